This is an optimization exercise on Yosys and OpenROAD, whose aim is small area, a short achievable clock period and few clock cycles, not a production implementation.
At most, simulation tests tie the RTL to the original design; equivalence was not proved.
The runs stand in the order in which they began. Some may have run side by side, so a run need not build on the results above it, and the first need not be the original design.
The series may have gaps, and a smaller design here may also do less where the tests do not look.
For run 1, only the layout was checked, not whether the RTL still works.
No activity file was given, so power comes from the tool's default toggle rates.

[design/flow/config.mk]
export PLATFORM = sky130hd
export DESIGN_NAME = sha1_byte_stream_digest
export DESIGN_NICKNAME = sha1_byte_stream_digest
export VERILOG_FILES = /design/flow/design.v
export SDC_FILE = /design/flow/constraint.sdc
export NUM_CORES = 4
export LEC_CHECK = 0
export CAP_MARGIN = 20
export CORE_MARGIN = 2
export CORE_UTILIZATION = 40
export SLEW_MARGIN = 20
[design/flow/constraint.sdc]
create_clock -name core_clock -period 9.0 [get_ports {clk}]
set_input_delay 1.8000 -clock core_clock [delete_from_list [all_inputs] [get_ports {clk}]]
set_output_delay 1.8000 -clock core_clock [all_outputs]
set_load 0.01 [all_outputs]
[design/flow/design.v]
package sha1bsd_pkg;
  localparam logic [31:0] K_0 = 32'h5a827999;
  localparam logic [31:0] K_1 = 32'h6ed9eba1;
  localparam logic [31:0] K_2 = 32'h8f1bbcdc;
  localparam logic [31:0] K_3 = 32'hca62c1d6;
  localparam logic [31:0] H0_INIT = 32'h67452301;
  localparam logic [31:0] H1_INIT = 32'hefcdab89;
  localparam logic [31:0] H2_INIT = 32'h98badcfe;
  localparam logic [31:0] H3_INIT = 32'h10325476;
  localparam logic [31:0] H4_INIT = 32'hc3d2e1f0;
endpackage
import sha1bsd_pkg::*;
module sha1bsd_core
(
  input  logic        clk,
  input  logic        push,       
  input  logic [31:0] win_in,
  output logic [31:0] sched,      
  input  logic        shift,      
  input  logic        inject,     
  input  logic [31:0] inj_val,
  input  logic [1:0]  gsel,       
  output logic [31:0] d_out       
);
  logic [31:0] win [16];
  logic [31:0] a_r, b_r, c_r, d_r, g_r;
  logic [31:0] t_sum, f_n, k_n, g_n, a_n;
  logic [31:0] sx;
  assign sx    = win[13] ^ win[8] ^ win[2] ^ win[0];
  assign sched = {sx[30:0], sx[31]};
  assign d_out = d_r;
  always_ff @(posedge clk) begin
    if (push) begin
      for (int i = 0; i < 15; i++) win[i] <= win[i+1];
      win[15] <= win_in;
    end
  end
  logic [31:0] fb, fc, fd;
  assign fb = a_r;
  assign fc = {b_r[1:0], b_r[31:2]};
  assign fd = {c_r[1:0], c_r[31:2]};
  always_comb begin
    unique case (gsel)
      2'd0:    begin f_n = fd ^ (fb & (fc ^ fd));            k_n = K_0; end
      2'd1:    begin f_n = fb ^ fc ^ fd;                     k_n = K_1; end
      2'd2:    begin f_n = (fb & fc) | (fd & (fb | fc));     k_n = K_2; end
      default: begin f_n = fb ^ fc ^ fd;                     k_n = K_3; end
    endcase
    g_n   = f_n + {d_r[1:0], d_r[31:2]} + k_n;
    t_sum = {a_r[26:0], a_r[31:27]} + g_r + win[15];
    a_n   = inject ? inj_val : t_sum;
  end
  always_ff @(posedge clk) begin
    if (shift) begin
      a_r <= a_n;
      b_r <= a_r;
      c_r <= b_r;
      d_r <= c_r;
      g_r <= g_n;
    end
  end
endmodule
import sha1bsd_pkg::*;
module sha1_byte_stream_digest
(
  input  logic      clk,
  input  logic      rst_n,
  input  logic      in_valid,
  output logic      in_ready,
  input  logic [8:0]  in_data,
  output logic      out_valid,
  input  logic      out_ready,
  output logic [36:0] out_data
);
  localparam logic [159:0] H_INIT = {H4_INIT, H3_INIT, H2_INIT, H1_INIT, H0_INIT};
  logic [7:0]  wb_r [4];        
  logic [1:0]  bpos_r;          
  logic        wfull_r;         
  logic        finp_r;          
  logic        finp_rep_r;      
  logic        fin_r;           
  logic        nonempty_r;      
  logic        cstart_r;        
  logic        inc_r, newm_r;   
  logic [60:0] total_r;         
  logic [6:0]  p_r;             
  logic        pad_r;           
  logic        padfirst_r;      
  logic        lenok_r;         
  logic        pfinal_r;        
  logic        wpend_r;         
  logic [6:0]  r_r;             
  logic [1:0]  gsel_r;          
  logic        inj_r;           
  logic [2:0]  ic_r;            
  logic        hwr_r;           
  logic        rfirst_r;        
  logic        rfinal_r;        
  logic [31:0] h_r [5];
  logic [31:0] s_r;             
  logic [31:0] hr_r;            
  logic [4:0]  hsel_r;          
  logic        hcon_r;          
  logic        hprep_r;         
  logic        fin_inflight_r;  
  logic        oprep_r;         
  logic        out_busy_r;
  logic [2:0]  out_idx_r;
  logic        out_empty_r;
  logic p_lt16, p_is14, p_is15, p_is80, r_is79;
  logic round_go, r79_go, push_avail, push_go, push_data, pad_push;
  logic xfer, app, fin;
  logic proc_rep, proc_real;
  logic hr_load;
  logic out_fire;
  logic [31:0] sched, d_out, win_in, inj_val, xadd, sum, hmux;
  logic [31:0] pword;
  assign p_lt16 = (p_r[6:4] == 3'd0);
  assign p_is14 = (p_r == 7'd14);
  assign p_is15 = (p_r == 7'd15);
  assign p_is80 = (p_r == 7'd80);
  assign r_is79 = (r_r == 7'd79);
  assign round_go = wpend_r && !inj_r &&
                    (!r_is79 || (hprep_r && !out_busy_r && !oprep_r));
  assign r79_go   = round_go && r_is79;
  assign push_avail = p_lt16 ? (pad_r || wfull_r) : !p_is80;
  assign push_go    = push_avail && (!wpend_r || round_go);
  assign push_data  = push_go && p_lt16 && !pad_r;
  assign pad_push   = push_go && p_lt16 && pad_r;
  assign in_ready = !finp_r && !pad_r && (!wfull_r || (p_lt16 && (!wpend_r || !inj_r)));
  assign xfer     = in_valid && in_ready;
  assign app      = xfer && !in_data[8];
  assign fin      = xfer && in_data[8];
  assign proc_rep  = finp_r && finp_rep_r && !fin_inflight_r && !out_busy_r &&
                     !oprep_r && !inj_r;
  assign proc_real = finp_r && !finp_rep_r && !fin_inflight_r && !wfull_r;
  assign out_fire = out_busy_r && out_ready;
  assign hr_load  = !(out_busy_r && !out_ready) && !(hprep_r && !r79_go);
  always_comb begin
    for (int j = 0; j < 4; j++) begin
      if (!pad_r || (j < bpos_r))                    pword[31-8*j -: 8] = wb_r[j];
      else if (padfirst_r && (j == bpos_r))          pword[31-8*j -: 8] = 8'h80;
      else                                           pword[31-8*j -: 8] = 8'h00;
    end
    if (!p_lt16)                                     win_in = sched;
    else if (!pad_r || padfirst_r)                   win_in = pword;
    else if (lenok_r && p_is14)                      win_in = total_r[60:29];
    else if (lenok_r && p_is15)                      win_in = {total_r[28:0], 3'b000};
    else                                             win_in = 32'h0;
  end
  assign xadd = (r79_go || (inj_r && !ic_r[1])) ? {d_out[1:0], d_out[31:2]} : d_out;
  assign sum  = hr_r + xadd;
  always_comb begin
    if (rfinal_r) begin
      unique case (ic_r)
        3'd0:    inj_val = {H4_INIT[29:0], H4_INIT[31:30]};
        3'd1:    inj_val = {H3_INIT[29:0], H3_INIT[31:30]};
        3'd2:    inj_val = {H2_INIT[29:0], H2_INIT[31:30]};
        3'd3:    inj_val = H1_INIT;
        default: inj_val = H0_INIT;
      endcase
    end else if (ic_r[2] || (ic_r == 3'd3)) begin
      inj_val = s_r;
    end else begin
      inj_val = {s_r[29:0], s_r[31:30]};
    end
  end
  always_comb begin
    hmux = '0;
    for (int i = 0; i < 5; i++)
      if (hsel_r[i]) hmux = hmux | (hcon_r ? H_INIT[32*i +: 32] : h_r[i]);
  end
  sha1bsd_core u_core (
    .clk     (clk),
    .push    (push_go),
    .win_in  (win_in),
    .sched   (sched),
    .shift   (round_go || inj_r),
    .inject  (inj_r),
    .inj_val (inj_val),
    .gsel    (gsel_r),
    .d_out   (d_out)
  );
  always_ff @(posedge clk) begin
    for (int j = 0; j < 4; j++)
      if (in_ready && (bpos_r == j)) wb_r[j] <= in_data[7:0];
    if (inc_r) begin
      if (newm_r)          total_r <= 61'd1;
      else if (!(&total_r)) total_r <= total_r + 61'd1;
    end
    s_r <= sum;
    if (r79_go)                                  h_r[4] <= sum;
    if (inj_r && hwr_r && (ic_r == 3'd0))        h_r[3] <= sum;
    if (inj_r && hwr_r && (ic_r == 3'd1))        h_r[2] <= sum;
    if (inj_r && hwr_r && (ic_r == 3'd2))        h_r[1] <= sum;
    if (inj_r && hwr_r && (ic_r == 3'd3))        h_r[0] <= sum;
    if (hr_load) hr_r <= hmux;
  end
  always_ff @(posedge clk) begin
    if (!rst_n) begin
      bpos_r         <= '0;
      wfull_r        <= 1'b0;
      finp_r         <= 1'b0;
      finp_rep_r     <= 1'b0;
      fin_r          <= 1'b0;
      nonempty_r     <= 1'b0;
      cstart_r       <= 1'b1;
      inc_r          <= 1'b0;
      newm_r         <= 1'b0;
      p_r            <= '0;
      pad_r          <= 1'b0;
      padfirst_r     <= 1'b0;
      lenok_r        <= 1'b0;
      pfinal_r       <= 1'b0;
      wpend_r        <= 1'b0;
      r_r            <= '0;
      gsel_r         <= '0;
      inj_r          <= 1'b1;
      ic_r           <= '0;
      hwr_r          <= 1'b0;
      rfirst_r       <= 1'b1;
      rfinal_r       <= 1'b1;
      hsel_r         <= '0;
      hcon_r         <= 1'b0;
      hprep_r        <= 1'b0;
      fin_inflight_r <= 1'b0;
      oprep_r        <= 1'b0;
      out_busy_r     <= 1'b0;
      out_idx_r      <= '0;
      out_empty_r    <= 1'b0;
    end else begin
      inc_r  <= app;
      newm_r <= cstart_r;
      if (app) begin
        bpos_r     <= bpos_r + 2'd1;
        nonempty_r <= 1'b1;
        fin_r      <= 1'b0;
        cstart_r   <= 1'b0;
      end
      if (fin) begin
        finp_r     <= 1'b1;
        finp_rep_r <= fin_r || !nonempty_r;
        fin_r      <= 1'b1;
        cstart_r   <= 1'b1;
      end
      if (push_data)                     wfull_r <= 1'b0;
      else if (app && (bpos_r == 2'd3))  wfull_r <= 1'b1;
      if (proc_real) begin
        finp_r         <= 1'b0;
        pad_r          <= 1'b1;
        padfirst_r     <= 1'b1;
        lenok_r        <= !(p_is14 || p_is15);
        fin_inflight_r <= 1'b1;
      end
      if (proc_rep) begin
        finp_r      <= 1'b0;
        oprep_r     <= 1'b1;
        out_empty_r <= !nonempty_r;
      end
      if (pad_push) begin
        padfirst_r <= 1'b0;
        if (padfirst_r) bpos_r <= '0;
        if (p_is15) begin
          if (lenok_r) begin
            pad_r    <= 1'b0;
            pfinal_r <= 1'b1;
          end else begin
            lenok_r  <= 1'b1;
          end
        end
      end
      if (r79_go)       p_r <= '0;
      else if (push_go) p_r <= p_r + 7'd1;
      if (push_go)       wpend_r <= 1'b1;
      else if (round_go) wpend_r <= 1'b0;
      if (round_go) begin
        r_r <= r_is79 ? 7'd0 : r_r + 7'd1;
        if (r_r == 7'd18) gsel_r <= 2'd1;
        if (r_r == 7'd38) gsel_r <= 2'd2;
        if (r_r == 7'd58) gsel_r <= 2'd3;
        if (r_is79)       gsel_r <= 2'd0;
      end
      if (r79_go) begin
        inj_r    <= 1'b1;
        ic_r     <= '0;
        hwr_r    <= 1'b1;
        rfinal_r <= pfinal_r;
        pfinal_r <= 1'b0;
      end
      if (inj_r) begin
        ic_r <= ic_r + 3'd1;
        if (ic_r == 3'd4) begin
          inj_r    <= 1'b0;
          rfirst_r <= rfinal_r;
          if (rfinal_r && hwr_r) begin
            fin_inflight_r <= 1'b0;
            out_busy_r     <= 1'b1;
            out_idx_r      <= '0;
            out_empty_r    <= 1'b0;
          end
        end
      end
      if (oprep_r) begin
        oprep_r    <= 1'b0;
        out_busy_r <= 1'b1;
        out_idx_r  <= '0;
      end
      if (out_fire) begin
        if (out_idx_r == 3'd4) begin
          out_busy_r <= 1'b0;
          out_idx_r  <= '0;
        end else begin
          out_idx_r  <= out_idx_r + 3'd1;
        end
      end
      if (inj_r || r79_go || proc_rep || oprep_r || out_busy_r)
        hprep_r <= 1'b0;
      else if (!hprep_r)
        hprep_r <= (hsel_r == 5'b10000) && (hcon_r == rfirst_r);
      if (inj_r) begin
        unique case (ic_r)
          3'd0: begin hsel_r <= 5'b00010; hcon_r <= rfirst_r; end
          3'd1: begin hsel_r <= 5'b00001; hcon_r <= rfirst_r; end
          3'd2: begin hsel_r <= 5'b00001; hcon_r <= rfirst_r; end
          3'd3: begin
            hsel_r <= (rfinal_r && hwr_r) ? 5'b00001 : 5'b10000;
            hcon_r <= rfinal_r && !hwr_r;
          end
          default: begin
            hsel_r <= (rfinal_r && hwr_r) ? 5'b00010 : 5'b10000;
            hcon_r <= rfinal_r && !hwr_r;
          end
        endcase
      end else if (r79_go) begin
        hsel_r <= 5'b00100;
        hcon_r <= rfirst_r;
      end else if (proc_rep) begin
        hsel_r <= nonempty_r ? 5'b00001 : 5'b00000;
        hcon_r <= 1'b0;
      end else if (oprep_r) begin
        hsel_r <= {hsel_r[3:0], 1'b0};
      end else if (out_busy_r) begin
        if (out_fire) begin
          if (out_idx_r == 3'd4) begin
            hsel_r <= 5'b10000;
            hcon_r <= rfirst_r;
          end else begin
            hsel_r <= {hsel_r[3:0], 1'b0};
          end
        end
      end else if (hprep_r || ((hsel_r == 5'b10000) && (hcon_r == rfirst_r))) begin
        hsel_r <= 5'b01000;
        hcon_r <= rfirst_r;
      end else begin
        hsel_r <= 5'b10000;
        hcon_r <= rfirst_r;
      end
    end
  end
  assign out_valid = out_busy_r;
  assign out_data  = {hr_r, out_idx_r, (out_idx_r == 3'd4), out_empty_r};
endmodule
[design/flow/run.sh]
#!/bin/bash
# synth_recipe.tcl (not shown) runs the flow's synth.tcl, then flattens the netlist and writes it again
# the make line also repeats each setting of config.mk as NAME=value (left out here)
make -C /OpenROAD-flow-scripts/flow DESIGN_CONFIG=/design/flow/config.mk WORK_HOME=/design/flow/orfs CLKGATE_MAP_FILE= SYNTH_SCRIPT=/design/flow/synth_recipe.tcl finish
==> impl_metrics.toml, run 1 <==
[worst_setup_path]
max_stage_delay_ns = 0.58
crit_family = "compound AO/OA/AOI/OAI gates"
cp_slowest_cell = "a211oi_1"
crit_path_start_kind = "flop"
critPathMaxFanout = 54
path_buf_inv = 3
required_ns = 9.38
worstSetupEndpointType = "flop"
crit_chain = "ha_1 -> nor4bb_1 -> nand3_1 -> nor3_2 -> buf_4 -> a21oi_4 -> buf_4 -> mux2_2 -> ha_1 -> inv_1 -> fa_1 -> nand2b_1 -> a21o_1 -> a22oi_1 -> a21o_1 -> a21oi_1 -> o21ai_0 -> a31oi_1 -> a211oi_1"
arrival_ns = 5.69
worstSetupPathType = "reg -> reg"

[outcome]
status = "complete, no violations"

[min_path]
min_path_type = "reg -> reg"

[floorplanning]
dieArea_mm2 = 0.118
core-area_mm2 = 0.114
dieHeight_um = 344
ioPinCount = 52
rows = 124
initial_utilization = 0.404
die_w_um = 344

[pwr]
powerDensity_mw_per_mm2 = 339
p_sw_uw = 6380
swShare = 0.364
clockPowerShare = 0.244
p_leak_uw = 0.0183
pwr-share-comb = 0.352
finalPower_uw = 17500
intPower_uw = 11200
p_seq_frac = 0.404
vdd_drop_max_v = 0.000198

[job]
cap_violations = 0

[synthesis]
yosys_register_bits = 1041
synth-simple-area-share = 0.0622
synth_top_area_share = 0.623
avgSynthCellArea_um2 = 13.8
synth_xor_area_frac = 0.0528
yosys.area.top_type = "edfxtp_1"
synth-edff-count = 957
async_flop_share = 0
synthDistinctLibCells = 81
seq_area_frac_synth = 0.659
ys_warn_count = 5
syn_inst = 3333
syn-num-nets = 3594
synth_area_mm2 = 0.0461
synth_compound_area_frac = 0.103
synthFlopType = "edfxtp_1"
synth_mux_area_frac = 0.0174
synth.top_cells.by_area = "edfxtp_1, ha_1, dfxtp_1, xnor2_1, fa_1"
synth_fa_ha_area_frac = 0.0772
synth_comb_area_leader = "compound AO/OA/AOI/OAI gates"

[sta]
final-hold-violation-count = 0
worstMarginPinSlew_ns = 1.04
rsz0062_at_grt = "false"
min_period_ns = 5.30
whs_ns = 0.414
final-setup-viol-count = 0
final_max_slew_viol_count = 0
final.period_utilization = 0.589
finClkSkew_ns = 0.0282
setup_tns_ns = 0
fmax_mhz = 189
relSlewSlack = 0.304

[clock_tree]
clock-sinks = 1041
cts_buffers = 104
clock_latency_ns = 0.68
htreeDepth = 3
post_cts_buffers = 0
clk_path_buf_depth = 3
hold_buffers = 0
clkTransAtPathRegs_ns = 0.06
tritoncts = "built"
ctsResizeCount = 0
clockRootBuffer = "clkbuf_16"

[detailed_routing]
drc = 0
vias = 26800
wl_per_cell_um = 21.1
viasPerCell = 5.35
wl_mm = 106
drt_first_pass_iters = 5
drtAntennaViolNets = 0
drt_iter0_drc = 2564

[finish]
final_nets = 3667
final_common_cell = "edfxtp_1"
regMostFlops = "u_core.win"
area_delta_synth_final_pct = 12.3
multiInputGateArea_mm2 = 0.0145
final_cell_mix = "edfxtp_1, inv_1, o21ai_0"
layout-drive-gt1-share = 0.0707
antenna_cells = 0
largest_reg_flops = 512
reg_top3 = "u_core.win x512, h_r x160, total_r x61"
regArea_mm2 = 0.0304
final_core_util = 0.453
nFillCells = 10100

[placed_design]
dp_hpwl_mm = 71.7
io_buffers = 51
gp_congestion = 0.892

[global_route]
antenna_found_initial = 2
grt-ovfl-total = 0
grt_pass1_vias = 25300
grt_pass1_wl_mm = 159
grt_max_degree = 188
grt.total_usage = 0.177
path summary, 6_finish.rpt:
kind / slack, ns / endpoint / cells past startpoint / start
worst min register to register: 0.41 / u_core.win[10][28] / 0 / u_core.win[11][28]
worst max register to register: 3.70 / h_r[0][16] / 19 / r_r[0]
worst min-delay path: 0.41 / u_core.win[10][28] / 0 / u_core.win[11][28]
worst max-delay path: 3.70 / h_r[0][16] / 19 / r_r[0]
power groups by stage:
stage | clock network (uW) | registers, uW | logic (uW)
2_1_floorplan | 0 | 6970 | 4210
3_3_place_gp | 0 | 7180 | 6040
3_5_place_dp | 0 | 7180 | 6060
4_1_cts | 4380 | 7090 | 6110
5_1_grt | 4570 | 7160 | 6790
6_report | 4270 | 7100 | 6170
synth_stat cells, types with 6 or more instances:
cell type    n
a211oi_1    16
a21o_1      41
a21oi_1    198
a221oi_1    49
a222oi_1    19
a22o_1      26
a22oi_1     22
a31oi_1     18
and2_1      13
and3_1      29
buf_1        9
clkbuf_1   107
dfxtp_1     84
edfxtp_1   957
fa_1        61
ha_1       187
inv_1      220
mux2_2      24
mux2i_1     53
nand2_1    196
nand2b_1    13
nand3_1     50
nand3b_1     6
nand4_1     33
nor2_1     152
nor2b_1     35
nor3_1      37
o211ai_1    36
o21a_1      15
o21ai_0    208
o21bai_1    15
o221ai_1    13
o31a_1       6
o31ai_1      6
or3_1       17
xnor2_1    164
xor2_1     114
layout make-up:
class / instances / share of cell area
clock inverters: 69 / 0.0120
inverters: 221 / 0.0160
well taps: 1512 / 0.0365
multi-input cells: 1953 / 0.280
clock buffers: 124 / 0.0529
repair buffers: 85 / 0.0153
flip-flops and latches: 1041 / 0.587
cells by family (layout without fill, tap and decap cells):
family | Yosys count | count (layout)
fa+ha+maj | 248 | 248
compound gates | 743 | 743
mux | 77 | 77
flops | 1041 | 1041
xor+xnor | 278 | 278
buf+inv | 339 | 499
simple gates | 607 | 607
worst register-to-register path, cell delays in order (launching register included):
cell and delay [ns]:
dfxtp_1 0.38, ha_1 0.19, nor4bb_1 0.26, nand3_1 0.19
nor3_2 0.20, buf_4 0.55, a21oi_4 0.05, buf_4 0.31
mux2_2 0.31, ha_1 0.16, inv_1 0.06, fa_1 0.39
nand2b_1 0.18, a21o_1 0.19, a22oi_1 0.26, a21o_1 0.16
a21oi_1 0.09, o21ai_0 0.35, a31oi_1 0.15, a211oi_1 0.58
per-stage QoR:
stage	instance area (um2)	setup WS, ns	std cells
floorplan	46100	0.0801	3333
global placement	48400	3.73	4812
detailed placement	48400	3.70	4812
CTS	51800	3.65	5005
global route	51800	3.34	5005
finish	51800	3.70	5005
per-layer routing:
| layer | vias to the layer above | global-route usage | wire (um) |
|---|---|---|---|
| met5 | - | 0 | 0 |
| met2 | 721 | 0.266 | 46600 |
| met3 | 140 | 0.0206 | 5210 |
| met4 | 0 | 0.0496 | 2560 |
| li1 | 12500 | - | - |
| met1 | 13400 | 0.270 | 51200 |
==> run 2, diff against run 1 <==
--- a/design/flow/design.v
+++ b/design/flow/design.v
@@ -22,2 +22,3 @@
   input  logic [1:0]  gsel,       
+  input  logic [1:0]  gsel2,      
   output logic [31:0] d_out       
@@ -25,4 +26,4 @@
   logic [31:0] win [16];
-  logic [31:0] a_r, b_r, c_r, d_r, g_r;
-  logic [31:0] t_sum, f_n, k_n, g_n, a_n;
+  logic [31:0] a_r, b_r, c_r, d_r, g_r, dk_r;
+  logic [31:0] t_sum, f_n, k2_n, g_n, a_n;
   logic [31:0] sx;
@@ -43,8 +44,14 @@
     unique case (gsel)
-      2'd0:    begin f_n = fd ^ (fb & (fc ^ fd));            k_n = K_0; end
-      2'd1:    begin f_n = fb ^ fc ^ fd;                     k_n = K_1; end
-      2'd2:    begin f_n = (fb & fc) | (fd & (fb | fc));     k_n = K_2; end
-      default: begin f_n = fb ^ fc ^ fd;                     k_n = K_3; end
+      2'd0:    f_n = fd ^ (fb & (fc ^ fd));
+      2'd1:    f_n = fb ^ fc ^ fd;
+      2'd2:    f_n = (fb & fc) | (fd & (fb | fc));
+      default: f_n = fb ^ fc ^ fd;
     endcase
-    g_n   = f_n + {d_r[1:0], d_r[31:2]} + k_n;
+    unique case (gsel2)
+      2'd0:    k2_n = K_0;
+      2'd1:    k2_n = K_1;
+      2'd2:    k2_n = K_2;
+      default: k2_n = K_3;
+    endcase
+    g_n   = f_n + dk_r;
     t_sum = {a_r[26:0], a_r[31:27]} + g_r + win[15];
@@ -59,2 +66,3 @@
       g_r <= g_n;
+      dk_r <= {c_r[1:0], c_r[31:2]} + k2_n;
     end
@@ -93,2 +101,7 @@
   logic [1:0]  gsel_r;          
+  logic [1:0]  gsel2_r;         
+  logic        r79_r;           
+  logic        plt16_r;         
+  logic        xrot_r;          
+  logic        acc_r;           
   logic        inj_r;           
@@ -114,2 +127,3 @@
   logic hr_load;
+  logic finp_n, pad_n;
   logic out_fire;
@@ -117,3 +131,3 @@
   logic [31:0] pword;
-  assign p_lt16 = (p_r[6:4] == 3'd0);
+  assign p_lt16 = plt16_r;
   assign p_is14 = (p_r == 7'd14);
@@ -121,3 +135,3 @@
   assign p_is80 = (p_r == 7'd80);
-  assign r_is79 = (r_r == 7'd79);
+  assign r_is79 = r79_r;
   assign round_go = wpend_r && !inj_r &&
@@ -125,7 +139,7 @@
   assign r79_go   = round_go && r_is79;
-  assign push_avail = p_lt16 ? (pad_r || wfull_r) : !p_is80;
-  assign push_go    = push_avail && (!wpend_r || round_go);
+  assign push_avail = p_lt16 ? (pad_r || wfull_r) : !r_is79;
+  assign push_go    = push_avail && !(wpend_r && inj_r);
   assign push_data  = push_go && p_lt16 && !pad_r;
   assign pad_push   = push_go && p_lt16 && pad_r;
-  assign in_ready = !finp_r && !pad_r && (!wfull_r || (p_lt16 && (!wpend_r || !inj_r)));
+  assign in_ready = acc_r && (!wfull_r || (p_lt16 && !(wpend_r && inj_r)));
   assign xfer     = in_valid && in_ready;
@@ -137,2 +151,4 @@
   assign out_fire = out_busy_r && out_ready;
+  assign finp_n   = fin || (finp_r && !proc_real && !proc_rep);
+  assign pad_n    = proc_real || (pad_r && !(pad_push && p_is15 && lenok_r));
   assign hr_load  = !(out_busy_r && !out_ready) && !(hprep_r && !r79_go);
@@ -150,3 +166,3 @@
   end
-  assign xadd = (r79_go || (inj_r && !ic_r[1])) ? {d_out[1:0], d_out[31:2]} : d_out;
+  assign xadd = xrot_r ? {d_out[1:0], d_out[31:2]} : d_out;
   assign sum  = hr_r + xadd;
@@ -181,2 +197,3 @@
     .gsel    (gsel_r),
+    .gsel2   (gsel2_r),
     .d_out   (d_out)
@@ -217,2 +234,7 @@
       gsel_r         <= '0;
+      gsel2_r        <= '0;
+      r79_r          <= 1'b0;
+      plt16_r        <= 1'b1;
+      xrot_r         <= 1'b0;
+      acc_r          <= 1'b1;
       inj_r          <= 1'b1;
@@ -271,4 +293,10 @@
       end
-      if (r79_go)       p_r <= '0;
-      else if (push_go) p_r <= p_r + 7'd1;
+      acc_r <= !finp_n && !pad_n;
+      if (r79_go) begin
+        p_r     <= '0;
+        plt16_r <= 1'b1;
+      end else if (push_go) begin
+        p_r     <= p_r + 7'd1;
+        plt16_r <= (p_r[6:4] == 3'd0) && (p_r[3:0] != 4'd15);
+      end
       if (push_go)       wpend_r <= 1'b1;
@@ -277,2 +305,8 @@
         r_r <= r_is79 ? 7'd0 : r_r + 7'd1;
+        r79_r <= (r_r == 7'd78);
+        if (r_r == 7'd78) xrot_r <= 1'b1;
+        if (r_r == 7'd17) gsel2_r <= 2'd1;
+        if (r_r == 7'd37) gsel2_r <= 2'd2;
+        if (r_r == 7'd57) gsel2_r <= 2'd3;
+        if (r_r == 7'd77) gsel2_r <= 2'd0;
         if (r_r == 7'd18) gsel_r <= 2'd1;
@@ -291,2 +325,3 @@
         ic_r <= ic_r + 3'd1;
+        if (ic_r == 3'd1) xrot_r <= 1'b0;
         if (ic_r == 3'd4) begin
--- a/design/flow/config.mk
+++ b/design/flow/config.mk
@@ -10,2 +10,3 @@
 export CORE_UTILIZATION = 40
+export SETUP_SLACK_MARGIN = 5
 export SLEW_MARGIN = 20
==> impl_metrics.toml, run 2 <==
[outcome]
status = "complete, no violations"

[worst_setup_path]
critPathMaxFanout = 13
worstSetupPathType = "reg -> out"
path_buf_inv = 1
arrival_ns = 2.07
crit_chain = "nand2_1 -> a21boi_2 -> clkbuf_2"
crit_family = "flip-flops"
cp_slowest_cell = "dfxtp_4"
worstSetupEndpointType = "output pin"
max_stage_delay_ns = 0.55
required_ns = 7.20
crit_path_start_kind = "flop"

[synthesis]
ys_warn_count = 5
avgSynthCellArea_um2 = 13.9
yosys_register_bits = 1079
synthDistinctLibCells = 81
yosys-top-cells-count = "edfxtp_1, nor2_1, ha_1"
syn-num-nets = 3712
yosysMostFrequentCell = "edfxtp_1"
seq_area_frac_synth = 0.658
synth_area_mm2 = 0.0479
async_flop_share = 0
yosys.area.top_type = "edfxtp_1"
synth.top_cells.by_area = "edfxtp_1, ha_1, dfxtp_1, xnor2_1, a21oi_1"
synth_top_area_share = 0.620
synthFlopType = "edfxtp_1"
syn_inst = 3456
synth-edff-count = 989

[clock_tree]
clock_latency_ns = 0.73
cts_buffers = 110
clockRootBuffer = "clkbuf_16"
htreeDepth = 3
clock-sinks = 1079
tritoncts = "built"
clk_path_buf_depth = 3
clkTransAtPathRegs_ns = 0.06

[detailed_routing]
wl_mm = 118
drc = 0
wl_per_cell_um = 22.5
drt_first_pass_iters = 8
viasPerCell = 5.47
vias = 28600
drt_iter0_drc = 3142
drtAntennaViolNets = 0

[placed_design]
place_area_mm2 = 0.0503
place_ws_ns = 4.42
dp.cells = 5022
dp_hpwl_mm = 80.8
io_buffers = 51
gp_congestion = 0.900

[sta]
min_period_ns = 3.87
fmax_mhz = 258
relSlewSlack = 0.278
rsz0062_at_grt = "false"
final-setup-viol-count = 0
setup_tns_ns = 0
finClkSkew_ns = 0.0345
fin_ws_ns = 5.13
final.period_utilization = 0.431
final-hold-violation-count = 0
final_max_slew_viol_count = 0
worstMarginPinSlew_ns = 1.07

[floorplanning]
ioPinCount = 52
rows = 126
core-area_mm2 = 0.118
dieHeight_um = 350
dieArea_mm2 = 0.123
initial_utilization = 0.405
die_w_um = 350

[finish]
reg_top3 = "u_core.win x512, h_r x160, total_r x61"
nFillCells = 10500
final_cell_area_mm2 = 0.0541
layout-drive-gt1-share = 0.0779
layout.cells.non_filler = 5236
final_cell_mix = "edfxtp_1, nor2_1, ha_1"
area_delta_synth_final_pct = 12.9
final_nets = 3799
final_common_cell = "edfxtp_1"
regMostFlops = "u_core.win"
largest_reg_flops = 512

[global_route]
grt-ovfl-total = 0
antenna_found_initial = 6
grt_pass1_vias = 26900
grt.total_usage = 0.190
grt_pass1_wl_mm = 174
grt_max_degree = 125

[job]
cap_violations = 0

[pwr]
p_leak_uw = 0.0190
powerDensity_mw_per_mm2 = 323
finalPower_uw = 17500
vdd_drop_max_v = 0.000249

[min_path]
min_path_type = "reg -> reg"
[run 2: changes by cell type after synthesis, moves of 24 or more]
cell	delta
xnor2_1	+35
o21ai_0	-120
o21ai_1	+33
nor2_1	+85
fa_1	-26
nor3_1	+36
inv_1	-93
a22o_1	-24
edfxtp_1	+32
nand2_1	-31
nor2b_1	+29
[run 2: worst paths after layout]
kind / startpoint / end / depth (start not counted) / slack, ns
max reg2reg: u_core.a_r[28] / u_core.a_r[29] / 12 / 5.21
min: u_core.win[11][0] / u_core.win[10][0] / 0 / 0.40
max: plt16_r / in_ready / 3 / 5.13
min reg2reg: u_core.win[11][0] / u_core.win[10][0] / 0 / 0.40
[run 2: report_power, final]
part	internal (uW)	switching, uW	total, uW	leakage (uW)
registers	6630	734	7370	0.0101
logic	2210	3380	5590	0.00720
clock network	2570	1940	4510	0.00173
total	11400	6050	17500	0.0190
[run 2: timing repair]
item	CTS	global route
pin swaps	1	1
hold buffers	0	0
endpoints found under the setup margin	19	66
setup buffers	2	4
gates resized for setup	9	21
endpoints found under the hold margin	0	0
[run 2: cell type report]
class	count	area (um2)	area share
flip-flops and latches	1079	31500	0.582
multi-input cells	2130	15600	0.289
clock buffers	135	2890	0.0534
well taps	1600	2000	0.0370
repair buffers	91	907	0.0168
clock inverters	68	663	0.0123
inverters	131	492	0.00909
diodes	2	5.00	0.0000925
[run 2: through the flow]
step,utilization,hold slack [ns]
final,0.457,0.402
after global routing,0.457,0.402
after CTS,0.455,0.388
after detailed placement,0.425,0.405
after global placement,0.425,0.400
after floorplan,-,0.400
[run 2: cell families (layout without fill, tap and decap cells)]
family | count (synthesis) | in the layout | share of synthesized area
flops | 1079 | 1079 | 0.658
other cells | 0 | 2 | 0
xor+xnor | 296 | 296 | 0.0541
buf+inv | 247 | 425 | 0.0195
simple gates | 770 | 770 | 0.0781
mux | 97 | 97 | 0.0213
fa+ha+maj | 243 | 243 | 0.0690
compound gates | 724 | 724 | 0.100
[run 2: layer usage]
metal | track usage | up-vias | part of all wire
met1 | 0.270 | 14300 | 0.45
met3 | 0.0352 | 172 | 0.062
met4 | 0.0599 | 6 | 0.029
li1 | - | 13300 | -
met2 | 0.295 | 849 | 0.46
met5 | 0 | - | 0.00029
[run 2: worst register-to-register path, delay by kind of cell, from the launching register on]
kind            cells  cell delay (ns)
compound gates      5             1.37
fa+ha+maj           3             0.90
buf+inv             1             0.08
flops               1             0.51
mux                 1             0.14
simple gates        2             0.54
Testbench counts for the RTL of run 2, summed over its fixed seeds: cycles 34,281.
==> run 3, diff against run 2 <==
==> design/flow/flow/run.sh (new file) <==
#!/bin/bash
bash standard.sh SETUP_SLACK_MARGIN=6 finish > standard.log 2>&1
==> design/flow/standard.sh (new file) <==
#!/bin/bash
# synth_recipe.tcl (not shown) runs the flow's synth.tcl, then flattens the netlist and writes it again
# the make line also repeats each setting of config.mk as NAME=value (left out here)
make -C /OpenROAD-flow-scripts/flow DESIGN_CONFIG=/design/flow/config.mk WORK_HOME=/design/flow/orfs CLKGATE_MAP_FILE= SYNTH_SCRIPT=/design/flow/synth_recipe.tcl "${@:-finish}"
removed: design/flow/run.sh
==> impl_metrics.toml, run 3 <==
[outcome]
status = "complete, no violations"

[synthesis]
synth_top_area_share = 0.620
synth_area_mm2 = 0.0479
synthDistinctLibCells = 81
synthFlopType = "edfxtp_1"
yosys-top-cells-count = "edfxtp_1, nor2_1, ha_1"
yosysMostFrequentCell = "edfxtp_1"
synth.top_cells.by_area = "edfxtp_1, ha_1, dfxtp_1, xnor2_1, a21oi_1"
avgSynthCellArea_um2 = 13.9
async_flop_share = 0
syn_inst = 3456
ys_warn_count = 5
yosys_register_bits = 1079
seq_area_frac_synth = 0.658
synth-edff-count = 989
yosys.area.top_type = "edfxtp_1"
syn-num-nets = 3712

[floorplanning]
die_w_um = 350
dieHeight_um = 350
initial_utilization = 0.405
ioPinCount = 52
rows = 126
core-area_mm2 = 0.118
dieArea_mm2 = 0.123

[min_path]
min_path_type = "reg -> reg"

[finish]
final_nets = 4005
final_core_util = 0.492
layout-drive-gt1-share = 0.218
nFillCells = 10000
final_common_cell = "edfxtp_1"
largest_reg_flops = 512
reg_top3 = "u_core.win x512, h_r x160, total_r x61"
final_cell_mix = "edfxtp_1, nor2_1, buf_4"
regMostFlops = "u_core.win"
final_cell_area_mm2 = 0.0582
layout.cells.non_filler = 5445
area_delta_synth_final_pct = 21.5

[sta]
rsz0062_at_grt = "true"
final-setup-viol-count = 0
whs_ns = 0.385
final-hold-violation-count = 0
worstMarginPinSlew_ns = 1.08
finClkSkew_ns = 0.0853
relSlewSlack = 0.278
final_max_slew_viol_count = 0
final.period_utilization = 0.400
setup_tns_ns = 0
min_period_ns = 3.60
fmax_mhz = 278

[placed_design]
dp_hpwl_mm = 79.6
dp.cells = 5019
gp_congestion = 0.903
io_buffers = 51
place_area_mm2 = 0.0505

[worst_setup_path]
worstSetupEndpointType = "flop"
worstSetupPathType = "reg -> reg"
max_stage_delay_ns = 0.55
critPathMaxFanout = 6
arrival_ns = 3.98
crit_family = "compound AO/OA/AOI/OAI gates"
cp_slowest_cell = "fa_1"
path_buf_inv = 1
crit_path_start_kind = "flop"
required_ns = 9.38
crit_chain = "fa_1 -> ha_1 -> and3_1 -> and2_1 -> a221oi_2 -> o21ai_0 -> a31oi_4 -> buf_4 -> xor2_1 -> o221ai_1"

[detailed_routing]
wl_per_cell_um = 22.5
drt_iter0_drc = 3024
viasPerCell = 5.46
drc = 0
drt_first_pass_iters = 5
vias = 29700
wl_mm = 123
drtAntennaViolNets = 0

[clock_tree]
clock_latency_ns = 0.74
clk_path_buf_depth = 3
hold_buffers = 0
clkTransAtPathRegs_ns = 0.06
tritoncts = "built"
cts_buffers = 109
clockRootBuffer = "clkbuf_16"
clock-sinks = 1079
htreeDepth = 3

[pwr]
swShare = 0.354
clockPowerShare = 0.238
p_leak_uw = 0.0206
vdd_drop_max_v = 0.000186
intPower_uw = 12700
p_sw_uw = 6950
powerDensity_mw_per_mm2 = 338
pwr-share-comb = 0.392
p_seq_frac = 0.370

[job]
cap_violations = 0

[global_route]
grt_max_degree = 100
grt_pass1_wl_mm = 179
antenna_found_initial = 6
grt_pass1_vias = 28000
grt.total_usage = 0.195
grt-ovfl-total = 0
==> run 3: what timing repair did <==
action | CTS | global route
pin swaps | 87 | 132
resized for setup | 419 | 223
setup buffers | 139 | 75
hold endpoints to repair | 0 | 0
setup endpoints to repair | 875 | 613
cloned | 4 | 1
==> run 3: path summary, 6_finish.rpt <==
path / endpoint / from / cells past startpoint / slack (ns)
max: u_core.a_r[25] / u_core.win[15][17] / 10 / 5.40
min: u_core.win[13][7] / u_core.win[14][7] / 0 / 0.38
max reg2reg: u_core.a_r[25] / u_core.win[15][17] / 10 / 5.40
min reg2reg: u_core.win[13][7] / u_core.win[14][7] / 0 / 0.38
==> run 3: logic make-up (layout without fill, tap and decap cells) <==
group | count (synthesis) | count (layout) | share of synthesized area
XOR/XNOR | 296 | 296 | 0.0541
adder cells (fa/ha/maj) | 243 | 243 | 0.0690
other | 0 | 2 | 0
buffers and inverters | 247 | 633 | 0.0195
AO/OA/AOI/OAI | 724 | 724 | 0.100
AND/OR/NAND/NOR | 770 | 771 | 0.0781
flip-flops | 1079 | 1079 | 0.658
multiplexers | 97 | 97 | 0.0213
==> run 3: power groups by stage <==
stage	Combinational (uW)	Clock (uW)	Sequential [uW]
floorplan	4020	0	7040
global placement	5520	0	7440
detailed placement	5550	0	7430
CTS	6610	4790	7280
global route	8220	4970	7320
finish	7700	4680	7280
==> run 3: per-stage QoR <==
| step | worst slack [ns] | power (uW) |
|---|---|---|
| 2_1_floorplan | 5.62 | 11100 |
| 3_3_place_gp | 5.03 | 13000 |
| 3_5_place_dp | 4.94 | 13000 |
| 4_1_cts | 5.42 | 18700 |
| 5_1_grt | 5.31 | 20500 |
| 6_report | 5.40 | 19700 |
==> run 3: final cells by class <==
type | instances | area [um2] | area share
flip-flops and latches | 1079 | 31500 | 0.542
multi-input cells | 2131 | 17800 | 0.305
clock buffers | 129 | 2820 | 0.0485
repair buffers | 297 | 2600 | 0.0446
well taps | 1600 | 2000 | 0.0344
clock inverters | 76 | 925 | 0.0159
inverters | 131 | 531 | 0.00912
diodes | 2 | 5.00 | 0.0000860
==> run 3: per-layer routing <==
layer  global-route usage  up-vias  wire (um)
li1                     -    13700          -
met1                0.283    14800      55500
met2                0.293     1001      54400
met3               0.0280      215       7650
met4               0.0793        4       4990
met5                    0        -         27
==> run 4, diff against run 3 <==
--- a/design/flow/design.v
+++ b/design/flow/design.v
@@ -93,2 +93,5 @@
   logic [60:0] total_r;         
+  logic        sat_r;           
+  logic        in_ready_r;      
+  logic        olast_r;         
   logic [6:0]  p_r;             
@@ -127,3 +130,3 @@
   logic hr_load;
-  logic finp_n, pad_n;
+  logic finp_n, pad_n, wfull_n, plt16_n, wpend_n, inj_n;
   logic out_fire;
@@ -143,3 +146,3 @@
   assign pad_push   = push_go && p_lt16 && pad_r;
-  assign in_ready = acc_r && (!wfull_r || (p_lt16 && !(wpend_r && inj_r)));
+  assign in_ready = in_ready_r;
   assign xfer     = in_valid && in_ready;
@@ -153,2 +156,6 @@
   assign pad_n    = proc_real || (pad_r && !(pad_push && p_is15 && lenok_r));
+  assign wfull_n  = !push_data && ((app && (bpos_r == 2'd3)) || wfull_r);
+  assign plt16_n  = r79_go || (push_go ? ((p_r[6:4] == 3'd0) && (p_r[3:0] != 4'd15)) : plt16_r);
+  assign wpend_n  = push_go || (wpend_r && !round_go);
+  assign inj_n    = r79_go || (inj_r && (ic_r != 3'd4));
   assign hr_load  = !(out_busy_r && !out_ready) && !(hprep_r && !r79_go);
@@ -204,4 +211,4 @@
     if (inc_r) begin
-      if (newm_r)          total_r <= 61'd1;
-      else if (!(&total_r)) total_r <= total_r + 61'd1;
+      if (newm_r)      total_r <= 61'd1;
+      else if (!sat_r) total_r <= total_r + 61'd1;
     end
@@ -226,2 +233,5 @@
       newm_r         <= 1'b0;
+      sat_r          <= 1'b0;
+      in_ready_r     <= 1'b1;
+      olast_r        <= 1'b0;
       p_r            <= '0;
@@ -255,2 +265,4 @@
       newm_r <= cstart_r;
+      if (inc_r) sat_r <= !newm_r && (sat_r || (total_r == {{60{1'b1}}, 1'b0}));
+      in_ready_r <= !finp_n && !pad_n && (!wfull_n || (plt16_n && !(wpend_n && inj_n)));
       if (app) begin
@@ -343,2 +355,3 @@
       if (out_fire) begin
+        olast_r <= (out_idx_r == 3'd3);
         if (out_idx_r == 3'd4) begin
@@ -395,3 +408,3 @@
   assign out_valid = out_busy_r;
-  assign out_data  = {hr_r, out_idx_r, (out_idx_r == 3'd4), out_empty_r};
+  assign out_data  = {hr_r, out_idx_r, olast_r, out_empty_r};
 endmodule
==> design/flow/run.sh (new file) <==
#!/bin/bash
# synth_recipe.tcl (not shown) runs the flow's synth.tcl, then flattens the netlist and writes it again
# the make line also repeats each setting of config.mk as NAME=value (left out here)
make -C /OpenROAD-flow-scripts/flow DESIGN_CONFIG=/design/flow/config.mk WORK_HOME=/design/flow/orfs CLKGATE_MAP_FILE= SYNTH_SCRIPT=/design/flow/synth_recipe.tcl finish
removed: design/flow/flow/run.sh
removed: design/flow/standard.sh
==> impl_metrics.toml, run 4 <==
[placed_design]
dp_hpwl_mm = 75.5
io_buffers = 51
place_ws_ns = 4.55
gp_congestion = 0.921
dp.cells = 5024

[global_route]
grt.total_usage = 0.179
grt_pass1_wl_mm = 166
grt_pass1_vias = 26700
use_met3 = 0.0292
antenna_found_initial = 3
grt_max_degree = 196
grt-ovfl-total = 0
met2_usage = 0.271
use_met1 = 0.263
top_usage_layer = "met2"

[synthesis]
yosys-top-cells-count = "edfxtp_1, nor2_1, ha_1"
syn_inst = 3450
yosysMostFrequentCell = "edfxtp_1"
avgSynthCellArea_um2 = 13.9
synth_comb_area_leader = "compound AO/OA/AOI/OAI gates"
ys_warn_count = 5
synth-simple-area-share = 0.0728
synth_mux_area_frac = 0.0224
synthFlopType = "edfxtp_1"
synthDistinctLibCells = 82
yosys.area.top_type = "edfxtp_1"
synth-edff-count = 989
synth_top_area_share = 0.620
synth_fa_ha_area_frac = 0.0694
syn-num-nets = 3708
synth_xor_area_frac = 0.0566
async_flop_share = 0
synth.top_cells.by_area = "edfxtp_1, ha_1, dfxtp_1, xnor2_1, xor2_1"
yosys_register_bits = 1081
seq_area_frac_synth = 0.658
synth_area_mm2 = 0.0479
synth_compound_area_frac = 0.0990

[finish]
final_nets = 3813
final_cell_mix = "edfxtp_1, nor2_1, ha_1"
layout.cells.non_filler = 5262
reg_top3 = "u_core.win x512, h_r x160, total_r x61"
layout-drive-gt1-share = 0.0967
regMostFlops = "u_core.win"
nFillCells = 10600
final_common_cell = "edfxtp_1"
largest_reg_flops = 512
area_delta_synth_final_pct = 13.5
antenna_cells = 0

[sta]
min_period_ns = 3.87
fin_ws_ns = 5.13
final.period_utilization = 0.430
whs_ns = 0.407
final_max_slew_viol_count = 0
final-hold-violation-count = 0
relSlewSlack = 0.319
setup_tns_ns = 0
final-setup-viol-count = 0
rsz0062_at_grt = "false"
worstMarginPinSlew_ns = 1.01
fmax_mhz = 258
finClkSkew_ns = 0.0304

[worst_setup_path]
reg2reg_depth = 15
r2r_start = "gsel_r[0]"
rrSetupSlack_ns = 5.13
r2r_end = "u_core.g_r[25]"
worstSetupEndpointType = "flop"
worstSetupPathType = "reg -> reg"
crit_path_start_kind = "flop"
startpoint = "gsel_r[0]"
critPathMaxFanout = 18
required_ns = 9.46
arrival_ns = 4.33

[floorplanning]
initial_utilization = 0.402
rows = 127
die_w_um = 350
dieArea_mm2 = 0.123
core-area_mm2 = 0.119
ioPinCount = 52
dieHeight_um = 350

[pwr]
vdd_drop_max_v = 0.000226
swShare = 0.356
p_seq_frac = 0.424
p_leak_uw = 0.0192
clockPowerShare = 0.228
pwr-share-comb = 0.348
powerDensity_mw_per_mm2 = 362
p_sw_uw = 7000
intPower_uw = 12700

[min_path]
hold_path_end = "u_core.win[5][5]"
min_path_type = "reg -> reg"
worstHoldPathCells = 0
hp-start = "u_core.win[6][5]"

[clock_tree]
clock-sinks = 1081
cts_buffers = 109
clock_latency_ns = 0.71
clk_path_buf_depth = 3
tritoncts = "built"
clkTransAtPathRegs_ns = 0.06
htreeDepth = 3
clockRootBuffer = "clkbuf_16"
hold_buffers = 0

[detailed_routing]
drt_first_pass_iters = 8
wl_mm = 111
drt_iter0_drc = 2515
viasPerCell = 5.33
drc = 0
vias = 28000
drtAntennaViolNets = 0
wl_per_cell_um = 21.2

[outcome]
status = "complete, no violations"

[job]
cap_violations = 0
[run 4: cell families (layout without fill, tap and decap cells)]
logic type	count (synthesis)	after routing
buffers and inverters	271	471
XOR/XNOR	310	310
AO/OA/AOI/OAI	720	720
adder cells (fa/ha/maj)	245	245
flip-flops	1081	1081
AND/OR/NAND/NOR	722	722
multiplexers	101	101
[run 4: final cells by class]
class	count	area (um2)	share of cell area
Multi-Input combinational cell	2098	15600	0.287
Clock buffer	139	2940	0.0541
Timing Repair Buffer	118	1110	0.0205
Inverter	147	559	0.0103
Tap cell	1612	2020	0.0371
Sequential cell	1081	31600	0.580
Clock inverter	67	602	0.0111
[run 4: power groups by stage]
stage,combinational [uW],sequential [uW],clock (uW)
CTS,6570,8350,4610
detailed placement,6480,8430,0
global placement,6420,8410,0
global route,7530,8450,4790
finish,6850,8340,4490
floorplan,4680,8200,0
[run 4: metal layers]
layer,wire length [um],up-vias,part of all wire
li1,-,13200,-
met1,52800,13900,0.47
met2,49700,736,0.45
met3,5890,176,0.053
met4,3040,2,0.027
met5,13,-,0.00012
[run 4: worst max-delay path by stage]
| stage | endpoint | depth (start not counted) |
|---|---|---|
| after floorplan | u_core.win[0][0] | 5 |
| final | u_core.g_r[25] | 15 |
| after CTS | u_core.dk_r[30] | 15 |
| after global routing | u_core.a_r[29] | 14 |
| after global placement | u_core.dk_r[30] | 15 |
| after detailed placement | u_core.dk_r[30] | 15 |
[run 4: timing repair]
item | 4_1_cts | 5_1_grt
setup buffers | 0 | 29
gates resized for setup | 21 | 42
pin swaps | 2 | 12
endpoints found under the setup margin | 164 | 369
gates cloned | 0 | 2
[run 4: worst max-delay path, cell delays in order (launching register included)]
cell,delay [ns]
dfxtp_4,0.41
buf_12,0.18
nand2b_4,0.21
buf_12,0.18
nor3_1,0.08
a221oi_2,0.23
ha_1,0.29
a211oi_1,0.34
nor3_1,0.12
nor2_2,0.26
a31oi_2,0.19
a211o_1,0.36
a31o_2,0.26
a31o_2,0.24
a21oi_1,0.17
xnor2_1,0.08
[run 4: per-stage QoR]
| step | area (um2) | power, uW | util |
|---|---|---|---|
| floorplan | 48000 | 12900 | - |
| global route | 54400 | 20800 | 0.456 |
| global placement | 50300 | 14800 | 0.422 |
| CTS | 54000 | 19500 | 0.452 |
| finish | 54400 | 19700 | 0.456 |
| detailed placement | 50300 | 14900 | 0.422 |
Testbench counts for the RTL of run 4, summed over its fixed seeds: cycles 34,281.
==> run 5, diff against run 4 <==
--- a/design/flow/design.v
+++ b/design/flow/design.v
@@ -20,2 +20,3 @@
   input  logic        inject,     
+  input  logic        drot,       
   input  logic [31:0] inj_val,
@@ -56,4 +57,5 @@
     g_n   = f_n + dk_r;
-    t_sum = {a_r[26:0], a_r[31:27]} + g_r + win[15];
-    a_n   = inject ? inj_val : t_sum;
+    t_sum = (inject ? 32'h0 : {a_r[26:0], a_r[31:27]}) + (inject ? 32'h0 : g_r) +
+            (inject ? inj_val : win[15]);
+    a_n   = t_sum;
   end
@@ -64,3 +66,3 @@
       c_r <= b_r;
-      d_r <= c_r;
+      d_r <= drot ? {c_r[1:0], c_r[31:2]} : c_r;
       g_r <= g_n;
@@ -107,3 +109,3 @@
   logic        plt16_r;         
-  logic        xrot_r;          
+  logic        drot_r;          
   logic        acc_r;           
@@ -173,3 +175,3 @@
   end
-  assign xadd = xrot_r ? {d_out[1:0], d_out[31:2]} : d_out;
+  assign xadd = d_out;
   assign sum  = hr_r + xadd;
@@ -202,2 +204,3 @@
     .inject  (inj_r),
+    .drot    (drot_r),
     .inj_val (inj_val),
@@ -247,3 +250,3 @@
       plt16_r        <= 1'b1;
-      xrot_r         <= 1'b0;
+      drot_r         <= 1'b0;
       acc_r          <= 1'b1;
@@ -318,3 +321,3 @@
         r79_r <= (r_r == 7'd78);
-        if (r_r == 7'd78) xrot_r <= 1'b1;
+        if (r_r == 7'd77) drot_r <= 1'b1;
         if (r_r == 7'd17) gsel2_r <= 2'd1;
@@ -337,3 +340,3 @@
         ic_r <= ic_r + 3'd1;
-        if (ic_r == 3'd1) xrot_r <= 1'b0;
+        if (ic_r == 3'd0) drot_r <= 1'b0;
         if (ic_r == 3'd4) begin
==> impl_metrics.toml, run 5 <==
[finish]
final_common_cell = "edfxtp_1"
reg_top3 = "u_core.win x512, h_r x160, total_r x61"
layout-drive-gt1-share = 0.117
final_core_util = 0.461
final_nets = 3974
final_cell_area_mm2 = 0.0554
final_cell_mix = "edfxtp_1, nor2_1, a21oi_1"
nFillCells = 10600
layout.cells.non_filler = 5421
regMostFlops = "u_core.win"
largest_reg_flops = 512
area_delta_synth_final_pct = 14.3

[synthesis]
synth_fa_ha_area_frac = 0.0684
yosys.area.top_type = "edfxtp_1"
yosys-top-cells-count = "edfxtp_1, nor2_1, a21oi_1"
seq_area_frac_synth = 0.651
async_flop_share = 0
synth-simple-area-share = 0.0785
syn_inst = 3596
synth_xor_area_frac = 0.0549
synth_top_area_share = 0.613
synth-edff-count = 989
synth_compound_area_frac = 0.101
synth_comb_area_leader = "compound AO/OA/AOI/OAI gates"
synth_mux_area_frac = 0.0217
synth_area_mm2 = 0.0485
syn-num-nets = 3853
avgSynthCellArea_um2 = 13.5
synthFlopType = "edfxtp_1"
ys_warn_count = 5
synth.top_cells.by_area = "edfxtp_1, ha_1, dfxtp_1, xnor2_1, a21oi_1"
yosysMostFrequentCell = "edfxtp_1"
synthDistinctLibCells = 93
yosys_register_bits = 1081

[sta]
final.period_utilization = 0.465
setup_tns_ns = 0
min_period_ns = 4.18
rsz0062_at_grt = "true"
fmax_mhz = 239
relSlewSlack = 0.281
final-setup-viol-count = 0
worstMarginPinSlew_ns = 1.08
final-hold-violation-count = 0
whs_ns = 0.411
finClkSkew_ns = 0.0377
final_max_slew_viol_count = 0

[clock_tree]
clkTransAtPathRegs_ns = 0.07
clock_latency_ns = 0.71
htreeDepth = 3
clock-sinks = 1081
tritoncts = "built"
clk_path_buf_depth = 3
clockRootBuffer = "clkbuf_16"
cts_buffers = 106

[detailed_routing]
met2_length_mm = 51.8
drt_first_pass_iters = 7
wl_per_cell_um = 21.3
drt_iter0_drc = 2594
wl_met3_mm = 6.52
topRoutingLayerUsed = "met4"
drtAntennaViolNets = 0
wl_mm = 115
vias = 29000
wl_met1_mm = 54.0
drc = 0
viasPerCell = 5.34

[outcome]
status = "complete, no violations"

[floorplanning]
die_w_um = 352
core-area_mm2 = 0.120
initial_utilization = 0.404
dieHeight_um = 352
dieArea_mm2 = 0.124
rows = 127
ioPinCount = 52

[global_route]
grt_pass1_vias = 27600
grt_max_degree = 148
antenna_found_initial = 4
grt-ovfl-total = 0
grt_pass1_wl_mm = 172
grt.total_usage = 0.180

[placed_design]
place_area_mm2 = 0.0509
dp_hpwl_mm = 77.0
dp.cells = 5159
io_buffers = 51
gp_congestion = 0.870

[worst_setup_path]
arrival_ns = 4.61
worstSetupEndpointType = "flop"
required_ns = 9.42
worstSetupPathType = "reg -> reg"
crit_path_start_kind = "flop"
critPathMaxFanout = 9

[pwr]
powerDensity_mw_per_mm2 = 308
p_leak_uw = 0.0197
vdd_drop_max_v = 0.000219

[job]
cap_violations = 0

[min_path]
min_path_type = "reg -> reg"
-- run 5: cell types whose count changed after synthesis, sizes merged, moves of 9 or more --
cell    previous run  this run
o211ai            42        28
nor2             221       283
and2              28        13
nand3             70        54
mux2i             52        42
o21a              23        14
a21oi            199       233
a211oi            10        19
a21o              48        65
or3               11        20
inv              146       184
xor2             117       108
nand2            162       206
-- run 5: critical path: stages, from the launching register on --
cell and delay [ns]:
dfxtp_4 0.38, ha_4 0.15, inv_2 0.04, ha_4 0.18, buf_6 0.14, buf_12 0.13, a211oi_2 0.17, a21oi_1 0.06
mux2_4 0.28, fa_1 0.48, ha_4 0.31, buf_6 0.10, a21oi_4 0.04, o21a_1 0.19, o31a_2 0.31, o31a_4 0.37
o21bai_4 0.12, a221o_2 0.24, a211oi_2 0.09, xnor2_1 0.13
-- run 5: path summary, 6_finish.rpt --
check | startpoint | slack (ns) | to | cells after the start
max | ic_r[1] | 4.82 | u_core.a_r[28] | 19
min | u_core.win[10][11] | 0.41 | u_core.win[9][11] | 0
max reg2reg | ic_r[1] | 4.82 | u_core.a_r[28] | 19
min reg2reg | u_core.win[10][11] | 0.41 | u_core.win[9][11] | 0
-- run 5: power by group --
part	total (uW)	switching (uW)	internal (uW)
registers	7640	848	6790
logic	4990	2950	2040
clock network	4440	1920	2520
total	17100	5720	11300
-- run 5: routing by layer --
layer,vias up,GRT usage
met5,-,0
li1,13600,-
met2,847,0.277
met4,0,0.0491
met3,150,0.0279
met1,14400,0.265
-- run 5: logic make-up after synthesis --
group | count (synthesis)
buffers and inverters | 315
DFF | 1081
and+or+nand+nor | 818
adders and majority gates | 244
muxes | 98
xor gates and xnor gates | 304
AOI/OAI and AO/OA | 736
-- run 5: through the flow --
step,setup WS [ns],total power (uW)
floorplan,4.95,10700
global placement,4.30,12400
detailed placement,4.27,12500
global route,4.64,17900
CTS,4.76,17000
finish,4.82,17100
-- run 5: timing repair --
item | 4_1_cts | 5_1_grt
setup endpoints to repair | 204 | 344
setup buffers | 41 | 18
hold endpoints to repair | 0 | 0
pin swaps | 34 | 39
hold buffers | 0 | 0
resized for setup | 68 | 48
cloned | 2 | 1
-- run 5: final cells by class --
cell class / count / area (um2) / share of cell area
flip-flops and latches: 1081 / 31600 / 0.569
multi-input cells: 2203 / 16400 / 0.295
clock buffers: 136 / 2900 / 0.0523
well taps: 1612 / 2020 / 0.0364
repair buffers: 140 / 1300 / 0.0235
inverters: 185 / 704 / 0.0127
clock inverters: 63 / 581 / 0.0105
diodes: 1 / 2.50 / 0.0000451
Testbench counts for the RTL of run 5, summed over its fixed seeds: cycles 34,281.
==> run 6, diff against run 5 <==
==> design/flow/flow/run.sh (new file) <==
#!/bin/bash
bash standard.sh SETUP_SLACK_MARGIN=6 finish > standard.log 2>&1
==> design/flow/standard.sh (new file) <==
#!/bin/bash
# synth_recipe.tcl (not shown) runs the flow's synth.tcl, then flattens the netlist and writes it again
# the make line also repeats each setting of config.mk as NAME=value (left out here)
make -C /OpenROAD-flow-scripts/flow DESIGN_CONFIG=/design/flow/config.mk WORK_HOME=/design/flow/orfs CLKGATE_MAP_FILE= SYNTH_SCRIPT=/design/flow/synth_recipe.tcl "${@:-finish}"
removed: design/flow/run.sh
==> impl_metrics.toml, run 6 <==
[outcome]
status = "complete, no violations"

[synthesis]
synthDistinctLibCells = 93
synth_area_mm2 = 0.0485
syn-num-nets = 3853
yosys-top-cells-count = "edfxtp_1, nor2_1, a21oi_1"
yosys.area.top_type = "edfxtp_1"
async_flop_share = 0
ys_warn_count = 5
synth.top_cells.by_area = "edfxtp_1, ha_1, dfxtp_1, xnor2_1, a21oi_1"
synth_top_area_share = 0.613
syn_inst = 3596
synthFlopType = "edfxtp_1"
yosysMostFrequentCell = "edfxtp_1"
yosys_register_bits = 1081
synth-edff-count = 989
avgSynthCellArea_um2 = 13.5
seq_area_frac_synth = 0.651

[floorplanning]
ioPinCount = 52
die_w_um = 352
initial_utilization = 0.404
dieArea_mm2 = 0.124
rows = 127
core-area_mm2 = 0.120
dieHeight_um = 352

[sta]
relSlewSlack = 0.315
min_period_ns = 4.23
final.period_utilization = 0.471
fmax_mhz = 236
final-setup-viol-count = 0
worstMarginPinSlew_ns = 1.02
finClkSkew_ns = 0.0760
setup_tns_ns = 0
rsz0062_at_grt = "true"
final-hold-violation-count = 0
final_max_slew_viol_count = 0

[worst_setup_path]
rrSetupSlack_ns = 4.77
cp_slowest_cell = "fa_1"
critPathMaxFanout = 6
arrival_ns = 4.62
crit_path_start_kind = "flop"
required_ns = 9.38
path_common_cell = "ha_4"
worstSetupEndpointType = "flop"
r2r_start = "ic_r[0]"
max_stage_delay_ns = 0.46
crit_end = "u_core.a_r[31]"
startpoint = "ic_r[0]"
r2r_end = "u_core.a_r[31]"
worstSetupPathType = "reg -> reg"
crit_chain = "ha_4 -> inv_2 -> ha_4 -> buf_6 -> buf_12 -> nor2b_2 -> a211oi_1 -> a211oi_2 -> a21oi_2 -> fa_1 -> inv_1 -> ha_2 -> o21ai_0 -> nand2b_1 -> a31oi_4 -> a211oi_4 -> a221oi_4 -> o31ai_4 -> a221oi_2 -> xnor2_1"
reg2reg_depth = 20

[global_route]
grt_pass1_vias = 28400
grt-ovfl-total = 0
grt_max_degree = 98
grt.total_usage = 0.189
antenna_found_initial = 8
grt_pass1_wl_mm = 179

[clock_tree]
hold_buffers = 0
tritoncts = "built"
cts_buffers = 104
clk_path_buf_depth = 3
clock-sinks = 1081
clockRootBuffer = "clkbuf_16"
clock_latency_ns = 0.71
htreeDepth = 3
clkTransAtPathRegs_ns = 0.06

[detailed_routing]
viasPerCell = 5.40
drt_first_pass_iters = 7
drc = 0
drt_iter0_drc = 2677
wl_per_cell_um = 21.7
vias = 30100
drtAntennaViolNets = 0
wl_mm = 121

[pwr]
vdd_drop_max_v = 0.000273
p_leak_uw = 0.0210
powerDensity_mw_per_mm2 = 319

[min_path]
worstHoldPathCells = 0
min_path_type = "reg -> reg"

[finish]
final_cell_mix = "edfxtp_1, nor2_1, buf_4"
final_nets = 4153
area_delta_synth_final_pct = 20.3
antenna_cells = 0
final_core_util = 0.485
reg_top3 = "u_core.win x512, h_r x160, total_r x61"
layout-drive-gt1-share = 0.213
final_common_cell = "edfxtp_1"
regMostFlops = "u_core.win"
largest_reg_flops = 512

[job]
cap_violations = 0

[placed_design]
io_buffers = 51
dp_hpwl_mm = 77.1
gp_congestion = 0.886
-- run 6: logic make-up after synthesis --
logic type | after synthesis | synth area share
mux | 98 | 0.0217
flops | 1081 | 0.651
fa+ha+maj | 244 | 0.0684
simple gates | 818 | 0.0785
compound gates | 736 | 0.101
buf+inv | 315 | 0.0246
xor+xnor | 304 | 0.0549
-- run 6: worst min path at each step --
stage | end | from | slack, ns
final | u_core.win[13][30] | u_core.win[14][30] | 0.41
after global routing | u_core.win[10][2] | u_core.win[11][2] | 0.42
after CTS | u_core.win[5][29] | u_core.win[6][29] | 0.42
after detailed placement | u_core.win[10][22] | u_core.win[11][22] | 0.40
after global placement | u_core.win[11][29] | u_core.win[12][29] | 0.40
after floorplan | u_core.win[0][0] | u_core.win[1][0] | 0.40
-- run 6: through the flow --
stage                     instance area [um2]  hold WS, ns  setup slack [ns]  power, uW  instances
final                                   58300        0.414              4.77      18600       5587
after global routing                    58300        0.420              4.60      19400       5587
after global placement                  51000        0.400              4.23      12500       5159
after detailed placement                51000        0.405              4.16      12600       5159
after floorplan                         48800        0.400              4.97      10800       3596
after CTS                               57000        0.415              4.70      17900       5520
-- run 6: what timing repair did --
item                       CTS  global route
pin swaps                  117           110
cloned                       6             0
gates resized for setup    462           163
setup buffers              170            67
setup endpoints to repair  521           399
-- run 6: routing by layer --
metal	vias up	global-route usage	routed length (um)
met2	884	0.286	54100
met3	204	0.0273	7430
li1	14000	-	-
met1	15100	0.277	55700
met5	-	0	13
met4	2	0.0652	4070
-- run 6: cell type report --
| type | count | area [um2] |
|---|---|---|
| multi-input combinational | 2201 | 17800 |
| tap | 1612 | 2020 |
| inverter | 185 | 721 |
| clock buffer | 132 | 2740 |
| clock inverter | 53 | 562 |
| sequential | 1081 | 31600 |
| timing repair buffer | 323 | 2940 |
| fill | 10400 | 61800 |
-- run 6: critical path, delay by kind of cell, from the launching register on --
| kind | cells | cell delay, ns |
|---|---|---|
| AOI/OAI and AO/OA | 9 | 1.82 |
| adders and majority gates | 4 | 1.10 |
| DFF | 1 | 0.37 |
| buffers and inverters | 4 | 0.36 |
| and+or+nand+nor | 2 | 0.17 |
| xor gates and xnor gates | 1 | 0.10 |
-- run 6: power breakdown --
group	internal (uW)	leakage [uW]	switching [uW]
clock network	2360	0.00157	1900
logic	3080	0.00929	3680
registers	6780	0.0101	794
==> run 7, diff against run 6 <==
--- a/design/flow/design.v
+++ b/design/flow/design.v
@@ -74,2 +74,3 @@
 module sha1_byte_stream_digest
+#(parameter int FB = 8)          
 (
@@ -95,2 +96,9 @@
   logic [60:0] total_r;         
+  logic [31:0] fq_r [FB];       
+  logic [3:0]  fcnt_r;
+  logic        fnz_r;           
+  logic        fnf_r;           
+  logic        fwr, fpop;
+  logic [3:0]  fcnt_n;
+  logic [31:0] dword;
   logic        sat_r;           
@@ -117,3 +125,3 @@
   logic [31:0] h_r [5];
-  logic [31:0] s_r;             
+  logic [31:0] iv_r;            
   logic [31:0] hr_r;            
@@ -144,3 +152,3 @@
   assign r79_go   = round_go && r_is79;
-  assign push_avail = p_lt16 ? (pad_r || wfull_r) : !r_is79;
+  assign push_avail = p_lt16 ? (pad_r || wfull_r || fnz_r) : !r_is79;
   assign push_go    = push_avail && !(wpend_r && inj_r);
@@ -154,3 +162,3 @@
                      !oprep_r && !inj_r;
-  assign proc_real = finp_r && !finp_rep_r && !fin_inflight_r && !wfull_r;
+  assign proc_real = finp_r && !finp_rep_r && !fin_inflight_r && !wfull_r && !fnz_r;
   assign out_fire = out_busy_r && out_ready;
@@ -158,3 +166,3 @@
   assign pad_n    = proc_real || (pad_r && !(pad_push && p_is15 && lenok_r));
-  assign wfull_n  = !push_data && ((app && (bpos_r == 2'd3)) || wfull_r);
+  assign wfull_n  = !((push_data && !fnz_r) || fwr) && ((app && (bpos_r == 2'd3)) || wfull_r);
   assign plt16_n  = r79_go || (push_go ? ((p_r[6:4] == 3'd0) && (p_r[3:0] != 4'd15)) : plt16_r);
@@ -163,5 +171,9 @@
   assign hr_load  = !(out_busy_r && !out_ready) && !(hprep_r && !r79_go);
+  assign dword  = fnz_r ? fq_r[fcnt_r - 4'd1] : {wb_r[0], wb_r[1], wb_r[2], wb_r[3]};
+  assign fpop   = push_data && fnz_r;
+  assign fwr    = wfull_r && !(push_data && !fnz_r) && (fnf_r || fpop);
+  assign fcnt_n = fcnt_r + {3'd0, fwr} - {3'd0, fpop};
   always_comb begin
     for (int j = 0; j < 4; j++) begin
-      if (!pad_r || (j < bpos_r))                    pword[31-8*j -: 8] = wb_r[j];
+      if (!pad_r || (j < bpos_r))                    pword[31-8*j -: 8] = dword[31-8*j -: 8];
       else if (padfirst_r && (j == bpos_r))          pword[31-8*j -: 8] = 8'h80;
@@ -177,17 +189,23 @@
   assign sum  = hr_r + xadd;
+  logic [2:0]  ic_nx;
+  logic        rf_nx;
+  logic [31:0] iv_n;
+  assign ic_nx = (!rst_n || r79_go) ? 3'd0 : ic_r + 3'd1;
+  assign rf_nx = !rst_n || (r79_go ? pfinal_r : rfinal_r);
   always_comb begin
-    if (rfinal_r) begin
-      unique case (ic_r)
-        3'd0:    inj_val = {H4_INIT[29:0], H4_INIT[31:30]};
-        3'd1:    inj_val = {H3_INIT[29:0], H3_INIT[31:30]};
-        3'd2:    inj_val = {H2_INIT[29:0], H2_INIT[31:30]};
-        3'd3:    inj_val = H1_INIT;
-        default: inj_val = H0_INIT;
+    if (rf_nx) begin
+      unique case (ic_nx)
+        3'd0:    iv_n = {H4_INIT[29:0], H4_INIT[31:30]};
+        3'd1:    iv_n = {H3_INIT[29:0], H3_INIT[31:30]};
+        3'd2:    iv_n = {H2_INIT[29:0], H2_INIT[31:30]};
+        3'd3:    iv_n = H1_INIT;
+        default: iv_n = H0_INIT;
       endcase
-    end else if (ic_r[2] || (ic_r == 3'd3)) begin
-      inj_val = s_r;
+    end else if (ic_nx[2] || (ic_nx == 3'd3)) begin
+      iv_n = sum;
     end else begin
-      inj_val = {s_r[29:0], s_r[31:30]};
+      iv_n = {sum[29:0], sum[31:30]};
     end
   end
+  assign inj_val = iv_r;
   always_comb begin
@@ -217,3 +235,7 @@
     end
-    s_r <= sum;
+    iv_r <= iv_n;
+    if (fwr) begin
+      for (int i = FB-1; i > 0; i--) fq_r[i] <= fq_r[i-1];
+      fq_r[0] <= {wb_r[0], wb_r[1], wb_r[2], wb_r[3]};
+    end
     if (r79_go)                                  h_r[4] <= sum;
@@ -228,2 +250,5 @@
       bpos_r         <= '0;
+      fcnt_r         <= '0;
+      fnz_r          <= 1'b0;
+      fnf_r          <= 1'b1;
       wfull_r        <= 1'b0;
@@ -269,3 +294,4 @@
       if (inc_r) sat_r <= !newm_r && (sat_r || (total_r == {{60{1'b1}}, 1'b0}));
-      in_ready_r <= !finp_n && !pad_n && (!wfull_n || (plt16_n && !(wpend_n && inj_n)));
+      in_ready_r <= !finp_n && !pad_n && (!wfull_n || (fcnt_n != FB) ||
+                    ((fcnt_n == 4'd0) && plt16_n && !(wpend_n && inj_n)));
       if (app) begin
@@ -282,4 +308,6 @@
       end
-      if (push_data)                     wfull_r <= 1'b0;
-      else if (app && (bpos_r == 2'd3))  wfull_r <= 1'b1;
+      wfull_r <= wfull_n;
+      fcnt_r  <= fcnt_n;
+      fnz_r   <= (fcnt_n != 4'd0);
+      fnf_r   <= (fcnt_n != FB);
       if (proc_real) begin
==> design/flow/run.sh (new file) <==
#!/bin/bash
# synth_recipe.tcl (not shown) runs the flow's synth.tcl, then flattens the netlist and writes it again
# the make line also repeats each setting of config.mk as NAME=value (left out here)
make -C /OpenROAD-flow-scripts/flow DESIGN_CONFIG=/design/flow/config.mk WORK_HOME=/design/flow/orfs CLKGATE_MAP_FILE= SYNTH_SCRIPT=/design/flow/synth_recipe.tcl finish
removed: design/flow/flow/run.sh
removed: design/flow/standard.sh
==> impl_metrics.toml, run 7 <==
[synthesis]
async_flop_share = 0
yosys-top-cells-count = "edfxtp_1, o21ai_0, nor2_1"
synthDistinctLibCells = 96
synth.top_cells.by_area = "edfxtp_1, ha_1, dfxtp_1, xnor2_1, o21ai_0"
seq_area_frac_synth = 0.670
synth-edff-count = 1245
ys_warn_count = 6
yosysMostFrequentCell = "edfxtp_1"
synthFlopType = "edfxtp_1"
yosys.area.top_type = "edfxtp_1"
avgSynthCellArea_um2 = 14.2
synth_area_mm2 = 0.0587
synth_top_area_share = 0.637
syn-num-nets = 4390
syn_inst = 4130
yosys_register_bits = 1343

[sta]
rsz0062_at_grt = "true"
fmax_mhz = 253
final-setup-viol-count = 0
final-hold-violation-count = 0
finClkSkew_ns = 0.0234
final_max_slew_viol_count = 0
relSlewSlack = 0.182
min_period_ns = 3.95
final.period_utilization = 0.439
worstMarginPinSlew_ns = 1.22

[global_route]
grt_pass1_wl_mm = 208
top_usage_layer = "met2"
grt-ovfl-total = 0
antenna_found_initial = 9
met2_usage = 0.283
use_met1 = 0.262
grt.total_usage = 0.182
use_met3 = 0.0284
grt_pass1_vias = 32800
grt_max_degree = 180

[floorplanning]
die_w_um = 387
dieArea_mm2 = 0.150
dieHeight_um = 387
rows = 140
ioPinCount = 52
core-area_mm2 = 0.146
initial_utilization = 0.403

[job]
cap_violations = 0

[worst_setup_path]
rrSetupSlack_ns = 5.05
required_ns = 9.50
critPathMaxFanout = 6
worstSetupPathType = "reg -> reg"
startpoint = "gsel2_r[0]"
worstSetupEndpointType = "flop"
r2r_start = "gsel2_r[0]"
reg2reg_depth = 16
crit_path_start_kind = "flop"
r2r_end = "u_core.dk_r[30]"
arrival_ns = 4.45

[pwr]
vdd_drop_max_v = 0.000217
clockPowerShare = 0.253
p_seq_frac = 0.467
swShare = 0.335
pwr-share-comb = 0.280
p_leak_uw = 0.0234
intPower_uw = 15200
powerDensity_mw_per_mm2 = 343
p_sw_uw = 7670
finalPower_uw = 22900

[clock_tree]
clkTransAtPathRegs_ns = 0.07
hold_buffers = 0
htreeDepth = 4
tritoncts = "built"
clock-sinks = 1343
clock_latency_ns = 0.77
clockRootBuffer = "clkbuf_16"
clk_path_buf_depth = 3
cts_buffers = 137

[min_path]
worstHoldPathCells = 0
hold_path_end = "u_core.win[10][2]"
hp-start = "u_core.win[11][2]"
min_path_type = "reg -> reg"

[finish]
largest_reg_flops = 512
final_cell_area_mm2 = 0.0668
final_common_cell = "edfxtp_1"
nFillCells = 12800
reg_top3 = "u_core.win x512, fq_r x256, h_r x160"
layout-drive-gt1-share = 0.113
area_delta_synth_final_pct = 13.9
final_cell_mix = "edfxtp_1, o21ai_0, nor2_1"
final_nets = 4500
regMostFlops = "u_core.win"

[detailed_routing]
wl_per_cell_um = 22.2
drtAntennaViolNets = 0
drt_first_pass_iters = 10
drc = 0
viasPerCell = 5.46
vias = 34300
drt_iter0_drc = 3219
wl_mm = 139

[placed_design]
io_buffers = 51
place_area_mm2 = 0.0614
dp_hpwl_mm = 91.2
gp_congestion = 0.876

[outcome]
status = "complete, no violations"
[run 7: area by class of cell]
class                   instances  area [um2]  share of cell area
clock buffers                 160        3560              0.0532
well taps                    1917        2400              0.0359
diodes                          1        2.50           0.0000374
clock inverters                91        1060              0.0159
multi-input cells            2447       18400               0.276
repair buffers                127        1320              0.0198
flip-flops and latches       1343       39400               0.589
inverters                     184         702              0.0105
[run 7: worst max-delay path by stage]
| stage | to | cells past startpoint |
|---|---|---|
| after floorplan | p_r[6] | 6 |
| after global placement | u_core.a_r[28] | 13 |
| after detailed placement | u_core.a_r[28] | 13 |
| after CTS | u_core.a_r[28] | 13 |
| after global routing | u_core.dk_r[30] | 16 |
| final | u_core.dk_r[30] | 16 |
[run 7: cell families (layout without fill, tap and decap cells)]
group,after synthesis,after routing,synth area share
flip-flops,1343,1343,0.670
AND/OR/NAND/NOR,884,884,0.0753
AO/OA/AOI/OAI,862,862,0.0979
buffers and inverters,340,562,0.0224
XOR/XNOR,294,294,0.0439
adder cells (fa/ha/maj),247,247,0.0573
multiplexers,160,160,0.0328
other,0,1,0
[run 7: power groups by stage]
stage | combinational [uW] | clock [uW] | sequential, uW
3_5_place_dp | 6130 | 0 | 10800
6_report | 6410 | 5800 | 10700
3_3_place_gp | 6050 | 0 | 10800
5_1_grt | 7030 | 6190 | 10900
4_1_cts | 6280 | 5950 | 10700
2_1_floorplan | 4360 | 0 | 10500
[run 7: what timing repair did]
| item | in CTS | in global routing |
|---|---|---|
| gates resized for setup | 44 | 33 |
| gates cloned | 5 | 1 |
| setup endpoints to repair | 48 | 114 |
| pin swaps | 13 | 24 |
| setup buffers | 11 | 18 |
[run 7: metal layers]
layer  part of all wire  vias to the layer above
met2               0.46                     1008
met3              0.058                      201
met4              0.028                        0
met5                  0                        -
met1               0.46                    17200
li1                   -                    15900
[run 7: worst max-delay path, stage by stage, from the launching register on]
cell	delay, ns
dfxtp_4	0.43
inv_1	0.14
ha_1	0.26
nor2_1	0.14
nor2_2	0.08
ha_1	0.24
inv_1	0.09
fa_1	0.21
nor2b_1	0.07
o31a_1	0.31
o41ai_4	0.47
o31ai_4	0.16
o41ai_4	0.30
a21oi_2	0.13
a41oi_2	0.29
nor4_2	0.08
a211o_1	0.30
[run 7: per-stage QoR]
stage	hold WS [ns]	cells	util	setup slack, ns	TNS, ns
floorplan	0.400	4130	-	-1.16	-306.69
global placement	0.400	5983	0.421	4.02	0
detailed placement	0.405	5983	0.421	3.95	0
CTS	0.395	6250	0.456	4.99	0
global route	0.406	6269	0.459	4.90	0
finish	0.399	6270	0.459	5.05	0
Testbench counts for the RTL of run 7, summed over its fixed seeds: cycles 27,482.
==> run 8, diff against run 7 <==
--- a/design/flow/design.v
+++ b/design/flow/design.v
@@ -74,3 +74,2 @@
 module sha1_byte_stream_digest
-#(parameter int FB = 8)          
 (
@@ -96,9 +95,2 @@
   logic [60:0] total_r;         
-  logic [31:0] fq_r [FB];       
-  logic [3:0]  fcnt_r;
-  logic        fnz_r;           
-  logic        fnf_r;           
-  logic        fwr, fpop;
-  logic [3:0]  fcnt_n;
-  logic [31:0] dword;
   logic        sat_r;           
@@ -152,3 +144,3 @@
   assign r79_go   = round_go && r_is79;
-  assign push_avail = p_lt16 ? (pad_r || wfull_r || fnz_r) : !r_is79;
+  assign push_avail = p_lt16 ? (pad_r || wfull_r) : !r_is79;
   assign push_go    = push_avail && !(wpend_r && inj_r);
@@ -162,3 +154,3 @@
                      !oprep_r && !inj_r;
-  assign proc_real = finp_r && !finp_rep_r && !fin_inflight_r && !wfull_r && !fnz_r;
+  assign proc_real = finp_r && !finp_rep_r && !fin_inflight_r && !wfull_r;
   assign out_fire = out_busy_r && out_ready;
@@ -166,3 +158,3 @@
   assign pad_n    = proc_real || (pad_r && !(pad_push && p_is15 && lenok_r));
-  assign wfull_n  = !((push_data && !fnz_r) || fwr) && ((app && (bpos_r == 2'd3)) || wfull_r);
+  assign wfull_n  = !push_data && ((app && (bpos_r == 2'd3)) || wfull_r);
   assign plt16_n  = r79_go || (push_go ? ((p_r[6:4] == 3'd0) && (p_r[3:0] != 4'd15)) : plt16_r);
@@ -171,9 +163,5 @@
   assign hr_load  = !(out_busy_r && !out_ready) && !(hprep_r && !r79_go);
-  assign dword  = fnz_r ? fq_r[fcnt_r - 4'd1] : {wb_r[0], wb_r[1], wb_r[2], wb_r[3]};
-  assign fpop   = push_data && fnz_r;
-  assign fwr    = wfull_r && !(push_data && !fnz_r) && (fnf_r || fpop);
-  assign fcnt_n = fcnt_r + {3'd0, fwr} - {3'd0, fpop};
   always_comb begin
     for (int j = 0; j < 4; j++) begin
-      if (!pad_r || (j < bpos_r))                    pword[31-8*j -: 8] = dword[31-8*j -: 8];
+      if (!pad_r || (j < bpos_r))                    pword[31-8*j -: 8] = wb_r[j];
       else if (padfirst_r && (j == bpos_r))          pword[31-8*j -: 8] = 8'h80;
@@ -236,6 +224,2 @@
     iv_r <= iv_n;
-    if (fwr) begin
-      for (int i = FB-1; i > 0; i--) fq_r[i] <= fq_r[i-1];
-      fq_r[0] <= {wb_r[0], wb_r[1], wb_r[2], wb_r[3]};
-    end
     if (r79_go)                                  h_r[4] <= sum;
@@ -250,5 +234,2 @@
       bpos_r         <= '0;
-      fcnt_r         <= '0;
-      fnz_r          <= 1'b0;
-      fnf_r          <= 1'b1;
       wfull_r        <= 1'b0;
@@ -294,4 +275,3 @@
       if (inc_r) sat_r <= !newm_r && (sat_r || (total_r == {{60{1'b1}}, 1'b0}));
-      in_ready_r <= !finp_n && !pad_n && (!wfull_n || (fcnt_n != FB) ||
-                    ((fcnt_n == 4'd0) && plt16_n && !(wpend_n && inj_n)));
+      in_ready_r <= !finp_n && !pad_n && (!wfull_n || (plt16_n && !(wpend_n && inj_n)));
       if (app) begin
@@ -308,6 +288,4 @@
       end
-      wfull_r <= wfull_n;
-      fcnt_r  <= fcnt_n;
-      fnz_r   <= (fcnt_n != 4'd0);
-      fnf_r   <= (fcnt_n != FB);
+      if (push_data)                     wfull_r <= 1'b0;
+      else if (app && (bpos_r == 2'd3))  wfull_r <= 1'b1;
       if (proc_real) begin
==> impl_metrics.toml, run 8 <==
[outcome]
status = "complete, no violations"

[worst_setup_path]
worstSetupPathType = "reg -> reg"
worstSetupEndpointType = "flop"
critPathMaxFanout = 3
path_buf_inv = 0
max_stage_delay_ns = 0.50
crit_family = "compound AO/OA/AOI/OAI gates"
cp_slowest_cell = "edfxtp_1"
crit_path_start_kind = "flop"
crit_chain = "ha_1 -> a211o_1 -> a211oi_4 -> o211ai_2 -> a2111oi_2 -> nor4_1 -> or3_4 -> a311oi_2 -> xor2_1 -> o22ai_1"
required_ns = 9.49
arrival_ns = 4.40

[sta]
final-hold-violation-count = 0
final_max_slew_viol_count = 0
setup_tns_ns = 0
rsz0062_at_grt = "true"
finClkSkew_ns = 0.0389
fin_ws_ns = 5.09
relSlewSlack = 0.211
worstMarginPinSlew_ns = 1.18
fmax_mhz = 256
final.period_utilization = 0.434
min_period_ns = 3.91
final-setup-viol-count = 0

[synthesis]
synth-edff-count = 989
syn-num-nets = 3818
seq_area_frac_synth = 0.651
yosys.area.top_type = "edfxtp_1"
ys_warn_count = 5
syn_inst = 3561
avgSynthCellArea_um2 = 13.6
yosysMostFrequentCell = "edfxtp_1"
synth.top_cells.by_area = "edfxtp_1, ha_1, dfxtp_1, xnor2_1, a21oi_1"
yosys_register_bits = 1081
yosys-top-cells-count = "edfxtp_1, nor2_1, a21oi_1"
synth_top_area_share = 0.613
synth_area_mm2 = 0.0484
synthFlopType = "edfxtp_1"
async_flop_share = 0
synthDistinctLibCells = 85

[detailed_routing]
wl_per_cell_um = 21.2
wl_met1_mm = 54.2
wl_met3_mm = 6.40
vias = 28800
drtAntennaViolNets = 0
drc = 0
wl_mm = 114
met2_length_mm = 49.8
viasPerCell = 5.36
drt_first_pass_iters = 6
topRoutingLayerUsed = "met4"
drt_iter0_drc = 2939

[clock_tree]
clock-sinks = 1081
hold_buffers = 0
clock_latency_ns = 0.71
cts_buffers = 109
clk_path_buf_depth = 3
clkTransAtPathRegs_ns = 0.06
tritoncts = "built"
htreeDepth = 3
clockRootBuffer = "clkbuf_16"

[placed_design]
dp.cells = 5136
gp_congestion = 0.911
io_buffers = 51
place_area_mm2 = 0.0508
place_ws_ns = 4.21
dp_hpwl_mm = 76.0

[global_route]
antenna_found_initial = 2
grt-ovfl-total = 0
grt_pass1_vias = 27100
grt_max_degree = 216
grt_pass1_wl_mm = 169
grt.total_usage = 0.178

[pwr]
finalPower_uw = 18000
intPower_uw = 11900
pwr-share-comb = 0.289
powerDensity_mw_per_mm2 = 327
swShare = 0.338
p_sw_uw = 6100
p_seq_frac = 0.460
vdd_drop_max_v = 0.000220
clockPowerShare = 0.251
p_leak_uw = 0.0198

[job]
cap_violations = 0

[floorplanning]
initial_utilization = 0.404
die_w_um = 352
ioPinCount = 52
rows = 127
dieArea_mm2 = 0.124
dieHeight_um = 352
core-area_mm2 = 0.120

[finish]
layout-drive-gt1-share = 0.0904
area_delta_synth_final_pct = 13.6
layout.cells.non_filler = 5373
final_nets = 3928
largest_reg_flops = 512
final_common_cell = "edfxtp_1"
final_cell_mix = "edfxtp_1, nor2_1, a21oi_1"
final_cell_area_mm2 = 0.0550
reg_top3 = "u_core.win x512, h_r x160, total_r x61"
regMostFlops = "u_core.win"
antenna_cells = 0

[min_path]
min_path_type = "reg -> reg"
==> run 8: cell types whose count changed after synthesis, sizes merged, moves of 25 or more <==
| cell | change |
|---|---|
| edfxtp | -256 |
| o21ai | -102 |
| nand2 | -53 |
| nand2b | +49 |
| a21oi | +44 |
| mux2 | -43 |
| nor2b | -30 |
| a22oi | +25 |
==> run 8: final cells by class <==
class	count	area (um2)
fill	10500	65000
sequential	1081	31600
multi-input combinational	2161	15900
clock buffer	131	2830
tap	1612	2020
timing repair buffer	120	1200
inverter	198	743
clock inverter	70	729
==> run 8: what timing repair did <==
action	in CTS	in global routing
setup endpoints to repair	41	180
setup buffers	7	25
pin swaps	0	16
resized for setup	20	42
cloned	1	2
==> run 8: final timing paths <==
kind,from,endpoint,slack (ns),cells after the start
worst min register to register,u_core.win[14][3],u_core.win[13][3],0.40,0
worst max register to register,hr_r[1],iv_r[27],5.09,10
worst min-delay path,u_core.win[14][3],u_core.win[13][3],0.40,0
worst max-delay path,hr_r[1],iv_r[27],5.09,10
==> run 8: worst register-to-register path, stage by stage (launching register included) <==
cell       delay [ns]
edfxtp_1         0.50
ha_1             0.36
a211o_1          0.37
a211oi_4         0.33
o211ai_2         0.17
a2111oi_2        0.39
nor4_1           0.10
or3_4            0.36
a311oi_2         0.29
xor2_1           0.48
o22ai_1          0.35
==> run 8: stage by stage <==
stage | util | hold WS (ns)
after floorplan | - | 0.400
after global placement | 0.423 | 0.400
after detailed placement | 0.423 | 0.405
after CTS | 0.455 | 0.408
after global routing | 0.459 | 0.409
final | 0.459 | 0.405
==> run 8: cells by family after synthesis <==
kind of cell / Yosys count / synth area share
flops: 1081 / 0.651
simple gates: 797 / 0.0811
compound gates: 723 / 0.0980
buf+inv: 319 / 0.0256
xor+xnor: 295 / 0.0534
fa+ha+maj: 244 / 0.0685
mux: 102 / 0.0220
==> run 8: power by group through the flow <==
| stage | clock, uW | sequential (uW) | combinational [uW] |
|---|---|---|---|
| global route | 4840 | 8390 | 5700 |
| floorplan | 0 | 7920 | 3560 |
| global placement | 0 | 8390 | 4890 |
| detailed placement | 0 | 8400 | 4940 |
| CTS | 4640 | 8310 | 5010 |
| finish | 4520 | 8290 | 5210 |
==> run 8: metal layers <==
layer,vias to the layer above,GRT usage
met5,-,0
met2,838,0.264
met1,14300,0.267
met3,172,0.0267
li1,13500,-
met4,0,0.0552
Testbench counts for the RTL of run 8, summed over its fixed seeds: cycles 34,281.
==> run 9, diff against run 8 <==
--- a/design/flow/config.mk
+++ b/design/flow/config.mk
@@ -7,2 +7,3 @@
 export LEC_CHECK = 0
+export ABC_AREA = 1
 export CAP_MARGIN = 20
==> impl_metrics.toml, run 9 <==
[outcome]
status = "complete, but fails checks"
so.violations = "max-slew violations"

[placed_design]
dp_hpwl_mm = 102
dp.cells = 6443
io_buffers = 51
gp_congestion = 0.966

[synthesis]
seq_area_frac_synth = 0.615
syn-num-nets = 5056
synth-edff-count = 989
yosys.area.top_type = "edfxtp_1"
yosysMostFrequentCell = "nand2_1"
yosys-top-cells-count = "nand2_1, edfxtp_1, inv_1"
async_flop_share = 0
synth_top_area_share = 0.579
synthFlopType = "edfxtp_1"
yosys_register_bits = 1081
synth_area_mm2 = 0.0513
syn_inst = 4799
avgSynthCellArea_um2 = 10.7
synthDistinctLibCells = 57
synth.top_cells.by_area = "edfxtp_1, nand2_1, ha_1, inv_1, dfxtp_1"
ys_warn_count = 5

[worst_setup_path]
r2r_start = "gsel_r[1]"
arrival_ns = 1.98
r2r_end = "u_core.g_r[31]"
max_stage_delay_ns = 0.63
worstSetupEndpointType = "output pin"
worst-path-stages = 1
worstSetupPathType = "reg -> out"
critPathMaxFanout = 7
reg2reg_depth = 16
crit_family = "buffers and inverters"
startpoint = "in_ready_r"
required_ns = 7.20
cp_slowest_cell = "clkdlybuf4s50_1"
crit_end = "in_ready"
rrSetupSlack_ns = 5.27
crit_path_start_kind = "flop"
path_buf_inv = 1
crit_chain = "clkdlybuf4s50_1"

[min_path]
min_path_type = "reg -> reg"

[floorplanning]
dieArea_mm2 = 0.131
die_w_um = 362
core-area_mm2 = 0.127
dieHeight_um = 362
ioPinCount = 52
rows = 131
initial_utilization = 0.403

[sta]
finClkSkew_ns = 0.0257
worstMarginPinSlew_ns = 1.52
rsz0062_at_grt = "false"
fmax_mhz = 265
relSlewSlack = -0.0162
final-hold-violation-count = 0
whs_ns = 0.401
final-setup-viol-count = 0
setup_tns_ns = 0
final_max_slew_viol_count = 34
min_period_ns = 3.78
final.period_utilization = 0.420

[global_route]
grt-ovfl-total = 0
grt_max_degree = 212
antenna_found_initial = 6
grt.total_usage = 0.209
grt_pass1_vias = 33100
grt_pass1_wl_mm = 207

[detailed_routing]
topRoutingLayerUsed = "met4"
wl_per_cell_um = 21.0
vias = 35200
wl_met1_mm = 63.9
wl_met3_mm = 7.76
drt_first_pass_iters = 6
wl_mm = 140
drt_iter0_drc = 3538
drtAntennaViolNets = 0
met2_length_mm = 63.3
viasPerCell = 5.29
drc = 0

[finish]
area_delta_synth_final_pct = 12.4
final_core_util = 0.453
reg_top3 = "u_core.win x512, h_r x160, total_r x61"
regMostFlops = "u_core.win"
antenna_cells = 0
layout-drive-gt1-share = 0.0533
largest_reg_flops = 512
final_nets = 5153
nFillCells = 11700
final_cell_mix = "nand2_1, edfxtp_1, inv_1"
layout.cells.non_filler = 6655
final_common_cell = "nand2_1"

[clock_tree]
htreeDepth = 3
clk_path_buf_depth = 3
clockRootBuffer = "clkbuf_16"
clock-sinks = 1081
clkTransAtPathRegs_ns = 0.06
tritoncts = "built"
clock_latency_ns = 0.73
hold_buffers = 0
cts_buffers = 111

[pwr]
powerDensity_mw_per_mm2 = 315
p_leak_uw = 0.0227
vdd_drop_max_v = 0.000221
finalPower_uw = 18100

[job]
cap_violations = 0
-- run 9: layer usage --
metal | vias up | track usage
met5 | - | 0
met4 | 0 | 0.0703
met3 | 214 | 0.0272
met2 | 1088 | 0.329
met1 | 17200 | 0.297
li1 | 16700 | -
-- run 9: how the worst min path moves through the flow --
stage                       startpoint            endpoint  slack (ns)  cells after the start
detailed placement  u_core.win[11][31]  u_core.win[10][31]        0.40                      0
CTS                 u_core.win[10][28]   u_core.win[9][28]        0.40                      0
global route        u_core.win[10][28]   u_core.win[9][28]        0.39                      0
floorplan             u_core.win[1][0]    u_core.win[0][0]        0.40                      0
finish              u_core.win[10][28]   u_core.win[9][28]        0.40                      0
global placement    u_core.win[12][16]  u_core.win[11][16]        0.40                      0
-- run 9: cell families after synthesis --
group           share of synthesized area
compound gates                     0.0746
simple gates                        0.159
buf+inv                            0.0499
fa+ha+maj                          0.0646
xor+xnor                           0.0316
mux                               0.00566
flops                               0.615
-- run 9: power by group --
group | total [uW] | leakage, uW | internal [uW] | switching [uW]
sequential | 7990 | 0.0102 | 7190 | 803
combinational | 5380 | 0.0107 | 1610 | 3770
clock | 4780 | 0.00184 | 2750 | 2030
total | 18100 | 0.0227 | 11500 | 6600
-- run 9: timing repair --
item / CTS / global route
cloned: 0 / 0
endpoints found under the hold margin: 0 / 0
setup buffers: 2 / 0
gates resized for setup: 1 / 3
pin swaps: 0 / 0
endpoints found under the setup margin: 1 / 11
-- run 9: cell type report --
class	instances	area [um2]	area share
clock buffer	138	2970	0.0516
clock inverter	72	860	0.0149
inverter	567	2140	0.0371
multi-input combinational	3053	17300	0.300
sequential	1081	31500	0.547
tap	1662	2080	0.0361
timing repair buffer	82	776	0.0135
-- run 9: stage by stage --
| step | area (um2) | setup WS [ns] |
|---|---|---|
| final | 57700 | 5.22 |
| after global routing | 57700 | 5.00 |
| after CTS | 57600 | 5.05 |
| after detailed placement | 53800 | 5.00 |
| after global placement | 53800 | 5.06 |
| after floorplan | 51300 | -0.431 |
==> run 10, diff against run 9 <==
==> design/flow/flow/run.sh (new file) <==
#!/bin/bash
bash standard.sh SETUP_SLACK_MARGIN=6 finish > standard.log 2>&1
==> design/flow/standard.sh (new file) <==
#!/bin/bash
# synth_recipe.tcl (not shown) runs the flow's synth.tcl, then flattens the netlist and writes it again
# the make line also repeats each setting of config.mk as NAME=value (left out here)
make -C /OpenROAD-flow-scripts/flow DESIGN_CONFIG=/design/flow/config.mk WORK_HOME=/design/flow/orfs CLKGATE_MAP_FILE= SYNTH_SCRIPT=/design/flow/synth_recipe.tcl "${@:-finish}"
--- a/design/flow/config.mk
+++ b/design/flow/config.mk
@@ -7,3 +7,2 @@
 export LEC_CHECK = 0
-export ABC_AREA = 1
 export CAP_MARGIN = 20
removed: design/flow/run.sh
==> impl_metrics.toml, run 10 <==
[synthesis]
ys_warn_count = 5
syn-num-nets = 3818
avgSynthCellArea_um2 = 13.6
seq_area_frac_synth = 0.651
synth-edff-count = 989
synthFlopType = "edfxtp_1"
async_flop_share = 0
synth.top_cells.by_area = "edfxtp_1, ha_1, dfxtp_1, xnor2_1, a21oi_1"
yosys-top-cells-count = "edfxtp_1, nor2_1, a21oi_1"
synth_top_area_share = 0.613
yosysMostFrequentCell = "edfxtp_1"
yosys_register_bits = 1081
synthDistinctLibCells = 85
syn_inst = 3561
yosys.area.top_type = "edfxtp_1"
synth_area_mm2 = 0.0484

[worst_setup_path]
cp_slowest_cell = "fa_1"
worstSetupPathType = "reg -> reg"
crit_chain = "buf_16 -> buf_8 -> nand2b_4 -> fa_1 -> inv_2 -> ha_4 -> a211oi_2 -> o21bai_2 -> o211ai_1 -> a41oi_2 -> a2111oi_4 -> o21ai_2 -> a21o_1 -> a21oi_2 -> xnor2_1"
critPathMaxFanout = 7
arrival_ns = 4.17
crit_path_start_kind = "flop"
worstSetupEndpointType = "flop"
max_stage_delay_ns = 0.52
required_ns = 9.43

[finish]
layout.cells.non_filler = 5590
final_nets = 4145
final_core_util = 0.496
nFillCells = 10100
final_common_cell = "edfxtp_1"
layout-drive-gt1-share = 0.230
antenna_cells = 0
final_cell_mix = "edfxtp_1, nor2_1, buf_4"
area_delta_synth_final_pct = 22.9
regMostFlops = "u_core.win"
reg_top3 = "u_core.win x512, h_r x160, total_r x61"
largest_reg_flops = 512
final_cell_area_mm2 = 0.0595

[clock_tree]
htreeDepth = 3
clock-sinks = 1081
clk_path_buf_depth = 3
cts_buffers = 106
clockRootBuffer = "clkbuf_16"
clock_latency_ns = 0.70
tritoncts = "built"
clkTransAtPathRegs_ns = 0.07

[floorplanning]
dieArea_mm2 = 0.124
rows = 127
die_w_um = 352
dieHeight_um = 352
initial_utilization = 0.404
core-area_mm2 = 0.120
ioPinCount = 52

[detailed_routing]
drc = 0
vias = 30300
viasPerCell = 5.42
drt_first_pass_iters = 5
drt_iter0_drc = 3107
wl_per_cell_um = 21.9
wl_mm = 123
drtAntennaViolNets = 0

[sta]
setup_tns_ns = 0
finClkSkew_ns = 0.0268
worstMarginPinSlew_ns = 1.01
final.period_utilization = 0.416
relSlewSlack = 0.324
rsz0062_at_grt = "true"
min_period_ns = 3.75
whs_ns = 0.407
fmax_mhz = 267
final-hold-violation-count = 0
final-setup-viol-count = 0
final_max_slew_viol_count = 0

[min_path]
min_path_type = "reg -> reg"

[global_route]
grt-ovfl-total = 0
grt_pass1_wl_mm = 179
grt.total_usage = 0.189
grt_pass1_vias = 28700
antenna_found_initial = 1
grt_max_degree = 202

[placed_design]
dp.cells = 5138
gp_congestion = 0.891
io_buffers = 51
place_area_mm2 = 0.0510
dp_hpwl_mm = 75.9

[pwr]
p_leak_uw = 0.0217
intPower_uw = 13500
p_sw_uw = 7030
powerDensity_mw_per_mm2 = 345
swShare = 0.342
pwr-share-comb = 0.363
clockPowerShare = 0.235
vdd_drop_max_v = 0.000232
p_seq_frac = 0.402

[outcome]
status = "complete, no violations"

[job]
cap_violations = 0
==> run 10: worst paths after layout <==
kind,endpoint,cells after the start,startpoint,slack [ns]
min reg2reg,u_core.win[10][28],0,u_core.win[11][28],0.41
min,u_core.win[10][28],0,u_core.win[11][28],0.41
max reg2reg,u_core.a_r[28],15,inj_r,5.25
max,u_core.a_r[28],15,inj_r,5.25
==> run 10: critical path: cells and delay by family, from the launching register on <==
kind,cells,cell delay (ns)
flip-flops,1,0.40
XOR/XNOR,1,0.07
AO/OA/AOI/OAI,8,1.77
buffers and inverters,3,0.37
adder cells (fa/ha/maj),2,0.73
AND/OR/NAND/NOR,1,0.14
==> run 10: cell families after synthesis <==
| group | share of synthesized area |
|---|---|
| buffers and inverters | 0.0256 |
| adder cells (fa/ha/maj) | 0.0685 |
| AO/OA/AOI/OAI | 0.0980 |
| flip-flops | 0.651 |
| AND/OR/NAND/NOR | 0.0811 |
| XOR/XNOR | 0.0534 |
| multiplexers | 0.0220 |
==> run 10: layout make-up <==
cell class	instances	area (um2)	area share
tap	1612	2020	0.0339
clock buffer	122	2750	0.0462
inverter	198	763	0.0128
sequential	1081	31600	0.530
clock inverter	76	1060	0.0179
timing repair buffer	340	3200	0.0538
multi-input combinational	2161	18200	0.305
==> run 10: through the flow <==
step	power, uW	worst slack, ns
after detailed placement	13400	4.33
after global routing	21400	5.14
after CTS	19600	5.33
after global placement	13400	4.38
after floorplan	11500	5.27
final	20600	5.25
==> run 10: repair_timing <==
action / in CTS / in global routing
resized for setup: 486 / 203
pin swaps: 143 / 122
hold endpoints to repair: 0 / 0
hold buffers: 0 / 0
setup buffers: 174 / 71
gates cloned: 7 / 2
setup endpoints to repair: 514 / 387
==> run 10: metal layers <==
| metal | track usage | wire length (um) | up-vias |
|---|---|---|---|
| li1 | - | - | 13900 |
| met1 | 0.279 | 56700 | 15200 |
| met2 | 0.287 | 54900 | 940 |
| met3 | 0.0294 | 7420 | 210 |
| met4 | 0.0570 | 3670 | 0 |
| met5 | 0 | 0 | - |
==> run 10: power groups by stage <==
stage	registers (uW)	clock network, uW	logic [uW]
final	8260	4820	7470
after global routing	8350	5110	7970
after CTS	8240	4920	6440
after floorplan	7900	0	3620
after global placement	8400	0	4960
after detailed placement	8410	0	5000
==> run 11, diff against run 10 <==
--- a/design/flow/design.v
+++ b/design/flow/design.v
@@ -27,3 +27,3 @@
   logic [31:0] win [16];
-  logic [31:0] a_r, b_r, c_r, d_r, g_r, dk_r;
+  logic [31:0] a_r, b_r, c_r, d_r, g_r;
   logic [31:0] t_sum, f_n, k2_n, g_n, a_n;
@@ -50,3 +50,3 @@
     endcase
-    unique case (gsel2)
+    unique case (gsel)
       2'd0:    k2_n = K_0;
@@ -56,3 +56,3 @@
     endcase
-    g_n   = f_n + dk_r;
+    g_n   = f_n + {d_r[1:0], d_r[31:2]} + k2_n;
     t_sum = (inject ? 32'h0 : {a_r[26:0], a_r[31:27]}) + (inject ? 32'h0 : g_r) +
@@ -68,3 +68,2 @@
       g_r <= g_n;
-      dk_r <= {c_r[1:0], c_r[31:2]} + k2_n;
     end
@@ -118,8 +117,5 @@
   logic [31:0] iv_r;            
-  logic [31:0] hr_r;            
   logic [4:0]  hsel_r;          
   logic        hcon_r;          
-  logic        hprep_r;         
   logic        fin_inflight_r;  
-  logic        oprep_r;         
   logic        out_busy_r;
@@ -131,3 +127,2 @@
   logic proc_rep, proc_real;
-  logic hr_load;
   logic finp_n, pad_n, wfull_n, plt16_n, wpend_n, inj_n;
@@ -142,3 +137,3 @@
   assign round_go = wpend_r && !inj_r &&
-                    (!r_is79 || (hprep_r && !out_busy_r && !oprep_r));
+                    (!r_is79 || !out_busy_r);
   assign r79_go   = round_go && r_is79;
@@ -153,3 +148,3 @@
   assign proc_rep  = finp_r && finp_rep_r && !fin_inflight_r && !out_busy_r &&
-                     !oprep_r && !inj_r;
+                     !inj_r && !r_is79;
   assign proc_real = finp_r && !finp_rep_r && !fin_inflight_r && !wfull_r;
@@ -162,3 +157,2 @@
   assign inj_n    = r79_go || (inj_r && (ic_r != 3'd4));
-  assign hr_load  = !(out_busy_r && !out_ready) && !(hprep_r && !r79_go);
   always_comb begin
@@ -176,3 +170,3 @@
   assign xadd = d_out;
-  assign sum  = hr_r + xadd;
+  assign sum  = hmux + xadd;
   logic [2:0]  ic_nx;
@@ -229,3 +223,2 @@
     if (inj_r && hwr_r && (ic_r == 3'd3))        h_r[0] <= sum;
-    if (hr_load) hr_r <= hmux;
   end
@@ -265,5 +258,3 @@
       hcon_r         <= 1'b0;
-      hprep_r        <= 1'b0;
       fin_inflight_r <= 1'b0;
-      oprep_r        <= 1'b0;
       out_busy_r     <= 1'b0;
@@ -299,3 +290,4 @@
         finp_r      <= 1'b0;
-        oprep_r     <= 1'b1;
+        out_busy_r  <= 1'b1;
+        out_idx_r   <= '0;
         out_empty_r <= !nonempty_r;
@@ -347,2 +339,8 @@
         if (ic_r == 3'd0) drot_r <= 1'b0;
+        if ((ic_r == 3'd3) && rfinal_r && hwr_r) begin
+          fin_inflight_r <= 1'b0;
+          out_busy_r     <= 1'b1;
+          out_idx_r      <= '0;
+          out_empty_r    <= 1'b0;
+        end
         if (ic_r == 3'd4) begin
@@ -350,15 +348,4 @@
           rfirst_r <= rfinal_r;
-          if (rfinal_r && hwr_r) begin
-            fin_inflight_r <= 1'b0;
-            out_busy_r     <= 1'b1;
-            out_idx_r      <= '0;
-            out_empty_r    <= 1'b0;
-          end
         end
       end
-      if (oprep_r) begin
-        oprep_r    <= 1'b0;
-        out_busy_r <= 1'b1;
-        out_idx_r  <= '0;
-      end
       if (out_fire) begin
@@ -372,10 +359,15 @@
       end
-      if (inj_r || r79_go || proc_rep || oprep_r || out_busy_r)
-        hprep_r <= 1'b0;
-      else if (!hprep_r)
-        hprep_r <= (hsel_r == 5'b10000) && (hcon_r == rfirst_r);
-      if (inj_r) begin
+      if (out_busy_r) begin
+        if (out_fire) begin
+          if (out_idx_r == 3'd4) begin
+            hsel_r <= 5'b10000;
+            hcon_r <= rfirst_r;
+          end else begin
+            hsel_r <= {hsel_r[3:0], 1'b0};
+          end
+        end
+      end else if (inj_r) begin
         unique case (ic_r)
-          3'd0: begin hsel_r <= 5'b00010; hcon_r <= rfirst_r; end
-          3'd1: begin hsel_r <= 5'b00001; hcon_r <= rfirst_r; end
+          3'd0: begin hsel_r <= 5'b00100; hcon_r <= rfirst_r; end
+          3'd1: begin hsel_r <= 5'b00010; hcon_r <= rfirst_r; end
           3'd2: begin hsel_r <= 5'b00001; hcon_r <= rfirst_r; end
@@ -386,4 +378,4 @@
           default: begin
-            hsel_r <= (rfinal_r && hwr_r) ? 5'b00010 : 5'b10000;
-            hcon_r <= rfinal_r && !hwr_r;
+            hsel_r <= 5'b10000;
+            hcon_r <= rfinal_r;
           end
@@ -391,3 +383,3 @@
       end else if (r79_go) begin
-        hsel_r <= 5'b00100;
+        hsel_r <= 5'b01000;
         hcon_r <= rfirst_r;
@@ -396,16 +388,2 @@
         hcon_r <= 1'b0;
-      end else if (oprep_r) begin
-        hsel_r <= {hsel_r[3:0], 1'b0};
-      end else if (out_busy_r) begin
-        if (out_fire) begin
-          if (out_idx_r == 3'd4) begin
-            hsel_r <= 5'b10000;
-            hcon_r <= rfirst_r;
-          end else begin
-            hsel_r <= {hsel_r[3:0], 1'b0};
-          end
-        end
-      end else if (hprep_r || ((hsel_r == 5'b10000) && (hcon_r == rfirst_r))) begin
-        hsel_r <= 5'b01000;
-        hcon_r <= rfirst_r;
       end else begin
@@ -417,3 +395,3 @@
   assign out_valid = out_busy_r;
-  assign out_data  = {hr_r, out_idx_r, olast_r, out_empty_r};
+  assign out_data  = {hmux, out_idx_r, olast_r, out_empty_r};
 endmodule
==> design/flow/run.sh (new file) <==
#!/bin/bash
# synth_recipe.tcl (not shown) runs the flow's synth.tcl, then flattens the netlist and writes it again
# the make line also repeats each setting of config.mk as NAME=value (left out here)
make -C /OpenROAD-flow-scripts/flow DESIGN_CONFIG=/design/flow/config.mk WORK_HOME=/design/flow/orfs CLKGATE_MAP_FILE= SYNTH_SCRIPT=/design/flow/synth_recipe.tcl finish
removed: design/flow/flow/run.sh
removed: design/flow/standard.sh
==> impl_metrics.toml, run 11 <==
[synthesis]
yosys-top-cells-count = "edfxtp_1, nor2_1, a21oi_1"
synth_top_area_share = 0.604
syn-num-nets = 3676
synth.top_cells.by_area = "edfxtp_1, ha_1, dfxtp_1, xor2_1, fa_1"
yosys_register_bits = 1013
yosysMostFrequentCell = "edfxtp_1"
syn_inst = 3420
synth-edff-count = 925
async_flop_share = 0
avgSynthCellArea_um2 = 13.4
synthDistinctLibCells = 91
seq_area_frac_synth = 0.643
synth_area_mm2 = 0.0460
ys_warn_count = 5
yosys.area.top_type = "edfxtp_1"
synthFlopType = "edfxtp_1"

[floorplanning]
dieArea_mm2 = 0.118
rows = 124
ioPinCount = 52
core-area_mm2 = 0.114
initial_utilization = 0.402
dieHeight_um = 343
die_w_um = 343

[detailed_routing]
drt_iter0_drc = 2726
drt_first_pass_iters = 6
drtAntennaViolNets = 0
wl_per_cell_um = 21.2
drc = 0
wl_mm = 111
viasPerCell = 5.36
vias = 28100

[finish]
area_delta_synth_final_pct = 18.6
final_cell_area_mm2 = 0.0545
reg_top3 = "u_core.win x512, h_r x160, total_r x61"
layout-drive-gt1-share = 0.185
nFillCells = 9988
final_cell_mix = "edfxtp_1, nor2_1, nand2_1"
largest_reg_flops = 512
final_common_cell = "edfxtp_1"
regMostFlops = "u_core.win"
final_nets = 3903

[clock_tree]
clock-sinks = 1013
clockRootBuffer = "clkbuf_16"
clk_path_buf_depth = 3
clock_latency_ns = 0.70
htreeDepth = 3
clkTransAtPathRegs_ns = 0.06
hold_buffers = 0
tritoncts = "built"
cts_buffers = 98

[placed_design]
io_buffers = 51
place_ws_ns = 3.66
place_area_mm2 = 0.0482
gp_congestion = 0.864
dp_hpwl_mm = 71.4

[sta]
final_max_slew_viol_count = 0
fin_ws_ns = 4.96
setup_tns_ns = 0
min_period_ns = 4.04
final.period_utilization = 0.448
final-setup-viol-count = 0
finClkSkew_ns = 0.0606
final-hold-violation-count = 0
relSlewSlack = 0.301
whs_ns = 0.383
rsz0062_at_grt = "true"
worstMarginPinSlew_ns = 1.05
fmax_mhz = 248

[global_route]
antenna_found_initial = 5
grt_pass1_wl_mm = 166
grt_pass1_vias = 26800
grt.total_usage = 0.184
grt-ovfl-total = 0
grt_max_degree = 177

[pwr]
p_seq_frac = 0.396
powerDensity_mw_per_mm2 = 310
intPower_uw = 11200
p_leak_uw = 0.0197
vdd_drop_max_v = 0.000213
finalPower_uw = 16900
swShare = 0.335
clockPowerShare = 0.262
p_sw_uw = 5650
pwr-share-comb = 0.342

[worst_setup_path]
required_ns = 9.39
critPathMaxFanout = 8
worstSetupPathType = "reg -> reg"
crit_path_start_kind = "flop"
worstSetupEndpointType = "flop"
arrival_ns = 4.43

[outcome]
status = "complete, no violations"

[job]
cap_violations = 0

[min_path]
min_path_type = "reg -> reg"
[run 11: changes by cell type in the layout (fill, tap and decap cells not counted), sizes merged, moves of 40 or more]
cell,previous run,this run
buf,323,206
edfxtp,989,925
nand2b,71,23
o21ai,141,185
xnor2,192,131
xor2,103,143
[run 11: kinds of logic (layout without fill, tap and decap cells)]
| logic type | after synthesis | in the layout | share of synthesized area |
|---|---|---|---|
| muxes | 104 | 104 | 0.0244 |
| and+or+nand+nor | 753 | 753 | 0.0788 |
| AOI/OAI and AO/OA | 706 | 707 | 0.0982 |
| DFF | 1013 | 1013 | 0.643 |
| xor gates and xnor gates | 274 | 274 | 0.0522 |
| adders and majority gates | 243 | 243 | 0.0761 |
| buffers and inverters | 327 | 638 | 0.0276 |
| other | 0 | 1 | 0 |
[run 11: power by group through the flow]
stage / logic [uW] / clock network [uW] / registers [uW]
2_1_floorplan: 3370 / 0 / 6530
3_3_place_gp: 4520 / 0 / 6770
3_5_place_dp: 4570 / 0 / 6780
4_1_cts: 5070 / 4520 / 6670
5_1_grt: 6290 / 4710 / 6720
6_report: 5770 / 4420 / 6670
[run 11: metrics by stage]
step | utilization | instances
5_1_grt | 0.477 | 5244
2_1_floorplan | - | 3420
3_5_place_dp | 0.422 | 4891
6_report | 0.477 | 5245
4_1_cts | 0.467 | 5179
3_3_place_gp | 0.422 | 4891
[run 11: path summary, 6_finish.rpt]
path	slack, ns	end	from	depth (start not counted)
setup / recovery	4.96	u_core.g_r[23]	gsel_r[0]	23
hold reg to reg	0.38	u_core.win[9][8]	u_core.win[10][8]	0
hold / removal	0.38	u_core.win[9][8]	u_core.win[10][8]	0
setup reg to reg	4.96	u_core.g_r[23]	gsel_r[0]	23
[run 11: repair_timing]
| action | CTS | global route |
|---|---|---|
| gates cloned | 9 | 3 |
| endpoints found under the setup margin | 208 | 169 |
| setup buffers | 94 | 62 |
| pin swaps | 64 | 109 |
| resized for setup | 249 | 189 |
[run 11: critical path, stage by stage (launching register included)]
cell and delay (ns):
dfxtp_4 0.36, inv_4 0.06, ha_4 0.21, inv_12 0.06, buf_12 0.13, buf_16 0.14, nand2_4 0.07, o21ai_4 0.05
o21ai_2 0.15, fa_1 0.43, inv_2 0.09, ha_4 0.14, inv_2 0.03, fa_2 0.35, nor2b_2 0.14, o31a_1 0.23
o31ai_4 0.09, buf_4 0.16, a31oi_4 0.26, nand3_2 0.13, nand3_2 0.10, a21o_1 0.12, a21oi_2 0.05, xnor2_1 0.14
[run 11: per-layer routing]
layer	track usage	vias up	share of wire
met5	0	-	0
met4	0.0551	0	0.030
met3	0.0298	170	0.058
met2	0.279	799	0.45
met1	0.272	14100	0.46
li1	-	13000	-
[run 11: final cells by class]
type,count,area (um2),share of cell area
repair inverters,1,6.26,0.000115
repair buffers,249,2330,0.0427
diodes,1,2.50,0.0000459
multi-input cells,2081,16400,0.301
well taps,1512,1890,0.0347
inverters,203,787,0.0144
flip-flops and latches,1013,29600,0.543
clock buffers,113,2630,0.0483
clock inverters,72,881,0.0162
Testbench counts for the RTL of run 11, summed over its fixed seeds: cycles 34,272.
==> run 12, diff against run 11 <==
--- a/design/flow/design.v
+++ b/design/flow/design.v
@@ -27,3 +27,3 @@
   logic [31:0] win [16];
-  logic [31:0] a_r, b_r, c_r, d_r, g_r;
+  logic [31:0] a_r, b_r, c_r, d_r, g_r, dk_r;
   logic [31:0] t_sum, f_n, k2_n, g_n, a_n;
@@ -50,3 +50,3 @@
     endcase
-    unique case (gsel)
+    unique case (gsel2)
       2'd0:    k2_n = K_0;
@@ -56,3 +56,3 @@
     endcase
-    g_n   = f_n + {d_r[1:0], d_r[31:2]} + k2_n;
+    g_n   = f_n + dk_r;
     t_sum = (inject ? 32'h0 : {a_r[26:0], a_r[31:27]}) + (inject ? 32'h0 : g_r) +
@@ -68,2 +68,3 @@
       g_r <= g_n;
+      dk_r <= {c_r[1:0], c_r[31:2]} + k2_n;
     end
==> impl_metrics.toml, run 12 <==
[outcome]
status = "complete, no violations"

[worst_setup_path]
crit_path_start_kind = "flop"
worstSetupEndpointType = "output pin"
worstSetupPathType = "reg -> out"
arrival_ns = 2.26
r2r_start = "hsel_r[2]"
reg2reg_depth = 14
startpoint = "hcon_r"
required_ns = 7.20
critPathMaxFanout = 6

[synthesis]
avgSynthCellArea_um2 = 13.2
synthDistinctLibCells = 89
syn-num-nets = 3879
syn_inst = 3624
seq_area_frac_synth = 0.640
synth_area_mm2 = 0.0477
yosys-top-cells-count = "edfxtp_1, nor2_1, a21oi_1"
yosysMostFrequentCell = "edfxtp_1"
ys_warn_count = 5
synth.top_cells.by_area = "edfxtp_1, ha_1, dfxtp_1, xnor2_1, a21oi_1"
yosys.area.top_type = "edfxtp_1"
async_flop_share = 0
yosys_register_bits = 1047
synth-edff-count = 957
synthFlopType = "edfxtp_1"
synth_top_area_share = 0.602

[finish]
regMostFlops = "u_core.win"
final_cell_mix = "edfxtp_1, nor2_1, a21oi_1"
final_nets = 4050
reg_top3 = "u_core.win x512, h_r x160, total_r x61"
final_common_cell = "edfxtp_1"
layout-drive-gt1-share = 0.141
antenna_cells = 0
largest_reg_flops = 512
final_core_util = 0.467
area_delta_synth_final_pct = 15.6

[pwr]
finalPower_uw = 16600
p_leak_uw = 0.0199
powerDensity_mw_per_mm2 = 301
vdd_drop_max_v = 0.000168

[sta]
relSlewSlack = 0.169
final.period_utilization = 0.451
rsz0062_at_grt = "true"
final-hold-violation-count = 0
final-setup-viol-count = 0
worstMarginPinSlew_ns = 1.24
fmax_mhz = 246
setup_tns_ns = 0
final_max_slew_viol_count = 0
min_period_ns = 4.06
finClkSkew_ns = 0.0384

[clock_tree]
clk_path_buf_depth = 3
clock-sinks = 1047
cts_buffers = 104
clkTransAtPathRegs_ns = 0.06
htreeDepth = 3
clockRootBuffer = "clkbuf_16"
hold_buffers = 0
clock_latency_ns = 0.71
tritoncts = "built"

[detailed_routing]
drt_iter0_drc = 2414
drtAntennaViolNets = 0
drt_first_pass_iters = 5
wl_per_cell_um = 21.8
drc = 0
wl_mm = 118
vias = 29300
viasPerCell = 5.41

[min_path]
min_path_type = "reg -> reg"
hp-start = "u_core.win[9][16]"
worstHoldPathCells = 0

[floorplanning]
rows = 126
ioPinCount = 52
core-area_mm2 = 0.118
dieHeight_um = 349
die_w_um = 349
dieArea_mm2 = 0.122
initial_utilization = 0.404

[global_route]
grt_pass1_wl_mm = 174
antenna_found_initial = 2
grt.total_usage = 0.188
grt-ovfl-total = 0
grt_max_degree = 160
grt_pass1_vias = 27500

[job]
cap_violations = 0

[placed_design]
dp_hpwl_mm = 78.5
io_buffers = 51
gp_congestion = 0.879
## run 12: cell count changes after synthesis, sizes merged, moves of 35 or more
cell,previous run,this run
nand2,194,158
xnor2,131,199
a21oi,205,306
nor2,256,326
xor2,143,108
inv,203,165
## run 12: worst paths after layout
check,end,slack [ns]
worst max-delay path,out_data[36],4.94
worst min-delay path,u_core.win[8][16],0.40
worst max register to register,iv_r[12],5.04
worst min register to register,u_core.win[8][16],0.40
## run 12: critical path, cell delays in order, from the launching register on
cell,delay (ns)
dfxtp_4,0.41
clkbuf_2,0.17
o21ai_0,0.33
o2111ai_4,0.19
buf_12,0.18
dlygate4sd2_1,0.28
## run 12: final cells by class
| cell class | instances | area (um2) |
|---|---|---|
| flip-flops and latches | 1047 | 30600 |
| inverters | 166 | 624 |
| repair buffers | 192 | 1910 |
| clock buffers | 132 | 2790 |
| multi-input cells | 2284 | 16800 |
| clock inverters | 60 | 567 |
| fillers | 10400 | 63100 |
| well taps | 1536 | 1920 |
## run 12: cells by family (layout without fill, tap and decap cells)
logic type      Yosys count  in the layout  synth area share
compound gates          826            826             0.109
mux                      71             71            0.0165
xor+xnor                307            307            0.0563
fa+ha+maj               242            242            0.0689
flops                  1047           1047             0.640
buf+inv                 293            550            0.0239
simple gates            838            838            0.0857
## run 12: what timing repair did
action                     4_1_cts  5_1_grt
cloned                           4        5
pin swaps                       39       45
setup buffers                   53       52
resized for setup              179      120
setup endpoints to repair      249      360
## run 12: layer usage
| layer | track usage | wire, um |
|---|---|---|
| met5 | 0 | 0 |
| met4 | 0.0654 | 4140 |
| met1 | 0.273 | 55000 |
| met2 | 0.290 | 52800 |
| met3 | 0.0250 | 6240 |
## run 12: report_power, final
| part | internal [uW] | switching, uW |
|---|---|---|
| combinational | 2150 | 3210 |
| clock | 2400 | 1880 |
| sequential | 6420 | 518 |
## run 12: through the flow
step | instance area, um2 | hold slack [ns] | worst slack (ns) | instances
2_1_floorplan | 47800 | 0.400 | 5.03 | 3624
3_3_place_gp | 49900 | 0.400 | 4.08 | 5111
3_5_place_dp | 49900 | 0.405 | 4.03 | 5111
4_1_cts | 54300 | 0.397 | 4.97 | 5360
5_1_grt | 55200 | 0.402 | 4.89 | 5417
6_report | 55200 | 0.400 | 4.94 | 5417
Testbench counts for the RTL of run 12, summed over its fixed seeds: cycles 34,272.
==> run 13, diff against run 12 <==
==> design/flow/design.v: back to that of run 2 <==
--- a/design/flow/config.mk
+++ b/design/flow/config.mk
@@ -9,3 +9,3 @@
 export CORE_MARGIN = 2
-export CORE_UTILIZATION = 40
+export CORE_UTILIZATION = 55
 export SETUP_SLACK_MARGIN = 5
==> impl_metrics.toml, run 13 <==
[synthesis]
synthDistinctLibCells = 81
syn_inst = 3456
synth_mux_area_frac = 0.0213
synth.top_cells.by_area = "edfxtp_1, ha_1, dfxtp_1, xnor2_1, a21oi_1"
synth_xor_area_frac = 0.0541
yosys.area.top_type = "edfxtp_1"
yosys_register_bits = 1079
synth_compound_area_frac = 0.100
syn-num-nets = 3712
seq_area_frac_synth = 0.658
synth_top_area_share = 0.620
synthFlopType = "edfxtp_1"
synth_fa_ha_area_frac = 0.0690
ys_warn_count = 5
synth_area_mm2 = 0.0479
synth-simple-area-share = 0.0781
synth_comb_area_leader = "compound AO/OA/AOI/OAI gates"
avgSynthCellArea_um2 = 13.9
yosys-top-cells-count = "edfxtp_1, nor2_1, ha_1"
synth-edff-count = 989
async_flop_share = 0
yosysMostFrequentCell = "edfxtp_1"

[finish]
reg_top3 = "u_core.win x512, h_r x160, total_r x61"
layout-drive-gt1-share = 0.0738
antenna_cells = 0
regMostFlops = "u_core.win"
final_common_cell = "edfxtp_1"
final_cell_mix = "edfxtp_1, nor2_1, ha_1"
area_delta_synth_final_pct = 11.6
largest_reg_flops = 512
final_nets = 3790
layout.cells.non_filler = 4774

[sta]
fmax_mhz = 259
final.period_utilization = 0.430
rsz0062_at_grt = "true"
final-hold-violation-count = 0
setup_tns_ns = 0
finClkSkew_ns = 0.0429
final_max_slew_viol_count = 0
relSlewSlack = 0.261
min_period_ns = 3.87
final-setup-viol-count = 0
worstMarginPinSlew_ns = 1.11

[job]
cap_violations = 0

[global_route]
grt_pass1_wl_mm = 177
grt-ovfl-total = 0
met2_usage = 0.433
use_met3 = 0.0365
grt_pass1_vias = 28400
antenna_found_initial = 9
top_usage_layer = "met2"
use_met1 = 0.369
grt.total_usage = 0.264
grt_max_degree = 193

[pwr]
vdd_drop_max_v = 0.000206
powerDensity_mw_per_mm2 = 327
p_leak_uw = 0.0189

[detailed_routing]
drt_iter0_drc = 2828
drtAntennaViolNets = 0
vias = 29100
drc = 0
viasPerCell = 6.09
drt_first_pass_iters = 5
wl_per_cell_um = 25.1
wl_mm = 120

[clock_tree]
clock-sinks = 1079
clk_path_buf_depth = 3
clockRootBuffer = "clkbuf_16"
cts_buffers = 108
hold_buffers = 0
clkTransAtPathRegs_ns = 0.06
htreeDepth = 3
clock_latency_ns = 0.71
tritoncts = "built"

[worst_setup_path]
max_stage_delay_ns = 0.48
path_common_cell = "inv_1"
crit_chain = "inv_1 -> ha_1 -> nand2_1 -> inv_1 -> clkdlybuf4s50_1"
arrival_ns = 2.07
required_ns = 7.20
worstSetupEndpointType = "output pin"
worstSetupPathType = "reg -> out"
critPathMaxFanout = 5
crit_path_start_kind = "flop"
cp_slowest_cell = "clkdlybuf4s50_1"

[placed_design]
gp_congestion = 0.903
dp.cells = 4573
dp_hpwl_mm = 81.9
io_buffers = 51

[floorplanning]
ioPinCount = 52
die_w_um = 299
dieArea_mm2 = 0.0895
dieHeight_um = 299
initial_utilization = 0.554
rows = 108
core-area_mm2 = 0.0865

[min_path]
min_path_type = "reg -> reg"

[outcome]
status = "complete, no violations"
run 13: cell count changes in the layout (fill, tap and decap cells not counted), moves of 22 or more:
cell,before,now
a21oi_1,289,206
a221oi_1,8,53
buf_4,109,24
clkdlybuf4s50_1,19,50
edfxtp_1,957,989
inv_1,159,127
mux2_2,61,38
mux2i_1,8,59
nand3_1,48,70
nor2_1,322,235
nor3_1,38,70
o21ai_0,138,88
run 13: critical path: cells and delay by family, from the launching register on:
kind                     cells  cell delay [ns]
adder cells (fa/ha/maj)      1             0.19
flip-flops                   1             0.41
buffers and inverters        3             0.61
AND/OR/NAND/NOR              1             0.17
run 13: logic make-up after synthesis:
kind of cell | after synthesis
simple gates | 770
flops | 1079
mux | 97
buf+inv | 247
compound gates | 724
xor+xnor | 296
fa+ha+maj | 243
run 13: timing repair:
action | 4_1_cts | 5_1_grt
setup endpoints to repair | 79 | 104
pin swaps | 0 | 5
setup buffers | 2 | 3
cloned | 0 | 1
gates resized for setup | 9 | 20
run 13: final timing paths:
path | startpoint | to | slack, ns | depth (start not counted)
setup / recovery | out_idx_r[0] | out_data[1] | 5.13 | 5
hold / removal | u_core.win[3][22] | u_core.win[2][22] | 0.39 | 0
setup reg to reg | gsel_r[0] | u_core.g_r[30] | 5.14 | 16
hold reg to reg | u_core.win[3][22] | u_core.win[2][22] | 0.39 | 0
run 13: where the power goes:
part	total (uW)	leakage, uW	internal [uW]	switching (uW)
clock	4440	0.00171	2540	1900
combinational	5630	0.00715	2210	3410
sequential	7390	0.0101	6640	749
run 13: through the flow:
step	cell area [um2]	power (uW)	util	setup WS, ns	hold WS [ns]
final	53400	17400	0.618	5.13	0.393
after global routing	53400	18300	0.618	4.99	0.390
after CTS	53300	17400	0.616	4.84	0.394
after global placement	49700	12800	0.575	4.91	0.400
after detailed placement	49700	12900	0.575	4.75	0.405
after floorplan	47900	11000	-	5.01	0.400
run 13: routing by layer:
layer,routed length (um),part of all wire
met2,57600,0.48
met1,51700,0.43
met5,0,0
met4,3760,0.031
met3,6730,0.056
run 13: layout make-up:
class / count / area (um2)
Clock buffer: 139 / 2860
Clock inverter: 56 / 631
Fill cell: 6507 / 33100
Inverter: 131 / 492
Multi-Input combinational cell: 2131 / 15700
Sequential cell: 1079 / 31500
Tap cell: 1155 / 1450
Timing Repair Buffer: 83 / 838
Testbench counts for the RTL of run 13, summed over its fixed seeds: cycles 34,281.
==> run 14, diff against run 13 <==
--- a/design/flow/config.mk
+++ b/design/flow/config.mk
@@ -10,2 +10,4 @@
 export CORE_UTILIZATION = 55
+export CTS_CLUSTER_DIAMETER = 60
+export CTS_CLUSTER_SIZE = 30
 export SETUP_SLACK_MARGIN = 5
==> impl_metrics.toml, run 14 <==
[finish]
antenna_cells = 0
final_nets = 3767
final_cell_area_mm2 = 0.0531
nFillCells = 6524
regMostFlops = "u_core.win"
layout-drive-gt1-share = 0.0724
largest_reg_flops = 512
final_common_cell = "edfxtp_1"
final_cell_mix = "edfxtp_1, nor2_1, ha_1"
reg_top3 = "u_core.win x512, h_r x160, total_r x61"
area_delta_synth_final_pct = 10.8
final_core_util = 0.614

[min_path]
worstHoldPathCells = 0
min_path_type = "reg -> reg"
hold_path_end = "u_core.win[2][22]"
hp-start = "u_core.win[3][22]"

[pwr]
p_seq_frac = 0.433
vdd_drop_max_v = 0.000230
intPower_uw = 10800
clockPowerShare = 0.239
p_sw_uw = 6270
powerDensity_mw_per_mm2 = 321
pwr-share-comb = 0.328
swShare = 0.368
p_leak_uw = 0.0187

[sta]
final-setup-viol-count = 0
fmax_mhz = 255
setup_tns_ns = 0
finClkSkew_ns = 0.0438
final.period_utilization = 0.436
rsz0062_at_grt = "true"
relSlewSlack = 0.305
final-hold-violation-count = 0
worstMarginPinSlew_ns = 1.04
final_max_slew_viol_count = 0
fin_ws_ns = 5.08
min_period_ns = 3.92
whs_ns = 0.412

[detailed_routing]
drt_first_pass_iters = 6
wl_per_cell_um = 25.1
viasPerCell = 6.09
drt_iter0_drc = 2998
drc = 0
drtAntennaViolNets = 0
wl_mm = 119
vias = 28800

[global_route]
grt_pass1_vias = 28000
antenna_found_initial = 8
grt.total_usage = 0.261
grt_max_degree = 193
grt-ovfl-total = 0
grt_pass1_wl_mm = 176

[clock_tree]
clk_path_buf_depth = 3
htreeDepth = 3
clock-sinks = 1079
clockRootBuffer = "clkbuf_16"
cts_buffers = 79
clkTransAtPathRegs_ns = 0.09
hold_buffers = 0
clock_latency_ns = 0.69
tritoncts = "built"

[job]
cap_violations = 0

[placed_design]
place_ws_ns = 4.75
gp_congestion = 0.903
dp_hpwl_mm = 81.9
place_area_mm2 = 0.0497
io_buffers = 51

[floorplanning]
ioPinCount = 52
die_w_um = 299
rows = 108
dieArea_mm2 = 0.0895
core-area_mm2 = 0.0865
dieHeight_um = 299
initial_utilization = 0.554

[synthesis]
seq_area_frac_synth = 0.658
synth.top_cells.by_area = "edfxtp_1, ha_1, dfxtp_1, xnor2_1, a21oi_1"
yosys-top-cells-count = "edfxtp_1, nor2_1, ha_1"
ys_warn_count = 5
synth-edff-count = 989
synthDistinctLibCells = 81
synth_area_mm2 = 0.0479
async_flop_share = 0
yosys.area.top_type = "edfxtp_1"
yosysMostFrequentCell = "edfxtp_1"
synthFlopType = "edfxtp_1"
synth_top_area_share = 0.620
syn_inst = 3456
syn-num-nets = 3712
avgSynthCellArea_um2 = 13.9
yosys_register_bits = 1079

[worst_setup_path]
crit_path_start_kind = "flop"
required_ns = 9.43
critPathMaxFanout = 33
reg2reg_depth = 13
r2r_end = "h_r[0][28]"
worstSetupEndpointType = "flop"
worstSetupPathType = "reg -> reg"
r2r_start = "xrot_r"
rrSetupSlack_ns = 5.08
arrival_ns = 4.36

[outcome]
status = "complete, no violations"
[run 14: cell counts after synthesis]
Identical to the previous run, type by type.
[run 14: routing by layer]
metal | part of all wire | track usage
met1 | 0.43 | 0.370
met4 | 0.029 | 0.0739
met5 | 0 | 0
met3 | 0.054 | 0.0293
met2 | 0.48 | 0.432
[run 14: power groups by stage]
stage | clock, uW | combinational, uW | sequential [uW]
after floorplan | 0 | 3920 | 7050
after global placement | 0 | 5340 | 7460
after detailed placement | 0 | 5440 | 7470
after CTS | 4150 | 5500 | 7370
after global routing | 4320 | 6140 | 7430
final | 4060 | 5590 | 7370
[run 14: kinds of logic after synthesis]
family / Yosys count / share of synthesized area
buf+inv: 247 / 0.0195
simple gates: 770 / 0.0781
flops: 1079 / 0.658
compound gates: 724 / 0.100
xor+xnor: 296 / 0.0541
fa+ha+maj: 243 / 0.0690
mux: 97 / 0.0213
[run 14: worst max path at each step]
stage | end | cells past startpoint | start | slack, ns
after floorplan | total_r[0] | 8 | total_r[37] | 5.01
after global placement | h_r[2][31] | 12 | xrot_r | 4.91
after detailed placement | h_r[4][31] | 12 | xrot_r | 4.75
after CTS | in_ready | 3 | plt16_r | 4.86
after global routing | h_r[2][26] | 13 | xrot_r | 4.91
final | h_r[0][28] | 13 | xrot_r | 5.08
[run 14: through the flow]
step           power (uW)  instances
2_1_floorplan       11000       3456
3_3_place_gp        12800       4573
3_5_place_dp        12900       4573
4_1_cts             17000       4722
5_1_grt             17900       4732
6_report            17000       4732
[run 14: timing repair]
action                                  4_1_cts  5_1_grt
endpoints found under the setup margin       74       99
setup buffers                                 2        8
gates resized for setup                       8       14
cloned                                        0        1
pin swaps                                     0        4
endpoints found under the hold margin         0        0
[run 14: worst max-delay path, cell delays in order (launching register included)]
cell,delay [ns]
dfxtp_1,0.33
buf_6,0.28
mux2_2,0.38
ha_1,0.22
inv_1,0.09
fa_1,0.26
nor2b_4,0.05
o31a_1,0.27
o41a_1,0.38
o211ai_2,0.22
a31oi_1,0.20
a22o_1,0.31
o21a_1,0.23
o311ai_2,0.46
[run 14: final cells by class]
cell class	count	area, um2	area share
flip-flops and latches	1079	31500	0.594
multi-input cells	2131	15600	0.294
clock buffers	84	2050	0.0386
well taps	1155	1450	0.0272
clock inverters	63	1060	0.0200
repair buffers	89	887	0.0167
inverters	131	492	0.00927
==> run 15, diff against run 14 <==
--- a/design/flow/config.mk
+++ b/design/flow/config.mk
@@ -10,4 +10,4 @@
 export CORE_UTILIZATION = 55
-export CTS_CLUSTER_DIAMETER = 60
-export CTS_CLUSTER_SIZE = 30
+export CTS_CLUSTER_DIAMETER = 100
+export CTS_CLUSTER_SIZE = 24
 export SETUP_SLACK_MARGIN = 5
==> impl_metrics.toml, run 15 <==
[outcome]
status = "complete, no violations"

[global_route]
grt_pass1_wl_mm = 174
antenna_found_initial = 7
grt.total_usage = 0.260
grt_pass1_vias = 27600
grt_max_degree = 193
grt-ovfl-total = 0

[synthesis]
async_flop_share = 0
synth_area_mm2 = 0.0479
yosys-top-cells-count = "edfxtp_1, nor2_1, ha_1"
synth_top_area_share = 0.620
synthDistinctLibCells = 81
yosysMostFrequentCell = "edfxtp_1"
synth-edff-count = 989
synth.top_cells.by_area = "edfxtp_1, ha_1, dfxtp_1, xnor2_1, a21oi_1"
seq_area_frac_synth = 0.658
synthFlopType = "edfxtp_1"
yosys.area.top_type = "edfxtp_1"
syn_inst = 3456
avgSynthCellArea_um2 = 13.9
syn-num-nets = 3712
ys_warn_count = 5
yosys_register_bits = 1079

[placed_design]
gp_congestion = 0.903
dp_hpwl_mm = 81.9
io_buffers = 51
dp.cells = 4573

[clock_tree]
clock_latency_ns = 0.69
clockRootBuffer = "clkbuf_16"
clkTransAtPathRegs_ns = 0.10
htreeDepth = 2
hold_buffers = 0
clock-sinks = 1079
clk_path_buf_depth = 3
cts_buffers = 52
tritoncts = "built"

[detailed_routing]
drtAntennaViolNets = 0
met2_length_mm = 56.6
drt_iter0_drc = 2860
wl_mm = 118
viasPerCell = 6.11
topRoutingLayerUsed = "met4"
wl_per_cell_um = 25.3
vias = 28500
wl_met1_mm = 52.0
wl_met3_mm = 5.86
drt_first_pass_iters = 9
drc = 0

[worst_setup_path]
crit_chain = "buf_12 -> mux2_2 -> ha_1 -> inv_1 -> fa_1 -> nor2b_4 -> o31a_1 -> o41a_1 -> o211ai_2 -> a31oi_1 -> a22o_1 -> o21a_1 -> xor2_1"
crit_family = "compound AO/OA/AOI/OAI gates"
cp_slowest_cell = "xor2_1"
max_stage_delay_ns = 0.42
required_ns = 9.43
crit_path_start_kind = "flop"
critPathMaxFanout = 33
worstSetupPathType = "reg -> reg"
worstSetupEndpointType = "flop"
arrival_ns = 4.30
path_buf_inv = 2

[pwr]
pwr-share-comb = 0.359
p_leak_uw = 0.0180
p_sw_uw = 5710
clockPowerShare = 0.171
p_seq_frac = 0.471
vdd_drop_max_v = 0.000249
intPower_uw = 9950
swShare = 0.364
powerDensity_mw_per_mm2 = 304

[floorplanning]
die_w_um = 299
dieHeight_um = 299
core-area_mm2 = 0.0865
rows = 108
initial_utilization = 0.554
dieArea_mm2 = 0.0895
ioPinCount = 52

[finish]
area_delta_synth_final_pct = 7.39
multiInputGateArea_mm2 = 0.0156
nFillCells = 6686
reg_top3 = "u_core.win x512, h_r x160, total_r x61"
regMostFlops = "u_core.win"
regArea_mm2 = 0.0315
final_nets = 3737
antenna_cells = 0
layout-drive-gt1-share = 0.0493
final_cell_mix = "edfxtp_1, nor2_1, ha_1"
layout.cells.non_filler = 4665
final_common_cell = "edfxtp_1"
largest_reg_flops = 512

[sta]
min_period_ns = 3.87
relSlewSlack = 0.265
rsz0062_at_grt = "true"
final_max_slew_viol_count = 0
final-hold-violation-count = 0
fmax_mhz = 258
setup_tns_ns = 0
final.period_utilization = 0.430
finClkSkew_ns = 0.0280
worstMarginPinSlew_ns = 1.10
final-setup-viol-count = 0

[job]
cap_violations = 0

[min_path]
min_path_type = "reg -> reg"
-- run 15: changes by cell type in the layout (fill, tap and decap cells not counted), moves of 7 or more --
cell,previous run,this run
clkbuf_1,2,21
clkbuf_16,81,52
clkinv_16,8,1
clkinv_8,12,0
inv_12,13,0
inv_16,10,1
-- run 15: area by class of cell --
type / count / area share
clock buffer: 73 / 0.0268
clock inverter: 10 / 0.00258
inverter: 131 / 0.00956
multi-input combinational: 2131 / 0.304
sequential: 1079 / 0.613
tap: 1155 / 0.0281
timing repair buffer: 86 / 0.0167
-- run 15: final timing paths --
path / startpoint / end / slack [ns] / cells after the start
min: u_core.win[9][28] / u_core.win[8][28] / 0.42 / 0
max: xrot_r / h_r[3][26] / 5.13 / 13
min reg2reg: u_core.win[9][28] / u_core.win[8][28] / 0.42 / 0
max reg2reg: xrot_r / h_r[3][26] / 5.13 / 13
-- run 15: what timing repair did --
action	CTS	global route
pin swaps	0	4
setup buffers	2	5
gates cloned	0	1
resized for setup	11	12
endpoints found under the setup margin	79	92
-- run 15: layer usage --
| layer | vias up | track usage |
|---|---|---|
| met5 | - | 0 |
| met4 | 0 | 0.0781 |
| met3 | 156 | 0.0222 |
| met2 | 869 | 0.427 |
| met1 | 14400 | 0.372 |
| li1 | 13000 | - |
-- run 15: power groups by stage --
stage                     clock network (uW)  registers (uW)  logic (uW)
after floorplan                            0            7050        3920
after global placement                     0            7460        5340
after detailed placement                   0            7470        5440
after CTS                               2740            7360        5500
after global routing                    2910            7420        6150
final                                   2670            7370        5620
-- run 15: kinds of logic (layout without fill, tap and decap cells) --
logic type	Yosys count	after routing	share of synthesized area
adder cells (fa/ha/maj)	243	243	0.0690
AO/OA/AOI/OAI	724	724	0.100
multiplexers	97	97	0.0213
flip-flops	1079	1079	0.658
buffers and inverters	247	300	0.0195
AND/OR/NAND/NOR	770	771	0.0781
XOR/XNOR	296	296	0.0541
-- run 15: through the flow --
stage | instance area, um2 | utilization | total power (uW) | hold slack (ns) | worst slack [ns]
6_report | 51400 | 0.595 | 15700 | 0.422 | 5.13
5_1_grt | 51400 | 0.595 | 16500 | 0.420 | 4.90
4_1_cts | 51300 | 0.593 | 15600 | 0.412 | 5.01
3_5_place_dp | 49700 | 0.575 | 12900 | 0.405 | 4.75
3_3_place_gp | 49700 | 0.575 | 12800 | 0.400 | 4.91
2_1_floorplan | 47900 | - | 11000 | 0.400 | 5.01
==> run 16, diff against run 15 <==
==> design/flow/design.v: back to that of run 7 <==
==> impl_metrics.toml, run 16 <==
[outcome]
status = "complete, no violations"

[synthesis]
yosys_register_bits = 1343
yosys-top-cells-count = "edfxtp_1, o21ai_0, nor2_1"
async_flop_share = 0
synthDistinctLibCells = 96
avgSynthCellArea_um2 = 14.2
synth-edff-count = 1245
synth_area_mm2 = 0.0587
ys_warn_count = 6
seq_area_frac_synth = 0.670
synthFlopType = "edfxtp_1"
syn_inst = 4130
synth.top_cells.by_area = "edfxtp_1, ha_1, dfxtp_1, xnor2_1, o21ai_0"
yosys.area.top_type = "edfxtp_1"
synth_top_area_share = 0.637
syn-num-nets = 4390
yosysMostFrequentCell = "edfxtp_1"

[pwr]
finalPower_uw = 20300
p_leak_uw = 0.0221
vdd_drop_max_v = 0.000238
powerDensity_mw_per_mm2 = 321

[worst_setup_path]
reg2reg_depth = 13
crit_end = "u_core.a_r[29]"
rrSetupSlack_ns = 5.06
r2r_end = "u_core.a_r[29]"
worstSetupEndpointType = "flop"
critPathMaxFanout = 5
r2r_start = "inj_r"
crit_path_start_kind = "flop"
arrival_ns = 4.34
startpoint = "inj_r"
worstSetupPathType = "reg -> reg"
required_ns = 9.40

[global_route]
grt_max_degree = 154
antenna_found_initial = 8
grt_pass1_wl_mm = 201
grt_pass1_vias = 31400
grt.total_usage = 0.247
grt-ovfl-total = 0

[sta]
final-hold-violation-count = 0
relSlewSlack = 0.276
finClkSkew_ns = 0.0397
fmax_mhz = 254
final-setup-viol-count = 0
worstMarginPinSlew_ns = 1.08
fin_ws_ns = 5.06
final_max_slew_viol_count = 0
min_period_ns = 3.94
final.period_utilization = 0.438
whs_ns = 0.405
rsz0062_at_grt = "true"

[detailed_routing]
wl_per_cell_um = 24.3
drt_iter0_drc = 3518
drt_first_pass_iters = 8
drtAntennaViolNets = 0
wl_mm = 136
drc = 0
vias = 33300
viasPerCell = 5.97

[clock_tree]
clkTransAtPathRegs_ns = 0.10
htreeDepth = 3
clock_latency_ns = 0.68
clock-sinks = 1343
cts_buffers = 66
tritoncts = "built"
clockRootBuffer = "clkbuf_16"
hold_buffers = 0
clk_path_buf_depth = 3

[placed_design]
io_buffers = 51
dp_hpwl_mm = 90.7
gp_congestion = 0.869
place_area_mm2 = 0.0608
place_ws_ns = 4.04

[finish]
regMostFlops = "u_core.win"
final_cell_mix = "edfxtp_1, o21ai_0, nor2_1"
reg_top3 = "u_core.win x512, fq_r x256, h_r x160"
final_common_cell = "edfxtp_1"
area_delta_synth_final_pct = 8.10
final_nets = 4429
final_cell_area_mm2 = 0.0634
largest_reg_flops = 512
final_core_util = 0.601
layout-drive-gt1-share = 0.0878

[floorplanning]
rows = 119
initial_utilization = 0.556
dieArea_mm2 = 0.109
dieHeight_um = 331
ioPinCount = 52
core-area_mm2 = 0.106
die_w_um = 331

[job]
cap_violations = 0

[min_path]
hp-start = "u_core.win[9][17]"
min_path_type = "reg -> reg"
## run 16: cell count changes in the layout (fill, tap and decap cells not counted), sizes merged, moves of 17 or more
cell and delta:
nor2b +25, o21ai +117, nand2 +44, mux2 +40, a21oi -31, a21o -18, mux4 +18, inv +48
edfxtp +256, a21boi +17, buf +38
## run 16: layer usage
metal	track usage	vias up	share of wire	wire length, um
met4	0.0635	0	0.027	3660
met2	0.390	850	0.47	63600
met3	0.0275	163	0.047	6380
li1	-	15600	-	-
met5	0	-	0	0
met1	0.368	16700	0.46	62300
## run 16: critical path: stages, from the launching register on
cell and delay [ns]:
dfxtp_4 0.47, buf_16 0.14, mux2_2 0.34, fa_1 0.53, ha_4 0.22, a211o_1 0.27
a21oi_2 0.12, or3b_4 0.40, nor3_4 0.22, nor2_2 0.06, a2111o_1 0.46, nand2_2 0.14
a31oi_4 0.11, xor2_1 0.17
## run 16: worst min-delay path by stage
stage	cells after the start	to	slack (ns)
final	0	u_core.win[8][17]	0.40
after global routing	0	u_core.win[2][1]	0.41
after CTS	0	u_core.win[13][19]	0.40
after detailed placement	0	u_core.win[10][21]	0.40
after global placement	0	u_core.win[3][27]	0.40
after floorplan	0	u_core.win[0][0]	0.40
## run 16: layout make-up
class	count	area, um2
tap	1391	1740
clock buffer	82	1740
sequential	1343	39400
multi-input combinational	2447	18500
timing repair buffer	127	1290
fill	8110	42100
antenna	1	2.50
clock inverter	10	149
inverter	184	702
## run 16: power by group
group          switching, uW  total (uW)  internal (uW)
Clock                   1930        3340           1400
Combinational           3950        6310           2360
Sequential              1190       10700           9510
## run 16: logic make-up (layout without fill, tap and decap cells)
kind of cell | Yosys count | in the layout | share of synthesized area
flip-flops | 1343 | 1343 | 0.670
AND/OR/NAND/NOR | 884 | 884 | 0.0753
AO/OA/AOI/OAI | 862 | 862 | 0.0979
buffers and inverters | 340 | 403 | 0.0224
XOR/XNOR | 294 | 294 | 0.0439
adder cells (fa/ha/maj) | 247 | 247 | 0.0573
multiplexers | 160 | 160 | 0.0328
other | 0 | 1 | 0
## run 16: what timing repair did
action	CTS	global route
pin swaps	16	25
cloned	3	1
resized for setup	33	46
endpoints found under the setup margin	38	37
setup buffers	16	15
## run 16: stage by stage
stage	std cells	setup TNS, ns
after floorplan	4130	-306.69
after global placement	5457	0
after detailed placement	5457	0
after CTS	5568	0
after global routing	5584	0
final	5585	0
Testbench counts for the RTL of run 16, summed over its fixed seeds: cycles 27,482.
==> run 17, diff against run 16 <==
==> design/flow/design.v: back to that of run 2 <==
--- a/design/flow/config.mk
+++ b/design/flow/config.mk
@@ -9,3 +9,3 @@
 export CORE_MARGIN = 2
-export CORE_UTILIZATION = 55
+export CORE_UTILIZATION = 70
 export CTS_CLUSTER_DIAMETER = 100
==> impl_metrics.toml, run 17 <==
[detailed_routing]
vias = 29600
wl_per_cell_um = 26.5
wl_met3_mm = 10.3
drtAntennaViolNets = 0
drt_first_pass_iters = 7
met2_length_mm = 55.2
viasPerCell = 6.74
drt_iter0_drc = 3774
topRoutingLayerUsed = "met5"
wl_met1_mm = 45.0
wl_mm = 116
drc = 0

[finish]
reg_top3 = "u_core.win x512, h_r x160, total_r x61"
final_core_util = 0.758
area_delta_synth_final_pct = 6.65
antenna_cells = 0
final_cell_mix = "edfxtp_1, nor2_1, ha_1"
final_cell_area_mm2 = 0.0511
final_nets = 3737
layout.cells.non_filler = 4386
nFillCells = 3996
layout-drive-gt1-share = 0.0490
regMostFlops = "u_core.win"
largest_reg_flops = 512
multiInputGateArea_mm2 = 0.0156
final_common_cell = "edfxtp_1"
regArea_mm2 = 0.0315

[sta]
final-hold-violation-count = 0
min_period_ns = 3.94
rsz0062_at_grt = "true"
final-setup-viol-count = 0
final_max_slew_viol_count = 0
worstMarginPinSlew_ns = 1.20
setup_tns_ns = 0
final.period_utilization = 0.438
whs_ns = 0.417
fmax_mhz = 254
relSlewSlack = 0.193
finClkSkew_ns = 0.0417

[global_route]
grt_pass1_vias = 28500
grt_pass1_wl_mm = 173
grt.total_usage = 0.328
antenna_found_initial = 3
grt-ovfl-total = 0
grt_max_degree = 243

[clock_tree]
clock_latency_ns = 0.65
hold_buffers = 0
clockRootBuffer = "clkbuf_16"
clk_path_buf_depth = 3
cts_buffers = 52
clock-sinks = 1079
tritoncts = "built"
htreeDepth = 2
clkTransAtPathRegs_ns = 0.10

[synthesis]
syn-num-nets = 3712
async_flop_share = 0
syn_inst = 3456
synth_top_area_share = 0.620
synth.top_cells.by_area = "edfxtp_1, ha_1, dfxtp_1, xnor2_1, a21oi_1"
synth-edff-count = 989
synthFlopType = "edfxtp_1"
synth_area_mm2 = 0.0479
yosysMostFrequentCell = "edfxtp_1"
synthDistinctLibCells = 81
avgSynthCellArea_um2 = 13.9
yosys_register_bits = 1079
yosys.area.top_type = "edfxtp_1"
seq_area_frac_synth = 0.658
yosys-top-cells-count = "edfxtp_1, nor2_1, ha_1"
ys_warn_count = 5

[floorplanning]
dieHeight_um = 266
dieArea_mm2 = 0.0705
rows = 95
die_w_um = 266
initial_utilization = 0.711
core-area_mm2 = 0.0674
ioPinCount = 52

[pwr]
p_leak_uw = 0.0180
vdd_drop_max_v = 0.000241
powerDensity_mw_per_mm2 = 305

[worst_setup_path]
required_ns = 7.20
worstSetupPathType = "reg -> out"
critPathMaxFanout = 19
arrival_ns = 2.14
reg2reg_depth = 13
crit_path_start_kind = "flop"
worstSetupEndpointType = "output pin"

[placed_design]
io_buffers = 51
gp_congestion = 0.925
dp.cells = 4288
place_area_mm2 = 0.0493
dp_hpwl_mm = 79.4

[min_path]
min_path_type = "reg -> reg"
worstHoldPathCells = 0

[outcome]
status = "complete, no violations"

[job]
cap_violations = 0
run 17: cell types whose count changed after synthesis, moves of 26 or more:
cell	previous run	this run
edfxtp_1	1245	989
o21ai_0	240	88
inv_1	182	127
nand2_1	209	165
mux2_2	78	38
o21ai_1	3	37
a21oi_1	174	207
clkbuf_1	130	103
nor2b_1	90	64
run 17: area by class of cell:
class	instances	share of cell area
multi-input combinational	2130	0.306
timing repair buffer	87	0.0170
clock inverter	8	0.00186
clock buffer	78	0.0276
inverter	131	0.00963
sequential	1079	0.617
tap	873	0.0214
run 17: per-layer routing:
layer  track usage  up-vias
met3        0.0391      296
met2         0.531     1744
met4         0.140        2
met1         0.457    14500
li1              -    13100
met5             0        -
run 17: path summary, 6_finish.rpt:
| kind | startpoint | slack, ns | to |
|---|---|---|---|
| setup / recovery | plt16_r | 5.06 | in_ready |
| hold / removal | u_core.win[14][22] | 0.42 | u_core.win[13][22] |
| setup reg to reg | u_core.a_r[3] | 5.11 | u_core.g_r[31] |
| hold reg to reg | u_core.win[14][22] | 0.42 | u_core.win[13][22] |
run 17: metrics by stage:
stage / setup WS (ns) / power [uW]
2_1_floorplan: 5.01 / 11000
3_3_place_gp: 4.82 / 12600
3_5_place_dp: 4.71 / 12800
4_1_cts: 5.01 / 15400
5_1_grt: 4.99 / 16300
6_report: 5.06 / 15600
run 17: what timing repair did:
action                     4_1_cts  5_1_grt
setup buffers                    3        8
setup endpoints to repair       15       37
pin swaps                        1        3
resized for setup                8       19
run 17: power breakdown:
group	leakage (uW)	internal [uW]	switching (uW)
clock	0.000722	1110	1510
combinational	0.00716	2230	3380
sequential	0.0101	6620	736
total	0.0180	9960	5630
run 17: critical path, cell delays in order, from the launching register on:
cell and delay [ns]:
dfxtp_4 0.46, buf_6 0.25, nand2_1 0.14, a21boi_2 0.30, dlygate4sd2_1 0.35
run 17: logic make-up after synthesis:
| group | Yosys count | synth area share |
|---|---|---|
| DFF | 1079 | 0.658 |
| and+or+nand+nor | 770 | 0.0781 |
| AOI/OAI and AO/OA | 724 | 0.100 |
| xor gates and xnor gates | 296 | 0.0541 |
| buffers and inverters | 247 | 0.0195 |
| adders and majority gates | 243 | 0.0690 |
| muxes | 97 | 0.0213 |
Testbench counts for the RTL of run 17, summed over its fixed seeds: cycles 34,281.
==> run 18, diff against run 17 <==
--- a/design/flow/design.v
+++ b/design/flow/design.v
@@ -93,2 +93,5 @@
   logic [60:0] total_r;         
+  logic        sat_r;           
+  logic        in_ready_r;      
+  logic        olast_r;         
   logic [6:0]  p_r;             
@@ -127,3 +130,3 @@
   logic hr_load;
-  logic finp_n, pad_n;
+  logic finp_n, pad_n, wfull_n, plt16_n, wpend_n, inj_n;
   logic out_fire;
@@ -143,3 +146,3 @@
   assign pad_push   = push_go && p_lt16 && pad_r;
-  assign in_ready = acc_r && (!wfull_r || (p_lt16 && !(wpend_r && inj_r)));
+  assign in_ready = in_ready_r;
   assign xfer     = in_valid && in_ready;
@@ -153,2 +156,6 @@
   assign pad_n    = proc_real || (pad_r && !(pad_push && p_is15 && lenok_r));
+  assign wfull_n  = !push_data && ((app && (bpos_r == 2'd3)) || wfull_r);
+  assign plt16_n  = r79_go || (push_go ? ((p_r[6:4] == 3'd0) && (p_r[3:0] != 4'd15)) : plt16_r);
+  assign wpend_n  = push_go || (wpend_r && !round_go);
+  assign inj_n    = r79_go || (inj_r && (ic_r != 3'd4));
   assign hr_load  = !(out_busy_r && !out_ready) && !(hprep_r && !r79_go);
@@ -204,4 +211,4 @@
     if (inc_r) begin
-      if (newm_r)          total_r <= 61'd1;
-      else if (!(&total_r)) total_r <= total_r + 61'd1;
+      if (newm_r)      total_r <= 61'd1;
+      else if (!sat_r) total_r <= total_r + 61'd1;
     end
@@ -226,2 +233,5 @@
       newm_r         <= 1'b0;
+      sat_r          <= 1'b0;
+      in_ready_r     <= 1'b1;
+      olast_r        <= 1'b0;
       p_r            <= '0;
@@ -255,2 +265,4 @@
       newm_r <= cstart_r;
+      if (inc_r) sat_r <= !newm_r && (sat_r || (total_r == {{60{1'b1}}, 1'b0}));
+      in_ready_r <= !finp_n && !pad_n && (!wfull_n || (plt16_n && !(wpend_n && inj_n)));
       if (app) begin
@@ -343,2 +355,3 @@
       if (out_fire) begin
+        olast_r <= (out_idx_r == 3'd3);
         if (out_idx_r == 3'd4) begin
@@ -395,3 +408,3 @@
   assign out_valid = out_busy_r;
-  assign out_data  = {hr_r, out_idx_r, (out_idx_r == 3'd4), out_empty_r};
+  assign out_data  = {hr_r, out_idx_r, olast_r, out_empty_r};
 endmodule
--- a/design/flow/config.mk
+++ b/design/flow/config.mk
@@ -9,3 +9,3 @@
 export CORE_MARGIN = 2
-export CORE_UTILIZATION = 70
+export CORE_UTILIZATION = 55
 export CTS_CLUSTER_DIAMETER = 100
==> impl_metrics.toml, run 18 <==
[global_route]
grt_pass1_wl_mm = 174
grt-ovfl-total = 0
antenna_found_initial = 2
grt_pass1_vias = 27300
grt.total_usage = 0.259
grt_max_degree = 173

[clock_tree]
clk_path_buf_depth = 3
htreeDepth = 2
tritoncts = "built"
clockRootBuffer = "clkbuf_16"
clock-sinks = 1081
clock_latency_ns = 0.67
cts_buffers = 52
clkTransAtPathRegs_ns = 0.10

[floorplanning]
initial_utilization = 0.553
dieArea_mm2 = 0.0895
core-area_mm2 = 0.0866
die_w_um = 299
ioPinCount = 52
rows = 108
dieHeight_um = 299

[sta]
final-hold-violation-count = 0
final-setup-viol-count = 0
final_max_slew_viol_count = 0
relSlewSlack = 0.272
final.period_utilization = 0.440
fmax_mhz = 253
finClkSkew_ns = 0.0468
rsz0062_at_grt = "true"
setup_tns_ns = 0
worstMarginPinSlew_ns = 1.08
min_period_ns = 3.96

[synthesis]
synth_top_area_share = 0.620
avgSynthCellArea_um2 = 13.9
yosysMostFrequentCell = "edfxtp_1"
synth_area_mm2 = 0.0479
synthFlopType = "edfxtp_1"
synth-edff-count = 989
yosys.area.top_type = "edfxtp_1"
syn-num-nets = 3708
syn_inst = 3450
ys_warn_count = 5
synthDistinctLibCells = 82
yosys_register_bits = 1081
async_flop_share = 0
seq_area_frac_synth = 0.658
synth.top_cells.by_area = "edfxtp_1, ha_1, dfxtp_1, xnor2_1, xor2_1"
yosys-top-cells-count = "edfxtp_1, nor2_1, ha_1"

[finish]
final_cell_mix = "edfxtp_1, nor2_1, ha_1"
layout-drive-gt1-share = 0.0665
area_delta_synth_final_pct = 7.71
final_nets = 3748
regMostFlops = "u_core.win"
layout.cells.non_filler = 4676
final_cell_area_mm2 = 0.0516
largest_reg_flops = 512
final_common_cell = "edfxtp_1"
nFillCells = 6750
reg_top3 = "u_core.win x512, h_r x160, total_r x61"

[outcome]
status = "complete, no violations"

[pwr]
powerDensity_mw_per_mm2 = 347
vdd_drop_max_v = 0.000203
p_leak_uw = 0.0182

[worst_setup_path]
arrival_ns = 4.36
r2r_end = "u_core.g_r[25]"
crit_path_start_kind = "flop"
reg2reg_depth = 14
worstSetupEndpointType = "flop"
critPathMaxFanout = 34
r2r_start = "gsel_r[0]"
worstSetupPathType = "reg -> reg"
rrSetupSlack_ns = 5.04
required_ns = 9.40

[detailed_routing]
wl_per_cell_um = 25.0
viasPerCell = 6.02
drt_iter0_drc = 2881
vias = 28200
drt_first_pass_iters = 5
drtAntennaViolNets = 0
wl_mm = 117
drc = 0

[placed_design]
gp_congestion = 0.904
place_area_mm2 = 0.0497
dp_hpwl_mm = 81.3
dp.cells = 4566
io_buffers = 51

[job]
cap_violations = 0

[min_path]
min_path_type = "reg -> reg"
hold_path_end = "u_core.win[10][11]"
hp-start = "u_core.win[11][11]"
worstHoldPathCells = 0
[run 18: cell types whose count changed in the layout (fill, tap and decap cells not counted), moves of 12 or more]
cell      previous run  this run
o21ai_0             88       135
o21ai_1             37        11
buf_4               28        53
inv_1              126       145
nor2_1             236       217
xor2_1              96       115
a211oi_1            26        10
a22oi_1             34        49
nor3_1              72        58
o22ai_1             18         6
[run 18: what timing repair did]
| item | 4_1_cts | 5_1_grt |
|---|---|---|
| gates resized for setup | 15 | 30 |
| endpoints found under the setup margin | 53 | 69 |
| endpoints found under the hold margin | 0 | 0 |
| setup buffers | 2 | 23 |
| pin swaps | 0 | 6 |
| hold buffers | 0 | 0 |
[run 18: critical path: stages (launching register included)]
cell and delay, ns:
dfxtp_1 0.39, buf_12 0.24, nor2_2 0.05, buf_4 0.27
a221oi_1 0.40, ha_1 0.32, a211oi_1 0.37, nor3_1 0.12
nor2_2 0.22, a31oi_1 0.21, a211o_1 0.38, a31o_2 0.26
a31o_2 0.24, a21oi_1 0.17, xnor2_1 0.08
[run 18: how the worst max path moves through the flow]
stage | start | to
6_report | gsel_r[0] | u_core.g_r[25]
2_1_floorplan | wfull_r | u_core.win[0][0]
3_3_place_gp | gsel_r[0] | u_core.g_r[24]
3_5_place_dp | gsel_r[0] | u_core.g_r[24]
5_1_grt | gsel_r[0] | u_core.g_r[25]
4_1_cts | u_core.a_r[0] | u_core.g_r[24]
[run 18: area by class of cell]
cell class                      instances  area (um2)  share of cell area
Antenna cell                            1        2.50           0.0000485
Multi-Input combinational cell       2098       15600               0.301
Tap cell                             1155        1450              0.0280
Clock buffer                           76        1390              0.0269
Inverter                              147         556              0.0108
Sequential cell                      1081       31600               0.611
Timing Repair Buffer                  110         997              0.0193
Clock inverter                          8         125             0.00242
[run 18: cell families (layout without fill, tap and decap cells)]
family / after synthesis / in the layout / synth area share
buffers and inverters: 271 / 341 / 0.0219
muxes: 101 / 101 / 0.0224
other: 0 / 1 / 0
DFF: 1081 / 1081 / 0.658
xor gates and xnor gates: 310 / 310 / 0.0566
AOI/OAI and AO/OA: 720 / 720 / 0.0990
adders and majority gates: 245 / 245 / 0.0694
and+or+nand+nor: 722 / 722 / 0.0728
[run 18: layer usage]
metal / GRT usage / wire, um / up-vias
met4: 0.0783 / 3700 / 0
met5: 0 / 0 / -
li1: - / - / 12900
met2: 0.419 / 55400 / 823
met1: 0.377 / 52200 / 14200
met3: 0.0225 / 5840 / 162
[run 18: stage by stage]
| stage | power, uW | hold WS, ns | utilization | setup WS, ns |
|---|---|---|---|---|
| finish | 17900 | 0.409 | 0.596 | 5.04 |
| floorplan | 12900 | 0.400 | - | 0.195 |
| CTS | 17800 | 0.404 | 0.592 | 4.98 |
| global placement | 14900 | 0.400 | 0.574 | 4.53 |
| global route | 18900 | 0.407 | 0.596 | 4.88 |
| detailed placement | 15000 | 0.405 | 0.574 | 4.48 |
[run 18: power breakdown]
group,switching [uW],leakage (uW),internal (uW),total [uW]
Combinational,4120,0.00728,2660,6780
Clock,1570,0.000728,1100,2670
Sequential,1010,0.0101,7430,8450
Total,6700,0.0182,11200,17900
Testbench counts for the RTL of run 18, summed over its fixed seeds: cycles 34,281.
==> run 19, diff against run 18 <==
--- a/design/flow/design.v
+++ b/design/flow/design.v
@@ -93,5 +93,2 @@
   logic [60:0] total_r;         
-  logic        sat_r;           
-  logic        in_ready_r;      
-  logic        olast_r;         
   logic [6:0]  p_r;             
@@ -130,3 +127,3 @@
   logic hr_load;
-  logic finp_n, pad_n, wfull_n, plt16_n, wpend_n, inj_n;
+  logic finp_n, pad_n;
   logic out_fire;
@@ -146,3 +143,3 @@
   assign pad_push   = push_go && p_lt16 && pad_r;
-  assign in_ready = in_ready_r;
+  assign in_ready = acc_r && (!wfull_r || (p_lt16 && !(wpend_r && inj_r)));
   assign xfer     = in_valid && in_ready;
@@ -156,6 +153,2 @@
   assign pad_n    = proc_real || (pad_r && !(pad_push && p_is15 && lenok_r));
-  assign wfull_n  = !push_data && ((app && (bpos_r == 2'd3)) || wfull_r);
-  assign plt16_n  = r79_go || (push_go ? ((p_r[6:4] == 3'd0) && (p_r[3:0] != 4'd15)) : plt16_r);
-  assign wpend_n  = push_go || (wpend_r && !round_go);
-  assign inj_n    = r79_go || (inj_r && (ic_r != 3'd4));
   assign hr_load  = !(out_busy_r && !out_ready) && !(hprep_r && !r79_go);
@@ -211,4 +204,4 @@
     if (inc_r) begin
-      if (newm_r)      total_r <= 61'd1;
-      else if (!sat_r) total_r <= total_r + 61'd1;
+      if (newm_r)          total_r <= 61'd1;
+      else if (!(&total_r)) total_r <= total_r + 61'd1;
     end
@@ -233,5 +226,2 @@
       newm_r         <= 1'b0;
-      sat_r          <= 1'b0;
-      in_ready_r     <= 1'b1;
-      olast_r        <= 1'b0;
       p_r            <= '0;
@@ -265,4 +255,2 @@
       newm_r <= cstart_r;
-      if (inc_r) sat_r <= !newm_r && (sat_r || (total_r == {{60{1'b1}}, 1'b0}));
-      in_ready_r <= !finp_n && !pad_n && (!wfull_n || (plt16_n && !(wpend_n && inj_n)));
       if (app) begin
@@ -355,3 +343,2 @@
       if (out_fire) begin
-        olast_r <= (out_idx_r == 3'd3);
         if (out_idx_r == 3'd4) begin
@@ -408,3 +395,3 @@
   assign out_valid = out_busy_r;
-  assign out_data  = {hr_r, out_idx_r, olast_r, out_empty_r};
+  assign out_data  = {hr_r, out_idx_r, (out_idx_r == 3'd4), out_empty_r};
 endmodule
--- a/design/flow/config.mk
+++ b/design/flow/config.mk
@@ -11,3 +11,3 @@
 export CTS_CLUSTER_DIAMETER = 100
-export CTS_CLUSTER_SIZE = 24
+export CTS_CLUSTER_SIZE = 28
 export SETUP_SLACK_MARGIN = 5
==> impl_metrics.toml, run 19 <==
[synthesis]
yosysMostFrequentCell = "edfxtp_1"
yosys_register_bits = 1079
synth_fa_ha_area_frac = 0.0690
synthDistinctLibCells = 81
yosys.area.top_type = "edfxtp_1"
synth.top_cells.by_area = "edfxtp_1, ha_1, dfxtp_1, xnor2_1, a21oi_1"
synth-simple-area-share = 0.0781
synth_compound_area_frac = 0.100
seq_area_frac_synth = 0.658
avgSynthCellArea_um2 = 13.9
async_flop_share = 0
synth_area_mm2 = 0.0479
syn_inst = 3456
synth_comb_area_leader = "compound AO/OA/AOI/OAI gates"
synth_mux_area_frac = 0.0213
synth_top_area_share = 0.620
yosys-top-cells-count = "edfxtp_1, nor2_1, ha_1"
synth-edff-count = 989
synth_xor_area_frac = 0.0541
synthFlopType = "edfxtp_1"
syn-num-nets = 3712
ys_warn_count = 5

[detailed_routing]
drtAntennaViolNets = 0
wl_mm = 117
drc = 0
drt_first_pass_iters = 6
wl_per_cell_um = 25.2
viasPerCell = 6.11
vias = 28500
drt_iter0_drc = 2841

[min_path]
min_path_type = "reg -> reg"
hp-start = "u_core.win[14][28]"
worstHoldPathCells = 0

[outcome]
status = "complete, no violations"

[sta]
fmax_mhz = 257
final-hold-violation-count = 0
fin_ws_ns = 5.11
setup_tns_ns = 0
finClkSkew_ns = 0.0296
final.period_utilization = 0.432
rsz0062_at_grt = "true"
final_max_slew_viol_count = 0
worstMarginPinSlew_ns = 1.10
min_period_ns = 3.89
relSlewSlack = 0.268
final-setup-viol-count = 0

[finish]
layout-drive-gt1-share = 0.0496
final_common_cell = "edfxtp_1"
largest_reg_flops = 512
reg_top3 = "u_core.win x512, h_r x160, total_r x61"
area_delta_synth_final_pct = 7.25
antenna_cells = 0
multiInputGateArea_mm2 = 0.0156
final_cell_mix = "edfxtp_1, nor2_1, ha_1"
regArea_mm2 = 0.0315
final_nets = 3732
nFillCells = 6700
regMostFlops = "u_core.win"

[worst_setup_path]
crit_path_start_kind = "flop"
critPathMaxFanout = 35
startpoint = "gsel_r[0]"
reg2reg_depth = 16
worstSetupEndpointType = "flop"
worstSetupPathType = "reg -> reg"
required_ns = 9.38
arrival_ns = 4.27
r2r_start = "gsel_r[0]"

[pwr]
vdd_drop_max_v = 0.000207
pwr-share-comb = 0.361
intPower_uw = 9870
p_seq_frac = 0.474
powerDensity_mw_per_mm2 = 303
swShare = 0.365
p_sw_uw = 5670
clockPowerShare = 0.165
p_leak_uw = 0.0179

[floorplanning]
die_w_um = 299
dieHeight_um = 299
dieArea_mm2 = 0.0895
rows = 108
core-area_mm2 = 0.0865
initial_utilization = 0.554
ioPinCount = 52

[clock_tree]
clock_latency_ns = 0.64
hold_buffers = 0
clockRootBuffer = "clkbuf_16"
clkTransAtPathRegs_ns = 0.10
clk_path_buf_depth = 3
clock-sinks = 1079
tritoncts = "built"
htreeDepth = 2
cts_buffers = 47

[placed_design]
place_ws_ns = 4.75
dp_hpwl_mm = 81.9
gp_congestion = 0.903
io_buffers = 51

[global_route]
antenna_found_initial = 8
grt-ovfl-total = 0
grt_max_degree = 193
grt_pass1_vias = 27600
grt_pass1_wl_mm = 174
grt.total_usage = 0.258

[job]
cap_violations = 0
## run 19: cell types whose count changed after synthesis, sizes merged, moves of 12 or more
cell / delta
a22oi: -15
inv: -15
a211oi: +16
xor2: -20
nor2: +17
o21ai: -21
o22ai: +12
nor3: +13
## run 19: per-layer routing
layer,global-route usage,up-vias,share of wire
met5,0,-,0
met4,0.0671,0,0.028
met3,0.0225,141,0.049
met2,0.426,786,0.48
met1,0.370,14500,0.44
li1,-,13000,-
## run 19: logic make-up (layout without fill, tap and decap cells)
group / after synthesis / in the layout
adders and majority gates: 243 / 243
DFF: 1079 / 1079
and+or+nand+nor: 770 / 771
AOI/OAI and AO/OA: 724 / 724
buffers and inverters: 247 / 296
muxes: 97 / 97
xor gates and xnor gates: 296 / 296
## run 19: final timing paths
check             slack (ns)                  to
setup / recovery        5.11      u_core.g_r[30]
hold / removal          0.42  u_core.win[13][28]
setup reg to reg        5.11      u_core.g_r[30]
hold reg to reg         0.42  u_core.win[13][28]
## run 19: timing repair
action | CTS | global route
setup buffers | 3 | 5
resized for setup | 10 | 15
pin swaps | 0 | 4
gates cloned | 0 | 1
setup endpoints to repair | 79 | 95
## run 19: through the flow
stage	total power [uW]	hold slack [ns]	instances	util	area [um2]
final	15500	0.423	4661	0.594	51400
after global routing	16400	0.427	4661	0.594	51400
after CTS	15500	0.425	4655	0.592	51200
after detailed placement	12900	0.405	4573	0.575	49700
after global placement	12800	0.400	4573	0.575	49700
after floorplan	11000	0.400	3456	-	47900
## run 19: layout make-up
cell class / instances / area share
multi-input combinational: 2131 / 0.304
clock inverter: 13 / 0.00273
tap: 1155 / 0.0281
inverter: 131 / 0.00960
timing repair buffer: 86 / 0.0168
clock buffer: 66 / 0.0251
sequential: 1079 / 0.613
## run 19: power by group through the flow
stage	Sequential (uW)	Clock, uW	Combinational (uW)
2_1_floorplan	7050	0	3920
6_report	7370	2560	5610
3_3_place_gp	7460	0	5340
5_1_grt	7420	2790	6160
4_1_cts	7360	2630	5500
3_5_place_dp	7470	0	5440
## run 19: critical path, cell delays in order (launching register included)
cell      delay (ns)
dfxtp_1         0.37
buf_12          0.22
nand2b_1        0.17
buf_8           0.26
nor3_1          0.10
a221oi_1        0.23
ha_1            0.23
inv_1           0.07
fa_1            0.43
nor2b_1         0.17
o31a_1          0.24
o311ai_2        0.13
a21oi_2         0.26
o2111a_1        0.35
a21boi_1        0.13
o21ai_1         0.16
xor2_1          0.09
Testbench counts for the RTL of run 19, summed over its fixed seeds: cycles 34,281.

-- static timing again, ports no longer ideal --
Ports are ideal in the flow. The routed layouts listed here were re-timed in OpenROAD.
Step 1, drivers: a clkbuf_16 drives clk and a buf_2 each remaining input, both assumed.
Step 2 times the ports against the registers' clock, not the clock port: input delays grow and output delays shrink by t, the midpoint of the rising clock arrivals with the driver on.
a / b / c = ideal / step 1 / step 2; a / b = the first two.
run | shift t [ns] | setup WS [ns] | worst setup path at the end | worst register clock-pin slew, ns | pins driven straight from the clock port
run 1 | 0.742 | 3.695 / 3.695 / 3.695 | register to register | 0.07 / 0.07 | 1
run 2 | 0.792 | 5.125 / 5.050 / 5.147 | input to register | 0.07 / 0.07 | 1
run 3 | 0.775 | 5.399 / 5.399 / 5.363 | input to register | 0.07 / 0.07 | 1
run 4 | 0.778 | 5.131 / 5.131 / 5.131 | register to register | 0.07 / 0.07 | 1
run 5 | 0.756 | 4.816 / 4.816 / 4.816 | register to register | 0.07 / 0.07 | 1
run 6 | 0.744 | 4.765 / 4.765 / 4.765 | register to register | 0.07 / 0.07 | 1
run 7 | 0.827 | 5.051 / 5.051 / 4.516 | input to register | 0.07 / 0.07 | 1
run 8 | 0.765 | 5.094 / 5.094 / 4.721 | input to register | 0.07 / 0.07 | 1
run 9 | 0.791 | 5.224 / 5.148 / 5.118 | input to register | 0.07 / 0.07 | 1
run 10 | 0.758 | 5.252 / 5.252 / 5.252 | register to register | 0.07 / 0.07 | 1
run 11 | 0.744 | 4.964 / 4.964 / 4.567 | input to register | 0.07 / 0.07 | 1
run 12 | 0.772 | 4.940 / 4.863 / 4.558 | input to register | 0.07 / 0.07 | 1
run 13 | 0.764 | 5.132 / 5.059 / 5.085 | input to register | 0.07 / 0.07 | 1
run 14 | 0.745 | 5.077 / 5.077 / 5.077 | register to register | 0.10 / 0.10 | 1
run 15 | 0.740 | 5.128 / 5.079 / 5.119 | input to register | 0.10 / 0.10 | 1
run 16 | 0.732 | 5.056 / 5.056 / 4.808 | input to register | 0.10 / 0.10 | 1
run 17 | 0.698 | 5.060 / 4.994 / 5.109 | register to register | 0.11 / 0.11 | 1
run 18 | 0.718 | 5.041 / 5.041 / 5.041 | register to register | 0.10 / 0.10 | 1
run 19 | 0.700 | 5.108 / 5.108 / 5.040 | input to register | 0.11 / 0.11 | 1
The setup slack of run 7, which loses most, moves by 0.000 ns with the drivers and by -0.535 ns with both steps.
